From an optimization exercise on the open Yosys and OpenROAD flow, aimed at small area, a short achievable clock period and few clock cycles per item; shortcuts taken in it are not production practice.
Where RTL was checked, it was by simulation tests only, not by an equivalence proof against the original.
Order is by start time. A run may have started before the one above it ended, and the first run may already hold edits.
Not every run is shown, and edits may drop behaviour that the tests do not exercise.
No functional check of the RTL was part of runs 2, 5 to 13, 15 to 18, 21 to 24 and 28.

==> flow/design.v <==
`timescale 1ns / 1ps
package fsa_pkg;
   localparam int ACC_WIDTH        = 32;
   localparam int REM_WIDTH        = 24;
   localparam int QUO_WIDTH        = 16;
   localparam int CNT_WIDTH        = 4;
   localparam int PC_WIDTH         = 4;
   localparam int STEP_LEN_WIDTH   = 25;
   localparam int STEP_LIM_WIDTH   = 8;
   localparam int PROD_WIDTH       = STEP_LEN_WIDTH + STEP_LIM_WIDTH;
   localparam int DROP_TIME_WIDTH  = 48;
   localparam int COUNT_WIDTH      = 32;
   localparam int ELAPSED_WIDTH    = 32;
   localparam int BLEND_WIDTH      = 17;
   localparam int CSR_INDEX_WIDTH  = 4;
   localparam int CSR_DATA_WIDTH   = 25;
   localparam logic [STEP_LEN_WIDTH-1:0] STEP_LENGTH_MIN   = 25'd65536;
   localparam logic [STEP_LEN_WIDTH-1:0] STEP_LENGTH_MAX   = 25'd16777216;
   localparam logic [STEP_LEN_WIDTH-1:0] STEP_LENGTH_RESET = 25'd279620;
   localparam logic [STEP_LIM_WIDTH-1:0] STEP_LIMIT_RESET  = 8'd5;
   localparam logic [STEP_LIM_WIDTH-1:0] STEP_LIMIT_MAX    = 8'd255;
   localparam logic [CSR_INDEX_WIDTH-1:0] REG_STEP_LENGTH = 4'd0;
   localparam logic [CSR_INDEX_WIDTH-1:0] REG_STEP_LIMIT  = 4'd1;
   localparam logic OP_ADVANCE = 1'b0;
   localparam logic OP_CLEAR   = 1'b1;
   localparam logic [CNT_WIDTH-1:0] DIV_LAST = CNT_WIDTH'(QUO_WIDTH - 1);
   localparam logic [PC_WIDTH-1:0] PC_IDLE       = 4'd0;
   localparam logic [PC_WIDTH-1:0] PC_DIV_INIT   = 4'd1;
   localparam logic [PC_WIDTH-1:0] PC_DIV_STEP   = 4'd2;
   localparam logic [PC_WIDTH-1:0] PC_CLAMP      = 4'd3;
   localparam logic [PC_WIDTH-1:0] PC_LEFTOVER   = 4'd4;
   localparam logic [PC_WIDTH-1:0] PC_DROP       = 4'd5;
   localparam logic [PC_WIDTH-1:0] PC_CLEAR      = 4'd6;
   localparam logic [PC_WIDTH-1:0] PC_BLEND_INIT = 4'd7;
   localparam logic [PC_WIDTH-1:0] PC_BLEND_STEP = 4'd8;
   localparam logic [PC_WIDTH-1:0] PC_EMIT       = 4'd9;
   localparam logic [PC_WIDTH-1:0] PC_RETURN     = 4'd10;
   typedef enum logic [3:0] {
      ACT_NOP,
      ACT_ACCEPT,
      ACT_DIV_INIT,
      ACT_DIV_STEP,
      ACT_CLAMP,
      ACT_LEFTOVER,
      ACT_DROP,
      ACT_CLEAR,
      ACT_BLEND_INIT,
      ACT_EMIT
   } action_type;
   typedef enum logic [2:0] {
      COND_NEXT,
      COND_ALWAYS,
      COND_NO_REQ,
      COND_OP_CLEAR,
      COND_CNT_NZ,
      COND_OUT_BUSY
   } cond_type;
   typedef struct packed {
      action_type          action;
      cond_type            cond;
      logic [PC_WIDTH-1:0] target;
      logic                load_cnt;
   } word_type;
   typedef struct packed {
      logic req_valid;
      logic op_clear;
      logic out_busy;
   } status_type;
   typedef struct packed {
      action_type action;
   } ctrl_type;
endpackage
`timescale 1ns / 1ps
import fsa_pkg::*;
module fsa_seq (
   input  logic                clock,
   input  logic                reset,
   input  fsa_pkg::status_type status,
   output fsa_pkg::ctrl_type   ctrl
);
   logic [PC_WIDTH-1:0]  pc_ff, pc_in;
   logic [CNT_WIDTH-1:0] cnt_ff, cnt_in;
   fsa_pkg::word_type             word;
   logic                 taken;
   logic                 cnt_nz;
   always_comb begin
      unique case (pc_ff)
         PC_IDLE:       begin word.action = ACT_ACCEPT; word.cond = COND_NO_REQ; word.target = PC_IDLE; word.load_cnt = 1'b0; end
         PC_DIV_INIT:   begin word.action = ACT_DIV_INIT; word.cond = COND_OP_CLEAR; word.target = PC_CLEAR; word.load_cnt = 1'b1; end
         PC_DIV_STEP:   begin word.action = ACT_DIV_STEP; word.cond = COND_CNT_NZ; word.target = PC_DIV_STEP; word.load_cnt = 1'b0; end
         PC_CLAMP:      begin word.action = ACT_CLAMP; word.cond = COND_NEXT; word.target = PC_IDLE; word.load_cnt = 1'b0; end
         PC_LEFTOVER:   begin word.action = ACT_LEFTOVER; word.cond = COND_NEXT; word.target = PC_IDLE; word.load_cnt = 1'b0; end
         PC_DROP:       begin word.action = ACT_DROP; word.cond = COND_ALWAYS; word.target = PC_BLEND_INIT; word.load_cnt = 1'b0; end
         PC_CLEAR:      begin word.action = ACT_CLEAR; word.cond = COND_NEXT; word.target = PC_IDLE; word.load_cnt = 1'b0; end
         PC_BLEND_INIT: begin word.action = ACT_BLEND_INIT; word.cond = COND_NEXT; word.target = PC_IDLE; word.load_cnt = 1'b1; end
         PC_BLEND_STEP: begin word.action = ACT_DIV_STEP; word.cond = COND_CNT_NZ; word.target = PC_BLEND_STEP; word.load_cnt = 1'b0; end
         PC_EMIT:       begin word.action = ACT_EMIT; word.cond = COND_OUT_BUSY; word.target = PC_EMIT; word.load_cnt = 1'b0; end
         PC_RETURN:     begin word.action = ACT_NOP; word.cond = COND_ALWAYS; word.target = PC_IDLE; word.load_cnt = 1'b0; end
         default:       begin word.action = ACT_NOP; word.cond = COND_ALWAYS; word.target = PC_IDLE; word.load_cnt = 1'b0; end
      endcase
   end
   assign cnt_nz = (cnt_ff != '0);
   always_comb begin
      unique case (word.cond)
         COND_NEXT:     taken = 1'b0;
         COND_ALWAYS:   taken = 1'b1;
         COND_NO_REQ:   taken = !status.req_valid;
         COND_OP_CLEAR: taken = status.op_clear;
         COND_CNT_NZ:   taken = cnt_nz;
         COND_OUT_BUSY: taken = status.out_busy;
         default:       taken = 1'b1;
      endcase
   end
   always_comb begin
      pc_in = taken ? word.target : pc_ff + 1'b1;
      if (word.load_cnt) begin
         cnt_in = DIV_LAST;
      end else if (word.cond == COND_CNT_NZ && cnt_nz) begin
         cnt_in = cnt_ff - 1'b1;
      end else begin
         cnt_in = cnt_ff;
      end
   end
   always_ff @(posedge clock) begin
      if (reset) begin
         pc_ff  <= PC_IDLE;
         cnt_ff <= '0;
      end else begin
         pc_ff  <= pc_in;
         cnt_ff <= cnt_in;
      end
   end
   assign ctrl.action = word.action;
endmodule
`timescale 1ns / 1ps
import fsa_pkg::*;
module fixed_step_accumulator (
   input  logic                                 clock,
   input  logic                                 reset,
   input  logic                                 req_valid,
   output logic                                 req_ready,
   input  logic                                 req_operation,
   input  logic signed [fsa_pkg::ELAPSED_WIDTH-1:0] req_elapsed,
   output logic                                 rsp_valid,
   input  logic                                 rsp_ready,
   output logic [fsa_pkg::STEP_LIM_WIDTH-1:0]   rsp_step_count,
   output logic                                 rsp_dropped,
   output logic [fsa_pkg::BLEND_WIDTH-1:0]      rsp_blend_fraction,
   output logic [fsa_pkg::COUNT_WIDTH-1:0]      rsp_drop_count,
   output logic [fsa_pkg::DROP_TIME_WIDTH-1:0]  rsp_dropped_time,
   output logic [fsa_pkg::COUNT_WIDTH-1:0]      rsp_total_steps,
   input  logic                                 csr_valid,
   output logic                                 csr_ready,
   input  logic [fsa_pkg::CSR_INDEX_WIDTH-1:0]  csr_index,
   input  logic [fsa_pkg::CSR_DATA_WIDTH-1:0]   csr_data
);
   logic [STEP_LEN_WIDTH-1:0] step_ff;
   logic [STEP_LIM_WIDTH-1:0] limit_ff;
   logic [STEP_LEN_WIDTH-1:0] csr_len;
   logic [STEP_LIM_WIDTH-1:0] csr_lim;
   logic [REM_WIDTH-1:0]       rem_ff;
   logic [DROP_TIME_WIDTH-1:0] disc_ff;
   logic [COUNT_WIDTH-1:0]     drops_ff;
   logic [COUNT_WIDTH-1:0]     total_ff;
   logic                      op_ff;
   logic [ACC_WIDTH-1:0]      acc_ff;
   logic [REM_WIDTH-1:0]      p_ff;
   logic [QUO_WIDTH-1:0]      q_ff;
   logic [STEP_LIM_WIDTH-1:0] steps_ff;
   logic                      drop_ff;
   logic [PROD_WIDTH-1:0]     prod_ff;
   logic [ACC_WIDTH-1:0]      left_ff;
   logic                       rsp_valid_ff;
   logic [STEP_LIM_WIDTH-1:0]  out_steps_ff;
   logic                       out_drop_ff;
   logic [BLEND_WIDTH-1:0]     out_blend_ff;
   logic [COUNT_WIDTH-1:0]     out_drops_ff;
   logic [DROP_TIME_WIDTH-1:0] out_disc_ff;
   logic [COUNT_WIDTH-1:0]     out_total_ff;
   fsa_pkg::status_type status;
   fsa_pkg::ctrl_type   ctrl;
   logic                      req_xfer;
   logic                      out_busy;
   logic                      emit;
   logic [ACC_WIDTH-1:0]      add_in;
   logic [STEP_LEN_WIDTH-1:0] trial;
   logic [STEP_LEN_WIDTH:0]   diff;
   logic                      fits;
   logic [DROP_TIME_WIDTH:0]  disc_sum;
   fsa_seq u_seq (
      .clock  (clock),
      .reset  (reset),
      .status (status),
      .ctrl   (ctrl)
   );
   assign out_busy         = rsp_valid_ff && !rsp_ready;
   assign status.req_valid = req_valid;
   assign status.op_clear  = (op_ff == OP_CLEAR);
   assign status.out_busy  = out_busy;
   assign req_ready = (ctrl.action == ACT_ACCEPT);
   assign req_xfer     = req_valid && req_ready;
   assign emit         = (ctrl.action == ACT_EMIT) && !out_busy;
   assign add_in = (req_elapsed > 0) ?
                   ACC_WIDTH'(req_elapsed[ELAPSED_WIDTH-2:0]) : '0;
   assign trial = {p_ff, q_ff[QUO_WIDTH-1]};
   assign diff  = {1'b0, trial} - {1'b0, step_ff};
   assign fits  = !diff[STEP_LEN_WIDTH];
   assign disc_sum = {1'b0, disc_ff} + (DROP_TIME_WIDTH+1)'(left_ff);
   always_comb begin
      csr_len = csr_data[STEP_LEN_WIDTH-1:0];
      if (csr_len < STEP_LENGTH_MIN) begin
         csr_len = STEP_LENGTH_MIN;
      end else if (csr_len > STEP_LENGTH_MAX) begin
         csr_len = STEP_LENGTH_MAX;
      end
      csr_lim = csr_data[STEP_LIM_WIDTH-1:0];
      if (csr_lim == '0) begin
         csr_lim = 8'd1;
      end else if (csr_lim > STEP_LIMIT_MAX) begin
         csr_lim = STEP_LIMIT_MAX;
      end
   end
   assign csr_ready = 1'b1;
   always_ff @(posedge clock) begin
      if (reset) begin
         step_ff  <= STEP_LENGTH_RESET;
         limit_ff <= STEP_LIMIT_RESET;
      end else if (csr_valid) begin
         if (csr_index == REG_STEP_LENGTH) begin
            step_ff <= csr_len;
         end
         if (csr_index == REG_STEP_LIMIT) begin
            limit_ff <= csr_lim;
         end
      end
   end
   always_ff @(posedge clock) begin
      if (reset) begin
         rem_ff       <= '0;
         disc_ff      <= '0;
         drops_ff     <= '0;
         total_ff     <= '0;
         rsp_valid_ff <= 1'b0;
      end else begin
         unique case (ctrl.action)
            ACT_CLAMP: begin
               if (q_ff <= QUO_WIDTH'(limit_ff)) begin
                  rem_ff <= p_ff;
               end
            end
            ACT_LEFTOVER: begin
               total_ff <= total_ff + COUNT_WIDTH'(steps_ff);
            end
            ACT_DROP: begin
               if (drop_ff) begin
                  rem_ff  <= '0;
                  disc_ff <= disc_sum[DROP_TIME_WIDTH] ? '1 :
                             disc_sum[DROP_TIME_WIDTH-1:0];
                  if (drops_ff != '1) begin
                     drops_ff <= drops_ff + 1'b1;
                  end
               end
            end
            ACT_CLEAR: begin
               rem_ff   <= '0;
               disc_ff  <= '0;
               drops_ff <= '0;
            end
            default: begin
            end
         endcase
         if (emit) begin
            rsp_valid_ff <= 1'b1;
         end else if (rsp_ready) begin
            rsp_valid_ff <= 1'b0;
         end
      end
   end
   always_ff @(posedge clock) begin
      unique case (ctrl.action)
         ACT_ACCEPT: begin
            if (req_xfer) begin
               op_ff  <= req_operation;
               acc_ff <= ACC_WIDTH'(rem_ff) + add_in;
            end
         end
         ACT_DIV_INIT: begin
            p_ff <= REM_WIDTH'(acc_ff[ACC_WIDTH-1:QUO_WIDTH]);
            q_ff <= acc_ff[QUO_WIDTH-1:0];
         end
         ACT_DIV_STEP: begin
            p_ff <= fits ? diff[REM_WIDTH-1:0] : trial[REM_WIDTH-1:0];
            q_ff <= {q_ff[QUO_WIDTH-2:0], fits};
         end
         ACT_CLAMP: begin
            prod_ff <= PROD_WIDTH'(limit_ff) * PROD_WIDTH'(step_ff);
            if (q_ff > QUO_WIDTH'(limit_ff)) begin
               steps_ff <= limit_ff;
               drop_ff  <= 1'b1;
            end else begin
               steps_ff <= q_ff[STEP_LIM_WIDTH-1:0];
               drop_ff  <= 1'b0;
            end
         end
         ACT_LEFTOVER: begin
            left_ff <= acc_ff - prod_ff[ACC_WIDTH-1:0];
         end
         ACT_CLEAR: begin
            steps_ff <= '0;
            drop_ff  <= 1'b0;
         end
         ACT_BLEND_INIT: begin
            p_ff <= rem_ff;
            q_ff <= '0;
         end
         default: begin
         end
      endcase
   end
   always_ff @(posedge clock) begin
      if (emit) begin
         out_steps_ff <= steps_ff;
         out_drop_ff  <= drop_ff;
         out_blend_ff <= BLEND_WIDTH'(q_ff);
         out_drops_ff <= drops_ff;
         out_disc_ff  <= disc_ff;
         out_total_ff <= total_ff;
      end
   end
   assign rsp_valid          = rsp_valid_ff;
   assign rsp_step_count     = out_steps_ff;
   assign rsp_dropped        = out_drop_ff;
   assign rsp_blend_fraction = out_blend_ff;
   assign rsp_drop_count     = out_drops_ff;
   assign rsp_dropped_time   = out_disc_ff;
   assign rsp_total_steps    = out_total_ff;
endmodule
==> flow/run.sh <==
#!/bin/bash
# synth_recipe.tcl (not shown) runs the flow's synth.tcl, then flattens the netlist and writes it again
# the make line also repeats each setting of config.mk as NAME=value (left out here)
make -C /OpenROAD-flow-scripts/flow DESIGN_CONFIG=/design/flow/config.mk WORK_HOME=/design/flow/orfs CLKGATE_MAP_FILE= SYNTH_SCRIPT=/design/flow/synth_recipe.tcl finish
==> flow/config.mk <==
export PLATFORM = sky130hd
export DESIGN_NAME = fixed_step_accumulator
export DESIGN_NICKNAME = fixed_step_accumulator
export VERILOG_FILES = /design/flow/design.v
export SDC_FILE = /design/flow/constraint.sdc
export NUM_CORES = 4
export LEC_CHECK = 0
export CAP_MARGIN = 20
export CORE_MARGIN = 2
export CORE_UTILIZATION = 40
export SLEW_MARGIN = 20
==> flow/constraint.sdc <==
create_clock -name core_clock -period 10.0 [get_ports {clock}]
set_input_delay 2.0000 -clock core_clock [delete_from_list [all_inputs] [get_ports {clock}]]
set_output_delay 2.0000 -clock core_clock [all_outputs]
set_load 0.01 [all_outputs]
==> impl_metrics.tcl, run 1 <==
set metrics [dict create \
    ctsResizeCount 0 \
    required_ns 10.36 \
    antenna_found_initial 1 \
    die-area_um2 76000 \
    drv_cap 0 \
    synth_area_leaders "edfxtp_1 29%, dfxtp_1 13%, fa_1 9.6%" \
    slowest_stage "dfxtp_1" \
    netlist_area_um2 29500 \
    ys_ff_latch 473 \
    clk_pin_slew_worst_paths_ns 0.06 \
    grt_pass1_wl_mm 121 \
    final_common_cell "nor2_1" \
    finalHoldViolCount 0 \
    async_flop_share_pct 0 \
    grt_usage_pct 20.2 \
    portBuffers 205 \
    crit_path_max_incr_delay_ns 0.62 \
    multi_input_area_um2 15800 \
    ios 208 \
    cts_setup_buffers 0 \
    post_drt_wl_per_cell_um 18.1 \
    cts_sinks 473 \
    dr.pass1.iters 16 \
    vias_per_cell 5.25 \
    synth_top_area_share_pct 28.8 \
    hold_buffers 0 \
    postSynthAreaPerCell_um2 9.67 \
    rows 99 \
    cts_buffers 54 \
    die_y_um 276 \
    synth-edff-count 283 \
    path_max_fanout 21 \
    drc 0 \
    critPathTopFamily "adder cells" \
    synth_fp_nets 3451 \
    clock_path_buffers 3 \
    dr.first_iter.drc_count 1342 \
    nets 3622 \
    cts_tree "done" \
    ys_types 76 \
    wirelength_mm 76.5 \
    grt_max_degree 60 \
    slew_headroom_pct 29.4 \
    most-common-layout-cells "348 x nor2_1, 284 x nand2_1, 283 x edfxtp_1" \
    ys.flop_type "edfxtp_1" \
    critPathMostFrequentCell "fa_1" \
    hold_class "reg -> reg" \
    ys_seq_area_share_pct 41.7 \
    netlist_instances 3055 \
    regArea_um2 12300 \
    critPathKind "reg -> reg" \
    fillers 6974 \
    fin_worst_skew_ns 0.0354 \
    end_kind "flip-flop" \
    gp_congestion 0.900 \
    cts.htree.levels 2 \
    vias 22200 \
    drive_gt1_share_pct 4.83 \
    finalCritPeriodShare_pct 67.1 \
    synth_top_cell_by_area "edfxtp_1" \
    yosys_warnings 2 \
    status "finished clean" \
    core_area_um2 73100 \
    area_growth_pct 16.6 \
    path_buf_inv 3 \
    start_util_pct 40.4 \
    worst-slew-pin-transition_ns 1.06 \
    overflow 0 \
    root_buffer "clkbuf_16" \
    max_freq_mhz 149 \
    chipWidth_um 276 \
    worstSkewPairLatency_ns 0.64 \
    setup_viol 0 \
    startpoint_type "flip-flop" \
    finalCriticalPeriod_ns 6.71 \
    dp_hpwl_mm 58.5 \
    grt_pass1_vias 21800 \
    ant_nets 0 \
    final_max_slew_viol_count 0 \
    setup_tns_ns 0 \
    crit_arrival_ns 7.07 \
    rsz0062_at_grt "no" \
    path_cells "inv_1 -> nor2_1 -> fa_1 -> fa_1 -> fa_1 -> inv_1 -> fa_1 -> inv_1 -> ha_1 -> o2111a_1 -> o2111ai_1 -> a21oi_1 -> o2111ai_1 -> a2111oi_0 -> o21a_1 -> o31a_1 -> nor4_1 -> a311o_1" \
]
## cells by family after synthesis
logic type / Yosys count / share of synthesized area (%)
XOR/XNOR: 187 / 5.55
multiplexers: 31 / 1.05
flip-flops: 473 / 41.7
AO/OA/AOI/OAI: 630 / 13.2
other: 2 / 0.0254
adder cells (fa/ha/maj): 329 / 17.6
buffers and inverters: 394 / 5.06
AND/OR/NAND/NOR: 1009 / 15.9
## cell type report
| type | count | area share, % |
|---|---|---|
| Antenna cell | 1 | 0.00727 |
| Clock buffer | 68 | 4.19 |
| Clock inverter | 34 | 1.25 |
| Inverter | 280 | 3.05 |
| Multi-Input combinational cell | 2188 | 45.8 |
| Sequential cell | 473 | 35.7 |
| Tap cell | 959 | 3.48 |
| Timing Repair Buffer | 229 | 6.47 |
## synth_stat cells, types with 37 or more instances
cell type	number
ha_1	187
and2_1	53
a21o_1	54
a21oi_1	214
clkbuf_1	106
nor3_1	42
fa_1	142
o21ai_0	151
nor2b_1	37
dfxtp_1	190
xor2_1	78
inv_1	271
xnor2_1	109
nand3_1	64
nand2_1	284
edfxtp_1	283
nor2_1	353
## path summary, 6_finish.rpt
path	start	to	slack, ns	depth (start not counted)
max	limit_ff[5]$_SDFFE_PP0P_	prod_ff[29]$_DFFE_PP_	3.29	18
min	total_ff[26]$_SDFFE_PP0N_	out_total_ff[26]$_DFFE_PP_	0.44	0
max reg2reg	limit_ff[5]$_SDFFE_PP0P_	prod_ff[29]$_DFFE_PP_	3.29	18
min reg2reg	total_ff[26]$_SDFFE_PP0N_	out_total_ff[26]$_DFFE_PP_	0.44	0
## per-layer routing
metal / up-vias / global-route usage [%] / routed length [um]
li1: 10900 / - / -
met1: 10600 / 27.2 / 34500
met2: 586 / 33.6 / 35700
met3: 111 / 3.16 / 4380
met4: 0 / 5.84 / 1910
met5: - / 0 / 0
## registers in the layout (all words and copies together) (netlist names), 4 cells and up
register and flops:
acc_ff 32, ctrl 4, disc_ff 48, drops_ff 32
left_ff 32, limit_ff 8, out_blend_ff 16, out_disc_ff 48
out_drops_ff 32, out_steps_ff 8, out_total_ff 32, p_ff 24
prod_ff 32, q_ff 16, rem_ff 24, step_ff 25
steps_ff 8, total_ff 32, u_seq.cnt_ff 4, u_seq.pc_ff 4
u_seq.word 8
## worst register-to-register path: cells and delay by family, from the launching register on
kind	cells	cell delay [ns]
adder cells (fa/ha/maj)	5	2.47
AO/OA/AOI/OAI	8	2.32
buffers and inverters	3	0.67
flip-flops	1	0.62
AND/OR/NAND/NOR	2	0.35
## per-stage QoR
step / std cells / hold WS [ns] / cell area, um2 / util (%) / setup slack (ns)
final: 4232 / 0.440 / 34400 / 47.1 / 3.29
after global routing: 4232 / 0.457 / 34400 / 47.1 / 2.79
after CTS: 4231 / 0.441 / 34400 / 47.1 / 3.29
after detailed placement: 4129 / 0.426 / 32600 / 44.6 / 2.72
after global placement: 4129 / 0.422 / 32600 / 44.6 / 2.71
after floorplan: 3055 / 0.406 / 29500 / - / 4.17
Testbench counts, summed over its fixed seeds: cycles 126,956, items 3,200.
Power of run 1 is not shown: the default activity estimate is doubtful for this run.
==> run 2, diff against run 1 <==
==> flow/design.v (replaced) <==
`timescale 1ns / 1ps
package fsa_pkg;
   localparam int STEP_LEN_WIDTH   = 25;
   localparam int STEP_LIM_WIDTH   = 8;
   localparam int REM_WIDTH        = 24;
   localparam int DROP_TIME_WIDTH  = 48;
   localparam int COUNT_WIDTH      = 32;
   localparam int ELAPSED_WIDTH    = 32;
   localparam int BLEND_WIDTH      = 17;
   localparam int CSR_INDEX_WIDTH  = 4;
   localparam int CSR_DATA_WIDTH   = 25;
   localparam logic [STEP_LEN_WIDTH-1:0] STEP_LENGTH_MIN   = 25'd65536;
   localparam logic [STEP_LEN_WIDTH-1:0] STEP_LENGTH_MAX   = 25'd16777216;
   localparam logic [STEP_LEN_WIDTH-1:0] STEP_LENGTH_RESET = 25'd279620;
   localparam logic [STEP_LIM_WIDTH-1:0] STEP_LIMIT_RESET  = 8'd5;
   localparam logic [CSR_INDEX_WIDTH-1:0] REG_STEP_LENGTH = 4'd0;
   localparam logic [CSR_INDEX_WIDTH-1:0] REG_STEP_LIMIT  = 4'd1;
endpackage
`timescale 1ns / 1ps
`timescale 1ns / 1ps
import fsa_pkg::*;
module fixed_step_accumulator (
   input  logic                                 clock,
   input  logic                                 reset,
   input  logic                                 req_valid,
   output logic                                 req_ready,
   input  logic                                 req_operation,
   input  logic signed [fsa_pkg::ELAPSED_WIDTH-1:0] req_elapsed,
   output logic                                 rsp_valid,
   input  logic                                 rsp_ready,
   output logic [fsa_pkg::STEP_LIM_WIDTH-1:0]   rsp_step_count,
   output logic                                 rsp_dropped,
   output logic [fsa_pkg::BLEND_WIDTH-1:0]      rsp_blend_fraction,
   output logic [fsa_pkg::COUNT_WIDTH-1:0]      rsp_drop_count,
   output logic [fsa_pkg::DROP_TIME_WIDTH-1:0]  rsp_dropped_time,
   output logic [fsa_pkg::COUNT_WIDTH-1:0]      rsp_total_steps,
   input  logic                                 csr_valid,
   output logic                                 csr_ready,
   input  logic [fsa_pkg::CSR_INDEX_WIDTH-1:0]  csr_index,
   input  logic [fsa_pkg::CSR_DATA_WIDTH-1:0]   csr_data
);
   localparam int K    = 4;
   localparam int NFC  = 16 / K;           
   localparam int QW   = 24;               
   localparam int CW   = 4;                
   localparam logic [1:0] ST_IDLE = 2'd0;
   localparam logic [1:0] ST_INT  = 2'd1;
   localparam logic [1:0] ST_FRAC = 2'd2;
   localparam logic [1:0] ST_CLR  = 2'd3;
   logic [STEP_LEN_WIDTH-1:0] step_ff;
   logic [STEP_LIM_WIDTH-1:0] limit_ff;
   logic [STEP_LEN_WIDTH-1:0] csr_len;
   logic [STEP_LIM_WIDTH-1:0] csr_lim;
   logic [REM_WIDTH-1:0]       rem_ff;
   logic [DROP_TIME_WIDTH-1:0] disc_ff;
   logic [COUNT_WIDTH-1:0]     drops_ff;
   logic [COUNT_WIDTH-1:0]     total_ff;
   logic [1:0]    st_ff;
   logic [CW-1:0] cnt_ff;
   logic          first_ff;
   logic [31:0]   rw_ff;       
   logic [QW-1:0] qs_ff;       
   logic [7:0]    lsh_ff;      
   logic          tight_ff;
   logic                      rsp_valid_ff;
   logic [STEP_LIM_WIDTH-1:0] out_steps_ff;
   logic                      out_drop_ff;
   logic [15:0]               out_blend_ff;
   always_comb begin
      csr_len = csr_data[STEP_LEN_WIDTH-1:0];
      if (csr_len < STEP_LENGTH_MIN) begin
         csr_len = STEP_LENGTH_MIN;
      end else if (csr_len > STEP_LENGTH_MAX) begin
         csr_len = STEP_LENGTH_MAX;
      end
      csr_lim = csr_data[STEP_LIM_WIDTH-1:0];
      if (csr_lim == '0) begin
         csr_lim = 8'd1;
      end
   end
   assign csr_ready = 1'b1;
   logic [3:0] nbc;      
   always_comb begin
      int bl;
      bl = 1;
      for (int b = 0; b < 8; b++) begin
         if (limit_ff[b]) bl = b + 1;
      end
      nbc = 4'((bl + K - 1) / K);
   end
   logic [31:0]   r_s [0:K];
   logic [QW-1:0] q_s [0:K];
   logic          t_s [0:K];
   logic          clamp;
   assign clamp  = (st_ff == ST_INT);
   assign r_s[0] = rw_ff;
   assign q_s[0] = qs_ff;
   assign t_s[0] = tight_ff;
   for (genvar i = 0; i < K; i++) begin : g_step
      logic [31:0] t;
      logic [32:0] diff;
      logic        fits;
      logic        lbit;
      logic        qbit;
      assign t    = {r_s[i][30:0], q_s[i][QW-1]};
      assign diff = {1'b0, t} - {8'd0, step_ff};
      assign fits = !diff[32];
      assign lbit = lsh_ff[7-i];
      assign qbit = fits && (!(clamp && t_s[i]) || lbit);
      assign r_s[i+1] = qbit ? diff[31:0] : t;
      assign q_s[i+1] = {q_s[i][QW-2:0], qbit};
      assign t_s[i+1] = t_s[i] && !(lbit && !fits);
   end
   logic adv;
   logic drop;
   logic fin;
   logic emit;
   logic accept;
   logic int_last;
   logic frac_last;
   assign drop      = tight_ff && (rw_ff >= 32'(step_ff));
   assign int_last  = (st_ff == ST_INT) && (cnt_ff == '0);
   assign frac_last = (st_ff == ST_FRAC) && (cnt_ff == '0);
   assign adv       = !(rsp_valid_ff && !rsp_ready);
   assign fin       = (st_ff == ST_CLR) || frac_last ||
                      ((st_ff == ST_FRAC) && first_ff && drop);
   assign emit      = fin && adv;
   assign req_ready = (st_ff == ST_IDLE) ||
                      (((st_ff == ST_CLR) || frac_last) && !rsp_valid_ff);
   assign accept    = req_valid && req_ready;
   logic [31:0] a_sum;
   assign a_sum = 32'(rem_ff) + (req_elapsed[31] ? 32'd0 : {1'b0, req_elapsed[30:0]});
   logic [31:0]   rw_ld;
   logic [QW-1:0] qs_ld;
   logic [7:0]    lsh_ld;
   always_comb begin
      rw_ld  = a_sum;
      qs_ld  = '0;
      lsh_ld = limit_ff;
      for (int c = 1; c <= 8 / K; c++) begin
         if (nbc == 4'(c)) begin
            rw_ld  = a_sum >> (c * K);
            qs_ld  = QW'(a_sum) << (QW - c * K);
            lsh_ld = limit_ff << (8 - c * K);
         end
      end
   end
   always_ff @(posedge clock) begin
      if (reset) begin
         step_ff  <= STEP_LENGTH_RESET;
         limit_ff <= STEP_LIMIT_RESET;
      end else if (csr_valid) begin
         if (csr_index == REG_STEP_LENGTH) begin
            step_ff <= csr_len;
         end
         if (csr_index == REG_STEP_LIMIT) begin
            limit_ff <= csr_lim;
         end
      end
   end
   always_ff @(posedge clock) begin
      if (reset) begin
         st_ff <= ST_IDLE;
      end else if (accept) begin
         st_ff    <= req_operation ? ST_CLR : ST_INT;
         cnt_ff   <= nbc - 4'd1;
         rw_ff    <= rw_ld;
         qs_ff    <= qs_ld;
         lsh_ff   <= lsh_ld;
         tight_ff <= 1'b1;
      end else if (adv) begin
         unique case (st_ff)
            ST_INT: begin
               rw_ff    <= r_s[K];
               qs_ff    <= q_s[K];
               lsh_ff   <= lsh_ff << K;
               tight_ff <= t_s[K];
               cnt_ff   <= cnt_ff - 4'd1;
               first_ff <= 1'b1;
               if (cnt_ff == '0) begin
                  st_ff  <= ST_FRAC;
                  cnt_ff <= CW'(NFC - 1);
               end
            end
            ST_FRAC: begin
               rw_ff    <= r_s[K];
               qs_ff    <= q_s[K];
               cnt_ff   <= cnt_ff - 4'd1;
               first_ff <= 1'b0;
               if (fin) begin
                  st_ff <= ST_IDLE;
               end
            end
            ST_CLR: begin
               st_ff <= ST_IDLE;
            end
            default: begin
            end
         endcase
      end
   end
   always_ff @(posedge clock) begin
      logic [DROP_TIME_WIDTH:0] dsum;
      dsum = {1'b0, disc_ff} + (DROP_TIME_WIDTH+1)'(rw_ff);
      if (reset) begin
         rem_ff       <= '0;
         disc_ff      <= '0;
         drops_ff     <= '0;
         total_ff     <= '0;
         rsp_valid_ff <= 1'b0;
      end else begin
         if (accept && req_operation) begin
            rem_ff <= '0;
         end
         if (adv && int_last) begin
            out_steps_ff <= q_s[K][7:0];
         end
         if (adv && (st_ff == ST_FRAC) && first_ff) begin
            rem_ff <= drop ? '0 : rw_ff[REM_WIDTH-1:0];
         end
         if (emit) begin
            rsp_valid_ff <= 1'b1;
            if (st_ff != ST_CLR) begin
               total_ff <= total_ff + COUNT_WIDTH'(out_steps_ff);
            end
            if (st_ff == ST_CLR) begin
               out_steps_ff <= '0;
               out_drop_ff  <= 1'b0;
               out_blend_ff <= '0;
               disc_ff      <= '0;
               drops_ff     <= '0;
            end else if (first_ff && drop) begin
               out_drop_ff  <= 1'b1;
               out_blend_ff <= '0;
               disc_ff      <= dsum[DROP_TIME_WIDTH] ? '1 : dsum[DROP_TIME_WIDTH-1:0];
               if (drops_ff != '1) begin
                  drops_ff <= drops_ff + 1'b1;
               end
            end else begin
               out_drop_ff  <= 1'b0;
               out_blend_ff <= q_s[K][15:0];
            end
         end else if (rsp_ready) begin
            rsp_valid_ff <= 1'b0;
         end
      end
   end
   assign rsp_valid          = rsp_valid_ff;
   assign rsp_step_count     = out_steps_ff;
   assign rsp_dropped        = out_drop_ff;
   assign rsp_blend_fraction = {1'b0, out_blend_ff};
   assign rsp_drop_count     = drops_ff;
   assign rsp_dropped_time   = disc_ff;
   assign rsp_total_steps    = total_ff;
endmodule
==> impl_metrics.tcl, run 2 <==
set metrics [dict create \
    finalCriticalPeriod_ns 11.64 \
    synth_top_cell_by_area "dfxtp_1" \
    drc 0 \
    async_flop_share_pct 0 \
    most-common-layout-cells "533 x buf_4, 330 x nor2_1, 247 x a21oi_1" \
    ys_seq_area_share_pct 28.8 \
    dp_hpwl_mm 66.1 \
    hold_buffers 0 \
    rows 85 \
    antenna_found_initial 2 \
    crit_arrival_ns 11.97 \
    area_growth_pct 38.5 \
    wirelength_mm 84.3 \
    critPathKind "reg -> reg" \
    worstSkewPairLatency_ns 0.58 \
    yosys_warnings 4 \
    finalHoldViolCount 0 \
    n_antenna_cell 0 \
    layout_setup_ws_ns -1.64 \
    violations "negative setup slack" \
    ys_types 83 \
    gp_congestion 1.01 \
    required_ns 10.33 \
    cts.htree.levels 1 \
    netlist_instances 2740 \
    drv_cap 0 \
    dr.pass1.iters 5 \
    fillers 4879 \
    top_register "disc_ff" \
    end_kind "flip-flop" \
    grt_max_degree 86 \
    cts_sinks 267 \
    grt_pass1_wl_mm 128 \
    ios 208 \
    portBuffers 205 \
    vias_per_cell 5.67 \
    met1_usage_pct 40.3 \
    status "failed layout checks" \
    max_freq_mhz 85.9 \
    vias 23500 \
    die_y_um 238 \
    die-area_um2 56500 \
    overflow 0 \
    chipWidth_um 238 \
    slowest_stage "o41a_1" \
    slew_headroom_pct 29.7 \
    final_common_cell "buf_4" \
    fin_worst_skew_ns 0.0138 \
    clk_pin_slew_worst_paths_ns 0.07 \
    grt_pass1_vias 22600 \
    rsz0062_at_grt "yes" \
    dr.first_iter.drc_count 1757 \
    ant_nets 0 \
    grt_util_met3_pct 3.59 \
    hold_class "reg -> reg" \
    synth_area_leaders "dfxtp_1 16%, edfxtp_1 13%, ha_1 11%" \
    cts_tree "done" \
    start_util_pct 40.5 \
    root_buffer "clkbuf_16" \
    ys_ff_latch 267 \
    critPathMostFrequentCell "o21ai_2" \
    clock_path_buffers 3 \
    critPathTopFamily "compound AO/OA/AOI/OAI gates" \
    synth.most_common_cell "nor2_1" \
    place_inst 4015 \
    ys_top_cells_by_count "340 x nor2_1, 268 x a21oi_1, 241 x nand2_1" \
    stdcell_count 4149 \
    path_buf_inv 10 \
    path_max_fanout 7 \
    postSynthAreaPerCell_um2 7.98 \
    nets 3705 \
    synth_fp_nets 3012 \
    finalCritPeriodShare_pct 116 \
    netlist_area_um2 21900 \
    crit_path_max_incr_delay_ns 0.42 \
    startpoint_type "flip-flop" \
    gr-usage-met2_pct 47.3 \
    post_drt_wl_per_cell_um 20.3 \
    ys.flop_type "dfxtp_1" \
    final_max_slew_viol_count 0 \
    core_area_um2 53900 \
    setup_viol 36 \
    synth-edff-count 95 \
    largest_register_ffs 48 \
    drive_gt1_share_pct 21.6 \
    worst-slew-pin-transition_ns 1.04 \
    grt-busiest-layer "met2" \
    grt_usage_pct 28.9 \
    synth_top_area_share_pct 15.7 \
    cts_buffers 30 \
]
-- run 2: cell types whose count changed after synthesis, sizes merged, moves of 21 or more --
cell | before | now
edfxtp | 283 | 95
inv | 272 | 94
fa | 142 | 7
a21oi | 215 | 268
nand2 | 284 | 241
mux2i | 31 | 57
and3 | 26 | 49
o21ai | 163 | 186
or3b | 24 | 1
clkbuf | 106 | 84
a211oi | 23 | 44
-- run 2: path summary, 6_finish.rpt --
path,start,endpoint,slack [ns],cells after the start
worst min-delay path,limit_ff[3]$_SDFFE_PP0P_,limit_ff[3]$_SDFFE_PP0P_,0.47,2
worst min register to register,limit_ff[3]$_SDFFE_PP0P_,limit_ff[3]$_SDFFE_PP0P_,0.47,2
worst max-delay path,qs_ff[23]$_DFFE_PP_,rw_ff[19]$_DFFE_PP_,-1.64,60
worst max register to register,qs_ff[23]$_DFFE_PP_,rw_ff[19]$_DFFE_PP_,-1.64,60
-- run 2: cell type report --
cell class,instances,area [um2],share of cell area (%)
Inverter,94,353,1.17
Clock buffer,39,847,2.80
Sequential cell,267,6300,20.8
Clock inverter,13,144,0.475
Multi-Input combinational cell,2279,15400,50.7
Tap cell,696,871,2.88
Timing Repair Buffer,761,6400,21.1
-- run 2: worst reg2reg max path: cells and delay by family (launching register included) --
family / cells / cell delay (ns)
multiplexers: 2 / 0.56
adder cells (fa/ha/maj): 5 / 1.49
flip-flops: 1 / 0.41
AO/OA/AOI/OAI: 31 / 6.44
AND/OR/NAND/NOR: 12 / 1.33
buffers and inverters: 10 / 1.16
-- run 2: metrics by stage --
stage          area, um2  utilization [%]  TNS, ns  hold slack, ns  setup WS [ns]
2_1_floorplan      22100                -   -31.12           0.445          -1.01
5_1_grt            30300             56.1   -70.26           0.507          -2.04
6_report           30300             56.1   -55.04           0.471          -1.64
3_5_place_dp       28100             52.2   -75.73           0.467          -2.20
4_1_cts            30000             55.6   -43.69           0.476          -1.31
3_3_place_gp       28100             52.2   -64.89           0.464          -1.88
-- run 2: repair_timing --
item,CTS,global route
pin swaps,46,60
endpoints found under the setup margin,36,36
cloned,2,0
hold endpoints to repair,0,0
setup buffers,67,19
gates resized for setup,69,45
-- run 2: cells by family (layout without fill, tap and decap cells) --
logic type | after synthesis | count (layout) | share of synthesized area [%]
multiplexers | 71 | 71 | 3.33
AND/OR/NAND/NOR | 1011 | 1011 | 21.9
AO/OA/AOI/OAI | 808 | 808 | 23.1
flip-flops | 267 | 267 | 28.8
buffers and inverters | 194 | 907 | 3.48
XOR/XNOR | 182 | 182 | 7.32
adder cells (fa/ha/maj) | 205 | 205 | 12.0
other | 2 | 2 | 0.0343
-- run 2: layer usage --
metal  wire (um)  vias up
met4        2290        4
met1       37900    11200
met2       38200      863
li1            -    11300
met3        5960      141
met5          27        -
Power of run 2 is not shown: default switching activity piles up to over one toggle a cycle in this logic, so the estimate is an artifact.
==> run 3, diff against run 2 <==
--- a/flow/design.v
+++ b/flow/design.v
@@ -40,8 +40,11 @@
    input  logic [fsa_pkg::CSR_DATA_WIDTH-1:0]   csr_data
 );
-   localparam int K    = 4;
-   localparam int NFC  = 16 / K;           
-   localparam int QW   = 24;               
-   localparam int CW   = 4;                
+   localparam int J    = 2;
+   localparam int BPC  = 2 * J;                      
+   localparam int NFC  = 16 / BPC;                   
+   localparam int NIC  = (9 + BPC - 1) / BPC;        
+   localparam int MW   = NIC * BPC;                  
+   localparam int QW   = MW + 16;                    
+   localparam int CW   = 3;
    localparam logic [1:0] ST_IDLE = 2'd0;
    localparam logic [1:0] ST_INT  = 2'd1;
@@ -50,4 +53,5 @@
    logic [STEP_LEN_WIDTH-1:0] step_ff;
    logic [STEP_LIM_WIDTH-1:0] limit_ff;
+   logic [25:0]               step3_ff;      
    logic [STEP_LEN_WIDTH-1:0] csr_len;
    logic [STEP_LIM_WIDTH-1:0] csr_lim;
@@ -56,11 +60,14 @@
    logic [COUNT_WIDTH-1:0]     drops_ff;
    logic [COUNT_WIDTH-1:0]     total_ff;
+   logic        buf_ff;
+   logic        bop_ff;
+   logic [30:0] bel_ff;
    logic [1:0]    st_ff;
    logic [CW-1:0] cnt_ff;
-   logic          first_ff;
    logic [31:0]   rw_ff;       
    logic [QW-1:0] qs_ff;       
-   logic [7:0]    lsh_ff;      
+   logic [MW-1:0] msh_ff;      
    logic          tight_ff;
+   logic          drop_ff;
    logic                      rsp_valid_ff;
    logic [STEP_LIM_WIDTH-1:0] out_steps_ff;
@@ -80,16 +87,18 @@
    end
    assign csr_ready = 1'b1;
-   logic [3:0] nbc;      
+   logic [8:0] lim_m;
+   logic [2:0] nbc;
+   assign lim_m = {1'b0, limit_ff} + 9'd1;
    always_comb begin
       int bl;
       bl = 1;
-      for (int b = 0; b < 8; b++) begin
-         if (limit_ff[b]) bl = b + 1;
-      end
-      nbc = 4'((bl + K - 1) / K);
-   end
-   logic [31:0]   r_s [0:K];
-   logic [QW-1:0] q_s [0:K];
-   logic          t_s [0:K];
+      for (int b = 0; b < 9; b++) begin
+         if (lim_m[b]) bl = b + 1;
+      end
+      nbc = 3'((bl + BPC - 1) / BPC);
+   end
+   logic [31:0]   r_s [0:J];
+   logic [QW-1:0] q_s [0:J];
+   logic          t_s [0:J];
    logic          clamp;
    assign clamp  = (st_ff == ST_INT);
@@ -97,50 +106,55 @@
    assign q_s[0] = qs_ff;
    assign t_s[0] = tight_ff;
-   for (genvar i = 0; i < K; i++) begin : g_step
+   for (genvar i = 0; i < J; i++) begin : g_step
       logic [31:0] t;
-      logic [32:0] diff;
-      logic        fits;
-      logic        lbit;
-      logic        qbit;
-      assign t    = {r_s[i][30:0], q_s[i][QW-1]};
-      assign diff = {1'b0, t} - {8'd0, step_ff};
-      assign fits = !diff[32];
-      assign lbit = lsh_ff[7-i];
-      assign qbit = fits && (!(clamp && t_s[i]) || lbit);
-      assign r_s[i+1] = qbit ? diff[31:0] : t;
-      assign q_s[i+1] = {q_s[i][QW-2:0], qbit};
-      assign t_s[i+1] = t_s[i] && !(lbit && !fits);
+      logic [32:0] d1, d2, d3;
+      logic        f1, f2, f3;
+      logic [1:0]  m;
+      logic        ct;
+      logic        s1, s2, s3;
+      assign t  = {r_s[i][29:0], q_s[i][QW-1:QW-2]};
+      assign d1 = {1'b0, t} - {8'd0, step_ff};
+      assign d2 = {1'b0, t} - {7'd0, step_ff, 1'b0};
+      assign d3 = {1'b0, t} - {7'd0, step3_ff};
+      assign f1 = !d1[32];
+      assign f2 = !d2[32];
+      assign f3 = !d3[32];
+      assign m  = msh_ff[MW-1-2*i -: 2];
+      assign ct = clamp && t_s[i];
+      assign s3 = f3 && (!ct || (m == 2'd3));
+      assign s2 = f2 && !s3 && (!ct || m[1]);
+      assign s1 = f1 && !s3 && !s2 && (!ct || (m != 2'd0));
+      assign r_s[i+1] = s3 ? d3[31:0] : s2 ? d2[31:0] : s1 ? d1[31:0] : t;
+      assign q_s[i+1] = {q_s[i][QW-3:0], s3 || s2, s3 || s1};
+      assign t_s[i+1] = t_s[i] && ((m == 2'd0) || (m == 2'd1 && f1) ||
+                                   (m == 2'd2 && f2) || (m == 2'd3 && f3));
    end
    logic adv;
-   logic drop;
    logic fin;
    logic emit;
-   logic accept;
+   logic start;
    logic int_last;
    logic frac_last;
-   assign drop      = tight_ff && (rw_ff >= 32'(step_ff));
    assign int_last  = (st_ff == ST_INT) && (cnt_ff == '0);
    assign frac_last = (st_ff == ST_FRAC) && (cnt_ff == '0);
    assign adv       = !(rsp_valid_ff && !rsp_ready);
-   assign fin       = (st_ff == ST_CLR) || frac_last ||
-                      ((st_ff == ST_FRAC) && first_ff && drop);
+   assign fin       = (st_ff == ST_CLR) || frac_last || ((st_ff == ST_FRAC) && drop_ff);
    assign emit      = fin && adv;
-   assign req_ready = (st_ff == ST_IDLE) ||
-                      (((st_ff == ST_CLR) || frac_last) && !rsp_valid_ff);
-   assign accept    = req_valid && req_ready;
+   assign start     = buf_ff && ((st_ff == ST_IDLE) || emit);
+   assign req_ready = !buf_ff;
    logic [31:0] a_sum;
-   assign a_sum = 32'(rem_ff) + (req_elapsed[31] ? 32'd0 : {1'b0, req_elapsed[30:0]});
+   assign a_sum = 32'(rem_ff) + 32'(bel_ff);
    logic [31:0]   rw_ld;
    logic [QW-1:0] qs_ld;
-   logic [7:0]    lsh_ld;
+   logic [MW-1:0] msh_ld;
    always_comb begin
       rw_ld  = a_sum;
       qs_ld  = '0;
-      lsh_ld = limit_ff;
-      for (int c = 1; c <= 8 / K; c++) begin
-         if (nbc == 4'(c)) begin
-            rw_ld  = a_sum >> (c * K);
-            qs_ld  = QW'(a_sum) << (QW - c * K);
-            lsh_ld = limit_ff << (8 - c * K);
+      msh_ld = '0;
+      for (int c = 1; c <= NIC; c++) begin
+         if (nbc == 3'(c)) begin
+            rw_ld  = a_sum >> (c * BPC);
+            qs_ld  = QW'(a_sum) << (QW - c * BPC);
+            msh_ld = MW'(lim_m) << (MW - c * BPC);
          end
       end
@@ -160,32 +174,46 @@
    end
    always_ff @(posedge clock) begin
+      step3_ff <= 26'(step_ff) + {step_ff, 1'b0};
+   end
+   always_ff @(posedge clock) begin
+      if (reset) begin
+         buf_ff <= 1'b0;
+      end else if (req_valid && !buf_ff) begin
+         buf_ff <= 1'b1;
+         bop_ff <= req_operation;
+         bel_ff <= req_elapsed[31] ? 31'd0 : req_elapsed[30:0];
+      end else if (start) begin
+         buf_ff <= 1'b0;
+      end
+   end
+   always_ff @(posedge clock) begin
       if (reset) begin
          st_ff <= ST_IDLE;
-      end else if (accept) begin
-         st_ff    <= req_operation ? ST_CLR : ST_INT;
-         cnt_ff   <= nbc - 4'd1;
+      end else if (start) begin
+         st_ff    <= bop_ff ? ST_CLR : ST_INT;
+         cnt_ff   <= CW'(nbc - 3'd1);
          rw_ff    <= rw_ld;
          qs_ff    <= qs_ld;
-         lsh_ff   <= lsh_ld;
+         msh_ff   <= msh_ld;
          tight_ff <= 1'b1;
+         drop_ff  <= 1'b0;
       end else if (adv) begin
          unique case (st_ff)
             ST_INT: begin
-               rw_ff    <= r_s[K];
-               qs_ff    <= q_s[K];
-               lsh_ff   <= lsh_ff << K;
-               tight_ff <= t_s[K];
-               cnt_ff   <= cnt_ff - 4'd1;
-               first_ff <= 1'b1;
+               rw_ff    <= r_s[J];
+               qs_ff    <= q_s[J];
+               msh_ff   <= msh_ff << BPC;
+               tight_ff <= t_s[J];
+               cnt_ff   <= cnt_ff - 1'b1;
                if (cnt_ff == '0) begin
-                  st_ff  <= ST_FRAC;
-                  cnt_ff <= CW'(NFC - 1);
+                  st_ff   <= ST_FRAC;
+                  cnt_ff  <= CW'(NFC - 1);
+                  drop_ff <= t_s[J];
                end
             end
             ST_FRAC: begin
-               rw_ff    <= r_s[K];
-               qs_ff    <= q_s[K];
-               cnt_ff   <= cnt_ff - 4'd1;
-               first_ff <= 1'b0;
+               rw_ff  <= r_s[J];
+               qs_ff  <= q_s[J];
+               cnt_ff <= cnt_ff - 1'b1;
                if (fin) begin
                   st_ff <= ST_IDLE;
@@ -200,7 +228,7 @@
       end
    end
-   always_ff @(posedge clock) begin
-      logic [DROP_TIME_WIDTH:0] dsum;
-      dsum = {1'b0, disc_ff} + (DROP_TIME_WIDTH+1)'(rw_ff);
+   logic [DROP_TIME_WIDTH:0] dsum;
+   assign dsum = {1'b0, disc_ff} + 49'(rw_ff) + 49'(step_ff);
+   always_ff @(posedge clock) begin
       if (reset) begin
          rem_ff       <= '0;
@@ -210,18 +238,13 @@
          rsp_valid_ff <= 1'b0;
       end else begin
-         if (accept && req_operation) begin
+         if (start && bop_ff) begin
             rem_ff <= '0;
          end
          if (adv && int_last) begin
-            out_steps_ff <= q_s[K][7:0];
-         end
-         if (adv && (st_ff == ST_FRAC) && first_ff) begin
-            rem_ff <= drop ? '0 : rw_ff[REM_WIDTH-1:0];
+            rem_ff       <= t_s[J] ? '0 : r_s[J][REM_WIDTH-1:0];
+            out_steps_ff <= t_s[J] ? limit_ff : q_s[J][7:0];
          end
          if (emit) begin
             rsp_valid_ff <= 1'b1;
-            if (st_ff != ST_CLR) begin
-               total_ff <= total_ff + COUNT_WIDTH'(out_steps_ff);
-            end
             if (st_ff == ST_CLR) begin
                out_steps_ff <= '0;
@@ -230,14 +253,17 @@
                disc_ff      <= '0;
                drops_ff     <= '0;
-            end else if (first_ff && drop) begin
-               out_drop_ff  <= 1'b1;
-               out_blend_ff <= '0;
-               disc_ff      <= dsum[DROP_TIME_WIDTH] ? '1 : dsum[DROP_TIME_WIDTH-1:0];
-               if (drops_ff != '1) begin
-                  drops_ff <= drops_ff + 1'b1;
+            end else begin
+               total_ff <= total_ff + COUNT_WIDTH'(out_steps_ff);
+               if (drop_ff) begin
+                  out_drop_ff  <= 1'b1;
+                  out_blend_ff <= '0;
+                  disc_ff      <= dsum[DROP_TIME_WIDTH] ? '1 : dsum[DROP_TIME_WIDTH-1:0];
+                  if (drops_ff != '1) begin
+                     drops_ff <= drops_ff + 1'b1;
+                  end
+               end else begin
+                  out_drop_ff  <= 1'b0;
+                  out_blend_ff <= q_s[J][15:0];
                end
-            end else begin
-               out_drop_ff  <= 1'b0;
-               out_blend_ff <= q_s[K][15:0];
             end
          end else if (rsp_ready) begin
==> impl_metrics.tcl, run 3 <==
set metrics [dict create \
    status "finished clean" \
    fillers 6890 \
    final_max_slew_viol_count 0 \
    worst-slew-pin-transition_ns 1.14 \
    top_register "disc_ff" \
    core_area_um2 68800 \
    ys_ff_latch 333 \
    ant_nets 0 \
    cts.htree.levels 2 \
    clk_pin_slew_worst_paths_ns 0.06 \
    synth_compound_area_share_pct 24.6 \
    hold_buffers 0 \
    finalCriticalPeriod_ns 8.64 \
    antenna_found_initial 0 \
    synth_area_leaders "edfxtp_1 14%, dfxtp_1 14%, ha_1 12%" \
    portBuffers 205 \
    async_flop_share_pct 0 \
    start_util_pct 40.5 \
    yosys_warnings 4 \
    most-common-layout-cells "328 x nor2_1, 313 x nand2_1, 304 x a21oi_1" \
    yosys.area_share.simple_pct 19.1 \
    grt_pass1_wl_mm 140 \
    vias 26100 \
    grt_max_degree 73 \
    cts_tree "done" \
    synth_top_area_share_pct 14.4 \
    startpoint_type "flip-flop" \
    final_common_cell "nor2_1" \
    finalCritPeriodShare_pct 86.4 \
    finalHoldViolCount 0 \
    die-area_um2 71900 \
    synth_comb_area_leader "compound AO/OA/AOI/OAI gates" \
    n_antenna_cell 0 \
    finish.utilization_pct 47.0 \
    vias_per_cell 5.78 \
    gp_congestion 0.976 \
    required_ns 10.49 \
    postSynthAreaPerCell_um2 8.22 \
    chipWidth_um 268 \
    ios 208 \
    area_growth_pct 15.9 \
    slew_headroom_pct 23.0 \
    path_max_fanout 16 \
    synth.most_common_cell "nor2_1" \
    layout_setup_ws_ns 1.36 \
    synth_fa_ha_area_share_pct 14.1 \
    dr.pass1.iters 8 \
    dr.first_iter.drc_count 2560 \
    setup_viol 0 \
    synth-edff-count 134 \
    clock_path_buffers 3 \
    root_buffer "clkbuf_16" \
    nets 3920 \
    critPathKind "reg -> reg" \
    synth_top_cell_by_area "edfxtp_1" \
    hold_class "reg -> reg" \
    synth_fp_nets 3756 \
    dp_slack_ns 1.52 \
    cts_sinks 333 \
    cts_setup_buffers 0 \
    drv_cap 0 \
    max_freq_mhz 116 \
    rsz0062_at_grt "no" \
    drc 0 \
    wirelength_mm 91.7 \
    synth-xor-area-share_pct 8.10 \
    worstSkewPairLatency_ns 0.59 \
    fin_worst_skew_ns 0.0326 \
    ys.flop_type "dfxtp_1" \
    dp_hpwl_mm 72.3 \
    grt_pass1_vias 24300 \
    largest_register_ffs 48 \
    cts_buffers 41 \
    ctsResizeCount 0 \
    die_y_um 268 \
    ys_top_cells_by_count "330 x nor2_1, 313 x nand2_1, 308 x a21oi_1" \
    ys_types 88 \
    grt_usage_pct 24.8 \
    synthMuxAreaShare_pct 1.30 \
    setup_tns_ns 0 \
    overflow 0 \
    rows 96 \
    drive_gt1_share_pct 4.37 \
    netlist_instances 3395 \
    end_kind "flip-flop" \
    ys_seq_area_share_pct 28.7 \
    post_drt_wl_per_cell_um 20.3 \
    crit_arrival_ns 9.13 \
    netlist_area_um2 27900 \
]
[run 3: changes by cell type after synthesis, sizes merged, moves of 31 or more]
cell,delta
inv,+71
edfxtp,+39
o211ai,+31
ha,+61
a21oi,+41
xor2,+32
o21ai,+61
mux2i,-32
nand2,+72
xnor2,+44
[run 3: per-layer routing]
metal | vias to the layer above | part of all wire [%] | wire length (um) | GRT usage (%)
li1 | 12700 | - | - | -
met5 | - | 0 | 0 | 0
met4 | 0 | 2.5 | 2330 | 6.39
met2 | 894 | 44 | 40100 | 38.8
met1 | 12400 | 47 | 43000 | 36.0
met3 | 130 | 6.8 | 6230 | 3.27
[run 3: cells by family after synthesis]
group,Yosys count
xor+xnor,258
flops,333
buf+inv,284
mux,35
simple gates,1127
compound gates,1062
other cells,2
fa+ha+maj,294
[run 3: critical path, stage by stage (launching register included)]
cell and delay, ns:
dfxtp_1 0.50, inv_1 0.29, fa_1 0.54, a211oi_1 0.24, o21ai_1 0.17, o311ai_1 0.59
a211oi_1 0.20, nor3_1 0.35, nor2_1 0.28, o21ai_0 0.22, a21oi_1 0.09, o21ai_0 0.49
ha_1 0.38, o21ai_0 0.27, o21ai_0 0.19, a2111oi_0 0.75, o311a_1 0.27, o31ai_1 0.11
a31oi_1 0.25, o21ai_0 0.19, o41a_1 0.42, nor2_1 0.12, a211oi_1 0.08, o31ai_4 0.24
buf_4 0.28, and3_1 0.62, nand2_1 0.19, o221ai_1 0.19
[run 3: path summary, 6_finish.rpt]
check                                 from                  endpoint  slack (ns)  depth (start not counted)
setup / recovery   step_ff[1]$_SDFFE_PP0P_    rem_ff[1]$_SDFFE_PP0P_        1.36                         27
hold / removal    disc_ff[29]$_SDFFE_PP0P_  disc_ff[29]$_SDFFE_PP0P_        0.46                          2
setup reg to reg   step_ff[1]$_SDFFE_PP0P_    rem_ff[1]$_SDFFE_PP0P_        1.36                         27
hold reg to reg   disc_ff[29]$_SDFFE_PP0P_  disc_ff[29]$_SDFFE_PP0P_        0.46                          2
[run 3: per-stage QoR]
step                instances  cell area, um2  hold WS (ns)
floorplan                3395           27900         0.430
global placement         4444           30900         0.460
detailed placement       4446           31000         0.455
CTS                      4521           32300         0.470
global route             4522           32300         0.493
finish                   4522           32300         0.465
[run 3: cell type report]
cell class	count	area, um2	area share, %
Multi-Input combinational cell	2778	18800	58.3
Sequential cell	333	8010	24.8
Timing Repair Buffer	240	2360	7.29
Clock buffer	66	1230	3.82
Tap cell	931	1160	3.60
Inverter	165	619	1.92
Clock inverter	9	101	0.313
Testbench counts for the RTL of run 3, summed over its fixed seeds: cycles 14,884, items 3,200.
Power of run 3 is not shown: the default activity estimate is doubtful for this run.
==> run 4, diff against run 3 <==
--- a/flow/config.mk
+++ b/flow/config.mk
@@ -6,6 +6,8 @@
 export NUM_CORES = 4
 export LEC_CHECK = 0
+export ABC_CLOCK_PERIOD_IN_PS = 6000
 export CAP_MARGIN = 20
 export CORE_MARGIN = 2
 export CORE_UTILIZATION = 40
+export SETUP_SLACK_MARGIN = 3
 export SLEW_MARGIN = 20
==> impl_metrics.tcl, run 4 <==
set metrics [dict create \
    status "finished clean" \
    cts_tree "done" \
    cts_sinks 333 \
    rsz0062_at_grt "yes" \
    dp_hpwl_mm 72.3 \
    dr.first_iter.drc_count 2721 \
    path_depth 27 \
    path_max_fanout 10 \
    worst-slew-pin-transition_ns 0.989 \
    n_antenna_cell 0 \
    ys_seq_area_share_pct 28.7 \
    nets 4004 \
    most-common-layout-cells "321 x nor2_1, 312 x nand2_1, 288 x a21oi_1" \
    synth_top_area_share_pct 14.4 \
    chipWidth_um 268 \
    crit_path_start "rw_ff[3]$_DFFE_PP_" \
    rows 96 \
    gp_congestion 0.976 \
    netlist_area_um2 27900 \
    grt_max_degree 73 \
    start_util_pct 40.5 \
    critPathTopFamily "compound AO/OA/AOI/OAI gates" \
    holdCritStartpoint "step_ff[0]$_SDFFE_PP0P_" \
    slew_headroom_pct 34.1 \
    worstSkewPairLatency_ns 0.59 \
    path_buf_inv 4 \
    finalHoldViolCount 0 \
    wirelength_mm 94.2 \
    required_ns 10.29 \
    vias 26700 \
    cts_buffers 41 \
    finalCritPeriodShare_pct 69.6 \
    ant_nets 0 \
    vias_per_cell 5.79 \
    r2r_end "rw_ff[29]$_DFFE_PP_" \
    slowest_stage "edfxtp_1" \
    stdcell_count 4606 \
    place_inst 4446 \
    whs_path_depth 0 \
    netlist_instances 3395 \
    fin_hold_ws_ns 0.464 \
    ys.flop_type "dfxtp_1" \
    drc 0 \
    dr.pass1.iters 9 \
    async_flop_share_pct 0 \
    ff2ff_path_depth 27 \
    largest_register_ffs 48 \
    ys_types 88 \
    grt_usage_pct 25.3 \
    ios 208 \
    critPathKind "reg -> reg" \
    final_max_slew_viol_count 0 \
    area_growth_pct 20.8 \
    post_drt_wl_per_cell_um 20.5 \
    grt_pass1_wl_mm 142 \
    drive_gt1_share_pct 9.58 \
    synth-edff-count 134 \
    max_freq_mhz 144 \
    end_kind "flip-flop" \
    worstHoldEndpoint "step3_ff[0]$_DFF_P_" \
    fillers 6756 \
    synth_fp_nets 3756 \
    yosys_warnings 4 \
    overflow 0 \
    reg2reg_from "rw_ff[3]$_DFFE_PP_" \
    fin_worst_skew_ns 0.0318 \
    core_area_um2 68800 \
    synth.most_common_cell "nor2_1" \
    hold_class "reg -> reg" \
    ys_ff_latch 333 \
    setup_viol 0 \
    top_register "disc_ff" \
    crit_path_max_incr_delay_ns 0.54 \
    startpoint_type "flip-flop" \
    cts.htree.levels 2 \
    synth_top_cell_by_area "edfxtp_1" \
    portBuffers 205 \
    clock_path_buffers 3 \
    grt_pass1_vias 24700 \
    setup_tns_ns 0 \
    clk_pin_slew_worst_paths_ns 0.06 \
    die-area_um2 71900 \
    ys_top_cells_by_count "330 x nor2_1, 313 x nand2_1, 308 x a21oi_1" \
    final_common_cell "nor2_1" \
    finalCriticalPeriod_ns 6.96 \
    drv_cap 0 \
    crit_arrival_ns 7.26 \
    critPathMostFrequentCell "buf_4" \
    die_y_um 268 \
    root_buffer "clkbuf_16" \
    hold_buffers 0 \
    synth_area_leaders "edfxtp_1 14%, dfxtp_1 14%, ha_1 12%" \
    antenna_found_initial 0 \
    postSynthAreaPerCell_um2 8.22 \
    r2r_slack_ns 3.04 \
]
run 4: through the flow:
| stage | area [um2] | worst slack (ns) | utilization (%) |
|---|---|---|---|
| after floorplan | 27900 | 3.15 | - |
| after global placement | 30900 | 1.70 | 44.9 |
| after detailed placement | 31000 | 1.52 | 45.0 |
| after CTS | 33000 | 2.99 | 47.9 |
| after global routing | 33700 | 2.81 | 49.0 |
| final | 33700 | 3.04 | 49.0 |
run 4: routing by layer:
layer	track usage [%]	wire length, um	share of wire, %	up-vias
li1	-	-	-	12900
met1	36.3	43300	46	12600
met2	39.8	41500	44	971
met3	3.23	6580	7.0	172
met4	6.79	2820	3.0	0
met5	0	0	0	-
run 4: timing repair:
item / CTS / global route
pin swaps: 10 / 31
hold endpoints to repair: 0 / 0
endpoints found under the setup margin: 70 / 70
setup buffers: 42 / 36
cloned: 3 / 3
resized for setup: 76 / 97
run 4: area by class of cell:
cell class                 instances  area [um2]  share of cell area, %
clock buffer                      66        1230                   3.66
clock inverter                     9         101                  0.301
inverter                         165         627                   1.86
multi-input combinational       2782       19500                   57.8
sequential                       333        8030                   23.8
tap                              931        1160                   3.46
timing repair buffer             320        3070                   9.12
run 4: cells by family after synthesis:
family / Yosys count / share of synthesized area, %
other: 2 / 0.0269
and+or+nand+nor: 1127 / 19.1
buffers and inverters: 284 / 3.98
DFF: 333 / 28.7
AOI/OAI and AO/OA: 1062 / 24.6
xor gates and xnor gates: 258 / 8.10
muxes: 35 / 1.30
adders and majority gates: 294 / 14.1
run 4: worst max path at each step:
| stage | endpoint | slack, ns |
|---|---|---|
| after floorplan | rw_ff[27]$_DFFE_PP_ | 3.15 |
| final | rw_ff[29]$_DFFE_PP_ | 3.04 |
| after detailed placement | rem_ff[1]$_SDFFE_PP0P_ | 1.52 |
| after CTS | rw_ff[10]$_DFFE_PP_ | 2.99 |
| after global placement | rem_ff[1]$_SDFFE_PP0P_ | 1.70 |
| after global routing | rem_ff[18]$_SDFFE_PP0P_ | 2.81 |
Power of run 4 is not shown: the default activity estimate is doubtful for this run.
==> run 5, diff against run 4 <==
--- a/flow/design.v
+++ b/flow/design.v
@@ -40,15 +40,16 @@
    input  logic [fsa_pkg::CSR_DATA_WIDTH-1:0]   csr_data
 );
-   localparam int J    = 2;
+   localparam int J    = 1;
    localparam int BPC  = 2 * J;                      
    localparam int NFC  = 16 / BPC;                   
-   localparam int NIC  = (9 + BPC - 1) / BPC;        
+   localparam int NIC  = (8 + BPC - 1) / BPC;        
    localparam int MW   = NIC * BPC;                  
    localparam int QW   = MW + 16;                    
    localparam int CW   = 3;
-   localparam logic [1:0] ST_IDLE = 2'd0;
-   localparam logic [1:0] ST_INT  = 2'd1;
-   localparam logic [1:0] ST_FRAC = 2'd2;
-   localparam logic [1:0] ST_CLR  = 2'd3;
+   localparam logic [2:0] ST_IDLE = 3'd0;
+   localparam logic [2:0] ST_INT  = 3'd1;
+   localparam logic [2:0] ST_FRAC = 3'd2;
+   localparam logic [2:0] ST_CLR  = 3'd3;
+   localparam logic [2:0] ST_DROP = 3'd4;
    logic [STEP_LEN_WIDTH-1:0] step_ff;
    logic [STEP_LIM_WIDTH-1:0] limit_ff;
@@ -60,14 +61,12 @@
    logic [COUNT_WIDTH-1:0]     drops_ff;
    logic [COUNT_WIDTH-1:0]     total_ff;
-   logic        buf_ff;
-   logic        bop_ff;
-   logic [30:0] bel_ff;
-   logic [1:0]    st_ff;
+   logic [2:0]    st_ff;
    logic [CW-1:0] cnt_ff;
+   logic          first_ff;
    logic [31:0]   rw_ff;       
    logic [QW-1:0] qs_ff;       
-   logic [MW-1:0] msh_ff;      
+   logic [MW-1:0] lsh_ff;      
    logic          tight_ff;
-   logic          drop_ff;
+   logic          dc_ff;       
    logic                      rsp_valid_ff;
    logic [STEP_LIM_WIDTH-1:0] out_steps_ff;
@@ -87,12 +86,10 @@
    end
    assign csr_ready = 1'b1;
-   logic [8:0] lim_m;
    logic [2:0] nbc;
-   assign lim_m = {1'b0, limit_ff} + 9'd1;
    always_comb begin
       int bl;
       bl = 1;
-      for (int b = 0; b < 9; b++) begin
-         if (lim_m[b]) bl = b + 1;
+      for (int b = 0; b < 8; b++) begin
+         if (limit_ff[b]) bl = b + 1;
       end
       nbc = 3'((bl + BPC - 1) / BPC);
@@ -120,5 +117,5 @@
       assign f2 = !d2[32];
       assign f3 = !d3[32];
-      assign m  = msh_ff[MW-1-2*i -: 2];
+      assign m  = lsh_ff[MW-1-2*i -: 2];
       assign ct = clamp && t_s[i];
       assign s3 = f3 && (!ct || (m == 2'd3));
@@ -133,28 +130,34 @@
    logic fin;
    logic emit;
-   logic start;
+   logic accept;
+   logic drop;
+   logic dchk;
    logic int_last;
    logic frac_last;
+   logic drop_last;
+   assign adv       = !(rsp_valid_ff && !rsp_ready);
    assign int_last  = (st_ff == ST_INT) && (cnt_ff == '0);
    assign frac_last = (st_ff == ST_FRAC) && (cnt_ff == '0);
-   assign adv       = !(rsp_valid_ff && !rsp_ready);
-   assign fin       = (st_ff == ST_CLR) || frac_last || ((st_ff == ST_FRAC) && drop_ff);
+   assign drop_last = (st_ff == ST_DROP) && (cnt_ff == '0);
+   assign dchk      = (st_ff == ST_FRAC) && first_ff;
+   assign drop      = tight_ff && (rw_ff >= 32'(step_ff));
+   assign fin       = (st_ff == ST_CLR) || frac_last || drop_last;
    assign emit      = fin && adv;
-   assign start     = buf_ff && ((st_ff == ST_IDLE) || emit);
-   assign req_ready = !buf_ff;
+   assign req_ready = (st_ff == ST_IDLE) || (fin && !rsp_valid_ff);
+   assign accept    = req_valid && req_ready;
    logic [31:0] a_sum;
-   assign a_sum = 32'(rem_ff) + 32'(bel_ff);
+   assign a_sum = 32'(rem_ff) + (req_elapsed[31] ? 32'd0 : {1'b0, req_elapsed[30:0]});
    logic [31:0]   rw_ld;
    logic [QW-1:0] qs_ld;
-   logic [MW-1:0] msh_ld;
+   logic [MW-1:0] lsh_ld;
    always_comb begin
       rw_ld  = a_sum;
       qs_ld  = '0;
-      msh_ld = '0;
+      lsh_ld = '0;
       for (int c = 1; c <= NIC; c++) begin
          if (nbc == 3'(c)) begin
             rw_ld  = a_sum >> (c * BPC);
             qs_ld  = QW'(a_sum) << (QW - c * BPC);
-            msh_ld = MW'(lim_m) << (MW - c * BPC);
+            lsh_ld = MW'(limit_ff) << (MW - c * BPC);
          end
       end
@@ -176,26 +179,16 @@
       step3_ff <= 26'(step_ff) + {step_ff, 1'b0};
    end
-   always_ff @(posedge clock) begin
-      if (reset) begin
-         buf_ff <= 1'b0;
-      end else if (req_valid && !buf_ff) begin
-         buf_ff <= 1'b1;
-         bop_ff <= req_operation;
-         bel_ff <= req_elapsed[31] ? 31'd0 : req_elapsed[30:0];
-      end else if (start) begin
-         buf_ff <= 1'b0;
-      end
-   end
+   logic [16:0] dpart;
+   assign dpart = {1'b0, disc_ff[15:0]} + {1'b0, rw_ff[15:0]} + {16'd0, dc_ff && !dchk};
    always_ff @(posedge clock) begin
       if (reset) begin
          st_ff <= ST_IDLE;
-      end else if (start) begin
-         st_ff    <= bop_ff ? ST_CLR : ST_INT;
+      end else if (accept) begin
+         st_ff    <= req_operation ? ST_CLR : ST_INT;
          cnt_ff   <= CW'(nbc - 3'd1);
          rw_ff    <= rw_ld;
          qs_ff    <= qs_ld;
-         msh_ff   <= msh_ld;
+         lsh_ff   <= lsh_ld;
          tight_ff <= 1'b1;
-         drop_ff  <= 1'b0;
       end else if (adv) begin
          unique case (st_ff)
@@ -203,18 +196,34 @@
                rw_ff    <= r_s[J];
                qs_ff    <= q_s[J];
-               msh_ff   <= msh_ff << BPC;
+               lsh_ff   <= lsh_ff << BPC;
                tight_ff <= t_s[J];
                cnt_ff   <= cnt_ff - 1'b1;
+               first_ff <= 1'b1;
                if (cnt_ff == '0) begin
-                  st_ff   <= ST_FRAC;
-                  cnt_ff  <= CW'(NFC - 1);
-                  drop_ff <= t_s[J];
+                  st_ff  <= ST_FRAC;
+                  cnt_ff <= CW'(NFC - 1);
                end
             end
             ST_FRAC: begin
-               rw_ff  <= r_s[J];
-               qs_ff  <= q_s[J];
+               first_ff <= 1'b0;
+               if (dchk && drop) begin
+                  st_ff  <= ST_DROP;
+                  cnt_ff <= CW'(1);
+                  rw_ff  <= rw_ff >> 16;
+                  dc_ff  <= dpart[16];
+               end else begin
+                  rw_ff  <= r_s[J];
+                  qs_ff  <= q_s[J];
+                  cnt_ff <= cnt_ff - 1'b1;
+                  if (cnt_ff == '0) begin
+                     st_ff <= ST_IDLE;
+                  end
+               end
+            end
+            ST_DROP: begin
+               rw_ff  <= rw_ff >> 16;
+               dc_ff  <= dpart[16];
                cnt_ff <= cnt_ff - 1'b1;
-               if (fin) begin
+               if (cnt_ff == '0) begin
                   st_ff <= ST_IDLE;
                end
@@ -224,10 +233,9 @@
             end
             default: begin
+               st_ff <= ST_IDLE;
             end
          endcase
       end
    end
-   logic [DROP_TIME_WIDTH:0] dsum;
-   assign dsum = {1'b0, disc_ff} + 49'(rw_ff) + 49'(step_ff);
    always_ff @(posedge clock) begin
       if (reset) begin
@@ -238,10 +246,19 @@
          rsp_valid_ff <= 1'b0;
       end else begin
-         if (start && bop_ff) begin
+         if (accept && req_operation) begin
             rem_ff <= '0;
          end
          if (adv && int_last) begin
-            rem_ff       <= t_s[J] ? '0 : r_s[J][REM_WIDTH-1:0];
-            out_steps_ff <= t_s[J] ? limit_ff : q_s[J][7:0];
+            out_steps_ff <= q_s[J][7:0];
+         end
+         if (adv && dchk) begin
+            rem_ff <= drop ? '0 : rw_ff[REM_WIDTH-1:0];
+         end
+         if (adv && ((dchk && drop) || (st_ff == ST_DROP))) begin
+            if (drop_last && dpart[16]) begin
+               disc_ff <= '1;
+            end else begin
+               disc_ff <= {dpart[15:0], disc_ff[DROP_TIME_WIDTH-1:16]};
+            end
          end
          if (emit) begin
@@ -255,8 +272,7 @@
             end else begin
                total_ff <= total_ff + COUNT_WIDTH'(out_steps_ff);
-               if (drop_ff) begin
+               if (st_ff == ST_DROP) begin
                   out_drop_ff  <= 1'b1;
                   out_blend_ff <= '0;
-                  disc_ff      <= dsum[DROP_TIME_WIDTH] ? '1 : dsum[DROP_TIME_WIDTH-1:0];
                   if (drops_ff != '1) begin
                      drops_ff <= drops_ff + 1'b1;
--- a/flow/config.mk
+++ b/flow/config.mk
@@ -6,8 +6,6 @@
 export NUM_CORES = 4
 export LEC_CHECK = 0
-export ABC_CLOCK_PERIOD_IN_PS = 6000
 export CAP_MARGIN = 20
 export CORE_MARGIN = 2
 export CORE_UTILIZATION = 40
-export SETUP_SLACK_MARGIN = 3
 export SLEW_MARGIN = 20
==> impl_metrics.tcl, run 5 <==
set metrics [dict create \
    status "finished clean" \
    cts_buffers 37 \
    netlist_instances 2601 \
    required_ns 10.29 \
    netlist_area_um2 21400 \
    dr.pass1.iters 6 \
    grt_pass1_wl_mm 113 \
    synth_top_cell_by_area "dfxtp_1" \
    ctsResizeCount 0 \
    grt_max_degree 64 \
    stdcell_count 3473 \
    r2r_slack_ns 5.20 \
    cts_setup_buffers 0 \
    post_drt_wl_per_cell_um 21.0 \
    die-area_um2 55500 \
    async_flop_share_pct 0 \
    root_buffer "clkbuf_16" \
    worst-slew-pin-transition_ns 1.08 \
    area_growth_pct 18.5 \
    drc 0 \
    die_y_um 235 \
    path_max_fanout 31 \
    grt_pass1_vias 19500 \
    ys.flop_type "dfxtp_1" \
    dp_hpwl_mm 55.9 \
    finalHoldViolCount 0 \
    hold_class "reg -> reg" \
    end_kind "flip-flop" \
    setup_viol 0 \
    dr.first_iter.drc_count 1939 \
    ys_types 84 \
    synth_fp_nets 2857 \
    synth-edff-count 95 \
    wirelength_mm 73.1 \
    postSynthAreaPerCell_um2 8.24 \
    finalCritPeriodShare_pct 57.3 \
    vias_per_cell 5.94 \
    slew_headroom_pct 27.4 \
    max_freq_mhz 174 \
    antenna_found_initial 1 \
    top_register "disc_ff" \
    ys_seq_area_share_pct 31.9 \
    vias 20600 \
    synth.most_common_cell "nor2_1" \
    finalInstanceArea_um2 25400 \
    clock_path_buffers 3 \
    clk_pin_slew_worst_paths_ns 0.06 \
    ios 208 \
    cts_sinks 294 \
    core_area_um2 52800 \
    setup_tns_ns 0 \
    final_common_cell "nor2_1" \
    finalCriticalPeriod_ns 5.73 \
    startpoint_type "input port" \
    gp_congestion 0.988 \
    cts_tree "done" \
    start_util_pct 40.6 \
    portBuffers 205 \
    ys_ff_latch 294 \
    rows 84 \
    fillers 5118 \
    post_dp_cell_area_um2 24100 \
    yosys_warnings 4 \
    overflow 0 \
    fin_hold_ws_ns 0.475 \
    largest_register_ffs 48 \
    grt_usage_pct 25.6 \
    nets 3011 \
    critPathKind "in -> reg" \
    fin_worst_skew_ns 0.0200 \
    synth_top_area_share_pct 18.6 \
    synth_area_leaders "dfxtp_1 19%, edfxtp_1 13%, ha_1 11%" \
    hold_buffers 0 \
    place_inst 3404 \
    drive_gt1_share_pct 6.25 \
    chipWidth_um 235 \
    ys_top_cells_by_count "272 x nor2_1, 252 x a21oi_1, 237 x nand2_1" \
    final_max_slew_viol_count 0 \
    drv_cap 0 \
    crit_arrival_ns 6.03 \
    cts.htree.levels 2 \
    worstSkewPairLatency_ns 0.57 \
    rsz0062_at_grt "no" \
    most-common-layout-cells "271 x nor2_1, 248 x a21oi_1, 236 x nand2_1" \
    ant_nets 0 \
]
-- run 5: cell types whose count changed in the layout (fill, tap and decap cells not counted), moves of 50 or more --
cell     before  now
buf_4       102   26
nand2_1     312  236
ha_1        246  181
xnor2_1     150   91
inv_1       157  105
nor2_1      321  271
-- run 5: layout make-up --
cell class                 instances  area, um2  area share [%]
sequential                       294       6840            26.9
antenna                            1       2.50         0.00985
multi-input combinational       2087      13800            54.4
inverter                         105        394            1.55
tap                              688        861            3.39
timing repair buffer             230       2240            8.80
clock buffer                      44       1010            3.99
clock inverter                    24        249           0.980
-- run 5: worst paths after layout --
| path | startpoint | end | cells after the start |
|---|---|---|---|
| worst max-delay path | req_elapsed[31] | rw_ff[12]$_DFFE_PP_ | 15 |
| worst min-delay path | total_ff[2]$_SDFFE_PP0P_ | total_ff[2]$_SDFFE_PP0P_ | 2 |
| worst max register to register | rw_ff[11]$_DFFE_PP_ | rw_ff[3]$_DFFE_PP_ | 13 |
| worst min register to register | total_ff[2]$_SDFFE_PP0P_ | total_ff[2]$_SDFFE_PP0P_ | 2 |
-- run 5: kinds of logic (layout without fill, tap and decap cells) --
kind of cell    after synthesis  in the layout  share of synthesized area [%]
other cells                   2              3                         0.0350
compound gates              832            832                           25.6
xor+xnor                    177            177                           7.23
simple gates                873            873                           19.3
flops                       294            294                           31.9
fa+ha+maj                   189            189                           11.3
buf+inv                     220            403                           3.95
mux                          14             14                          0.695
-- run 5: per-stage QoR --
stage          utilization (%)  worst slack (ns)
5_1_grt                   48.2              3.93
3_3_place_gp              45.8              3.85
2_1_floorplan                -              4.71
6_report                  48.2              4.27
3_5_place_dp              45.8              3.76
4_1_cts                   48.1              4.32
-- run 5: per-layer routing --
layer / track usage, % / wire length, um
met1: 33.5 / 31600
met2: 43.1 / 34100
met3: 4.16 / 5150
met4: 8.26 / 2140
met5: 0 / 0
-- run 5: worst max-delay path, stage by stage --
cell,delay [ns]
clkdlybuf4s50_1,0.45
buf_4,0.31
nor2b_1,0.09
ha_1,0.23
fa_1,0.44
a211oi_1,0.34
nor2_1,0.12
a21o_1,0.22
o211ai_1,0.40
o21ai_0,0.26
a31oi_1,0.29
xor2_1,0.33
o21ai_0,0.12
a222oi_1,0.28
o21ai_0,0.12
Power of run 5 is not shown: the default activity estimate is doubtful for this run.
==> run 6, diff against run 5 <==
--- a/flow/config.mk
+++ b/flow/config.mk
@@ -6,6 +6,8 @@
 export NUM_CORES = 4
 export LEC_CHECK = 0
+export ABC_CLOCK_PERIOD_IN_PS = 3000
 export CAP_MARGIN = 20
 export CORE_MARGIN = 2
 export CORE_UTILIZATION = 40
+export SETUP_SLACK_MARGIN = 3
 export SLEW_MARGIN = 20
==> impl_metrics.tcl, run 6 <==
set metrics [dict create \
    status "finished clean" \
    finalHoldViolCount 0 \
    synth_fp_nets 2857 \
    yosys_warnings 4 \
    cts_sinks 294 \
    final_common_cell "nor2_1" \
    synth_top_cell_by_area "dfxtp_1" \
    largest_register_ffs 48 \
    path_max_fanout 31 \
    synth-edff-count 95 \
    ios 208 \
    root_buffer "clkbuf_16" \
    synth_top_area_share_pct 18.6 \
    ys_types 84 \
    grt_max_degree 64 \
    met2_length_mm 34.1 \
    highest_layer "met4" \
    wl_met1_mm 31.6 \
    hold_buffers 0 \
    hold_class "reg -> reg" \
    whs_path_depth 2 \
    netlist_instances 2601 \
    dr.first_iter.drc_count 1939 \
    slew_headroom_pct 27.4 \
    crit_path_start "req_elapsed[31]" \
    clk_pin_slew_worst_paths_ns 0.06 \
    clock_path_buffers 3 \
    ys_seq_area_share_pct 31.9 \
    vias_per_cell 5.94 \
    finalCriticalPeriod_ns 5.73 \
    antenna_found_initial 1 \
    finalCritPeriodShare_pct 57.3 \
    setup_viol 0 \
    chipWidth_um 235 \
    critPathKind "in -> reg" \
    rows 84 \
    dp_hpwl_mm 55.9 \
    most-common-layout-cells "271 x nor2_1, 248 x a21oi_1, 236 x nand2_1" \
    setup_tns_ns 0 \
    startpoint_type "input port" \
    start_util_pct 40.6 \
    rsz0062_at_grt "no" \
    area_growth_pct 18.5 \
    async_flop_share_pct 0 \
    r2r_slack_ns 5.20 \
    drc 0 \
    post_drt_wl_per_cell_um 21.0 \
    drv_cap 0 \
    dr.pass1.iters 6 \
    wirelength_mm 73.1 \
    drive_gt1_share_pct 6.25 \
    holdCritStartpoint "total_ff[2]$_SDFFE_PP0P_" \
    overflow 0 \
    ant_nets 0 \
    postSynthAreaPerCell_um2 8.24 \
    end_kind "flip-flop" \
    cts_buffers 37 \
    required_ns 10.29 \
    ys_top_cells_by_count "272 x nor2_1, 252 x a21oi_1, 237 x nand2_1" \
    final_max_slew_viol_count 0 \
    ctsResizeCount 0 \
    cts_setup_buffers 0 \
    ys_ff_latch 294 \
    fin_worst_skew_ns 0.0200 \
    synth_area_leaders "dfxtp_1 19%, edfxtp_1 13%, ha_1 11%" \
    nets 3011 \
    portBuffers 205 \
    max_freq_mhz 174 \
    vias 20600 \
    worst-slew-pin-transition_ns 1.08 \
    reg2reg_from "rw_ff[11]$_DFFE_PP_" \
    ys.flop_type "dfxtp_1" \
    cts.htree.levels 2 \
    r2r_end "rw_ff[3]$_DFFE_PP_" \
    die_y_um 235 \
    gp_congestion 0.988 \
    grt_pass1_wl_mm 113 \
    worstHoldEndpoint "total_ff[2]$_SDFFE_PP0P_" \
    top_register "disc_ff" \
    grt_pass1_vias 19500 \
    crit_arrival_ns 6.03 \
    synth.most_common_cell "nor2_1" \
    netlist_area_um2 21400 \
    core_area_um2 52800 \
    die-area_um2 55500 \
    met3_length_mm 5.15 \
    grt_usage_pct 25.6 \
    cts_tree "done" \
    ff2ff_path_depth 13 \
    worstSkewPairLatency_ns 0.57 \
]
==> run 6: logic make-up after synthesis <==
group | Yosys count | synth area share [%]
flops | 294 | 31.9
xor+xnor | 177 | 7.23
other cells | 2 | 0.0350
simple gates | 873 | 19.3
fa+ha+maj | 189 | 11.3
buf+inv | 220 | 3.95
mux | 14 | 0.695
compound gates | 832 | 25.6
==> run 6: layout make-up <==
cell class | instances | area, um2
multi-input cells | 2087 | 13800
well taps | 688 | 861
fillers | 5118 | 27400
inverters | 105 | 394
clock inverters | 24 | 249
diodes | 1 | 2.50
flip-flops and latches | 294 | 6840
clock buffers | 44 | 1010
repair buffers | 230 | 2240
==> run 6: worst max-delay path, cell delays in order <==
cell and delay, ns:
clkdlybuf4s50_1 0.45, buf_4 0.31, nor2b_1 0.09, ha_1 0.23, fa_1 0.44, a211oi_1 0.34
nor2_1 0.12, a21o_1 0.22, o211ai_1 0.40, o21ai_0 0.26, a31oi_1 0.29, xor2_1 0.33
o21ai_0 0.12, a222oi_1 0.28, o21ai_0 0.12
==> run 6: per-layer routing <==
metal | track usage (%) | vias up
met5 | 0 | -
met4 | 8.26 | 0
met3 | 4.16 | 152
met2 | 43.1 | 771
met1 | 33.5 | 9796
li1 | - | 9910
==> run 6: stage by stage <==
stage                     instances  area [um2]  setup slack, ns  hold slack, ns  utilization [%]
after floorplan                2601       21400             4.71           0.403                -
after global placement         3404       24100             3.85           0.465             45.8
after detailed placement       3404       24100             3.76           0.470             45.8
after CTS                      3472       25400             4.32           0.481             48.1
after global routing           3472       25400             3.93           0.519             48.2
final                          3473       25400             4.27           0.475             48.2
==> run 6: worst max path at each step <==
stage / to / slack (ns) / cells after the start
2_1_floorplan: rw_ff[12]$_DFFE_PP_ / 4.71 / 15
3_3_place_gp: rw_ff[12]$_DFFE_PP_ / 3.85 / 15
3_5_place_dp: rw_ff[12]$_DFFE_PP_ / 3.76 / 15
4_1_cts: rw_ff[12]$_DFFE_PP_ / 4.32 / 15
5_1_grt: rw_ff[12]$_DFFE_PP_ / 3.93 / 15
6_report: rw_ff[12]$_DFFE_PP_ / 4.27 / 15
Power of run 6 is not shown: the default activity estimate is doubtful for this run.
==> run 7, diff against run 6 <==
--- a/flow/design.v
+++ b/flow/design.v
@@ -61,4 +61,7 @@
    logic [COUNT_WIDTH-1:0]     drops_ff;
    logic [COUNT_WIDTH-1:0]     total_ff;
+   logic        buf_ff;
+   logic        bop_ff;
+   logic [30:0] bel_ff;
    logic [2:0]    st_ff;
    logic [CW-1:0] cnt_ff;
@@ -130,5 +133,5 @@
    logic fin;
    logic emit;
-   logic accept;
+   logic start;
    logic drop;
    logic dchk;
@@ -144,8 +147,8 @@
    assign fin       = (st_ff == ST_CLR) || frac_last || drop_last;
    assign emit      = fin && adv;
-   assign req_ready = (st_ff == ST_IDLE) || (fin && !rsp_valid_ff);
-   assign accept    = req_valid && req_ready;
+   assign start     = buf_ff && ((st_ff == ST_IDLE) || emit);
+   assign req_ready = !buf_ff;
    logic [31:0] a_sum;
-   assign a_sum = 32'(rem_ff) + (req_elapsed[31] ? 32'd0 : {1'b0, req_elapsed[30:0]});
+   assign a_sum = 32'(rem_ff) + 32'(bel_ff);
    logic [31:0]   rw_ld;
    logic [QW-1:0] qs_ld;
@@ -179,4 +182,15 @@
       step3_ff <= 26'(step_ff) + {step_ff, 1'b0};
    end
+   always_ff @(posedge clock) begin
+      if (reset) begin
+         buf_ff <= 1'b0;
+      end else if (req_valid && !buf_ff) begin
+         buf_ff <= 1'b1;
+         bop_ff <= req_operation;
+         bel_ff <= req_elapsed[31] ? 31'd0 : req_elapsed[30:0];
+      end else if (start) begin
+         buf_ff <= 1'b0;
+      end
+   end
    logic [16:0] dpart;
    assign dpart = {1'b0, disc_ff[15:0]} + {1'b0, rw_ff[15:0]} + {16'd0, dc_ff && !dchk};
@@ -184,6 +198,6 @@
       if (reset) begin
          st_ff <= ST_IDLE;
-      end else if (accept) begin
-         st_ff    <= req_operation ? ST_CLR : ST_INT;
+      end else if (start) begin
+         st_ff    <= bop_ff ? ST_CLR : ST_INT;
          cnt_ff   <= CW'(nbc - 3'd1);
          rw_ff    <= rw_ld;
@@ -246,5 +260,5 @@
          rsp_valid_ff <= 1'b0;
       end else begin
-         if (accept && req_operation) begin
+         if (start && bop_ff) begin
             rem_ff <= '0;
          end
--- a/flow/config.mk
+++ b/flow/config.mk
@@ -6,8 +6,7 @@
 export NUM_CORES = 4
 export LEC_CHECK = 0
-export ABC_CLOCK_PERIOD_IN_PS = 3000
 export CAP_MARGIN = 20
 export CORE_MARGIN = 2
 export CORE_UTILIZATION = 40
-export SETUP_SLACK_MARGIN = 3
+export SETUP_SLACK_MARGIN = 5
 export SLEW_MARGIN = 20
==> impl_metrics.tcl, run 7 <==
set metrics [dict create \
    status "finished clean" \
    clock_path_buffers 3 \
    core_area_um2 56400 \
    ant_nets 0 \
    dr.pass1.iters 6 \
    async_flop_share_pct 0 \
    setup_viol 0 \
    hold_buffers 0 \
    rows 87 \
    start_util_pct 40.5 \
    final_max_slew_viol_count 0 \
    postSynthAreaPerCell_um2 8.57 \
    required_ns 10.41 \
    dr.first_iter.drc_count 1957 \
    yosys_warnings 4 \
    synth_area_leaders "dfxtp_1 18%, edfxtp_1 17%, ha_1 9.9%" \
    dp_hpwl_mm 59.3 \
    slew_headroom_pct 38.1 \
    fillers 5443 \
    n_antenna_cell 0 \
    met2_length_mm 34.0 \
    cts.htree.levels 2 \
    ys_ff_latch 327 \
    synth_fp_nets 2919 \
    netlist_area_um2 22800 \
    hold_class "reg -> reg" \
    finalHoldViolCount 0 \
    synth_top_cell_by_area "dfxtp_1" \
    grt_pass1_vias 20000 \
    ys_top_cells_by_count "274 x nor2_1, 213 x nand2_1, 211 x a21oi_1" \
    worst-slew-pin-transition_ns 0.917 \
    nets 3070 \
    antenna_found_initial 2 \
    chipWidth_um 243 \
    netlist_instances 2663 \
    vias_per_cell 5.94 \
    grt_pass1_wl_mm 120 \
    synth_top_area_share_pct 17.6 \
    wirelength_mm 77.7 \
    regArea_um2 7820 \
    overflow 0 \
    synth-xor-area-share_pct 6.41 \
    synth-edff-count 127 \
    met3_length_mm 5.81 \
    root_buffer "clkbuf_16" \
    rsz0062_at_grt "yes" \
    post_dp_cell_area_um2 25600 \
    setup_tns_ns 0 \
    max_freq_mhz 210 \
    post_drt_wl_per_cell_um 21.6 \
    portBuffers 205 \
    cts_sinks 327 \
    synthMuxAreaShare_pct 0.768 \
    vias 21400 \
    finalInstanceArea_um2 26900 \
    synth.most_common_cell "nor2_1" \
    path_max_fanout 20 \
    finalCriticalPeriod_ns 4.76 \
    startpoint_type "flip-flop" \
    end_kind "flip-flop" \
    critPathKind "reg -> reg" \
    fin_worst_skew_ns 0.0242 \
    worstSkewPairLatency_ns 0.59 \
    cts_buffers 40 \
    synth_compound_area_share_pct 24.9 \
    fin_hold_ws_ns 0.468 \
    area_growth_pct 17.8 \
    top_register "disc_ff" \
    clk_pin_slew_worst_paths_ns 0.06 \
    multi_input_area_um2 14200 \
    ios 208 \
    die_y_um 243 \
    drv_cap 0 \
    synth_fa_ha_area_share_pct 10.7 \
    synth_comb_area_leader "compound AO/OA/AOI/OAI gates" \
    final_common_cell "nor2_1" \
    grt_max_degree 60 \
    crit_arrival_ns 5.17 \
    die-area_um2 59000 \
    finalCritPeriodShare_pct 47.6 \
    cts_tree "done" \
    most-common-layout-cells "271 x nor2_1, 212 x nand2_1, 208 x a21oi_1" \
    ys.flop_type "dfxtp_1" \
    ys_types 91 \
    gp_congestion 0.950 \
    largest_register_ffs 48 \
    ys_seq_area_share_pct 34.3 \
    wl_met1_mm 35.6 \
    drc 0 \
    highest_layer "met5" \
    yosys.area_share.simple_pct 18.9 \
    drive_gt1_share_pct 6.36 \
    grt_usage_pct 25.7 \
]
## run 7: cell types whose count changed in the layout (fill, tap and decap cells not counted), moves of 9 or more
| cell | before | now |
|---|---|---|
| a21oi_1 | 248 | 208 |
| edfxtp_1 | 95 | 127 |
| and2_1 | 31 | 55 |
| nand2_1 | 236 | 212 |
| o21ai_0 | 156 | 139 |
| a21o_1 | 39 | 54 |
| xor2_1 | 86 | 73 |
| a221oi_1 | 14 | 26 |
| a211oi_1 | 43 | 32 |
| o211ai_1 | 57 | 46 |
| a211o_1 | 7 | 16 |
| a31oi_1 | 17 | 26 |
| clkbuf_1 | 2 | 11 |
## run 7: what timing repair did
| action | 4_1_cts | 5_1_grt |
|---|---|---|
| setup buffers | 0 | 0 |
| gates resized for setup | 2 | 7 |
| setup endpoints to repair | 16 | 72 |
## run 7: worst max-delay path, cell delays in order, from the launching register on
cell,delay [ns]
edfxtp_1,0.75
ha_1,0.41
o211ai_1,0.19
a21oi_1,0.09
o41ai_1,0.69
o211ai_1,0.22
nand2_1,0.37
o211ai_4,0.23
o211ai_2,0.20
buf_4,0.30
and2_0,0.64
a221oi_1,0.26
o21ai_0,0.22
## run 7: path summary, 6_finish.rpt
kind | startpoint | end | slack (ns) | cells after the start
max reg2reg | rw_ff[1]$_DFFE_PP_ | rw_ff[19]$_DFFE_PP_ | 5.24 | 12
max | rw_ff[1]$_DFFE_PP_ | rw_ff[19]$_DFFE_PP_ | 5.24 | 12
min reg2reg | step_ff[0]$_SDFFE_PP0P_ | step3_ff[0]$_DFF_P_ | 0.47 | 0
min | step_ff[0]$_SDFFE_PP0P_ | step3_ff[0]$_DFF_P_ | 0.47 | 0
## run 7: layout make-up
| type | count | area share [%] |
|---|---|---|
| inverter | 113 | 1.58 |
| clock buffer | 55 | 4.17 |
| tap | 756 | 3.52 |
| timing repair buffer | 237 | 8.49 |
| clock inverter | 18 | 0.479 |
| multi-input combinational | 2095 | 52.7 |
| sequential | 327 | 29.1 |
## run 7: logic make-up after synthesis
logic type,Yosys count
and+or+nand+nor,893
AOI/OAI and AO/OA,826
DFF,327
buffers and inverters,241
adders and majority gates,190
xor gates and xnor gates,167
muxes,17
other,2
## run 7: layer usage
layer  up-vias  track usage [%]
met5         -                0
met4         6             8.17
met3       133             4.82
met2       777             39.3
met1     10300             36.4
li1      10200                -
## run 7: stage by stage
step / cells / setup WS (ns) / util [%]
3_5_place_dp: 3527 / 4.25 / 45.4
5_1_grt: 3601 / 4.92 / 47.7
3_3_place_gp: 3526 / 4.38 / 45.4
2_1_floorplan: 2663 / 5.19 / -
6_report: 3601 / 5.24 / 47.7
4_1_cts: 3600 / 5.07 / 47.6
Power of run 7 is not shown: the default activity estimate is doubtful for this run.
==> run 8, diff against run 7 <==
--- a/flow/design.v
+++ b/flow/design.v
@@ -40,5 +40,5 @@
    input  logic [fsa_pkg::CSR_DATA_WIDTH-1:0]   csr_data
 );
-   localparam int J    = 1;
+   localparam int J    = 2;
    localparam int BPC  = 2 * J;                      
    localparam int NFC  = 16 / BPC;                   
==> impl_metrics.tcl, run 8 <==
set metrics [dict create \
    portBuffers 205 \
    status "finished clean" \
    cts.htree.levels 2 \
    stdcell_count 4313 \
    place_inst 4044 \
    cts_tree "done" \
    met2_length_mm 47.8 \
    synth_fp_nets 3400 \
    most-common-layout-cells "304 x nor2_1, 222 x a21oi_1, 221 x nand2_1" \
    ant_nets 0 \
    die-area_um2 66600 \
    final_common_cell "nor2_1" \
    ff2ff_path_depth 31 \
    root_buffer "clkbuf_16" \
    grt_max_degree 74 \
    ios 208 \
    synth-edff-count 127 \
    hold_buffers 0 \
    worst-slew-pin-transition_ns 1.12 \
    grt_pass1_wl_mm 151 \
    drc 0 \
    rows 93 \
    yosys_warnings 4 \
    startpoint_type "flip-flop" \
    dp_hpwl_mm 75.3 \
    drive_gt1_share_pct 15.8 \
    nets 3756 \
    wl_met1_mm 43.5 \
    rsz0062_at_grt "yes" \
    worstSkewPairLatency_ns 0.58 \
    hold_class "reg -> reg" \
    critPathMostFrequentCell "inv_2" \
    highest_layer "met5" \
    start_util_pct 40.3 \
    setup_viol 0 \
    async_flop_share_pct 0 \
    netlist_area_um2 25800 \
    ys_seq_area_share_pct 30.3 \
    path_max_fanout 6 \
    crit_path_max_incr_delay_ns 0.56 \
    slowest_stage "or4b_4" \
    dr.first_iter.drc_count 2887 \
    ys_top_cells_by_count "316 x nor2_1, 254 x ha_1, 244 x a21oi_1" \
    netlist_instances 3068 \
    whs_path_depth 0 \
    ys_ff_latch 327 \
    largest_register_ffs 48 \
    grt_usage_pct 29.3 \
    max_freq_mhz 145 \
    synth_top_cell_by_area "dfxtp_1" \
    required_ns 10.31 \
    postSynthAreaPerCell_um2 8.42 \
    post_drt_wl_per_cell_um 23.9 \
    finalCritPeriodShare_pct 69.1 \
    synth_top_area_share_pct 15.5 \
    end_kind "flip-flop" \
    finalHoldViolCount 0 \
    critPathKind "reg -> reg" \
    chipWidth_um 258 \
    clock_path_buffers 3 \
    final_max_slew_viol_count 0 \
    overflow 0 \
    die_y_um 258 \
    setup_tns_ns 0 \
    drv_cap 0 \
    clk_pin_slew_worst_paths_ns 0.05 \
    dr.pass1.iters 6 \
    gp_congestion 1.01 \
    synth_area_leaders "dfxtp_1 16%, edfxtp_1 15%, ha_1 12%" \
    met3_length_mm 7.11 \
    top_register "disc_ff" \
    cts_sinks 327 \
    ys_types 95 \
    slew_headroom_pct 25.5 \
    crit_arrival_ns 7.23 \
    fin_worst_skew_ns 0.0195 \
    vias 25900 \
    antenna_found_initial 3 \
    finalCriticalPeriod_ns 6.91 \
    core_area_um2 64100 \
    synth.most_common_cell "nor2_1" \
    grt_pass1_vias 24200 \
    vias_per_cell 6.02 \
    area_growth_pct 28.5 \
    wirelength_mm 103 \
    ys.flop_type "dfxtp_1" \
    cts_buffers 41 \
]
[run 8: changes by cell type after synthesis, moves of 17 or more]
cell,change
nor2_1,+42
xor2_1,+26
xnor2_1,+39
ha_1,+73
and2_1,-22
a21oi_1,+33
o21a_1,+21
and3_1,+18
nand2_1,+18
a21o_1,+30
nand3_1,+17
o21ai_0,+52
inv_1,+19
[run 8: area by class of cell]
| type | count | area (um2) |
|---|---|---|
| diodes | 2 | 5.00 |
| clock buffers | 58 | 1150 |
| clock inverters | 17 | 116 |
| fillers | 5956 | 30900 |
| inverters | 133 | 513 |
| multi-input cells | 2500 | 18600 |
| flip-flops and latches | 327 | 7830 |
| well taps | 855 | 1070 |
| repair buffers | 421 | 3910 |
[run 8: final timing paths]
check	start	to	slack (ns)
worst max register to register	qs_ff[22]$_DFFE_PP_	rw_ff[1]$_DFFE_PP_	3.09
worst max-delay path	qs_ff[22]$_DFFE_PP_	rw_ff[1]$_DFFE_PP_	3.09
worst min-delay path	step_ff[0]$_SDFFE_PP0P_	step3_ff[0]$_DFF_P_	0.44
worst min register to register	step_ff[0]$_SDFFE_PP0P_	step3_ff[0]$_DFF_P_	0.44
[run 8: through the flow]
stage | hold slack [ns] | utilization, % | instance area [um2] | worst slack (ns)
detailed placement | 0.435 | 45.4 | 29100 | 1.62
global placement | 0.432 | 45.4 | 29100 | 1.58
floorplan | 0.401 | - | 26200 | 3.66
global route | 0.458 | 51.7 | 33200 | 2.87
CTS | 0.442 | 50.2 | 32200 | 3.22
finish | 0.445 | 51.7 | 33200 | 3.09
[run 8: kinds of logic (layout without fill, tap and decap cells)]
group / after synthesis / in the layout / share of synthesized area, %
buffers and inverters: 246 / 629 / 3.72
other: 2 / 4 / 0.0291
and+or+nand+nor: 993 / 995 / 18.3
adders and majority gates: 266 / 266 / 13.2
DFF: 327 / 327 / 30.3
AOI/OAI and AO/OA: 972 / 975 / 25.4
xor gates and xnor gates: 232 / 232 / 7.87
muxes: 30 / 30 / 1.18
[run 8: worst max-delay path, delay by kind of cell, from the launching register on]
kind / cells / cell delay, ns
muxes: 1 / 0.23
DFF: 1 / 0.41
AOI/OAI and AO/OA: 16 / 3.48
and+or+nand+nor: 6 / 1.22
buffers and inverters: 5 / 0.53
adders and majority gates: 3 / 0.76
[run 8: routing by layer]
layer / vias up / GRT usage, %
li1: 12100 / -
met1: 12600 / 38.4
met2: 1055 / 48.4
met3: 246 / 3.92
met4: 2 / 12.6
met5: - / 0
[run 8: what timing repair did]
item / in CTS / in global routing
gates resized for setup: 162 / 97
endpoints found under the hold margin: 0 / 0
pin swaps: 73 / 80
endpoints found under the setup margin: 89 / 93
setup buffers: 120 / 63
cloned: 3 / 5
Power of run 8 is not shown: the default activity estimate is doubtful for this run.
==> run 9, diff against run 8 <==
--- a/flow/design.v
+++ b/flow/design.v
@@ -40,5 +40,5 @@
    input  logic [fsa_pkg::CSR_DATA_WIDTH-1:0]   csr_data
 );
-   localparam int J    = 2;
+   localparam int J    = 1;
    localparam int BPC  = 2 * J;                      
    localparam int NFC  = 16 / BPC;                   
==> flow/flow/run.sh (new file) <==
#!/bin/bash
set -euo pipefail
bash standard.sh SETUP_SLACK_MARGIN=6.5 finish > standard_make.log 2>&1
==> flow/standard.sh (new file) <==
#!/bin/bash
# synth_recipe.tcl (not shown) runs the flow's synth.tcl, then flattens the netlist and writes it again
# the make line also repeats each setting of config.mk as NAME=value (left out here)
make -C /OpenROAD-flow-scripts/flow DESIGN_CONFIG=/design/flow/config.mk WORK_HOME=/design/flow/orfs CLKGATE_MAP_FILE= SYNTH_SCRIPT=/design/flow/synth_recipe.tcl "${@:-finish}"
--- a/flow/config.mk
+++ b/flow/config.mk
@@ -9,4 +9,3 @@
 export CORE_MARGIN = 2
 export CORE_UTILIZATION = 40
-export SETUP_SLACK_MARGIN = 5
 export SLEW_MARGIN = 20
removed: flow/run.sh
==> impl_metrics.tcl, run 9 <==
set metrics [dict create \
    status "finished clean" \
    final_max_slew_viol_count 0 \
    final_common_cell "nor2_1" \
    ys_top_cells_by_count "274 x nor2_1, 213 x nand2_1, 211 x a21oi_1" \
    met3_length_mm 6.30 \
    synth_top_area_share_pct 17.6 \
    most-common-layout-cells "259 x nor2_1, 199 x a21oi_1, 198 x nand2_1" \
    drv_cap 0 \
    dp_hpwl_mm 58.2 \
    drc 0 \
    setup_viol 0 \
    dr.pass1.iters 6 \
    critPathKind "reg -> reg" \
    wl_met1_mm 36.5 \
    portBuffers 205 \
    root_buffer "clkbuf_16" \
    wirelength_mm 84.3 \
    overflow 0 \
    clk_pin_slew_worst_paths_ns 0.06 \
    hold_class "reg -> reg" \
    largest_register_ffs 48 \
    yosys_warnings 4 \
    ys_ff_latch 327 \
    place_inst 3522 \
    setup_tns_ns 0 \
    synth_fp_nets 2919 \
    required_ns 10.46 \
    crit_arrival_ns 4.40 \
    critPathTopFamily "compound AO/OA/AOI/OAI gates" \
    grt_pass1_vias 21200 \
    async_flop_share_pct 0 \
    nets 3240 \
    path_buf_inv 1 \
    stdcell_count 3776 \
    multi_input_area_um2 15400 \
    area_growth_pct 31.0 \
    dr.first_iter.drc_count 2085 \
    synth.most_common_cell "nor2_1" \
    finalCritPeriodShare_pct 39.4 \
    vias 22600 \
    dp_slack_ns 4.61 \
    vias_per_cell 5.99 \
    ios 208 \
    slowest_stage "or4b_4" \
    postSynthAreaPerCell_um2 8.57 \
    ys_types 91 \
    rsz0062_at_grt "yes" \
    netlist_instances 2663 \
    cts.htree.levels 2 \
    ys_seq_area_share_pct 34.3 \
    chipWidth_um 243 \
    path_max_fanout 6 \
    cts_tree "done" \
    grt_max_degree 56 \
    highest_layer "met5" \
    synth_area_leaders "dfxtp_1 18%, edfxtp_1 17%, ha_1 9.9%" \
    synth_top_cell_by_area "dfxtp_1" \
    clock_path_buffers 3 \
    cts_buffers 40 \
    antenna_found_initial 4 \
    rows 87 \
    synth-edff-count 127 \
    met2_length_mm 37.8 \
    path_cells "buf_4 -> ha_1 -> o21ai_0 -> o211ai_1 -> a21o_1 -> a21o_1 -> a211o_1 -> a211o_4 -> o211ai_4 -> or4b_4 -> o311a_1 -> nand3_1" \
    regArea_um2 7880 \
    finalCriticalPeriod_ns 3.94 \
    worst-slew-pin-transition_ns 1.02 \
    slew_headroom_pct 32.1 \
    grt_pass1_wl_mm 128 \
    start_util_pct 40.5 \
    startpoint_type "flip-flop" \
    top_register "disc_ff" \
    end_kind "flip-flop" \
    max_freq_mhz 254 \
    core_area_um2 56400 \
    fin_worst_skew_ns 0.0229 \
    worstSkewPairLatency_ns 0.60 \
    die-area_um2 59000 \
    ant_nets 0 \
    grt_usage_pct 27.4 \
    hold_buffers 0 \
    fillers 5266 \
    layout_setup_ws_ns 6.06 \
    cts_sinks 327 \
    ys.flop_type "dfxtp_1" \
    netlist_area_um2 22800 \
    finalHoldViolCount 0 \
    r2r_slack_ns 6.06 \
    post_drt_wl_per_cell_um 22.3 \
    gp_congestion 0.956 \
    drive_gt1_share_pct 17.2 \
    finalInstanceArea_um2 29900 \
    die_y_um 243 \
    post_dp_cell_area_um2 25700 \
    crit_path_max_incr_delay_ns 0.56 \
    critPathMostFrequentCell "a21o_1" \
]
-- run 9: worst paths after layout --
kind	startpoint	end	cells past startpoint
worst min-delay path	step_ff[0]$_SDFFE_PP0P_	step3_ff[0]$_DFF_P_	0
worst max-delay path	rw_ff[16]$_DFFE_PP_	rw_ff[29]$_DFFE_PP_	12
worst max register to register	rw_ff[16]$_DFFE_PP_	rw_ff[29]$_DFFE_PP_	12
worst min register to register	step_ff[0]$_SDFFE_PP0P_	step3_ff[0]$_DFF_P_	0
-- run 9: worst register-to-register path: stages, from the launching register on --
cell and delay, ns:
edfxtp_1 0.51, buf_4 0.21, ha_1 0.33, o21ai_0 0.28, o211ai_1 0.17, a21o_1 0.20
a21o_1 0.22, a211o_1 0.31, a211o_4 0.36, o211ai_4 0.26, or4b_4 0.56, o311a_1 0.31
nand3_1 0.09
-- run 9: timing repair --
item,4_1_cts,5_1_grt
pin swaps,90,49
setup buffers,111,47
gates cloned,15,3
resized for setup,338,86
setup endpoints to repair,427,165
hold endpoints to repair,0,0
-- run 9: kinds of logic after synthesis --
| family | after synthesis | synth area share, % |
|---|---|---|
| compound gates | 826 | 24.9 |
| xor+xnor | 167 | 6.41 |
| fa+ha+maj | 190 | 10.7 |
| buf+inv | 241 | 4.11 |
| flops | 327 | 34.3 |
| mux | 17 | 0.768 |
| other cells | 2 | 0.0329 |
| simple gates | 893 | 18.9 |
-- run 9: per-stage QoR --
step | utilization, % | hold WS, ns
2_1_floorplan | - | 0.403
3_3_place_gp | 45.5 | 0.469
3_5_place_dp | 45.6 | 0.477
4_1_cts | 51.6 | 0.483
5_1_grt | 53.0 | 0.446
6_report | 53.0 | 0.433
-- run 9: final cells by class --
type	instances	area share (%)
clock inverter	21	0.762
inverter	113	1.43
tap	756	3.16
antenna	4	0.0335
sequential	327	26.3
clock buffer	53	3.76
multi-input combinational	2105	51.6
timing repair buffer	397	12.9
-- run 9: layer usage --
layer	track usage [%]	up-vias
li1	-	10600
met1	37.5	10900
met2	43.5	990
met3	4.21	212
met4	10.7	2
met5	0	-
Power of run 9 is not shown: the default activity estimate is doubtful for this run.
==> run 10, diff against run 9 <==
--- a/flow/design.v
+++ b/flow/design.v
@@ -18,4 +18,39 @@
 endpackage
 `timescale 1ns / 1ps
+module fsa_bk_add #(
+   parameter int N = 32
+) (
+   input  logic [N-1:0] a,
+   input  logic [N-1:0] b,
+   input  logic         cin,
+   output logic [N-1:0] s,
+   output logic         cout
+);
+   logic [N-1:0] p;
+   logic [N-1:0] gg;
+   logic [N-1:0] pp;
+   always_comb begin
+      p  = a ^ b;
+      gg = a & b;
+      pp = p;
+      gg[0] = gg[0] | (p[0] & cin);
+      for (int k = 0; (1 << k) < N; k++) begin
+         for (int i = (2 << k) - 1; i < N; i += (2 << k)) begin
+            gg[i] = gg[i] | (pp[i] & gg[i - (1 << k)]);
+            pp[i] = pp[i] & pp[i - (1 << k)];
+         end
+      end
+      for (int k = 5; k >= 0; k--) begin
+         for (int i = 3 * (1 << k) - 1; i < N; i += (2 << k)) begin
+            gg[i] = gg[i] | (pp[i] & gg[i - (1 << k)]);
+         end
+      end
+      s[0] = p[0] ^ cin;
+      for (int i = 1; i < N; i++) begin
+         s[i] = p[i] ^ gg[i - 1];
+      end
+      cout = gg[N - 1];
+   end
+endmodule
 `timescale 1ns / 1ps
 import fsa_pkg::*;
@@ -69,5 +104,4 @@
    logic [31:0]   rw_ff;       
    logic [QW-1:0] qs_ff;       
-   logic [MW-1:0] lsh_ff;      
    logic          tight_ff;
    logic          dc_ff;       
@@ -103,4 +137,17 @@
    logic          clamp;
    assign clamp  = (st_ff == ST_INT);
+   logic [1:0] lsh_dig [0:J-1];
+   always_comb begin
+      logic [MW-1:0] lw;
+      lw = MW'(limit_ff);
+      for (int i = 0; i < J; i++) begin
+         lsh_dig[i] = 2'd0;
+         for (int c = 0; c < NIC; c++) begin
+            if (cnt_ff == CW'(c)) begin
+               lsh_dig[i] = lw[c*BPC + 2*i +: 2];
+            end
+         end
+      end
+   end
    assign r_s[0] = rw_ff;
    assign q_s[0] = qs_ff;
@@ -120,5 +167,5 @@
       assign f2 = !d2[32];
       assign f3 = !d3[32];
-      assign m  = lsh_ff[MW-1-2*i -: 2];
+      assign m  = lsh_dig[J-1-i];
       assign ct = clamp && t_s[i];
       assign s3 = f3 && (!ct || (m == 2'd3));
@@ -144,5 +191,10 @@
    assign drop_last = (st_ff == ST_DROP) && (cnt_ff == '0);
    assign dchk      = (st_ff == ST_FRAC) && first_ff;
-   assign drop      = tight_ff && (rw_ff >= 32'(step_ff));
+   logic [31:0] dcmp_s;
+   logic        rw_ge_s;
+   fsa_bk_add #(.N(32)) u_dcmp (
+      .a(rw_ff), .b(~{7'd0, step_ff}), .cin(1'b1), .s(dcmp_s), .cout(rw_ge_s)
+   );
+   assign drop      = tight_ff && rw_ge_s;
    assign fin       = (st_ff == ST_CLR) || frac_last || drop_last;
    assign emit      = fin && adv;
@@ -150,17 +202,17 @@
    assign req_ready = !buf_ff;
    logic [31:0] a_sum;
-   assign a_sum = 32'(rem_ff) + 32'(bel_ff);
+   logic a_co;
+   fsa_bk_add #(.N(32)) u_asum (
+      .a({8'd0, rem_ff}), .b({1'b0, bel_ff}), .cin(1'b0), .s(a_sum), .cout(a_co)
+   );
    logic [31:0]   rw_ld;
    logic [QW-1:0] qs_ld;
-   logic [MW-1:0] lsh_ld;
    always_comb begin
       rw_ld  = a_sum;
       qs_ld  = '0;
-      lsh_ld = '0;
       for (int c = 1; c <= NIC; c++) begin
          if (nbc == 3'(c)) begin
             rw_ld  = a_sum >> (c * BPC);
             qs_ld  = QW'(a_sum) << (QW - c * BPC);
-            lsh_ld = MW'(limit_ff) << (MW - c * BPC);
          end
       end
@@ -179,6 +231,11 @@
       end
    end
+   logic [25:0] step3;
+   logic        step3_co;
+   fsa_bk_add #(.N(26)) u_step3 (
+      .a({1'b0, step_ff}), .b({step_ff, 1'b0}), .cin(1'b0), .s(step3), .cout(step3_co)
+   );
    always_ff @(posedge clock) begin
-      step3_ff <= 26'(step_ff) + {step_ff, 1'b0};
+      step3_ff <= step3;
    end
    always_ff @(posedge clock) begin
@@ -194,5 +251,13 @@
    end
    logic [16:0] dpart;
-   assign dpart = {1'b0, disc_ff[15:0]} + {1'b0, rw_ff[15:0]} + {16'd0, dc_ff && !dchk};
+   fsa_bk_add #(.N(16)) u_dpart (
+      .a(disc_ff[15:0]), .b(rw_ff[15:0]), .cin(dc_ff && !dchk),
+      .s(dpart[15:0]), .cout(dpart[16])
+   );
+   logic [COUNT_WIDTH-1:0] tsum;
+   logic                   tsum_co;
+   fsa_bk_add #(.N(COUNT_WIDTH)) u_tsum (
+      .a(total_ff), .b({24'd0, out_steps_ff}), .cin(1'b0), .s(tsum), .cout(tsum_co)
+   );
    always_ff @(posedge clock) begin
       if (reset) begin
@@ -203,5 +268,4 @@
          rw_ff    <= rw_ld;
          qs_ff    <= qs_ld;
-         lsh_ff   <= lsh_ld;
          tight_ff <= 1'b1;
       end else if (adv) begin
@@ -210,5 +274,4 @@
                rw_ff    <= r_s[J];
                qs_ff    <= q_s[J];
-               lsh_ff   <= lsh_ff << BPC;
                tight_ff <= t_s[J];
                cnt_ff   <= cnt_ff - 1'b1;
@@ -285,5 +348,5 @@
                drops_ff     <= '0;
             end else begin
-               total_ff <= total_ff + COUNT_WIDTH'(out_steps_ff);
+               total_ff <= tsum;
                if (st_ff == ST_DROP) begin
                   out_drop_ff  <= 1'b1;
==> flow/flow/run.sh (replaced) <==
#!/bin/bash
set -euo pipefail
bash standard.sh SETUP_SLACK_MARGIN=6 finish > standard_make.log 2>&1
==> impl_metrics.tcl, run 10 <==
set metrics [dict create \
    top_register "disc_ff" \
    grt_pass1_vias 18900 \
    path_depth 21 \
    crit_arrival_ns 4.50 \
    finalHoldViolCount 0 \
    vias_per_cell 5.89 \
    clock_path_buffers 3 \
    final_max_slew_viol_count 0 \
    grt_util_met3_pct 4.76 \
    drive_gt1_share_pct 14.3 \
    die_y_um 237 \
    core_area_um2 53600 \
    rows 85 \
    gp_congestion 0.948 \
    stdcell_count 3403 \
    ys.flop_type "dfxtp_1" \
    required_ns 10.41 \
    antenna_found_initial 4 \
    worstSkewPairLatency_ns 0.57 \
    crit_path_max_incr_delay_ns 0.37 \
    ys_seq_area_share_pct 35.0 \
    critPathTopFamily "compound AO/OA/AOI/OAI gates" \
    vias 20000 \
    cts_sinks 319 \
    synth-edff-count 119 \
    critPathKind "reg -> reg" \
    whs_path_depth 0 \
    slew_headroom_pct 28.3 \
    synth_fp_nets 2719 \
    ys_top_cells_by_count "244 x nor2_1, 226 x nand2_1, 200 x dfxtp_1" \
    path_max_fanout 3 \
    rsz0062_at_grt "yes" \
    place_inst 3233 \
    postSynthAreaPerCell_um2 8.95 \
    setup_viol 0 \
    async_flop_share_pct 0 \
    synth_area_leaders "dfxtp_1 19%, edfxtp_1 17%, ha_1 11%" \
    cts.htree.levels 2 \
    dp_hpwl_mm 54.1 \
    met1_usage_pct 35.6 \
    ant_nets 0 \
    hold_class "reg -> reg" \
    dr.pass1.iters 8 \
    nets 2977 \
    ys_types 85 \
    gr-usage-met2_pct 39.9 \
    root_buffer "clkbuf_16" \
    ys_ff_latch 319 \
    synth_top_area_share_pct 18.5 \
    ff2ff_path_depth 21 \
    netlist_area_um2 21600 \
    path_buf_inv 2 \
    cts_tree "done" \
    netlist_instances 2417 \
    most-common-layout-cells "228 x nor2_1, 219 x nand2_1, 204 x clkdlybuf4s50_1" \
    fin_worst_skew_ns 0.0115 \
    layout_setup_ws_ns 5.92 \
    overflow 0 \
    fillers 5014 \
    hold_buffers 0 \
    dp_slack_ns 4.03 \
    area_growth_pct 26.6 \
    final_common_cell "nor2_1" \
    ios 208 \
    grt_usage_pct 25.9 \
    synth_top_cell_by_area "dfxtp_1" \
    post_drt_wl_per_cell_um 22.2 \
    drv_cap 0 \
    wirelength_mm 75.6 \
    end_kind "flip-flop" \
    startpoint_type "flip-flop" \
    status "finished clean" \
    grt_pass1_wl_mm 113 \
    dr.first_iter.drc_count 1802 \
    cts_buffers 40 \
    finalCriticalPeriod_ns 4.08 \
    path_cells "ha_2 -> inv_2 -> fa_2 -> nor2b_1 -> o21a_1 -> o21a_1 -> o21ai_2 -> a21oi_2 -> a21oi_2 -> o311ai_1 -> nand2_1 -> buf_6 -> o21ai_4 -> and3_4 -> ha_4 -> xor2_4 -> nor2_1 -> or3_1 -> o211ai_1 -> o2111ai_2 -> o211ai_1" \
    drc 0 \
    largest_register_ffs 48 \
    yosys_warnings 8 \
    portBuffers 205 \
    chipWidth_um 237 \
    grt_max_degree 66 \
    grt-busiest-layer "met2" \
    max_freq_mhz 245 \
    clk_pin_slew_worst_paths_ns 0.06 \
    setup_tns_ns 0 \
    worst-slew-pin-transition_ns 1.07 \
    die-area_um2 56000 \
    start_util_pct 40.4 \
    finalCritPeriodShare_pct 40.8 \
    synth.most_common_cell "nor2_1" \
    slowest_stage "edfxtp_1" \
]
==> run 10: through the flow <==
stage | instance area, um2 | hold slack [ns] | utilization, %
after floorplan | 21700 | 0.399 | -
after global placement | 24400 | 0.466 | 45.6
after detailed placement | 24400 | 0.483 | 45.6
after CTS | 26600 | 0.443 | 49.7
after global routing | 27400 | 0.447 | 51.1
final | 27400 | 0.449 | 51.1
==> run 10: final cells by class <==
type,instances,area (um2),share of cell area (%)
inverter,108,405,1.48
timing repair buffer,324,3140,11.5
tap,696,871,3.18
sequential,319,7590,27.7
clock buffer,51,1120,4.10
clock inverter,21,163,0.594
multi-input combinational,1882,14100,51.4
antenna,2,5.00,0.0183
==> run 10: cells by family (layout without fill, tap and decap cells) <==
group / Yosys count / in the layout / synth area share [%]
AOI/OAI and AO/OA: 687 / 688 / 22.0
buffers and inverters: 221 / 504 / 4.01
DFF: 319 / 319 / 35.0
other: 2 / 4 / 0.0347
muxes: 16 / 16 / 0.746
and+or+nand+nor: 789 / 793 / 17.2
xor gates and xnor gates: 147 / 147 / 5.95
adders and majority gates: 236 / 236 / 15.0
==> run 10: repair_timing <==
action / CTS / global route
pin swaps: 46 / 45
gates resized for setup: 120 / 66
setup endpoints to repair: 203 / 161
cloned: 7 / 4
setup buffers: 39 / 46
==> run 10: final timing paths <==
path	from	to	slack [ns]
worst max-delay path	bel_ff[0]$_SDFFCE_PP0P_	rw_ff[25]$_DFFE_PP_	5.92
worst min-delay path	step_ff[0]$_SDFFE_PP0P_	step3_ff[0]$_DFF_P_	0.45
worst max register to register	bel_ff[0]$_SDFFCE_PP0P_	rw_ff[25]$_DFFE_PP_	5.92
worst min register to register	step_ff[0]$_SDFFE_PP0P_	step3_ff[0]$_DFF_P_	0.45
==> run 10: per-layer routing <==
layer | vias to the layer above | part of all wire (%)
met5 | - | 0
met2 | 861 | 45
met4 | 0 | 3.9
met1 | 9631 | 43
met3 | 168 | 8.2
li1 | 9368 | -
Power of run 10 is not shown: the default activity estimate is doubtful for this run.
==> run 11, diff against run 10 <==
==> flow/flow/run.sh (replaced) <==
#!/bin/bash
set -euo pipefail
bash standard.sh SETUP_SLACK_MARGIN=6.5 finish > standard_make.log 2>&1
--- a/flow/config.mk
+++ b/flow/config.mk
@@ -8,4 +8,4 @@
 export CAP_MARGIN = 20
 export CORE_MARGIN = 2
-export CORE_UTILIZATION = 40
+export CORE_UTILIZATION = 60
 export SLEW_MARGIN = 20
==> impl_metrics.tcl, run 11 <==
set metrics [dict create \
    area_growth_pct 32.4 \
    synth_comb_area_leader "compound AO/OA/AOI/OAI gates" \
    crit_arrival_ns 4.52 \
    netlist_area_um2 21600 \
    rsz0062_at_grt "yes" \
    post_drt_wl_per_cell_um 23.3 \
    clk_pin_slew_worst_paths_ns 0.07 \
    startpoint_type "flip-flop" \
    cts_tree "done" \
    vias 21300 \
    final_common_cell "nor2_1" \
    die-area_um2 37600 \
    grt_pass1_wl_mm 112 \
    dr.pass1.iters 7 \
    cts_buffers 36 \
    hold_class "reg -> reg" \
    synth_area_leaders "dfxtp_1 19%, edfxtp_1 17%, ha_1 11%" \
    max_freq_mhz 238 \
    path_max_fanout 5 \
    synth_top_cell_by_area "dfxtp_1" \
    chipWidth_um 194 \
    synth_fp_nets 2719 \
    top_register "disc_ff" \
    synth_compound_area_share_pct 22.0 \
    required_ns 10.31 \
    fin_worst_skew_ns 0.0228 \
    cts_sinks 319 \
    ys_ff_latch 319 \
    ys_top_cells_by_count "244 x nor2_1, 226 x nand2_1, 200 x dfxtp_1" \
    path_buf_inv 1 \
    nets 3031 \
    synth-xor-area-share_pct 5.95 \
    setup_viol 0 \
    die_y_um 194 \
    slowest_stage "dfxtp_1" \
    ys_types 85 \
    hold_buffers 0 \
    clock_path_buffers 3 \
    core_area_um2 35600 \
    postSynthAreaPerCell_um2 8.95 \
    overflow 0 \
    yosys_warnings 8 \
    grt_usage_pct 37.3 \
    drc 0 \
    final_max_slew_viol_count 0 \
    wirelength_mm 74.9 \
    grt_max_degree 70 \
    portBuffers 205 \
    netlist_instances 2417 \
    n_antenna_cell 0 \
    crit_path_max_incr_delay_ns 0.45 \
    critPathTopFamily "compound AO/OA/AOI/OAI gates" \
    synthMuxAreaShare_pct 0.746 \
    most-common-layout-cells "226 x nor2_1, 205 x nand2_1, 175 x ha_1" \
    ant_nets 0 \
    status "finished clean" \
    path_cells "ha_1 -> a21oi_1 -> nor2b_1 -> o21ai_0 -> nand2b_1 -> a21oi_1 -> o311ai_2 -> nand2_2 -> inv_2 -> a31o_4 -> fa_2 -> xnor2_4 -> a211oi_1 -> a211oi_1 -> a211oi_1 -> a21oi_1 -> nor2_1 -> nor4_1 -> a2bb2oi_1" \
    largest_register_ffs 48 \
    drive_gt1_share_pct 21.3 \
    worstSkewPairLatency_ns 0.56 \
    synth_fa_ha_area_share_pct 15.0 \
    finalCriticalPeriod_ns 4.21 \
    rows 69 \
    ys.flop_type "dfxtp_1" \
    cts.htree.levels 2 \
    ios 208 \
    finalCritPeriodShare_pct 42.1 \
    worst-slew-pin-transition_ns 1.01 \
    dp_hpwl_mm 49.6 \
    gp_congestion 0.972 \
    dr.first_iter.drc_count 2250 \
    async_flop_share_pct 0 \
    yosys.area_share.simple_pct 17.2 \
    start_util_pct 60.8 \
    synth-edff-count 119 \
    vias_per_cell 6.61 \
    end_kind "flip-flop" \
    synth_top_area_share_pct 18.5 \
    drv_cap 0 \
    grt_pass1_vias 20100 \
    root_buffer "clkbuf_16" \
    synth.most_common_cell "nor2_1" \
    ys_seq_area_share_pct 35.0 \
    fillers 2240 \
    finalHoldViolCount 0 \
    antenna_found_initial 0 \
    slew_headroom_pct 32.5 \
    setup_tns_ns 0 \
    critPathKind "reg -> reg" \
]
[run 11: cell types whose count changed in the layout (fill, tap and decap cells not counted), sizes merged, moves of 5 or more]
cell and delta:
clkdlybuf4s50 -122, dlygate4sd2 +80, buf +53, dlymetal6s2s +37, clkbuf -6, nand2 +5
[run 11: worst reg2reg max path: cells and delay by family (launching register included)]
kind	cells	cell delay (ns)
AOI/OAI and AO/OA	10	1.87
xor gates and xnor gates	1	0.22
adders and majority gates	2	0.75
buffers and inverters	1	0.06
DFF	1	0.45
and+or+nand+nor	5	0.62
[run 11: logic make-up (layout without fill, tap and decap cells)]
family,count (synthesis),in the layout
flops,319,319
other cells,2,2
compound gates,687,690
mux,16,16
xor+xnor,147,147
buf+inv,221,549
fa+ha+maj,236,236
simple gates,789,798
[run 11: path summary, 6_finish.rpt]
| path | slack [ns] | start | end | cells past startpoint |
|---|---|---|---|---|
| max | 5.79 | rem_ff[13]$_SDFFE_PP0P_ | rw_ff[23]$_DFFE_PP_ | 19 |
| min | 0.44 | step_ff[0]$_SDFFE_PP0P_ | step3_ff[0]$_DFF_P_ | 0 |
| max reg2reg | 5.79 | rem_ff[13]$_SDFFE_PP0P_ | rw_ff[23]$_DFFE_PP_ | 19 |
| min reg2reg | 0.44 | step_ff[0]$_SDFFE_PP0P_ | step3_ff[0]$_DFF_P_ | 0 |
[run 11: routing by layer]
layer	wire length, um	track usage, %
met1	28900	47.4
met2	35000	62.2
met3	6950	6.47
met4	4150	17.2
met5	0	0
[run 11: area by class of cell]
type,instances,area (um2),share of cell area (%)
inverter,108,405,1.42
clock inverter,20,219,0.764
clock buffer,46,990,3.46
sequential,319,7650,26.7
timing repair buffer,375,3620,12.6
multi-input combinational,1889,15200,53.0
tap,461,577,2.01
[run 11: what timing repair did]
item	CTS	global route
setup buffers	94	54
gates resized for setup	304	178
setup endpoints to repair	367	214
endpoints found under the hold margin	0	0
pin swaps	85	87
gates cloned	14	2
[run 11: per-stage QoR]
stage | hold slack (ns) | util [%] | instances | setup slack [ns] | cell area, um2
after floorplan | 0.399 | - | 2417 | 5.94 | 22400
after global placement | 0.460 | 69.1 | 2988 | 4.83 | 24600
after detailed placement | 0.476 | 69.1 | 2988 | 4.76 | 24600
after CTS | 0.426 | 77.4 | 3162 | 5.91 | 27500
after global routing | 0.430 | 80.5 | 3218 | 5.63 | 28600
final | 0.437 | 80.5 | 3218 | 5.79 | 28600
Power of run 11 is not shown: the default activity estimate is doubtful for this run.
==> run 12, diff against run 11 <==
--- a/flow/design.v
+++ b/flow/design.v
@@ -80,5 +80,5 @@
    localparam int NIC  = (8 + BPC - 1) / BPC;        
    localparam int MW   = NIC * BPC;                  
-   localparam int QW   = MW + 16;                    
+   localparam int QW   = MW;                         
    localparam int CW   = 3;
    localparam logic [2:0] ST_IDLE = 3'd0;
@@ -109,5 +109,5 @@
    logic [STEP_LIM_WIDTH-1:0] out_steps_ff;
    logic                      out_drop_ff;
-   logic [15:0]               out_blend_ff;
+   logic [15:0]               out_blend_ff;    
    always_comb begin
       csr_len = csr_data[STEP_LEN_WIDTH-1:0];
@@ -133,5 +133,5 @@
    end
    logic [31:0]   r_s [0:J];
-   logic [QW-1:0] q_s [0:J];
+   logic [1:0]    dig [0:J-1];
    logic          t_s [0:J];
    logic          clamp;
@@ -151,5 +151,4 @@
    end
    assign r_s[0] = rw_ff;
-   assign q_s[0] = qs_ff;
    assign t_s[0] = tight_ff;
    for (genvar i = 0; i < J; i++) begin : g_step
@@ -160,5 +159,5 @@
       logic        ct;
       logic        s1, s2, s3;
-      assign t  = {r_s[i][29:0], q_s[i][QW-1:QW-2]};
+      assign t  = {r_s[i][29:0], clamp ? qs_ff[QW-1-2*i -: 2] : 2'b00};
       assign d1 = {1'b0, t} - {8'd0, step_ff};
       assign d2 = {1'b0, t} - {7'd0, step_ff, 1'b0};
@@ -173,8 +172,18 @@
       assign s1 = f1 && !s3 && !s2 && (!ct || (m != 2'd0));
       assign r_s[i+1] = s3 ? d3[31:0] : s2 ? d2[31:0] : s1 ? d1[31:0] : t;
-      assign q_s[i+1] = {q_s[i][QW-3:0], s3 || s2, s3 || s1};
+      assign dig[i]   = {s3 || s2, s3 || s1};
       assign t_s[i+1] = t_s[i] && ((m == 2'd0) || (m == 2'd1 && f1) ||
                                    (m == 2'd2 && f2) || (m == 2'd3 && f3));
    end
+   logic [BPC-1:0] digs;
+   always_comb begin
+      for (int i = 0; i < J; i++) begin
+         digs[BPC-1-2*i -: 2] = dig[i];
+      end
+   end
+   logic [QW-1:0] qs_nx;
+   logic [15:0]   bl_nx;
+   assign qs_nx = {qs_ff[QW-1-BPC:0], digs};
+   assign bl_nx = {out_blend_ff[15-BPC:0], digs};
    logic adv;
    logic fin;
@@ -273,5 +282,5 @@
             ST_INT: begin
                rw_ff    <= r_s[J];
-               qs_ff    <= q_s[J];
+               qs_ff    <= qs_nx;
                tight_ff <= t_s[J];
                cnt_ff   <= cnt_ff - 1'b1;
@@ -291,5 +300,4 @@
                end else begin
                   rw_ff  <= r_s[J];
-                  qs_ff  <= q_s[J];
                   cnt_ff <= cnt_ff - 1'b1;
                   if (cnt_ff == '0) begin
@@ -327,5 +335,8 @@
          end
          if (adv && int_last) begin
-            out_steps_ff <= q_s[J][7:0];
+            out_steps_ff <= 8'(qs_nx);
+         end
+         if (adv && (st_ff == ST_FRAC)) begin
+            out_blend_ff <= bl_nx;
          end
          if (adv && dchk) begin
@@ -357,5 +368,4 @@
                end else begin
                   out_drop_ff  <= 1'b0;
-                  out_blend_ff <= q_s[J][15:0];
                end
             end
==> flow/flow/run.sh (replaced) <==
#!/bin/bash
set -euo pipefail
bash standard.sh SETUP_SLACK_MARGIN=6 finish > standard_make.log 2>&1
--- a/flow/config.mk
+++ b/flow/config.mk
@@ -8,4 +8,4 @@
 export CAP_MARGIN = 20
 export CORE_MARGIN = 2
-export CORE_UTILIZATION = 60
+export CORE_UTILIZATION = 40
 export SLEW_MARGIN = 20
==> impl_metrics.tcl, run 12 <==
set metrics [dict create \
    portBuffers 205 \
    whs_path_depth 2 \
    area_growth_pct 26.1 \
    ff2ff_path_depth 21 \
    dp_hpwl_mm 52.6 \
    final_max_slew_viol_count 0 \
    slew_headroom_pct 27.9 \
    dr.pass1.iters 5 \
    synth_top_area_share_pct 18.8 \
    worstSkewPairLatency_ns 0.57 \
    synth_top_cell_by_area "dfxtp_1" \
    ys.flop_type "dfxtp_1" \
    largest_register_ffs 48 \
    netlist_instances 2449 \
    cts_tree "done" \
    end_kind "flip-flop" \
    setup_tns_ns 0 \
    vias_per_cell 5.85 \
    layout_setup_ws_ns 5.78 \
    postSynthAreaPerCell_um2 8.69 \
    top_register "disc_ff" \
    final_common_cell "nand2_1" \
    r2r_end "rw_ff[25]$_DFFE_PP_" \
    clk_pin_slew_worst_paths_ns 0.06 \
    nets 2968 \
    fin_worst_skew_ns 0.0186 \
    ant_nets 0 \
    cts_buffers 38 \
    worstHoldEndpoint "total_ff[30]$_SDFFE_PP0P_" \
    synth-edff-count 103 \
    drc 0 \
    finalCritPeriodShare_pct 42.2 \
    grt_max_degree 57 \
    ios 208 \
    hold_class "reg -> reg" \
    yosys.area_share.simple_pct 17.7 \
    netlist_area_um2 21300 \
    core_area_um2 52600 \
    synth_compound_area_share_pct 23.2 \
    r2r_slack_ns 5.78 \
    regArea_um2 7110 \
    cts_sinks 303 \
    synth-xor-area-share_pct 5.76 \
    async_flop_share_pct 0 \
    post_drt_wl_per_cell_um 20.8 \
    multi_input_area_um2 14300 \
    startpoint_type "flip-flop" \
    holdCritStartpoint "total_ff[30]$_SDFFE_PP0P_" \
    rows 84 \
    critPathKind "reg -> reg" \
    synth_area_leaders "dfxtp_1 19%, edfxtp_1 15%, ha_1 11%" \
    die_y_um 235 \
    clock_path_buffers 3 \
    start_util_pct 40.5 \
    grt_pass1_wl_mm 108 \
    dp_slack_ns 4.19 \
    synth_fp_nets 2751 \
    synth_comb_area_leader "compound AO/OA/AOI/OAI gates" \
    setup_viol 0 \
    rsz0062_at_grt "yes" \
    synth.most_common_cell "nor2_1" \
    path_max_fanout 4 \
    vias 19800 \
    worst-slew-pin-transition_ns 1.08 \
    drive_gt1_share_pct 13.4 \
    synth_fa_ha_area_share_pct 15.3 \
    antenna_found_initial 0 \
    drv_cap 0 \
    crit_arrival_ns 4.53 \
    chipWidth_um 235 \
    reg2reg_from "bel_ff[0]$_SDFFCE_PP0P_" \
    max_freq_mhz 237 \
    finalHoldViolCount 0 \
    finalCriticalPeriod_ns 4.22 \
    yosys_warnings 8 \
    cts.htree.levels 2 \
    status "finished clean" \
    fillers 4837 \
    ys_types 88 \
    required_ns 10.31 \
    die-area_um2 55000 \
    dr.first_iter.drc_count 1478 \
    overflow 0 \
    fin_hold_ws_ns 0.482 \
    ys_ff_latch 303 \
    grt_usage_pct 24.4 \
    synthMuxAreaShare_pct 0.665 \
    ys_seq_area_share_pct 33.4 \
    ys_top_cells_by_count "271 x nor2_1, 265 x nand2_1, 200 x dfxtp_1" \
    gp_congestion 0.927 \
    n_antenna_cell 0 \
    crit_path_start "bel_ff[0]$_SDFFCE_PP0P_" \
    wirelength_mm 70.4 \
    grt_pass1_vias 18900 \
    most-common-layout-cells "260 x nand2_1, 251 x nor2_1, 203 x clkdlybuf4s50_1" \
    root_buffer "clkbuf_16" \
]
run 12: repair_timing:
| action | 4_1_cts | 5_1_grt |
|---|---|---|
| cloned | 4 | 2 |
| hold buffers | 0 | 0 |
| setup endpoints to repair | 154 | 123 |
| setup buffers | 34 | 27 |
| pin swaps | 38 | 63 |
| gates resized for setup | 106 | 115 |
run 12: cell families after synthesis:
group                      after synthesis
xor gates and xnor gates               140
AOI/OAI and AO/OA                      710
DFF                                    303
adders and majority gates              236
and+or+nand+nor                        827
buffers and inverters                  217
muxes                                   14
other                                    2
run 12: final cells by class:
| type | instances | share of cell area [%] |
|---|---|---|
| clock buffer | 53 | 4.29 |
| clock inverter | 17 | 0.569 |
| inverter | 104 | 1.47 |
| multi-input combinational | 1929 | 53.3 |
| sequential | 303 | 26.5 |
| tap | 688 | 3.21 |
| timing repair buffer | 290 | 10.6 |
run 12: metal layers:
metal	share of wire (%)	vias up	routed length [um]	global-route usage (%)
li1	-	9374	-	-
met2	47	717	33300	41.3
met4	4.9	0	3470	11.3
met5	0	-	0	0
met3	5.9	189	4150	3.51
met1	42	9520	29400	30.7
run 12: worst max-delay path, stage by stage (launching register included):
cell and delay [ns]:
edfxtp_1 0.40, ha_2 0.21, fa_2 0.36, a21o_1 0.16
a21o_1 0.16, a21o_1 0.17, nor3_2 0.17, nor2_1 0.09
a211oi_2 0.18, buf_4 0.17, o41ai_4 0.09, a31o_2 0.30
a31oi_4 0.23, nor2_2 0.08, ha_4 0.18, xnor2_4 0.17
nand2_1 0.08, o211ai_1 0.12, o211ai_1 0.11, o21ai_1 0.16
nor3_2 0.10, a221o_1 0.28
run 12: how the worst max path moves through the flow:
stage	to
2_1_floorplan	rw_ff[25]$_DFFE_PP_
3_3_place_gp	rw_ff[31]$_DFFE_PP_
3_5_place_dp	rw_ff[31]$_DFFE_PP_
4_1_cts	rw_ff[25]$_DFFE_PP_
5_1_grt	rw_ff[23]$_DFFE_PP_
6_report	rw_ff[25]$_DFFE_PP_
run 12: through the flow:
step	utilization, %	instances	area [um2]
2_1_floorplan	-	2449	21300
3_3_place_gp	45.5	3247	23900
3_5_place_dp	45.5	3247	23900
4_1_cts	49.6	3355	26100
5_1_grt	51.1	3384	26800
6_report	51.1	3384	26800
Power of run 12 is not shown: the default activity estimate is doubtful for this run.
==> run 13, diff against run 12 <==
--- a/flow/design.v
+++ b/flow/design.v
@@ -211,8 +211,5 @@
    assign req_ready = !buf_ff;
    logic [31:0] a_sum;
-   logic a_co;
-   fsa_bk_add #(.N(32)) u_asum (
-      .a({8'd0, rem_ff}), .b({1'b0, bel_ff}), .cin(1'b0), .s(a_sum), .cout(a_co)
-   );
+   assign a_sum = 32'(rem_ff) + 32'(bel_ff);
    logic [31:0]   rw_ld;
    logic [QW-1:0] qs_ld;
==> impl_metrics.tcl, run 13 <==
set metrics [dict create \
    ant_nets 0 \
    antenna_found_initial 1 \
    netlist_area_um2 21800 \
    ys.flop_type "dfxtp_1" \
    core_area_um2 53800 \
    portBuffers 205 \
    yosys_warnings 8 \
    cts_tree "done" \
    post_drt_wl_per_cell_um 22.5 \
    grt_pass1_wl_mm 120 \
    top_register "disc_ff" \
    final_max_slew_viol_count 0 \
    fin_worst_skew_ns 0.0305 \
    final_common_cell "nand2_1" \
    stdcell_count 3551 \
    ios 208 \
    crit_arrival_ns 4.67 \
    overflow 0 \
    start_util_pct 40.5 \
    finalCritPeriodShare_pct 42.2 \
    dr.first_iter.drc_count 1812 \
    synth_top_area_share_pct 18.4 \
    drive_gt1_share_pct 14.9 \
    setup_viol 0 \
    reg2reg_from "st_ff[0]$_SDFFE_PP0P_" \
    vias 21300 \
    dr.pass1.iters 7 \
    holdCritStartpoint "total_ff[0]$_SDFFE_PP0P_" \
    drv_cap 0 \
    post_dp_cell_area_um2 24800 \
    ys_top_cells_by_count "252 x nand2_1, 250 x nor2_1, 200 x dfxtp_1" \
    place_inst 3336 \
    finalHoldViolCount 0 \
    nets 3111 \
    finalInstanceArea_um2 28200 \
    synth_top_cell_by_area "dfxtp_1" \
    finalCriticalPeriod_ns 4.22 \
    clock_path_buffers 3 \
    max_freq_mhz 237 \
    ys_types 85 \
    clk_pin_slew_worst_paths_ns 0.06 \
    setup_tns_ns 0 \
    grt_pass1_vias 19700 \
    status "finished clean" \
    synth.most_common_cell "nand2_1" \
    hold_class "reg -> reg" \
    crit_path_start "st_ff[0]$_SDFFE_PP0P_" \
    async_flop_share_pct 0 \
    dp_hpwl_mm 56.8 \
    drc 0 \
    synth_fp_nets 2817 \
    gp_congestion 0.942 \
    most-common-layout-cells "244 x nand2_1, 240 x nor2_1, 202 x clkdlybuf4s50_1" \
    path_max_fanout 9 \
    largest_register_ffs 48 \
    wirelength_mm 79.8 \
    vias_per_cell 6.01 \
    worstSkewPairLatency_ns 0.58 \
    chipWidth_um 237 \
    synth-edff-count 103 \
    end_kind "flip-flop" \
    cts_buffers 39 \
    root_buffer "clkbuf_16" \
    rsz0062_at_grt "yes" \
    ys_ff_latch 303 \
    slew_headroom_pct 22.3 \
    grt_max_degree 61 \
    synth_area_leaders "dfxtp_1 18%, edfxtp_1 14%, ha_1 11%" \
    cts.htree.levels 2 \
    netlist_instances 2529 \
    hold_buffers 0 \
    critPathKind "reg -> reg" \
    die_y_um 237 \
    area_growth_pct 29.7 \
    required_ns 10.45 \
    worst-slew-pin-transition_ns 1.16 \
    ys_seq_area_share_pct 32.6 \
    cts_sinks 303 \
    startpoint_type "flip-flop" \
    grt_usage_pct 27.3 \
    rows 85 \
    die-area_um2 56300 \
    postSynthAreaPerCell_um2 8.61 \
]
## run 13: cell count changes after synthesis, sizes merged, moves of 13 or more
cell	before	now
nor2	272	251
nor3	41	64
xnor2	61	77
clkbuf	94	111
nand2	265	252
mux2i	13	29
## run 13: worst paths after layout
check,end,slack (ns),cells past startpoint
setup / recovery,disc_ff[26]$_SDFF_PP0_,5.78,15
hold / removal,total_ff[0]$_SDFFE_PP0P_,0.48,2
setup reg to reg,disc_ff[26]$_SDFF_PP0_,5.78,15
hold reg to reg,total_ff[0]$_SDFFE_PP0P_,0.48,2
## run 13: per-stage QoR
step / util, % / hold WS, ns / setup slack [ns]
after floorplan: - / 0.399 / 5.86
after global placement: 46.0 / 0.465 / 4.38
after detailed placement: 46.0 / 0.474 / 4.24
after CTS: 50.7 / 0.483 / 5.75
after global routing: 52.5 / 0.505 / 5.65
final: 52.5 / 0.479 / 5.78
## run 13: cells by family after synthesis
group	after synthesis	synth area share, %
adder cells (fa/ha/maj)	222	13.7
multiplexers	31	1.44
AO/OA/AOI/OAI	727	23.4
XOR/XNOR	154	6.19
flip-flops	303	32.6
AND/OR/NAND/NOR	858	18.5
buffers and inverters	232	4.12
other	2	0.0345
## run 13: layout make-up
| type | instances | area (um2) |
|---|---|---|
| Fill cell | 5010 | 25600 |
| Multi-Input combinational cell | 2002 | 15000 |
| Sequential cell | 303 | 7120 |
| Timing Repair Buffer | 367 | 3400 |
| Clock buffer | 58 | 1240 |
| Tap cell | 696 | 871 |
| Inverter | 110 | 413 |
| Clock inverter | 12 | 150 |
| Antenna cell | 3 | 7.51 |
## run 13: layer usage
layer	track usage [%]	wire length, um	up-vias	part of all wire (%)
li1	-	-	9965	-
met1	36.3	34200	10400	43
met2	43.8	36300	805	46
met3	4.90	5840	180	7.3
met4	11.4	3360	0	4.2
met5	0	0	-	0
## run 13: critical path: stages (launching register included)
cell       delay (ns)
dfxtp_4          0.36
nor3b_4          0.21
and2_4           0.18
nor2b_2          0.05
fa_2             0.35
fa_2             0.35
a21o_1           0.17
a21o_1           0.20
a2111oi_4        0.35
o31ai_2          0.12
o41a_1           0.34
a31o_1           0.25
a21o_1           0.19
a21o_4           0.26
a311o_2          0.45
o221a_1          0.25
## run 13: timing repair
action                                  CTS  global route
endpoints found under the setup margin  169           132
resized for setup                       104            89
pin swaps                                24            50
gates cloned                             10             1
setup buffers                            66            64
Power of run 13 is not shown: the default activity estimate is doubtful for this run.
==> run 14, diff against run 13 <==
--- a/flow/design.v
+++ b/flow/design.v
@@ -160,10 +160,16 @@
       logic        s1, s2, s3;
       assign t  = {r_s[i][29:0], clamp ? qs_ff[QW-1-2*i -: 2] : 2'b00};
-      assign d1 = {1'b0, t} - {8'd0, step_ff};
-      assign d2 = {1'b0, t} - {7'd0, step_ff, 1'b0};
-      assign d3 = {1'b0, t} - {7'd0, step3_ff};
-      assign f1 = !d1[32];
-      assign f2 = !d2[32];
-      assign f3 = !d3[32];
+      fsa_bk_add #(.N(32)) u_d1 (
+         .a(t), .b(~{7'd0, step_ff}), .cin(1'b1), .s(d1[31:0]), .cout(f1)
+      );
+      fsa_bk_add #(.N(32)) u_d2 (
+         .a(t), .b(~{6'd0, step_ff, 1'b0}), .cin(1'b1), .s(d2[31:0]), .cout(f2)
+      );
+      fsa_bk_add #(.N(32)) u_d3 (
+         .a(t), .b(~{6'd0, step3_ff}), .cin(1'b1), .s(d3[31:0]), .cout(f3)
+      );
+      assign d1[32] = 1'b0;
+      assign d2[32] = 1'b0;
+      assign d3[32] = 1'b0;
       assign m  = lsh_dig[J-1-i];
       assign ct = clamp && t_s[i];
==> impl_metrics.tcl, run 14 <==
set metrics [dict create \
    critPathKind "reg -> reg" \
    cts.htree.levels 2 \
    die-area_um2 54700 \
    ant_nets 0 \
    fillers 4852 \
    yosys_warnings 8 \
    setup_tns_ns 0 \
    clock_path_buffers 3 \
    top_register "disc_ff" \
    gp_congestion 0.932 \
    antenna_found_initial 0 \
    cts_sinks 303 \
    netlist_instances 2340 \
    portBuffers 205 \
    synth.most_common_cell "nand2_1" \
    path_max_fanout 4 \
    hold_class "reg -> reg" \
    startpoint_type "flip-flop" \
    post_drt_wl_per_cell_um 20.9 \
    dr.pass1.iters 9 \
    netlist_area_um2 21100 \
    path_cells "ha_1 -> nor2b_2 -> o31a_1 -> nor3_2 -> o21ai_2 -> o41a_1 -> buf_6 -> a21o_1 -> o31a_1 -> inv_1 -> ha_1 -> inv_1 -> or2_2 -> a31oi_4 -> xnor2_1 -> o21ai_1" \
    clk_pin_slew_worst_paths_ns 0.06 \
    ios 208 \
    rsz0062_at_grt "yes" \
    dr.first_iter.drc_count 1519 \
    drc 0 \
    ys_seq_area_share_pct 33.6 \
    slowest_stage "o41a_1" \
    worst-slew-pin-transition_ns 1.07 \
    ys.flop_type "dfxtp_1" \
    grt_usage_pct 24.6 \
    grt_pass1_vias 18400 \
    final_max_slew_viol_count 0 \
    vias_per_cell 5.84 \
    status "finished clean" \
    chipWidth_um 234 \
    synth_area_leaders "dfxtp_1 19%, edfxtp_1 15%, ha_1 12%" \
    grt_pass1_wl_mm 106 \
    end_kind "flip-flop" \
    grt_max_degree 65 \
    nets 2901 \
    finalCriticalPeriod_ns 4.01 \
    drv_cap 0 \
    core_area_um2 52300 \
    max_freq_mhz 249 \
    cts_tree "done" \
    worstSkewPairLatency_ns 0.56 \
    drive_gt1_share_pct 12.5 \
    fin_hold_ws_ns 0.482 \
    required_ns 10.30 \
    root_buffer "clkbuf_16" \
    slew_headroom_pct 28.3 \
    most-common-layout-cells "228 x nand2_1, 203 x clkdlybuf4s50_1, 196 x nor2_1, 196 x ha_1, 192 x dfxtp_1" \
    async_flop_share_pct 0 \
    overflow 0 \
    vias 19200 \
    finalCritPeriodShare_pct 40.1 \
    place_inst 3151 \
    largest_register_ffs 48 \
    ys_top_cells_by_count "237 x nand2_1, 211 x nor2_1, 200 x dfxtp_1" \
    final_common_cell "nand2_1" \
    wirelength_mm 68.6 \
    postSynthAreaPerCell_um2 9.03 \
    start_util_pct 40.4 \
    dp_slack_ns 4.60 \
    crit_arrival_ns 4.31 \
    ys_ff_latch 303 \
    layout_setup_ws_ns 5.99 \
    synth_top_cell_by_area "dfxtp_1" \
    dp_hpwl_mm 50.0 \
    ys_types 81 \
    synth_top_area_share_pct 18.9 \
    rows 84 \
    setup_viol 0 \
    cts_buffers 36 \
    finalHoldViolCount 0 \
    n_antenna_cell 0 \
    synth-edff-count 103 \
    area_growth_pct 24.3 \
    crit_path_max_incr_delay_ns 0.48 \
    stdcell_count 3284 \
    fin_worst_skew_ns 0.0226 \
    synth_fp_nets 2670 \
    die_y_um 234 \
]
==> run 14: changes by cell type after synthesis, sizes merged, moves of 13 or more <==
cell	change
xnor2	-24
a211oi	-14
and3	-16
clkbuf	-20
nor2	-40
fa	+35
a21oi	-13
nor3	-24
nand2	-14
==> run 14: worst max-delay path, delay by kind of cell, from the launching register on <==
kind	cells	cell delay [ns]
adder cells (fa/ha/maj)	2	0.47
buffers and inverters	3	0.29
AO/OA/AOI/OAI	7	1.68
flip-flops	1	0.46
AND/OR/NAND/NOR	3	0.70
XOR/XNOR	1	0.14
==> run 14: area by class of cell <==
cell class / count / area, um2 / share of cell area [%]
multi-input combinational: 1824 / 13800 / 52.7
timing repair buffer: 298 / 2890 / 11.0
tap: 688 / 861 / 3.28
clock inverter: 12 / 97.6 / 0.372
sequential: 303 / 7110 / 27.1
inverter: 108 / 405 / 1.54
clock buffer: 51 / 1060 / 4.04
==> run 14: metrics by stage <==
stage | util, % | area [um2]
6_report | 50.2 | 26300
2_1_floorplan | - | 21200
3_3_place_gp | 45.6 | 23900
4_1_cts | 49.1 | 25700
5_1_grt | 50.2 | 26300
3_5_place_dp | 45.6 | 23900
==> run 14: per-layer routing <==
layer / vias up / wire, um / GRT usage, %
li1: 9012 / - / -
met1: 9322 / 28400 / 31.3
met2: 696 / 33100 / 42.0
met3: 151 / 4430 / 3.56
met4: 0 / 2760 / 9.99
met5: - / 0 / 0
==> run 14: what timing repair did <==
action                     in CTS  in global routing
cloned                          8                  0
setup endpoints to repair     163                156
hold buffers                    0                  0
setup buffers                  34                 27
pin swaps                      20                 27
resized for setup              82                 73
==> run 14: kinds of logic after synthesis <==
group / after synthesis / share of synthesized area, %
AND/OR/NAND/NOR: 716 / 15.6
AO/OA/AOI/OAI: 678 / 21.9
flip-flops: 303 / 33.6
adder cells (fa/ha/maj): 264 / 17.9
buffers and inverters: 218 / 4.13
XOR/XNOR: 128 / 5.31
multiplexers: 31 / 1.49
other: 2 / 0.0355
==> run 14: path summary, 6_finish.rpt <==
kind	cells past startpoint	end	slack (ns)	from
worst min register to register	2	total_ff[30]$_SDFFE_PP0P_	0.48	total_ff[30]$_SDFFE_PP0P_
worst max register to register	16	rw_ff[27]$_DFFE_PP_	5.99	rw_ff[0]$_DFFE_PP_
worst max-delay path	16	rw_ff[27]$_DFFE_PP_	5.99	rw_ff[0]$_DFFE_PP_
worst min-delay path	2	total_ff[30]$_SDFFE_PP0P_	0.48	total_ff[30]$_SDFFE_PP0P_
Testbench counts for the RTL of run 14, summed over its fixed seeds: cycles 29,163, items 3,200.
Power of run 14 is not shown: the default activity estimate is doubtful for this run.
==> run 15, diff against run 14 <==
--- a/flow/design.v
+++ b/flow/design.v
@@ -153,32 +153,41 @@
    assign t_s[0] = tight_ff;
    for (genvar i = 0; i < J; i++) begin : g_step
-      logic [31:0] t;
-      logic [32:0] d1, d2, d3;
+      logic [26:0] tn;
+      logic [4:0]  th;
+      logic        wide;
+      logic [26:0] n1, n2, n3;
       logic        f1, f2, f3;
+      logic        g1, g2, g3;
       logic [1:0]  m;
       logic        ct;
       logic        s1, s2, s3;
-      assign t  = {r_s[i][29:0], clamp ? qs_ff[QW-1-2*i -: 2] : 2'b00};
-      fsa_bk_add #(.N(32)) u_d1 (
-         .a(t), .b(~{7'd0, step_ff}), .cin(1'b1), .s(d1[31:0]), .cout(f1)
+      logic [26:0] rn;
+      logic        bm;
+      assign tn   = {r_s[i][24:0], clamp ? qs_ff[QW-1-2*i -: 2] : 2'b00};
+      assign th   = r_s[i][29:25];
+      assign wide = |r_s[i][31:25];
+      fsa_bk_add #(.N(27)) u_n1 (
+         .a(tn), .b(~{2'd0, step_ff}), .cin(1'b1), .s(n1), .cout(f1)
       );
-      fsa_bk_add #(.N(32)) u_d2 (
-         .a(t), .b(~{6'd0, step_ff, 1'b0}), .cin(1'b1), .s(d2[31:0]), .cout(f2)
+      fsa_bk_add #(.N(27)) u_n2 (
+         .a(tn), .b(~{1'd0, step_ff, 1'b0}), .cin(1'b1), .s(n2), .cout(f2)
       );
-      fsa_bk_add #(.N(32)) u_d3 (
-         .a(t), .b(~{6'd0, step3_ff}), .cin(1'b1), .s(d3[31:0]), .cout(f3)
+      fsa_bk_add #(.N(27)) u_n3 (
+         .a(tn), .b(~{1'd0, step3_ff}), .cin(1'b1), .s(n3), .cout(f3)
       );
-      assign d1[32] = 1'b0;
-      assign d2[32] = 1'b0;
-      assign d3[32] = 1'b0;
       assign m  = lsh_dig[J-1-i];
       assign ct = clamp && t_s[i];
-      assign s3 = f3 && (!ct || (m == 2'd3));
-      assign s2 = f2 && !s3 && (!ct || m[1]);
-      assign s1 = f1 && !s3 && !s2 && (!ct || (m != 2'd0));
-      assign r_s[i+1] = s3 ? d3[31:0] : s2 ? d2[31:0] : s1 ? d1[31:0] : t;
+      assign g1 = f1 || wide;
+      assign g2 = f2 || wide;
+      assign g3 = f3 || wide;
+      assign s3 = g3 && (!ct || (m == 2'd3));
+      assign s2 = g2 && !s3 && (!ct || m[1]);
+      assign s1 = g1 && !s3 && !s2 && (!ct || (m != 2'd0));
+      assign rn = s3 ? n3 : s2 ? n2 : s1 ? n1 : tn;
+      assign bm = (m == 2'd3) ? !f3 : (m == 2'd2) ? !f2 : (m == 2'd1) ? !f1 : 1'b0;
+      assign r_s[i+1] = {wide ? th - 5'(bm) : 5'd0, rn};
       assign dig[i]   = {s3 || s2, s3 || s1};
-      assign t_s[i+1] = t_s[i] && ((m == 2'd0) || (m == 2'd1 && f1) ||
-                                   (m == 2'd2 && f2) || (m == 2'd3 && f3));
+      assign t_s[i+1] = t_s[i] && ((m == 2'd0) || (m == 2'd1 && g1) ||
+                                   (m == 2'd2 && g2) || (m == 2'd3 && g3));
    end
    logic [BPC-1:0] digs;
==> impl_metrics.tcl, run 15 <==
set metrics [dict create \
    n_antenna_cell 0 \
    top_register "disc_ff" \
    core_area_um2 51200 \
    ys_seq_area_share_pct 34.3 \
    portBuffers 205 \
    nets 2906 \
    setup_viol 0 \
    required_ns 10.37 \
    crit_path_end "rw_ff[13]$_DFFE_PP_" \
    multi_input_area_um2 13600 \
    critPathKind "reg -> reg" \
    hold_class "reg -> reg" \
    grt_usage_pct 24.3 \
    clock_path_buffers 3 \
    netlist_area_um2 20700 \
    drv_cap 0 \
    start_util_pct 40.4 \
    synth.most_common_cell "nor2_1" \
    async_flop_share_pct 0 \
    antenna_found_initial 0 \
    final_common_cell "nor2_1" \
    crit_arrival_ns 5.01 \
    grt_pass1_wl_mm 103 \
    max_freq_mhz 215 \
    crit_path_start "st_ff[1]$_SDFFE_PP0P_" \
    grt_pass1_vias 18100 \
    fin_worst_skew_ns 0.0220 \
    ant_nets 0 \
    die_y_um 232 \
    most-common-layout-cells "254 x nor2_1, 213 x nand2_1, 203 x clkdlybuf4s50_1" \
    area_growth_pct 27.4 \
    synth_top_area_share_pct 19.3 \
    ys_types 84 \
    worst-slew-pin-transition_ns 1.04 \
    dr.first_iter.drc_count 1528 \
    end_kind "flip-flop" \
    finalCriticalPeriod_ns 4.65 \
    wirelength_mm 66.5 \
    r2r_slack_ns 5.35 \
    ys_ff_latch 303 \
    setup_tns_ns 0 \
    ys.flop_type "dfxtp_1" \
    synth_fp_nets 2650 \
    slew_headroom_pct 30.9 \
    status "finished clean" \
    worstSkewPairLatency_ns 0.57 \
    overflow 0 \
    largest_register_ffs 48 \
    regArea_um2 7120 \
    post_drt_wl_per_cell_um 20.2 \
    vias_per_cell 5.73 \
    finalHoldViolCount 0 \
    path_max_fanout 8 \
    rsz0062_at_grt "yes" \
    ys_top_cells_by_count "267 x nor2_1, 219 x nand2_1, 200 x dfxtp_1" \
    netlist_instances 2324 \
    yosys_warnings 9 \
    cts_sinks 303 \
    ff2ff_path_depth 23 \
    reg2reg_from "st_ff[1]$_SDFFE_PP0P_" \
    r2r_end "rw_ff[13]$_DFFE_PP_" \
    finalCritPeriodShare_pct 46.5 \
    synth_top_cell_by_area "dfxtp_1" \
    fillers 4734 \
    synth-edff-count 103 \
    cts_buffers 38 \
    root_buffer "clkbuf_16" \
    hold_buffers 0 \
    rows 83 \
    cts.htree.levels 2 \
    final_max_slew_viol_count 0 \
    die-area_um2 53600 \
    dr.pass1.iters 5 \
    gp_congestion 0.918 \
    clk_pin_slew_worst_paths_ns 0.06 \
    postSynthAreaPerCell_um2 8.91 \
    grt_max_degree 60 \
    startpoint_type "flip-flop" \
    chipWidth_um 232 \
    vias 18800 \
    drive_gt1_share_pct 13.3 \
    drc 0 \
    ios 208 \
    cts_tree "done" \
    synth_area_leaders "dfxtp_1 19%, edfxtp_1 15%, ha_1 12%" \
    dp_hpwl_mm 48.3 \
]
==> run 15: changes by cell type after synthesis, sizes merged, moves of 12 or more <==
cell / before / now
a211oi: 26 / 46
a21oi: 179 / 161
inv: 108 / 96
nand2: 238 / 219
nand3: 49 / 37
nor2: 211 / 267
nor3: 40 / 80
o211ai: 40 / 15
o221a: 48 / 0
or3: 20 / 6
==> run 15: worst max-delay path: stages (launching register included) <==
cell,delay [ns]
dfxtp_4,0.35
nor3b_4,0.26
nand2_2,0.14
buf_4,0.17
ha_4,0.15
fa_2,0.40
nor2b_2,0.15
o31ai_2,0.09
a2bb2oi_2,0.19
a31o_4,0.20
a311o_1,0.20
a41oi_2,0.14
a21oi_2,0.18
a31o_2,0.19
a21o_1,0.12
a21oi_2,0.05
ha_2,0.19
a22oi_2,0.17
buf_6,0.16
buf_12,0.14
nor3_1,0.06
a2111oi_2,0.37
a311oi_1,0.09
a221oi_1,0.25
==> run 15: what timing repair did <==
action                                  in CTS  in global routing
resized for setup                          101                 53
endpoints found under the setup margin     178                132
pin swaps                                   41                 29
gates cloned                                 5                  1
setup buffers                               57                 24
==> run 15: cells by family (layout without fill, tap and decap cells) <==
group / count (synthesis) / count (layout) / synth area share [%]
AOI/OAI and AO/OA: 633 / 633 / 20.2
xor gates and xnor gates: 136 / 136 / 5.75
adders and majority gates: 260 / 260 / 18.0
buffers and inverters: 206 / 491 / 3.85
DFF: 303 / 303 / 34.3
muxes: 26 / 26 / 1.26
other: 2 / 2 / 0.0363
and+or+nand+nor: 758 / 758 / 16.6
==> run 15: area by class of cell <==
type	count	share of cell area, %
inverter	96	1.37
tap	680	3.23
sequential	303	27.0
clock buffer	51	4.10
clock inverter	18	0.844
multi-input combinational	1815	51.5
timing repair buffer	326	12.0
==> run 15: how the worst min path moves through the flow <==
| stage | slack (ns) | from | cells after the start | endpoint |
|---|---|---|---|---|
| after detailed placement | 0.48 | total_ff[0]$_SDFFE_PP0P_ | 2 | total_ff[0]$_SDFFE_PP0P_ |
| after global routing | 0.52 | total_ff[8]$_SDFFE_PP0P_ | 2 | total_ff[8]$_SDFFE_PP0P_ |
| final | 0.48 | total_ff[0]$_SDFFE_PP0P_ | 2 | total_ff[0]$_SDFFE_PP0P_ |
| after global placement | 0.47 | total_ff[30]$_SDFFE_PP0P_ | 2 | total_ff[30]$_SDFFE_PP0P_ |
| after floorplan | 0.40 | step_ff[0]$_SDFFE_PP0P_ | 0 | step3_ff[0]$_DFF_P_ |
| after CTS | 0.49 | total_ff[0]$_SDFFE_PP0P_ | 2 | total_ff[0]$_SDFFE_PP0P_ |
==> run 15: metal layers <==
metal,up-vias,global-route usage [%],wire length (um)
met1,9155,33.6,29900
li1,8900,-,-
met3,120,3.16,4190
met5,-,0,0
met4,0,7.58,1880
met2,660,39.4,30500
==> run 15: through the flow <==
stage	setup slack (ns)	area [um2]	std cells	utilization (%)	hold WS [ns]
final	5.35	26400	3289	51.5	0.485
after global routing	5.15	26400	3289	51.5	0.523
after CTS	5.38	25900	3264	50.7	0.488
after detailed placement	4.07	23700	3133	46.2	0.480
after global placement	4.24	23700	3133	46.2	0.466
after floorplan	5.68	21000	2324	-	0.396
Power of run 15 is not shown: the default activity estimate is doubtful for this run.
==> run 16, diff against run 15 <==
--- a/flow/design.v
+++ b/flow/design.v
@@ -105,4 +105,5 @@
    logic [QW-1:0] qs_ff;       
    logic          tight_ff;
+   logic          int_ff;      
    logic          dc_ff;       
    logic                      rsp_valid_ff;
@@ -136,5 +137,5 @@
    logic          t_s [0:J];
    logic          clamp;
-   assign clamp  = (st_ff == ST_INT);
+   assign clamp  = int_ff;
    logic [1:0] lsh_dig [0:J-1];
    always_comb begin
@@ -164,5 +165,5 @@
       logic [26:0] rn;
       logic        bm;
-      assign tn   = {r_s[i][24:0], clamp ? qs_ff[QW-1-2*i -: 2] : 2'b00};
+      assign tn   = {r_s[i][24:0], qs_ff[QW-1-2*i -: 2]};
       assign th   = r_s[i][29:25];
       assign wide = |r_s[i][31:25];
@@ -283,7 +284,9 @@
    always_ff @(posedge clock) begin
       if (reset) begin
-         st_ff <= ST_IDLE;
+         st_ff  <= ST_IDLE;
+         int_ff <= 1'b0;
       end else if (start) begin
          st_ff    <= bop_ff ? ST_CLR : ST_INT;
+         int_ff   <= !bop_ff;
          cnt_ff   <= CW'(nbc - 3'd1);
          rw_ff    <= rw_ld;
@@ -300,4 +303,6 @@
                if (cnt_ff == '0) begin
                   st_ff  <= ST_FRAC;
+                  int_ff <= 1'b0;
+                  qs_ff  <= '0;
                   cnt_ff <= CW'(NFC - 1);
                end
==> impl_metrics.tcl, run 16 <==
set metrics [dict create \
    dp_hpwl_mm 49.2 \
    portBuffers 205 \
    end_kind "flip-flop" \
    top_register "disc_ff" \
    vias_per_cell 5.85 \
    hold_buffers 0 \
    dr.pass1.iters 6 \
    ant_nets 0 \
    holdCritStartpoint "step_ff[0]$_SDFFE_PP0P_" \
    cts.htree.levels 2 \
    start_util_pct 40.3 \
    cts_tree "done" \
    ys_seq_area_share_pct 33.8 \
    postSynthAreaPerCell_um2 9.16 \
    finalCritPeriodShare_pct 47.9 \
    largest_register_ffs 48 \
    overflow 0 \
    r2r_slack_ns 5.21 \
    drc 0 \
    path_max_fanout 4 \
    synth_fp_nets 2622 \
    clock_path_buffers 3 \
    ys_ff_latch 304 \
    netlist_area_um2 21000 \
    crit_arrival_ns 5.09 \
    startpoint_type "flip-flop" \
    critPathKind "reg -> reg" \
    r2r_end "rw_ff[24]$_DFFE_PP_" \
    synth_top_area_share_pct 19.1 \
    die-area_um2 54400 \
    synth_area_leaders "dfxtp_1 19%, edfxtp_1 15%, ha_1 12%" \
    fin_worst_skew_ns 0.0151 \
    vias 19200 \
    reg2reg_from "qs_ff[6]$_DFFE_PP_" \
    grt_usage_pct 24.6 \
    antenna_found_initial 0 \
    setup_viol 0 \
    finalCriticalPeriod_ns 4.79 \
    async_flop_share_pct 0 \
    ios 208 \
    grt_max_degree 70 \
    area_growth_pct 27.0 \
    chipWidth_um 233 \
    netlist_instances 2296 \
    synth-edff-count 103 \
    finalHoldViolCount 0 \
    worstSkewPairLatency_ns 0.56 \
    whs_path_depth 0 \
    setup_tns_ns 0 \
    slew_headroom_pct 31.8 \
    grt_pass1_vias 18300 \
    final_common_cell "nand2_1" \
    core_area_um2 52200 \
    grt_pass1_wl_mm 104 \
    clk_pin_slew_worst_paths_ns 0.06 \
    ys_top_cells_by_count "230 x nand2_1, 225 x nor2_1, 201 x dfxtp_1" \
    worstHoldEndpoint "step3_ff[0]$_DFF_P_" \
    status "finished clean" \
    gp_congestion 0.904 \
    drv_cap 0 \
    wirelength_mm 69.5 \
    most-common-layout-cells "223 x nand2_1, 213 x nor2_1, 202 x clkdlybuf4s50_1" \
    rsz0062_at_grt "yes" \
    drive_gt1_share_pct 15.0 \
    final_max_slew_viol_count 0 \
    post_drt_wl_per_cell_um 21.1 \
    synth.most_common_cell "nand2_1" \
    ff2ff_path_depth 21 \
    cts_buffers 39 \
    n_antenna_cell 0 \
    root_buffer "clkbuf_16" \
    worst-slew-pin-transition_ns 1.02 \
    max_freq_mhz 209 \
    dr.first_iter.drc_count 1660 \
    ys.flop_type "dfxtp_1" \
    required_ns 10.30 \
    die_y_um 233 \
    cts_sinks 304 \
    ys_types 88 \
    nets 2895 \
    hold_class "reg -> reg" \
    rows 84 \
    synth_top_cell_by_area "dfxtp_1" \
    yosys_warnings 9 \
]
## run 16: cell count changes in the layout (fill, tap and decap cells not counted), sizes merged, moves of 14 or more
| cell | delta |
|---|---|
| a211oi | -16 |
| a21oi | -27 |
| and3 | +14 |
| clkbuf | +14 |
| inv | +14 |
| nand3 | +17 |
| nor2 | -39 |
| nor3 | -31 |
| o21ai | -38 |
| o221a | +39 |
## run 16: critical path: stages (launching register included)
cell and delay (ns):
edfxtp_1 0.41, inv_2 0.10, ha_4 0.12, inv_2 0.03
fa_2 0.34, a21o_1 0.18, a21oi_2 0.15, o21bai_1 0.09
o31a_1 0.27, o41a_1 0.37, a211oi_2 0.27, o31ai_2 0.14
a211oi_2 0.26, o21a_1 0.15, ha_2 0.19, nand2_2 0.06
o21ai_4 0.12, buf_12 0.14, mux2_4 0.29, a222oi_1 0.38
o21ai_1 0.10, o32a_1 0.36
## run 16: metrics by stage
stage	hold slack (ns)	setup WS, ns	std cells	utilization [%]	instance area, um2
after floorplan	0.399	5.54	2296	-	21100
after global placement	0.459	4.43	3098	45.4	23700
after detailed placement	0.461	4.48	3098	45.4	23700
after CTS	0.448	5.25	3242	49.7	26000
after global routing	0.447	5.01	3288	51.1	26700
final	0.440	5.21	3288	51.1	26700
## run 16: area by class of cell
cell class                      instances  area, um2
Fill cell                            4895      25500
Multi-Input combinational cell       1776      13800
Sequential cell                       304       7140
Timing Repair Buffer                  339       3290
Inverter                              109        412
Tap cell                              688        861
Clock inverter                         11       76.3
Clock buffer                           61       1170
## run 16: layer usage
layer | vias to the layer above | global-route usage, % | routed length (um)
li1 | 8975 | - | -
met3 | 214 | 3.76 | 4740
met5 | - | 0 | 0
met2 | 790 | 40.5 | 32500
met4 | 0 | 13.2 | 4070
met1 | 9251 | 30.9 | 28200
## run 16: how the worst max path moves through the flow
stage | start | to | slack [ns] | depth (start not counted)
2_1_floorplan | qs_ff[6]$_DFFE_PP_ | rw_ff[24]$_DFFE_PP_ | 5.54 | 20
3_3_place_gp | rsp_ready | rw_ff[7]$_DFFE_PP_ | 4.43 | 9
3_5_place_dp | rsp_ready | qs_ff[6]$_DFFE_PP_ | 4.48 | 8
4_1_cts | qs_ff[6]$_DFFE_PP_ | rw_ff[24]$_DFFE_PP_ | 5.25 | 21
5_1_grt | qs_ff[6]$_DFFE_PP_ | rw_ff[24]$_DFFE_PP_ | 5.01 | 21
6_report | qs_ff[6]$_DFFE_PP_ | rw_ff[24]$_DFFE_PP_ | 5.21 | 21
## run 16: cell families (layout without fill, tap and decap cells)
kind of cell,Yosys count,after routing,share of synthesized area (%)
AOI/OAI and AO/OA,613,613,21.0
xor gates and xnor gates,123,123,5.12
adders and majority gates,260,260,17.7
buffers and inverters,219,520,4.24
DFF,304,304,33.8
muxes,31,31,1.49
other,2,2,0.0357
and+or+nand+nor,744,747,16.5
## run 16: what timing repair did
| item | CTS | global route |
|---|---|---|
| pin swaps | 28 | 53 |
| cloned | 3 | 7 |
| setup buffers | 69 | 39 |
| resized for setup | 127 | 76 |
| setup endpoints to repair | 175 | 157 |
Power of run 16 is not shown: the default activity estimate is doubtful for this run.
==> run 17, diff against run 16 <==
--- a/flow/design.v
+++ b/flow/design.v
@@ -154,41 +154,32 @@
    assign t_s[0] = tight_ff;
    for (genvar i = 0; i < J; i++) begin : g_step
-      logic [26:0] tn;
-      logic [4:0]  th;
-      logic        wide;
-      logic [26:0] n1, n2, n3;
+      logic [31:0] t;
+      logic [32:0] d1, d2, d3;
       logic        f1, f2, f3;
-      logic        g1, g2, g3;
       logic [1:0]  m;
       logic        ct;
       logic        s1, s2, s3;
-      logic [26:0] rn;
-      logic        bm;
-      assign tn   = {r_s[i][24:0], qs_ff[QW-1-2*i -: 2]};
-      assign th   = r_s[i][29:25];
-      assign wide = |r_s[i][31:25];
-      fsa_bk_add #(.N(27)) u_n1 (
-         .a(tn), .b(~{2'd0, step_ff}), .cin(1'b1), .s(n1), .cout(f1)
+      assign t  = {r_s[i][29:0], qs_ff[QW-1-2*i -: 2]};
+      fsa_bk_add #(.N(32)) u_d1 (
+         .a(t), .b(~{7'd0, step_ff}), .cin(1'b1), .s(d1[31:0]), .cout(f1)
       );
-      fsa_bk_add #(.N(27)) u_n2 (
-         .a(tn), .b(~{1'd0, step_ff, 1'b0}), .cin(1'b1), .s(n2), .cout(f2)
+      fsa_bk_add #(.N(32)) u_d2 (
+         .a(t), .b(~{6'd0, step_ff, 1'b0}), .cin(1'b1), .s(d2[31:0]), .cout(f2)
       );
-      fsa_bk_add #(.N(27)) u_n3 (
-         .a(tn), .b(~{1'd0, step3_ff}), .cin(1'b1), .s(n3), .cout(f3)
+      fsa_bk_add #(.N(32)) u_d3 (
+         .a(t), .b(~{6'd0, step3_ff}), .cin(1'b1), .s(d3[31:0]), .cout(f3)
       );
+      assign d1[32] = 1'b0;
+      assign d2[32] = 1'b0;
+      assign d3[32] = 1'b0;
       assign m  = lsh_dig[J-1-i];
       assign ct = clamp && t_s[i];
-      assign g1 = f1 || wide;
-      assign g2 = f2 || wide;
-      assign g3 = f3 || wide;
-      assign s3 = g3 && (!ct || (m == 2'd3));
-      assign s2 = g2 && !s3 && (!ct || m[1]);
-      assign s1 = g1 && !s3 && !s2 && (!ct || (m != 2'd0));
-      assign rn = s3 ? n3 : s2 ? n2 : s1 ? n1 : tn;
-      assign bm = (m == 2'd3) ? !f3 : (m == 2'd2) ? !f2 : (m == 2'd1) ? !f1 : 1'b0;
-      assign r_s[i+1] = {wide ? th - 5'(bm) : 5'd0, rn};
+      assign s3 = f3 && (!ct || (m == 2'd3));
+      assign s2 = f2 && !s3 && (!ct || m[1]);
+      assign s1 = f1 && !s3 && !s2 && (!ct || (m != 2'd0));
+      assign r_s[i+1] = s3 ? d3[31:0] : s2 ? d2[31:0] : s1 ? d1[31:0] : t;
       assign dig[i]   = {s3 || s2, s3 || s1};
-      assign t_s[i+1] = t_s[i] && ((m == 2'd0) || (m == 2'd1 && g1) ||
-                                   (m == 2'd2 && g2) || (m == 2'd3 && g3));
+      assign t_s[i+1] = t_s[i] && ((m == 2'd0) || (m == 2'd1 && f1) ||
+                                   (m == 2'd2 && f2) || (m == 2'd3 && f3));
    end
    logic [BPC-1:0] digs;
@@ -273,6 +264,8 @@
    end
    logic [16:0] dpart;
+   logic [15:0] lpart;
+   assign lpart = dchk ? rw_ff[15:0] : (cnt_ff == CW'(1)) ? rw_ff[31:16] : 16'd0;
    fsa_bk_add #(.N(16)) u_dpart (
-      .a(disc_ff[15:0]), .b(rw_ff[15:0]), .cin(dc_ff && !dchk),
+      .a(disc_ff[15:0]), .b(lpart), .cin(dc_ff && !dchk),
       .s(dpart[15:0]), .cout(dpart[16])
    );
@@ -313,5 +306,4 @@
                   st_ff  <= ST_DROP;
                   cnt_ff <= CW'(1);
-                  rw_ff  <= rw_ff >> 16;
                   dc_ff  <= dpart[16];
                end else begin
@@ -324,5 +316,4 @@
             end
             ST_DROP: begin
-               rw_ff  <= rw_ff >> 16;
                dc_ff  <= dpart[16];
                cnt_ff <= cnt_ff - 1'b1;
==> impl_metrics.tcl, run 17 <==
set metrics [dict create \
    status "finished clean" \
    postSynthAreaPerCell_um2 8.97 \
    critPathKind "reg -> reg" \
    finalInstanceArea_um2 27000 \
    regArea_um2 7150 \
    synth_fp_nets 2701 \
    crit_arrival_ns 4.51 \
    crit_path_max_incr_delay_ns 0.37 \
    stdcell_count 3331 \
    post_drt_wl_per_cell_um 20.8 \
    overflow 0 \
    portBuffers 205 \
    synth_top_cell_by_area "dfxtp_1" \
    drive_gt1_share_pct 13.5 \
    clock_path_buffers 3 \
    ys_seq_area_share_pct 33.5 \
    async_flop_share_pct 0 \
    met2_length_mm 32.7 \
    nets 2941 \
    netlist_instances 2371 \
    vias 19300 \
    slowest_stage "dfxtp_4" \
    path_cells "and2b_2 -> nor2b_4 -> and2_4 -> nor3b_4 -> buf_6 -> a22o_4 -> ha_4 -> or2_1 -> a21oi_2 -> a21oi_2 -> o41ai_2 -> nor2_1 -> a211oi_2 -> o21ai_2 -> a41oi_4 -> clkbuf_16 -> nand2_8 -> o221a_4" \
    path_max_fanout 8 \
    cts_buffers 37 \
    ios 208 \
    place_inst 3177 \
    worst-slew-pin-transition_ns 0.875 \
    setup_tns_ns 0 \
    highest_layer "met4" \
    ant_nets 0 \
    end_kind "flip-flop" \
    grt_pass1_vias 18500 \
    drc 0 \
    grt_max_degree 55 \
    clk_pin_slew_worst_paths_ns 0.06 \
    core_area_um2 52600 \
    most-common-layout-cells "251 x nand2_1, 202 x clkdlybuf4s50_1, 195 x nor2_1" \
    synth_top_area_share_pct 18.9 \
    worstSkewPairLatency_ns 0.57 \
    fillers 4833 \
    wirelength_mm 69.4 \
    final_max_slew_viol_count 0 \
    hold_class "reg -> reg" \
    met3_length_mm 5.06 \
    start_util_pct 40.5 \
    ys_types 93 \
    gp_congestion 0.923 \
    finalHoldViolCount 0 \
    synth_area_leaders "dfxtp_1 19%, edfxtp_1 15%, ha_1 12%" \
    required_ns 10.45 \
    slew_headroom_pct 41.5 \
    largest_register_ffs 48 \
    dr.first_iter.drc_count 1504 \
    cts_sinks 304 \
    multi_input_area_um2 14400 \
    vias_per_cell 5.78 \
    finalCriticalPeriod_ns 4.06 \
    setup_viol 0 \
    netlist_area_um2 21300 \
    startpoint_type "flip-flop" \
    grt_pass1_wl_mm 105 \
    synth-edff-count 103 \
    rows 84 \
    ys.flop_type "dfxtp_1" \
    dr.pass1.iters 6 \
    fin_worst_skew_ns 0.0211 \
    antenna_found_initial 2 \
    cts.htree.levels 2 \
    grt_usage_pct 24.4 \
    top_register "disc_ff" \
    root_buffer "clkbuf_16" \
    crit_path_start "st_ff[1]$_SDFFE_PP0P_" \
    hold_buffers 0 \
    critPathMostFrequentCell "a21oi_2" \
    chipWidth_um 235 \
    post_dp_cell_area_um2 24000 \
    reg2reg_from "st_ff[1]$_SDFFE_PP0P_" \
    yosys_warnings 8 \
    cts_tree "done" \
    area_growth_pct 26.9 \
    finalCritPeriodShare_pct 40.6 \
    die-area_um2 55000 \
    wl_met1_mm 28.7 \
    ys_top_cells_by_count "259 x nand2_1, 204 x nor2_1, 201 x dfxtp_1" \
    synth.most_common_cell "nand2_1" \
    max_freq_mhz 246 \
    die_y_um 235 \
    holdCritStartpoint "step_ff[0]$_SDFFE_PP0P_" \
    drv_cap 0 \
    rsz0062_at_grt "yes" \
    final_common_cell "nand2_1" \
    dp_hpwl_mm 50.2 \
    ys_ff_latch 304 \
]
## run 17: changes by cell type after synthesis, sizes merged, moves of 10 or more
cell,previous run,this run
a22o,3,25
nand2,231,261
nand3,54,44
a21oi,134,197
nor3,49,29
o21ai,93,137
inv,109,123
a22oi,52,38
and3,31,17
nor2,226,206
## run 17: cell type report
cell class              count  area share, %
repair buffers            300           10.9
clock buffers              54           4.01
flip-flops and latches    304           26.5
diodes                      3         0.0278
well taps                 688           3.19
multi-input cells        1845           53.2
clock inverters            14          0.454
inverters                 123           1.71
## run 17: final timing paths
kind,depth (start not counted),slack (ns),endpoint
worst min register to register,0,0.45,step3_ff[0]$_DFF_P_
worst max-delay path,18,5.94,disc_ff[3]$_SDFF_PP0_
worst max register to register,18,5.94,disc_ff[3]$_SDFF_PP0_
worst min-delay path,0,0.45,step3_ff[0]$_DFF_P_
## run 17: repair_timing
item / in CTS / in global routing
pin swaps: 16 / 56
setup buffers: 32 / 37
setup endpoints to repair: 215 / 168
resized for setup: 80 / 118
gates cloned: 5 / 9
## run 17: logic make-up after synthesis
family / share of synthesized area, %
mux: 0.995
other cells: 0.0353
compound gates: 21.8
simple gates: 16.1
xor+xnor: 5.46
buf+inv: 4.27
flops: 33.5
fa+ha+maj: 17.8
## run 17: through the flow
step | util, % | worst slack (ns) | hold WS (ns)
floorplan | - | 6.00 | 0.394
global placement | 45.6 | 4.05 | 0.463
detailed placement | 45.6 | 3.75 | 0.475
CTS | 49.2 | 6.01 | 0.484
global route | 51.3 | 5.76 | 0.449
finish | 51.4 | 5.94 | 0.447
## run 17: per-layer routing
metal  GRT usage, %  up-vias
li1               -     9117
met1           31.2     9250
met2           40.8      736
met3           4.11      159
met4           9.94        0
met5              0        -
## run 17: worst max-delay path: cells and delay by family (launching register included)
family | cells | cell delay [ns]
simple gates | 7 | 1.33
buf+inv | 2 | 0.43
flops | 1 | 0.37
fa+ha+maj | 1 | 0.20
compound gates | 8 | 1.60
Power of run 17 is not shown: the default activity estimate is doubtful for this run.
==> run 18, diff against run 17 <==
--- a/flow/design.v
+++ b/flow/design.v
@@ -96,7 +96,4 @@
    logic [COUNT_WIDTH-1:0]     drops_ff;
    logic [COUNT_WIDTH-1:0]     total_ff;
-   logic        buf_ff;
-   logic        bop_ff;
-   logic [30:0] bel_ff;
    logic [2:0]    st_ff;
    logic [CW-1:0] cnt_ff;
@@ -197,4 +194,5 @@
    logic emit;
    logic start;
+   logic req_clear;
    logic drop;
    logic dchk;
@@ -215,8 +213,9 @@
    assign fin       = (st_ff == ST_CLR) || frac_last || drop_last;
    assign emit      = fin && adv;
-   assign start     = buf_ff && ((st_ff == ST_IDLE) || emit);
-   assign req_ready = !buf_ff;
+   assign req_ready = (st_ff == ST_IDLE) || (fin && !rsp_valid_ff);
+   assign start     = req_valid && req_ready;
+   assign req_clear    = req_operation;
    logic [31:0] a_sum;
-   assign a_sum = 32'(rem_ff) + 32'(bel_ff);
+   assign a_sum = 32'(rem_ff) + (req_elapsed[31] ? 32'd0 : {1'b0, req_elapsed[30:0]});
    logic [31:0]   rw_ld;
    logic [QW-1:0] qs_ld;
@@ -252,15 +251,4 @@
       step3_ff <= step3;
    end
-   always_ff @(posedge clock) begin
-      if (reset) begin
-         buf_ff <= 1'b0;
-      end else if (req_valid && !buf_ff) begin
-         buf_ff <= 1'b1;
-         bop_ff <= req_operation;
-         bel_ff <= req_elapsed[31] ? 31'd0 : req_elapsed[30:0];
-      end else if (start) begin
-         buf_ff <= 1'b0;
-      end
-   end
    logic [16:0] dpart;
    logic [15:0] lpart;
@@ -280,6 +268,6 @@
          int_ff <= 1'b0;
       end else if (start) begin
-         st_ff    <= bop_ff ? ST_CLR : ST_INT;
-         int_ff   <= !bop_ff;
+         st_ff    <= req_clear ? ST_CLR : ST_INT;
+         int_ff   <= !req_clear;
          cnt_ff   <= CW'(nbc - 3'd1);
          rw_ff    <= rw_ld;
@@ -339,5 +327,5 @@
          rsp_valid_ff <= 1'b0;
       end else begin
-         if (start && bop_ff) begin
+         if (start && req_clear) begin
             rem_ff <= '0;
          end
==> impl_metrics.tcl, run 18 <==
set metrics [dict create \
    final_common_cell "nand2_1" \
    grt_pass1_vias 18400 \
    cts_sinks 271 \
    die_y_um 228 \
    start_util_pct 40.4 \
    fin_worst_skew_ns 0.0254 \
    finalInstanceArea_um2 26600 \
    dr.first_iter.drc_count 1523 \
    n_antenna_cell 0 \
    drv_cap 0 \
    ios 208 \
    cts_tree "done" \
    dr.pass1.iters 5 \
    overflow 0 \
    slew_headroom_pct 32.6 \
    drive_gt1_share_pct 17.6 \
    clk_pin_slew_worst_paths_ns 0.06 \
    final_max_slew_viol_count 0 \
    setup_viol 0 \
    vias_per_cell 5.73 \
    regArea_um2 6150 \
    synth-edff-count 71 \
    end_kind "flip-flop" \
    drc 0 \
    grt_max_degree 52 \
    portBuffers 205 \
    async_flop_share_pct 0 \
    netlist_area_um2 20100 \
    cts.htree.levels 2 \
    die-area_um2 52100 \
    area_growth_pct 32.1 \
    ys.flop_type "dfxtp_1" \
    chipWidth_um 228 \
    post_drt_wl_per_cell_um 20.8 \
    multi_input_area_um2 14600 \
    clock_path_buffers 3 \
    rows 82 \
    yosys_warnings 8 \
    place_inst 3106 \
    synth_area_leaders "dfxtp_1 20%, ha_1 12%, edfxtp_1 11%" \
    ys_top_cells_by_count "251 x nand2_1, 204 x a21oi_1, 204 x nor2_1" \
    ys_seq_area_share_pct 30.5 \
    most-common-layout-cells "246 x nand2_1, 194 x nor2_1, 192 x dfxtp_1" \
    synth_top_cell_by_area "dfxtp_1" \
    synth_fp_nets 2649 \
    synth_top_area_share_pct 19.9 \
    finalHoldViolCount 0 \
    core_area_um2 49900 \
    finalCriticalPeriod_ns 4.43 \
    ant_nets 0 \
    gp_congestion 0.942 \
    cts_buffers 35 \
    dp_hpwl_mm 49.1 \
    worstSkewPairLatency_ns 0.57 \
    post_dp_cell_area_um2 22900 \
    antenna_found_initial 1 \
    finalCritPeriodShare_pct 44.3 \
    postSynthAreaPerCell_um2 8.68 \
    crit_arrival_ns 4.83 \
    finish.utilization_pct 53.3 \
    critPathKind "in -> reg" \
    fillers 4610 \
    wirelength_mm 68.8 \
    ys_types 98 \
    required_ns 10.40 \
    grt_usage_pct 25.4 \
    synth.most_common_cell "nand2_1" \
    vias 18900 \
    worst-slew-pin-transition_ns 1.01 \
    netlist_instances 2319 \
    max_freq_mhz 226 \
    largest_register_ffs 48 \
    grt_pass1_wl_mm 106 \
    stdcell_count 3304 \
    root_buffer "clkbuf_16" \
    nets 2935 \
    status "finished clean" \
    rsz0062_at_grt "yes" \
    startpoint_type "input port" \
    hold_class "reg -> reg" \
    ys_ff_latch 271 \
    top_register "disc_ff" \
    setup_tns_ns 0 \
    path_max_fanout 7 \
    hold_buffers 0 \
]
-- run 18: cell count changes in the layout (fill, tap and decap cells not counted), sizes merged, moves of 7 or more --
cell	previous run	this run
edfxtp	103	71
xor2	75	61
buf	92	156
a31oi	20	7
a21oi	199	206
nand2	267	251
mux2i	20	13
clkdlybuf4s50	202	188
nor2b	50	37
clkbuf	58	44
-- run 18: logic make-up (layout without fill, tap and decap cells) --
logic type               Yosys count  after routing  synth area share (%)
AO/OA/AOI/OAI                    697            700                  23.5
XOR/XNOR                         122            122                  5.31
adder cells (fa/ha/maj)          263            263                  18.7
buffers and inverters            240            549                  4.89
flip-flops                       271            271                  30.5
multiplexers                      16             16                 0.815
other                              2              2                0.0373
AND/OR/NAND/NOR                  708            709                  16.2
-- run 18: timing repair --
action / CTS / global route
endpoints found under the setup margin: 129 / 147
pin swaps: 105 / 96
setup buffers: 85 / 44
resized for setup: 258 / 99
gates cloned: 3 / 2
-- run 18: metal layers --
layer | vias up | GRT usage, % | wire, um
met5 | - | 0 | 12
met4 | 2 | 10.3 | 2680
met3 | 145 | 3.59 | 3660
met2 | 599 | 43.4 | 33100
met1 | 9205 | 32.4 | 29300
li1 | 8965 | - | -
-- run 18: worst max-delay path: stages --
cell      delay [ns]
buf_8           0.08
buf_12          0.12
nor2b_4         0.04
ha_4            0.15
fa_2            0.34
a21o_1          0.22
a311oi_4        0.30
buf_4           0.19
nor3_4          0.06
nor3b_4         0.30
o21ai_2         0.11
xor2_2          0.24
nand2_1         0.08
a311oi_1        0.29
o21ai_1         0.11
o221ai_1        0.19
-- run 18: metrics by stage --
| step | setup WS, ns | hold WS, ns |
|---|---|---|
| after global placement | 4.29 | 0.462 |
| after CTS | 5.66 | 0.476 |
| after detailed placement | 4.19 | 0.466 |
| after global routing | 5.46 | 0.505 |
| final | 5.57 | 0.475 |
| after floorplan | 5.34 | 0.399 |
-- run 18: cell type report --
cell class	count	share of cell area, %
clock inverter	20	0.848
inverter	128	1.82
clock buffer	44	3.46
tap	672	3.16
sequential	271	23.1
multi-input combinational	1812	55.0
timing repair buffer	357	12.5
-- run 18: final timing paths --
kind	from	to	slack (ns)	cells past startpoint
max reg2reg	rw_ff[11]$_DFFE_PP_	rw_ff[15]$_DFFE_PP_	5.83	12
min	total_ff[30]$_SDFFE_PP0P_	total_ff[30]$_SDFFE_PP0P_	0.47	2
max	req_elapsed[31]	rw_ff[18]$_DFFE_PP_	5.57	16
min reg2reg	total_ff[30]$_SDFFE_PP0P_	total_ff[30]$_SDFFE_PP0P_	0.47	2
Power of run 18 is not shown: the default activity estimate is doubtful for this run.
==> run 19, diff against run 18 <==
==> flow/design.v: back to that of run 14 <==
==> flow/flow/run.sh (replaced) <==
#!/bin/bash
set -euo pipefail
bash standard.sh SETUP_SLACK_MARGIN=6.5 finish > standard_make.log 2>&1
==> impl_metrics.tcl, run 19 <==
set metrics [dict create \
    status "finished clean" \
    dr.first_iter.drc_count 1668 \
    largest_register_ffs 48 \
    startpoint_type "flip-flop" \
    finalCriticalPeriod_ns 3.98 \
    cts_sinks 303 \
    area_growth_pct 35.2 \
    clk_pin_slew_worst_paths_ns 0.06 \
    worstSkewPairLatency_ns 0.57 \
    ys_seq_area_share_pct 33.6 \
    top_register "disc_ff" \
    die-area_um2 54700 \
    grt_max_degree 55 \
    final_common_cell "nand2_1" \
    hold_class "reg -> reg" \
    fin_worst_skew_ns 0.0199 \
    synth.most_common_cell "nand2_1" \
    start_util_pct 40.4 \
    wirelength_mm 74.9 \
    overflow 0 \
    ff2ff_path_depth 20 \
    cts_buffers 39 \
    slowest_stage "fa_2" \
    worst-slew-pin-transition_ns 0.890 \
    gp_congestion 0.922 \
    chipWidth_um 234 \
    async_flop_share_pct 0 \
    finalCritPeriodShare_pct 39.8 \
    root_buffer "clkbuf_16" \
    grt_pass1_vias 19000 \
    setup_viol 0 \
    setup_tns_ns 0 \
    grt_pass1_wl_mm 112 \
    synth-edff-count 103 \
    required_ns 10.32 \
    rows 84 \
    fin_hold_ws_ns 0.474 \
    path_cells "nor2b_4 -> nor2b_4 -> nand2_4 -> ha_4 -> fa_2 -> nor2b_2 -> o31a_1 -> o211ai_1 -> buf_4 -> a31oi_4 -> or2_4 -> buf_12 -> a31oi_4 -> o21bai_1 -> a21oi_2 -> fa_2 -> nand2_1 -> o211ai_1 -> a31oi_2 -> a22o_1" \
    crit_arrival_ns 4.30 \
    nets 2998 \
    ys_types 81 \
    regArea_um2 7140 \
    final_max_slew_viol_count 0 \
    netlist_area_um2 21100 \
    end_kind "flip-flop" \
    dp_hpwl_mm 50.4 \
    grt_usage_pct 26.3 \
    ant_nets 0 \
    slew_headroom_pct 40.5 \
    most-common-layout-cells "219 x nand2_1, 194 x ha_1, 193 x nor2_1" \
    vias 19900 \
    synth_top_area_share_pct 18.9 \
    dr.pass1.iters 6 \
    yosys_warnings 8 \
    ys_top_cells_by_count "237 x nand2_1, 211 x nor2_1, 200 x dfxtp_1" \
    multi_input_area_um2 15100 \
    fillers 4594 \
    portBuffers 205 \
    drive_gt1_share_pct 20.7 \
    critPathKind "reg -> reg" \
    ios 208 \
    synth_top_cell_by_area "dfxtp_1" \
    cts.htree.levels 2 \
    cts_tree "done" \
    max_freq_mhz 251 \
    die_y_um 234 \
    vias_per_cell 5.88 \
    antenna_found_initial 2 \
    netlist_instances 2340 \
    drc 0 \
    finalHoldViolCount 0 \
    drv_cap 0 \
    clock_path_buffers 3 \
    crit_path_max_incr_delay_ns 0.53 \
    synth_fp_nets 2670 \
    path_max_fanout 3 \
    post_drt_wl_per_cell_um 22.1 \
    finalInstanceArea_um2 28600 \
    rsz0062_at_grt "yes" \
    postSynthAreaPerCell_um2 9.03 \
    synth_area_leaders "dfxtp_1 19%, edfxtp_1 15%, ha_1 12%" \
    post_dp_cell_area_um2 24100 \
    ys.flop_type "dfxtp_1" \
    whs_path_depth 0 \
    core_area_um2 52300 \
    hold_buffers 0 \
    ys_ff_latch 303 \
]
==> run 19: cell types whose count changed after synthesis, moves of 12 or more <==
cell	before	now
a21o_1	46	61
a21oi_1	204	178
a22o_1	24	3
a22oi_1	35	51
edfxtp_1	71	103
inv_1	126	108
mux2i_1	13	30
nand2_1	251	237
nor2b_1	37	49
o211ai_1	27	40
o221a_1	30	0
o221a_2	6	48
xor2_1	61	75
==> run 19: repair_timing <==
item	CTS	global route
endpoints found under the setup margin	386	213
pin swaps	116	121
setup buffers	102	41
gates cloned	23	3
resized for setup	382	161
endpoints found under the hold margin	0	0
==> run 19: critical path: cells and delay by family, from the launching register on <==
kind / cells / cell delay, ns
compound gates: 9 / 1.28
fa+ha+maj: 3 / 1.03
simple gates: 6 / 0.80
flops: 1 / 0.34
buf+inv: 2 / 0.27
==> run 19: kinds of logic (layout without fill, tap and decap cells) <==
logic type                 count (synthesis)  after routing  synth area share (%)
and+or+nand+nor                          716            723                  15.6
xor gates and xnor gates                 128            128                  5.31
adders and majority gates                264            264                  17.9
buffers and inverters                    218            562                  4.13
AOI/OAI and AO/OA                        678            684                  21.9
muxes                                     31             31                  1.49
DFF                                      303            303                  33.6
other                                      2              5                0.0355
==> run 19: stage by stage <==
step	utilization, %	cells	worst slack, ns
after floorplan	-	2340	6.18
after global placement	46.0	3145	4.40
after detailed placement	46.1	3146	4.54
after CTS	52.3	3341	6.04
after global routing	54.6	3386	5.85
final	54.6	3388	6.02
==> run 19: cell type report <==
cell class                 count  area share (%)
multi-input combinational   1832            52.7
sequential                   303            25.0
timing repair buffer         383            13.3
clock buffer                  47            3.70
tap                          688            3.01
inverter                     108            1.43
clock inverter                23           0.806
antenna                        3          0.0263
timing repair inverter         1          0.0175
==> run 19: metal layers <==
| layer | wire, um | vias up | track usage [%] |
|---|---|---|---|
| met1 | 32100 | 9648 | 36.0 |
| met3 | 5980 | 173 | 4.85 |
| met4 | 2840 | 0 | 10.5 |
| met2 | 33900 | 849 | 41.1 |
| li1 | - | 9261 | - |
| met5 | 0 | - | 0 |
==> run 19: path summary, 6_finish.rpt <==
kind / slack, ns / from / endpoint
max reg2reg: 6.02 / st_ff[0]$_SDFFE_PP0P_ / rw_ff[18]$_DFFE_PP_
min: 0.47 / step_ff[0]$_SDFFE_PP0P_ / step3_ff[0]$_DFF_P_
max: 6.02 / st_ff[0]$_SDFFE_PP0P_ / rw_ff[18]$_DFFE_PP_
min reg2reg: 0.47 / step_ff[0]$_SDFFE_PP0P_ / step3_ff[0]$_DFF_P_
Testbench counts for the RTL of run 19, summed over its fixed seeds: cycles 29,163, items 3,200.
Power of run 19 is not shown: the default activity estimate is doubtful for this run.
==> run 20, diff against run 19 <==
==> flow/flow/run.sh (replaced) <==
#!/bin/bash
set -euo pipefail
bash standard.sh SETUP_SLACK_MARGIN=5.5 finish > standard_make.log 2>&1
==> impl_metrics.tcl, run 20 <==
set metrics [dict create \
    antenna_found_initial 0 \
    vias_per_cell 5.76 \
    finalHoldViolCount 0 \
    fin_worst_skew_ns 0.0277 \
    status "finished clean" \
    vias 18600 \
    netlist_area_um2 21100 \
    root_buffer "clkbuf_16" \
    ios 208 \
    fin_hold_ws_ns 0.479 \
    ys_types 81 \
    synth.most_common_cell "nand2_1" \
    hold_class "reg -> reg" \
    overflow 0 \
    die_y_um 234 \
    place_inst 3149 \
    largest_register_ffs 48 \
    n_antenna_cell 0 \
    start_util_pct 40.4 \
    path_cells "ha_1 -> a211oi_1 -> o211ai_1 -> o221ai_1 -> o211ai_1 -> nand4_1 -> o21ai_1 -> nor2_1 -> nor2_1 -> a21oi_1 -> o221ai_1" \
    final_max_slew_viol_count 0 \
    synth_top_area_share_pct 18.9 \
    area_growth_pct 19.7 \
    synth_top_cell_by_area "dfxtp_1" \
    slowest_stage "edfxtp_1" \
    stdcell_count 3236 \
    slew_headroom_pct 31.7 \
    clk_pin_slew_worst_paths_ns 0.06 \
    drive_gt1_share_pct 8.01 \
    synth-edff-count 103 \
    final_common_cell "nand2_1" \
    critPathKind "reg -> reg" \
    dr.first_iter.drc_count 1604 \
    setup_tns_ns 0 \
    grt_pass1_wl_mm 102 \
    synth_fp_nets 2670 \
    multi_input_area_um2 13300 \
    dr.pass1.iters 6 \
    drc 0 \
    die-area_um2 54700 \
    finalCriticalPeriod_ns 4.40 \
    async_flop_share_pct 0 \
    grt_pass1_vias 18000 \
    crit_arrival_ns 4.69 \
    setup_viol 0 \
    portBuffers 205 \
    end_kind "flip-flop" \
    hold_buffers 0 \
    grt_usage_pct 23.6 \
    gp_congestion 0.939 \
    netlist_instances 2340 \
    cts_sinks 303 \
    path_max_fanout 12 \
    required_ns 10.29 \
    core_area_um2 52300 \
    finalCritPeriodShare_pct 44.0 \
    ys_seq_area_share_pct 33.6 \
    regArea_um2 7100 \
    worstSkewPairLatency_ns 0.57 \
    fillers 4960 \
    synth_area_leaders "dfxtp_1 19%, edfxtp_1 15%, ha_1 12%" \
    ys_top_cells_by_count "237 x nand2_1, 211 x nor2_1, 200 x dfxtp_1" \
    ys.flop_type "dfxtp_1" \
    most-common-layout-cells "233 x nand2_1, 204 x nor2_1, 203 x clkdlybuf4s50_1" \
    rows 84 \
    wirelength_mm 64.9 \
    top_register "disc_ff" \
    cts_tree "done" \
    post_drt_wl_per_cell_um 20.1 \
    nets 2850 \
    postSynthAreaPerCell_um2 9.03 \
    drv_cap 0 \
    max_freq_mhz 227 \
    crit_path_max_incr_delay_ns 0.62 \
    grt_max_degree 58 \
    cts_buffers 37 \
    cts.htree.levels 2 \
    ys_ff_latch 303 \
    worst-slew-pin-transition_ns 1.02 \
    chipWidth_um 234 \
    startpoint_type "flip-flop" \
    rsz0062_at_grt "yes" \
    clock_path_buffers 3 \
    ant_nets 0 \
    dp_hpwl_mm 49.5 \
    yosys_warnings 8 \
]
[run 20: cell counts after synthesis]
Identical to the previous run, type by type.
[run 20: per-stage QoR]
step                setup WS, ns  util [%]  area, um2
floorplan                   5.62         -      21100
global placement            4.31      45.5      23800
detailed placement          4.25      45.5      23800
CTS                         5.51      48.0      25100
global route                5.40      48.3      25300
finish                      5.60      48.3      25300
[run 20: what timing repair did]
| action | in CTS | in global routing |
|---|---|---|
| resized for setup | 27 | 23 |
| setup buffers | 3 | 17 |
| endpoints found under the setup margin | 116 | 114 |
| pin swaps | 0 | 3 |
[run 20: cell type report]
type	count	area share (%)
Clock buffer	58	4.34
Sequential cell	303	28.1
Clock inverter	9	0.321
Tap cell	688	3.40
Inverter	108	1.60
Timing Repair Buffer	251	9.52
Multi-Input combinational cell	1819	52.7
[run 20: logic make-up after synthesis]
group / synth area share [%]
AO/OA/AOI/OAI: 21.9
XOR/XNOR: 5.31
adder cells (fa/ha/maj): 17.9
buffers and inverters: 4.13
flip-flops: 33.6
multiplexers: 1.49
other: 0.0355
AND/OR/NAND/NOR: 15.6
[run 20: per-layer routing]
metal | wire [um] | track usage [%] | up-vias
met5 | 0 | 0 | -
met3 | 4190 | 4.04 | 136
met4 | 2180 | 7.77 | 0
met2 | 31000 | 40.0 | 668
met1 | 27600 | 30.4 | 8925
li1 | - | - | 8907
[run 20: path summary, 6_finish.rpt]
path,startpoint,endpoint,slack (ns),depth (start not counted)
hold reg to reg,total_ff[30]$_SDFFE_PP0P_,total_ff[30]$_SDFFE_PP0P_,0.48,2
setup reg to reg,rw_ff[21]$_DFFE_PP_,rw_ff[1]$_DFFE_PP_,5.60,11
setup / recovery,rw_ff[21]$_DFFE_PP_,rw_ff[1]$_DFFE_PP_,5.60,11
hold / removal,total_ff[30]$_SDFFE_PP0P_,total_ff[30]$_SDFFE_PP0P_,0.48,2
[run 20: critical path, delay by kind of cell (launching register included)]
kind | cells | cell delay, ns
compound gates | 7 | 1.87
fa+ha+maj | 1 | 0.42
flops | 1 | 0.62
simple gates | 3 | 1.23
Power of run 20 is not shown: the default activity estimate is doubtful for this run.
==> run 21, diff against run 20 <==
--- a/flow/design.v
+++ b/flow/design.v
@@ -105,4 +105,5 @@
    logic [QW-1:0] qs_ff;       
    logic          tight_ff;
+   logic          int_ff;      
    logic          dc_ff;       
    logic                      rsp_valid_ff;
@@ -136,5 +137,5 @@
    logic          t_s [0:J];
    logic          clamp;
-   assign clamp  = (st_ff == ST_INT);
+   assign clamp  = int_ff;
    logic [1:0] lsh_dig [0:J-1];
    always_comb begin
@@ -159,5 +160,5 @@
       logic        ct;
       logic        s1, s2, s3;
-      assign t  = {r_s[i][29:0], clamp ? qs_ff[QW-1-2*i -: 2] : 2'b00};
+      assign t  = {r_s[i][29:0], qs_ff[QW-1-2*i -: 2]};
       fsa_bk_add #(.N(32)) u_d1 (
          .a(t), .b(~{7'd0, step_ff}), .cin(1'b1), .s(d1[31:0]), .cout(f1)
@@ -263,6 +264,8 @@
    end
    logic [16:0] dpart;
+   logic [15:0] lpart;
+   assign lpart = (cnt_ff == CW'(2)) ? rw_ff[15:0] : (cnt_ff == CW'(1)) ? rw_ff[31:16] : 16'd0;
    fsa_bk_add #(.N(16)) u_dpart (
-      .a(disc_ff[15:0]), .b(rw_ff[15:0]), .cin(dc_ff && !dchk),
+      .a(disc_ff[15:0]), .b(lpart), .cin(dc_ff && (cnt_ff != CW'(2))),
       .s(dpart[15:0]), .cout(dpart[16])
    );
@@ -274,7 +277,9 @@
    always_ff @(posedge clock) begin
       if (reset) begin
-         st_ff <= ST_IDLE;
+         st_ff  <= ST_IDLE;
+         int_ff <= 1'b0;
       end else if (start) begin
          st_ff    <= bop_ff ? ST_CLR : ST_INT;
+         int_ff   <= !bop_ff;
          cnt_ff   <= CW'(nbc - 3'd1);
          rw_ff    <= rw_ld;
@@ -291,4 +296,6 @@
                if (cnt_ff == '0) begin
                   st_ff  <= ST_FRAC;
+                  int_ff <= 1'b0;
+                  qs_ff  <= '0;
                   cnt_ff <= CW'(NFC - 1);
                end
@@ -298,7 +305,5 @@
                if (dchk && drop) begin
                   st_ff  <= ST_DROP;
-                  cnt_ff <= CW'(1);
-                  rw_ff  <= rw_ff >> 16;
-                  dc_ff  <= dpart[16];
+                  cnt_ff <= CW'(2);
                end else begin
                   rw_ff  <= r_s[J];
@@ -310,5 +315,4 @@
             end
             ST_DROP: begin
-               rw_ff  <= rw_ff >> 16;
                dc_ff  <= dpart[16];
                cnt_ff <= cnt_ff - 1'b1;
@@ -344,7 +348,8 @@
          end
          if (adv && dchk) begin
-            rem_ff <= drop ? '0 : rw_ff[REM_WIDTH-1:0];
+            rem_ff <= rw_ff[REM_WIDTH-1:0];
          end
-         if (adv && ((dchk && drop) || (st_ff == ST_DROP))) begin
+         if (adv && (st_ff == ST_DROP)) begin
+            rem_ff <= '0;
             if (drop_last && dpart[16]) begin
                disc_ff <= '1;
==> flow/flow/run.sh (replaced) <==
#!/bin/bash
set -euo pipefail
bash standard.sh SETUP_SLACK_MARGIN=6 finish > standard_make.log 2>&1
==> impl_metrics.tcl, run 21 <==
set metrics [dict create \
    startpoint_type "flip-flop" \
    clk_pin_slew_worst_paths_ns 0.06 \
    portBuffers 205 \
    path_buf_inv 0 \
    antenna_found_initial 2 \
    setup_tns_ns 0 \
    finalHoldViolCount 0 \
    grt_usage_pct 24.6 \
    critPathKind "reg -> reg" \
    area_growth_pct 24.1 \
    ant_nets 0 \
    synth-edff-count 103 \
    dp_slack_ns 4.60 \
    fin_worst_skew_ns 0.0212 \
    drc 0 \
    postSynthAreaPerCell_um2 8.88 \
    place_inst 3205 \
    netlist_instances 2413 \
    worstHoldEndpoint "step3_ff[0]$_DFF_P_" \
    slowest_stage "edfxtp_1" \
    vias 19500 \
    r2r_slack_ns 6.03 \
    synth.most_common_cell "nand2_1" \
    async_flop_share_pct 0 \
    dp_hpwl_mm 51.8 \
    cts_sinks 304 \
    layout_setup_ws_ns 6.03 \
    crit_arrival_ns 4.29 \
    status "finished clean" \
    r2r_end "rw_ff[31]$_DFFE_PP_" \
    synth_area_leaders "dfxtp_1 19%, edfxtp_1 14%, ha_1 12%" \
    grt_pass1_vias 18200 \
    synth_top_area_share_pct 18.8 \
    cts_buffers 37 \
    whs_path_depth 0 \
    top_register "disc_ff" \
    synth_top_cell_by_area "dfxtp_1" \
    drive_gt1_share_pct 12.4 \
    path_cells "ha_1 -> a21oi_2 -> nand2_1 -> o211ai_1 -> nand3_2 -> a311oi_4 -> nand2b_4 -> o21a_1 -> o21bai_1 -> a21o_1 -> nor2_1 -> ha_1 -> a41o_1 -> o22ai_2 -> xnor2_1 -> a32o_1" \
    gp_congestion 0.942 \
    drv_cap 0 \
    ys_types 92 \
    ys_seq_area_share_pct 33.2 \
    nets 2968 \
    ios 208 \
    post_drt_wl_per_cell_um 21.2 \
    slew_headroom_pct 36.3 \
    finalCriticalPeriod_ns 3.97 \
    worstSkewPairLatency_ns 0.57 \
    yosys_warnings 8 \
    synth_fp_nets 2743 \
    dr.first_iter.drc_count 1711 \
    netlist_area_um2 21400 \
    wirelength_mm 71.2 \
    grt_pass1_wl_mm 107 \
    reg2reg_from "rw_ff[3]$_DFFE_PP_" \
    end_kind "flip-flop" \
    clock_path_buffers 3 \
    most-common-layout-cells "235 x nand2_1, 202 x clkdlybuf4s50_1, 198 x a21oi_1" \
    required_ns 10.31 \
    rsz0062_at_grt "yes" \
    critPathTopFamily "compound AO/OA/AOI/OAI gates" \
    root_buffer "clkbuf_16" \
    ys_ff_latch 304 \
    grt_max_degree 79 \
    crit_path_start "rw_ff[3]$_DFFE_PP_" \
    hold_class "reg -> reg" \
    ys_top_cells_by_count "239 x nand2_1, 209 x a21oi_1, 205 x nor2_1" \
    dr.pass1.iters 8 \
    core_area_um2 52800 \
    ys.flop_type "dfxtp_1" \
    path_max_fanout 4 \
    start_util_pct 40.6 \
    rows 84 \
    die_y_um 235 \
    max_freq_mhz 252 \
    overflow 0 \
    final_common_cell "nand2_1" \
    critPathMostFrequentCell "ha_1" \
    finalCritPeriodShare_pct 39.7 \
    final_max_slew_viol_count 0 \
    holdCritStartpoint "step_ff[0]$_SDFFE_PP0P_" \
    crit_path_max_incr_delay_ns 0.52 \
    cts.htree.levels 2 \
    ff2ff_path_depth 16 \
    largest_register_ffs 48 \
    vias_per_cell 5.81 \
    worst-slew-pin-transition_ns 0.956 \
    cts_tree "done" \
    setup_viol 0 \
    die-area_um2 55400 \
    stdcell_count 3355 \
    chipWidth_um 235 \
]
-- run 21: changes by cell type after synthesis, sizes merged, moves of 10 or more --
| cell | delta |
|---|---|
| a21oi | +31 |
| a22o | +15 |
| clkbuf | +15 |
| inv | +16 |
| mux2i | -21 |
| nand3 | +11 |
| nor3 | +10 |
| o221a | -13 |
| o22ai | +12 |
-- run 21: logic make-up (layout without fill, tap and decap cells) --
group	count (synthesis)	after routing	share of synthesized area (%)
AOI/OAI and AO/OA	700	704	21.9
xor gates and xnor gates	129	129	5.27
adders and majority gates	264	264	17.6
buffers and inverters	249	497	4.54
DFF	304	304	33.2
muxes	16	16	0.806
other	2	3	0.0350
and+or+nand+nor	749	750	16.6
-- run 21: timing repair --
item | CTS | global route
gates resized for setup | 68 | 70
setup buffers | 38 | 35
pin swaps | 15 | 19
gates cloned | 5 | 4
endpoints found under the setup margin | 194 | 167
hold buffers | 0 | 0
-- run 21: worst max path at each step --
stage,slack [ns],depth (start not counted),to
floorplan,6.01,8,rw_ff[0]$_DFFE_PP_
global placement,4.69,16,disc_ff[19]$_SDFF_PP0_
detailed placement,4.60,10,rw_ff[27]$_DFFE_PP_
CTS,5.90,9,rw_ff[11]$_DFFE_PP_
global route,5.98,11,rw_ff[17]$_DFFE_PP_
finish,6.03,16,rw_ff[31]$_DFFE_PP_
-- run 21: layout make-up --
class                      count  area [um2]
tap                          688         861
fill                        4917       26200
sequential                   304        7150
multi-input combinational   1865       13900
clock buffer                  50        1090
antenna                        1        2.50
clock inverter                17         174
inverter                     124         469
timing repair buffer         306        2910
-- run 21: stage by stage --
stage | instance area (um2) | hold WS [ns] | utilization [%]
after CTS | 26000 | 0.469 | 49.3
after detailed placement | 24100 | 0.477 | 45.7
final | 26600 | 0.454 | 50.4
after floorplan | 21500 | 0.399 | -
after global placement | 24100 | 0.463 | 45.7
after global routing | 26600 | 0.463 | 50.4
-- run 21: routing by layer --
metal | vias to the layer above | track usage [%] | share of wire (%) | wire length, um
li1 | 9232 | - | - | -
met1 | 9420 | 32.8 | 43 | 30900
met2 | 686 | 39.8 | 46 | 33000
met3 | 142 | 4.34 | 6.6 | 4700
met4 | 2 | 9.57 | 3.6 | 2570
met5 | - | 0 | 0.022 | 16
Power of run 21 is not shown: the default activity estimate is doubtful for this run.
==> run 22, diff against run 21 <==
--- a/flow/design.v
+++ b/flow/design.v
@@ -96,7 +96,4 @@
    logic [COUNT_WIDTH-1:0]     drops_ff;
    logic [COUNT_WIDTH-1:0]     total_ff;
-   logic        buf_ff;
-   logic        bop_ff;
-   logic [30:0] bel_ff;
    logic [2:0]    st_ff;
    logic [CW-1:0] cnt_ff;
@@ -197,4 +194,5 @@
    logic emit;
    logic start;
+   logic req_clear;
    logic drop;
    logic dchk;
@@ -215,8 +213,11 @@
    assign fin       = (st_ff == ST_CLR) || frac_last || drop_last;
    assign emit      = fin && adv;
-   assign start     = buf_ff && ((st_ff == ST_IDLE) || emit);
-   assign req_ready = !buf_ff;
+   assign req_ready = (st_ff == ST_IDLE) || (fin && !rsp_valid_ff);
+   assign start     = req_valid && req_ready;
+   assign req_clear = req_operation;
+   logic [31:0] a_add;
    logic [31:0] a_sum;
-   assign a_sum = 32'(rem_ff) + 32'(bel_ff);
+   assign a_add = 32'(rem_ff) + {1'b0, req_elapsed[30:0]};
+   assign a_sum = req_elapsed[31] ? 32'(rem_ff) : a_add;
    logic [31:0]   rw_ld;
    logic [QW-1:0] qs_ld;
@@ -252,15 +253,4 @@
       step3_ff <= step3;
    end
-   always_ff @(posedge clock) begin
-      if (reset) begin
-         buf_ff <= 1'b0;
-      end else if (req_valid && !buf_ff) begin
-         buf_ff <= 1'b1;
-         bop_ff <= req_operation;
-         bel_ff <= req_elapsed[31] ? 31'd0 : req_elapsed[30:0];
-      end else if (start) begin
-         buf_ff <= 1'b0;
-      end
-   end
    logic [16:0] dpart;
    logic [15:0] lpart;
@@ -280,6 +270,6 @@
          int_ff <= 1'b0;
       end else if (start) begin
-         st_ff    <= bop_ff ? ST_CLR : ST_INT;
-         int_ff   <= !bop_ff;
+         st_ff    <= req_clear ? ST_CLR : ST_INT;
+         int_ff   <= !req_clear;
          cnt_ff   <= CW'(nbc - 3'd1);
          rw_ff    <= rw_ld;
@@ -338,5 +328,5 @@
          rsp_valid_ff <= 1'b0;
       end else begin
-         if (start && bop_ff) begin
+         if (start && req_clear) begin
             rem_ff <= '0;
          end
==> impl_metrics.tcl, run 22 <==
set metrics [dict create \
    finalHoldViolCount 0 \
    cts.htree.levels 2 \
    setup_tns_ns 0 \
    root_buffer "clkbuf_16" \
    rsz0062_at_grt "yes" \
    fillers 4772 \
    required_ns 10.32 \
    chipWidth_um 231 \
    critPathKind "in -> reg" \
    dp_slack_ns 4.50 \
    netlist_area_um2 20600 \
    most-common-layout-cells "250 x nand2_1, 244 x nor2_1, 186 x dfxtp_1" \
    finish.utilization_pct 51.5 \
    top_register "disc_ff" \
    stdcell_count 3382 \
    final_max_slew_viol_count 0 \
    yosys_warnings 8 \
    cts_tree "done" \
    gp_congestion 0.962 \
    max_freq_mhz 229 \
    slew_headroom_pct 41.9 \
    synth.most_common_cell "nand2_1" \
    ios 208 \
    grt_pass1_vias 18500 \
    yosys.area_share.simple_pct 16.6 \
    slowest_stage "o31ai_4" \
    synth_fa_ha_area_share_pct 18.4 \
    cts_sinks 271 \
    grt_usage_pct 25.8 \
    overflow 0 \
    ys_top_cells_by_count "255 x nand2_1, 253 x nor2_1, 200 x dfxtp_1" \
    path_max_fanout 5 \
    die_y_um 231 \
    hold_buffers 0 \
    vias_per_cell 5.71 \
    drv_cap 0 \
    worstSkewPairLatency_ns 0.57 \
    synth_comb_area_leader "compound AO/OA/AOI/OAI gates" \
    ys_seq_area_share_pct 29.8 \
    final_common_cell "nand2_1" \
    dr.first_iter.drc_count 1478 \
    setup_viol 0 \
    synth_fp_nets 2754 \
    rows 83 \
    end_kind "flip-flop" \
    synth-edff-count 71 \
    netlist_instances 2424 \
    synth_top_area_share_pct 19.5 \
    ys.flop_type "dfxtp_1" \
    vias 19300 \
    critPathTopFamily "compound AO/OA/AOI/OAI gates" \
    post_drt_wl_per_cell_um 20.8 \
    antenna_found_initial 1 \
    crit_path_max_incr_delay_ns 0.36 \
    dp_hpwl_mm 50.7 \
    clk_pin_slew_worst_paths_ns 0.07 \
    layout_setup_ws_ns 5.63 \
    drc 0 \
    ys_ff_latch 271 \
    hold_class "reg -> reg" \
    crit_arrival_ns 4.69 \
    clock_path_buffers 3 \
    synth-xor-area-share_pct 5.45 \
    path_cells "buf_6 -> ha_4 -> fa_2 -> a21o_1 -> a22o_1 -> o31ai_4 -> o21bai_4 -> a211oi_4 -> buf_4 -> nor3_2 -> xnor2_2 -> buf_4 -> o21ai_1 -> o21ai_1 -> o21ai_1" \
    synth_compound_area_share_pct 22.2 \
    portBuffers 205 \
    wirelength_mm 70.4 \
    ant_nets 0 \
    ys_types 92 \
    finalCritPeriodShare_pct 43.7 \
    cts_buffers 34 \
    grt_max_degree 77 \
    nets 3008 \
    area_growth_pct 27.8 \
    synth_area_leaders "dfxtp_1 19%, ha_1 12%, edfxtp_1 10%" \
    drive_gt1_share_pct 14.8 \
    grt_pass1_wl_mm 108 \
    largest_register_ffs 48 \
    startpoint_type "input port" \
    die-area_um2 53200 \
    place_inst 3215 \
    path_buf_inv 3 \
    status "finished clean" \
    fin_worst_skew_ns 0.0312 \
    core_area_um2 51100 \
    synthMuxAreaShare_pct 2.54 \
    async_flop_share_pct 0 \
    synth_top_cell_by_area "dfxtp_1" \
    postSynthAreaPerCell_um2 8.48 \
    start_util_pct 40.2 \
    critPathMostFrequentCell "o21ai_1" \
    dr.pass1.iters 6 \
    worst-slew-pin-transition_ns 0.872 \
    finalCriticalPeriod_ns 4.37 \
]
run 22: logic make-up (layout without fill, tap and decap cells):
group                      Yosys count  count (layout)
xor gates and xnor gates           128             128
DFF                                271             271
buffers and inverters              252             529
other                                2               3
AOI/OAI and AO/OA                  705             705
muxes                               50              50
adders and majority gates          264             264
and+or+nand+nor                    752             752
run 22: cell type report:
cell class	instances	area (um2)	area share [%]
diodes	1	2.50	0.00952
inverters	132	495	1.88
clock inverters	17	155	0.590
repair buffers	338	3150	12.0
flip-flops and latches	271	6160	23.4
clock buffers	42	955	3.63
multi-input cells	1901	14500	55.2
well taps	680	851	3.24
run 22: worst paths after layout:
path	start	slack (ns)	end	cells after the start
worst max-delay path	req_elapsed[0]	5.63	rw_ff[26]$_DFFE_PP_	15
worst min-delay path	step_ff[0]$_SDFFE_PP0P_	0.44	step3_ff[0]$_DFF_P_	0
worst max register to register	step_ff[1]$_SDFFE_PP0P_	5.98	rw_ff[23]$_DFFE_PP_	18
worst min register to register	step_ff[0]$_SDFFE_PP0P_	0.44	step3_ff[0]$_DFF_P_	0
run 22: what timing repair did:
| action | CTS | global route |
|---|---|---|
| setup buffers | 72 | 31 |
| resized for setup | 186 | 101 |
| endpoints found under the setup margin | 163 | 136 |
| cloned | 0 | 2 |
| pin swaps | 66 | 62 |
run 22: worst reg2reg max path: cells and delay by family (launching register included):
| kind | cells | cell delay (ns) |
|---|---|---|
| flops | 1 | 0.47 |
| fa+ha+maj | 2 | 0.74 |
| simple gates | 5 | 0.63 |
| xor+xnor | 1 | 0.19 |
| buf+inv | 3 | 0.42 |
| compound gates | 7 | 1.42 |
run 22: layer usage:
| metal | share of wire (%) | vias up | wire, um | track usage [%] |
|---|---|---|---|---|
| met5 | 0 | - | 0 | 0 |
| met4 | 4.6 | 0 | 3210 | 11.7 |
| met3 | 5.6 | 158 | 3950 | 3.52 |
| met2 | 48 | 612 | 33700 | 43.4 |
| met1 | 42 | 9296 | 29600 | 32.8 |
| li1 | - | 9229 | - | - |
run 22: metrics by stage:
step	cell area (um2)	hold WS (ns)
floorplan	20600	0.399
global placement	23200	0.464
detailed placement	23200	0.468
CTS	25600	0.476
global route	26300	0.433
finish	26300	0.440
Power of run 22 is not shown: the default activity estimate is doubtful for this run.
==> run 23, diff against run 22 <==
--- a/flow/design.v
+++ b/flow/design.v
@@ -96,4 +96,7 @@
    logic [COUNT_WIDTH-1:0]     drops_ff;
    logic [COUNT_WIDTH-1:0]     total_ff;
+   logic        buf_ff;
+   logic        bop_ff;
+   logic [30:0] bel_ff;
    logic [2:0]    st_ff;
    logic [CW-1:0] cnt_ff;
@@ -151,31 +154,41 @@
    assign t_s[0] = tight_ff;
    for (genvar i = 0; i < J; i++) begin : g_step
-      logic [31:0] t;
-      logic [32:0] d1, d2, d3;
+      logic [26:0] tn;
+      logic [4:0]  th;
+      logic [4:0]  th_dec;
+      logic        wide;
+      logic [26:0] n1, n2, n3;
       logic        f1, f2, f3;
       logic [1:0]  m;
       logic        ct;
+      logic        c1, c2, c3;
       logic        s1, s2, s3;
-      assign t  = {r_s[i][29:0], qs_ff[QW-1-2*i -: 2]};
-      fsa_bk_add #(.N(32)) u_d1 (
-         .a(t), .b(~{7'd0, step_ff}), .cin(1'b1), .s(d1[31:0]), .cout(f1)
+      logic        bm;
+      assign tn     = {r_s[i][24:0], qs_ff[QW-1-2*i -: 2]};
+      assign th     = r_s[i][29:25];
+      assign th_dec = th - 5'd1;
+      assign wide   = |r_s[i][31:25];
+      fsa_bk_add #(.N(27)) u_n1 (
+         .a(tn), .b(~{2'd0, step_ff}), .cin(1'b1), .s(n1), .cout(f1)
       );
-      fsa_bk_add #(.N(32)) u_d2 (
-         .a(t), .b(~{6'd0, step_ff, 1'b0}), .cin(1'b1), .s(d2[31:0]), .cout(f2)
+      fsa_bk_add #(.N(27)) u_n2 (
+         .a(tn), .b(~{1'd0, step_ff, 1'b0}), .cin(1'b1), .s(n2), .cout(f2)
       );
-      fsa_bk_add #(.N(32)) u_d3 (
-         .a(t), .b(~{6'd0, step3_ff}), .cin(1'b1), .s(d3[31:0]), .cout(f3)
+      fsa_bk_add #(.N(27)) u_n3 (
+         .a(tn), .b(~{1'd0, step3_ff}), .cin(1'b1), .s(n3), .cout(f3)
       );
-      assign d1[32] = 1'b0;
-      assign d2[32] = 1'b0;
-      assign d3[32] = 1'b0;
       assign m  = lsh_dig[J-1-i];
       assign ct = clamp && t_s[i];
-      assign s3 = f3 && (!ct || (m == 2'd3));
-      assign s2 = f2 && !s3 && (!ct || m[1]);
-      assign s1 = f1 && !s3 && !s2 && (!ct || (m != 2'd0));
-      assign r_s[i+1] = s3 ? d3[31:0] : s2 ? d2[31:0] : s1 ? d1[31:0] : t;
+      assign c3 = !ct || (m == 2'd3);
+      assign c2 = !ct || m[1];
+      assign c1 = !ct || (m != 2'd0);
+      assign s3 = (f3 && c3) || (wide && c3);
+      assign s2 = ((f2 && c2) || (wide && c2)) && !s3;
+      assign s1 = ((f1 && c1) || (wide && c1)) && !s3 && !s2;
+      assign r_s[i+1][26:0] = s3 ? n3 : s2 ? n2 : s1 ? n1 : tn;
+      assign bm = (m == 2'd3) ? !f3 : (m == 2'd2) ? !f2 : (m == 2'd1) ? !f1 : 1'b0;
+      assign r_s[i+1][31:27] = !wide ? 5'd0 : bm ? th_dec : th;
       assign dig[i]   = {s3 || s2, s3 || s1};
-      assign t_s[i+1] = t_s[i] && ((m == 2'd0) || (m == 2'd1 && f1) ||
+      assign t_s[i+1] = t_s[i] && (wide || (m == 2'd0) || (m == 2'd1 && f1) ||
                                    (m == 2'd2 && f2) || (m == 2'd3 && f3));
    end
@@ -194,5 +207,4 @@
    logic emit;
    logic start;
-   logic req_clear;
    logic drop;
    logic dchk;
@@ -213,11 +225,8 @@
    assign fin       = (st_ff == ST_CLR) || frac_last || drop_last;
    assign emit      = fin && adv;
-   assign req_ready = (st_ff == ST_IDLE) || (fin && !rsp_valid_ff);
-   assign start     = req_valid && req_ready;
-   assign req_clear = req_operation;
-   logic [31:0] a_add;
+   assign start     = buf_ff && ((st_ff == ST_IDLE) || emit);
+   assign req_ready = !buf_ff;
    logic [31:0] a_sum;
-   assign a_add = 32'(rem_ff) + {1'b0, req_elapsed[30:0]};
-   assign a_sum = req_elapsed[31] ? 32'(rem_ff) : a_add;
+   assign a_sum = 32'(rem_ff) + 32'(bel_ff);
    logic [31:0]   rw_ld;
    logic [QW-1:0] qs_ld;
@@ -253,4 +262,15 @@
       step3_ff <= step3;
    end
+   always_ff @(posedge clock) begin
+      if (reset) begin
+         buf_ff <= 1'b0;
+      end else if (req_valid && !buf_ff) begin
+         buf_ff <= 1'b1;
+         bop_ff <= req_operation;
+         bel_ff <= req_elapsed[31] ? 31'd0 : req_elapsed[30:0];
+      end else if (start) begin
+         buf_ff <= 1'b0;
+      end
+   end
    logic [16:0] dpart;
    logic [15:0] lpart;
@@ -270,6 +290,6 @@
          int_ff <= 1'b0;
       end else if (start) begin
-         st_ff    <= req_clear ? ST_CLR : ST_INT;
-         int_ff   <= !req_clear;
+         st_ff    <= bop_ff ? ST_CLR : ST_INT;
+         int_ff   <= !bop_ff;
          cnt_ff   <= CW'(nbc - 3'd1);
          rw_ff    <= rw_ld;
@@ -328,5 +348,5 @@
          rsp_valid_ff <= 1'b0;
       end else begin
-         if (start && req_clear) begin
+         if (start && bop_ff) begin
             rem_ff <= '0;
          end
==> impl_metrics.tcl, run 23 <==
set metrics [dict create \
    status "finished clean" \
    synth_top_area_share_pct 19.3 \
    most-common-layout-cells "225 x nand2_1, 203 x clkdlybuf4s50_1, 194 x nor2_1, 194 x dfxtp_1, 186 x ha_1" \
    area_growth_pct 29.1 \
    ys_types 89 \
    netlist_instances 2299 \
    dp_hpwl_mm 48.5 \
    ys.flop_type "dfxtp_1" \
    finalHoldViolCount 0 \
    finalCritPeriodShare_pct 42.8 \
    synth_area_leaders "dfxtp_1 19%, edfxtp_1 15%, ha_1 12%" \
    nets 2910 \
    synth.most_common_cell "nand2_1" \
    synth_top_cell_by_area "dfxtp_1" \
    ys_top_cells_by_count "234 x nand2_1, 209 x nor2_1, 201 x dfxtp_1" \
    wirelength_mm 69.3 \
    finalCriticalPeriod_ns 4.28 \
    grt_max_degree 53 \
    postSynthAreaPerCell_um2 9.07 \
    die-area_um2 54000 \
    path_max_fanout 4 \
    largest_register_ffs 48 \
    path_cells "inv_2 -> ha_2 -> fa_2 -> nor2b_1 -> o21ai_2 -> a21boi_2 -> o2111ai_4 -> o311ai_4 -> a31oi_4 -> nor2b_1 -> o21a_2 -> o41ai_4 -> o21a_1 -> ha_4 -> buf_4 -> a22o_4 -> o211ai_1 -> a21oi_2 -> a311o_1 -> a21oi_1 -> a31oi_1" \
    setup_tns_ns 0 \
    n_antenna_cell 0 \
    cts.htree.levels 2 \
    grt_pass1_wl_mm 107 \
    yosys_warnings 9 \
    overflow 0 \
    worst-slew-pin-transition_ns 1.00 \
    netlist_area_um2 20800 \
    ios 208 \
    async_flop_share_pct 0 \
    grt_usage_pct 25.1 \
    clock_path_buffers 3 \
    grt_pass1_vias 18800 \
    drive_gt1_share_pct 16.0 \
    crit_arrival_ns 4.58 \
    post_drt_wl_per_cell_um 21.0 \
    clk_pin_slew_worst_paths_ns 0.06 \
    ys_seq_area_share_pct 34.1 \
    synth-edff-count 103 \
    cts_tree "done" \
    die_y_um 232 \
    rsz0062_at_grt "yes" \
    critPathMostFrequentCell "nor2b_1" \
    top_register "disc_ff" \
    core_area_um2 51400 \
    hold_buffers 0 \
    final_common_cell "nand2_1" \
    drv_cap 0 \
    slowest_stage "o311ai_4" \
    hold_class "reg -> reg" \
    slew_headroom_pct 33.2 \
    gp_congestion 0.938 \
    fin_worst_skew_ns 0.0377 \
    crit_path_max_incr_delay_ns 0.38 \
    vias 19200 \
    synth_fp_nets 2624 \
    root_buffer "clkbuf_16" \
    max_freq_mhz 234 \
    drc 0 \
    worstSkewPairLatency_ns 0.59 \
    rows 83 \
    end_kind "flip-flop" \
    dr.pass1.iters 6 \
    chipWidth_um 232 \
    critPathKind "reg -> reg" \
    cts_sinks 304 \
    final_max_slew_viol_count 0 \
    portBuffers 205 \
    antenna_found_initial 0 \
    setup_viol 0 \
    required_ns 10.30 \
    cts_buffers 36 \
    ant_nets 0 \
    dr.first_iter.drc_count 1787 \
    ys_ff_latch 304 \
    startpoint_type "flip-flop" \
    vias_per_cell 5.84 \
    start_util_pct 40.6 \
]
-- run 23: cell count changes after synthesis, sizes merged, moves of 21 or more --
cell	before	now
edfxtp	71	103
nor2b	18	53
o221a	1	35
mux2i	41	14
o21ai	170	122
nand2	255	234
nor2	254	210
-- run 23: routing by layer --
layer,up-vias,routed length [um],global-route usage [%]
li1,8965,-,-
met1,9176,27500,30.5
met4,0,3600,12.5
met2,815,32900,41.7
met3,262,5330,5.75
met5,-,0,0.276
-- run 23: kinds of logic (layout without fill, tap and decap cells) --
family                     Yosys count  after routing  synth area share [%]
adders and majority gates          259            259                  17.8
other                                2              2                0.0360
DFF                                304            304                  34.1
xor gates and xnor gates           131            131                  5.67
muxes                               16             16                 0.780
and+or+nand+nor                    705            706                  15.7
buffers and inverters              223            530                  4.15
AOI/OAI and AO/OA                  659            665                  21.6
-- run 23: cell type report --
cell class	instances	area, um2
Clock buffer	52	1090
Sequential cell	304	7130
Timing Repair Buffer	347	3450
Tap cell	680	851
Clock inverter	14	151
Inverter	117	439
Fill cell	4727	24500
Multi-Input combinational cell	1779	13800
-- run 23: final timing paths --
check | start | endpoint | slack, ns | cells past startpoint
worst max register to register | qs_ff[6]$_DFFE_PP_ | rw_ff[25]$_DFFE_PP_ | 5.72 | 21
worst min register to register | step_ff[0]$_SDFFE_PP0P_ | step3_ff[0]$_DFF_P_ | 0.41 | 0
worst min-delay path | step_ff[0]$_SDFFE_PP0P_ | step3_ff[0]$_DFF_P_ | 0.41 | 0
worst max-delay path | qs_ff[6]$_DFFE_PP_ | rw_ff[25]$_DFFE_PP_ | 5.72 | 21
-- run 23: per-stage QoR --
step	setup slack (ns)	hold WS (ns)	util (%)	cells	cell area, um2
global route	5.49	0.428	52.4	3293	26900
CTS	5.74	0.422	51.4	3265	26400
detailed placement	4.40	0.444	45.9	3103	23600
finish	5.72	0.414	52.4	3293	26900
global placement	4.42	0.432	45.9	3103	23600
floorplan	5.85	0.399	-	2299	21000
-- run 23: what timing repair did --
| action | in CTS | in global routing |
|---|---|---|
| hold endpoints to repair | 0 | 0 |
| setup endpoints to repair | 220 | 162 |
| pin swaps | 88 | 37 |
| gates resized for setup | 162 | 60 |
| setup buffers | 85 | 25 |
| cloned | 11 | 1 |
-- run 23: critical path: cells and delay by family, from the launching register on --
| kind | cells | cell delay, ns |
|---|---|---|
| AOI/OAI and AO/OA | 14 | 2.49 |
| and+or+nand+nor | 2 | 0.29 |
| buffers and inverters | 2 | 0.18 |
| DFF | 1 | 0.36 |
| adders and majority gates | 3 | 0.69 |
Power of run 23 is not shown: the default activity estimate is doubtful for this run.
==> run 24, diff against run 23 <==
--- a/flow/design.v
+++ b/flow/design.v
@@ -275,7 +275,7 @@
    logic [16:0] dpart;
    logic [15:0] lpart;
-   assign lpart = (cnt_ff == CW'(2)) ? rw_ff[15:0] : (cnt_ff == CW'(1)) ? rw_ff[31:16] : 16'd0;
+   assign lpart = dchk ? rw_ff[15:0] : (cnt_ff == CW'(1)) ? rw_ff[31:16] : 16'd0;
    fsa_bk_add #(.N(16)) u_dpart (
-      .a(disc_ff[15:0]), .b(lpart), .cin(dc_ff && (cnt_ff != CW'(2))),
+      .a(disc_ff[15:0]), .b(lpart), .cin(dc_ff && !dchk),
       .s(dpart[15:0]), .cout(dpart[16])
    );
@@ -315,5 +315,6 @@
                if (dchk && drop) begin
                   st_ff  <= ST_DROP;
-                  cnt_ff <= CW'(2);
+                  cnt_ff <= CW'(1);
+                  dc_ff  <= dpart[16];
                end else begin
                   rw_ff  <= r_s[J];
@@ -358,8 +359,7 @@
          end
          if (adv && dchk) begin
-            rem_ff <= rw_ff[REM_WIDTH-1:0];
+            rem_ff <= drop ? '0 : rw_ff[REM_WIDTH-1:0];
          end
-         if (adv && (st_ff == ST_DROP)) begin
-            rem_ff <= '0;
+         if (adv && ((dchk && drop) || (st_ff == ST_DROP))) begin
             if (drop_last && dpart[16]) begin
                disc_ff <= '1;
==> impl_metrics.tcl, run 24 <==
set metrics [dict create \
    status "finished clean" \
    wl_met1_mm 28.3 \
    required_ns 10.30 \
    slowest_stage "edfxtp_1" \
    path_depth 21 \
    nets 2889 \
    setup_tns_ns 0 \
    dp_slack_ns 4.53 \
    drv_cap 0 \
    post_dp_cell_area_um2 23600 \
    cts_sinks 304 \
    grt_usage_pct 24.4 \
    dr.first_iter.drc_count 1525 \
    largest_register_ffs 48 \
    dp_hpwl_mm 48.4 \
    whs_path_depth 0 \
    grt_pass1_vias 18300 \
    layout_setup_ws_ns 5.67 \
    met2_length_mm 31.9 \
    ys_seq_area_share_pct 34.1 \
    cts.htree.levels 2 \
    hold_class "reg -> reg" \
    rows 83 \
    path_buf_inv 3 \
    hold_buffers 0 \
    path_cells "inv_2 -> ha_4 -> fa_2 -> nor2b_4 -> o2111ai_2 -> nand3_2 -> a221oi_4 -> nor3_4 -> o41ai_2 -> o21a_1 -> nor2b_2 -> o41ai_2 -> ha_2 -> a22o_4 -> buf_12 -> buf_4 -> nor2_4 -> a21oi_2 -> o22ai_2 -> a211oi_2 -> a221oi_2" \
    setup_viol 0 \
    async_flop_share_pct 0 \
    post_drt_wl_per_cell_um 20.7 \
    highest_layer "met4" \
    grt_pass1_wl_mm 104 \
    crit_path_max_incr_delay_ns 0.43 \
    clock_path_buffers 3 \
    met3_length_mm 4.43 \
    wirelength_mm 67.7 \
    cts_tree "done" \
    end_kind "flip-flop" \
    finalCriticalPeriod_ns 4.33 \
    critPathKind "reg -> reg" \
    startpoint_type "flip-flop" \
    synth-edff-count 103 \
    top_register "disc_ff" \
    finish.utilization_pct 52.3 \
    overflow 0 \
    synth.most_common_cell "nand2_1" \
    synth_fp_nets 2625 \
    finalCritPeriodShare_pct 43.3 \
    ys_types 87 \
    n_antenna_cell 0 \
    ys_top_cells_by_count "231 x nand2_1, 209 x nor2_1, 201 x dfxtp_1" \
    finalInstanceArea_um2 26900 \
    start_util_pct 40.6 \
    gp_congestion 0.953 \
    chipWidth_um 232 \
    ff2ff_path_depth 21 \
    max_freq_mhz 231 \
    drc 0 \
    critPathTopFamily "compound AO/OA/AOI/OAI gates" \
    fin_worst_skew_ns 0.0241 \
    die-area_um2 54000 \
    finalHoldViolCount 0 \
    critPathMostFrequentCell "o41ai_2" \
    vias 18800 \
    synth_top_area_share_pct 19.3 \
    worst-slew-pin-transition_ns 1.17 \
    path_max_fanout 6 \
    yosys_warnings 9 \
    final_max_slew_viol_count 0 \
    postSynthAreaPerCell_um2 9.07 \
    rsz0062_at_grt "yes" \
    synth_top_cell_by_area "dfxtp_1" \
    portBuffers 205 \
    ios 208 \
    drive_gt1_share_pct 15.3 \
    netlist_instances 2300 \
    core_area_um2 51400 \
    worstSkewPairLatency_ns 0.58 \
    netlist_area_um2 20900 \
    grt_max_degree 60 \
    synth_area_leaders "dfxtp_1 19%, edfxtp_1 15%, ha_1 12%" \
    root_buffer "clkbuf_16" \
    ant_nets 0 \
    ys.flop_type "dfxtp_1" \
    ys_ff_latch 304 \
    slew_headroom_pct 19.9 \
    clk_pin_slew_worst_paths_ns 0.07 \
    final_common_cell "nand2_1" \
    antenna_found_initial 0 \
    cts_buffers 37 \
    die_y_um 232 \
    dr.pass1.iters 6 \
    area_growth_pct 28.9 \
    vias_per_cell 5.75 \
    crit_arrival_ns 4.63 \
    most-common-layout-cells "222 x nand2_1, 203 x clkdlybuf4s50_1, 188 x dfxtp_1" \
]
[run 24: cell count changes after synthesis, moves of 9 or more]
cell      delta
a22oi_1     -19
nand3_1      -9
o221a_1     +30
o211ai_1    -12
a22o_1      +12
o221a_2     -29
[run 24: logic make-up (layout without fill, tap and decap cells)]
group	count (synthesis)	count (layout)	share of synthesized area, %
XOR/XNOR	135	135	5.67
AO/OA/AOI/OAI	628	630	20.6
buffers and inverters	230	517	4.38
multiplexers	22	22	1.07
AND/OR/NAND/NOR	720	724	16.3
adder cells (fa/ha/maj)	259	259	17.8
flip-flops	304	304	34.1
other	2	2	0.0360
[run 24: worst register-to-register path: cells and delay by family (launching register included)]
family / cells / cell delay (ns)
and+or+nand+nor: 5 / 0.39
adders and majority gates: 3 / 0.67
AOI/OAI and AO/OA: 10 / 2.17
buffers and inverters: 3 / 0.41
DFF: 1 / 0.43
[run 24: final cells by class]
type	instances	area [um2]
multi-input combinational	1772	14000
sequential	304	7130
timing repair buffer	329	3230
inverter	120	450
clock buffer	52	1070
fill	4648	24500
tap	680	851
clock inverter	16	193
[run 24: metal layers]
| layer | global-route usage (%) | up-vias |
|---|---|---|
| met5 | 0 | - |
| met4 | 10.1 | 0 |
| met3 | 4.11 | 199 |
| met2 | 40.5 | 681 |
| met1 | 31.4 | 9075 |
| li1 | - | 8874 |
[run 24: final timing paths]
path | slack [ns] | from | endpoint
max reg2reg | 5.67 | qs_ff[6]$_DFFE_PP_ | rw_ff[3]$_DFFE_PP_
min | 0.44 | step_ff[0]$_SDFFE_PP0P_ | step3_ff[0]$_DFF_P_
max | 5.67 | qs_ff[6]$_DFFE_PP_ | rw_ff[3]$_DFFE_PP_
min reg2reg | 0.44 | step_ff[0]$_SDFFE_PP0P_ | step3_ff[0]$_DFF_P_
[run 24: repair_timing]
action,in CTS,in global routing
setup buffers,62,35
gates resized for setup,151,117
gates cloned,8,2
endpoints found under the setup margin,198,153
pin swaps,43,63
[run 24: per-stage QoR]
stage	instances	hold slack (ns)
floorplan	2300	0.399
global placement	3097	0.444
detailed placement	3098	0.464
CTS	3236	0.437
global route	3273	0.445
finish	3273	0.435
Power of run 24 is not shown: the default activity estimate is doubtful for this run.
==> run 25, diff against run 24 <==
==> flow/design.v: back to that of run 14 <==
==> flow/run.sh (new file) <==
#!/bin/bash
# synth_recipe.tcl (not shown) runs the flow's synth.tcl, then flattens the netlist and writes it again
# the make line also repeats each setting of config.mk as NAME=value (left out here)
make -C /OpenROAD-flow-scripts/flow DESIGN_CONFIG=/design/flow/config.mk WORK_HOME=/design/flow/orfs CLKGATE_MAP_FILE= SYNTH_SCRIPT=/design/flow/synth_recipe.tcl finish
--- a/flow/config.mk
+++ b/flow/config.mk
@@ -9,3 +9,4 @@
 export CORE_MARGIN = 2
 export CORE_UTILIZATION = 40
+export SETUP_SLACK_MARGIN = 5
 export SLEW_MARGIN = 20
removed: flow/flow/run.sh
removed: flow/standard.sh
==> impl_metrics.tcl, run 25 <==
set metrics [dict create \
    status "finished clean" \
    worstSkewPairLatency_ns 0.56 \
    rows 84 \
    final_max_slew_viol_count 0 \
    grt_pass1_wl_mm 100 \
    r2r_slack_ns 5.22 \
    fin_worst_skew_ns 0.0276 \
    cts_tree "done" \
    required_ns 10.31 \
    cts_sinks 303 \
    overflow 0 \
    synth_fp_nets 2670 \
    finalInstanceArea_um2 25100 \
    finalHoldViolCount 0 \
    stdcell_count 3219 \
    most-common-layout-cells "236 x nand2_1, 205 x nor2_1, 203 x clkdlybuf4s50_1" \
    ys.flop_type "dfxtp_1" \
    startpoint_type "input port" \
    dr.pass1.iters 5 \
    final_common_cell "nand2_1" \
    finalCritPeriodShare_pct 48.4 \
    rsz0062_at_grt "yes" \
    synth.most_common_cell "nand2_1" \
    whs_path_depth 2 \
    r2r_end "rw_ff[22]$_DFFE_PP_" \
    setup_viol 0 \
    critPathTopFamily "simple AND/OR/NAND/NOR gates" \
    dr.first_iter.drc_count 1543 \
    finish.utilization_pct 48.0 \
    vias_per_cell 5.75 \
    antenna_found_initial 0 \
    holdCritStartpoint "total_ff[0]$_SDFFE_PP0P_" \
    max_freq_mhz 207 \
    cts.htree.levels 2 \
    synth_area_leaders "dfxtp_1 19%, edfxtp_1 15%, ha_1 12%" \
    multi_input_area_um2 13300 \
    area_growth_pct 18.9 \
    post_dp_cell_area_um2 23800 \
    ff2ff_path_depth 19 \
    ys_top_cells_by_count "237 x nand2_1, 211 x nor2_1, 200 x dfxtp_1" \
    top_register "disc_ff" \
    path_cells "clkdlybuf4s50_1 -> nor2b_1 -> buf_4 -> nor2_1 -> o21a_1 -> buf_6 -> nor2_2 -> nand2_1 -> o21ai_0 -> a221o_1" \
    hold_buffers 0 \
    dp_hpwl_mm 49.0 \
    ys_seq_area_share_pct 33.6 \
    finalCriticalPeriod_ns 4.84 \
    setup_tns_ns 0 \
    slew_headroom_pct 25.9 \
    root_buffer "clkbuf_16" \
    cts_buffers 37 \
    portBuffers 205 \
    vias 18500 \
    clock_path_buffers 3 \
    critPathKind "in -> reg" \
    grt_usage_pct 23.2 \
    crit_arrival_ns 5.15 \
    yosys_warnings 8 \
    grt_pass1_vias 17700 \
    netlist_area_um2 21100 \
    slowest_stage "nor2_1" \
    ios 208 \
    gp_congestion 0.907 \
    netlist_instances 2340 \
    core_area_um2 52300 \
    end_kind "flip-flop" \
    regArea_um2 7100 \
    chipWidth_um 234 \
    n_antenna_cell 0 \
    die_y_um 234 \
    worst-slew-pin-transition_ns 1.11 \
    path_buf_inv 3 \
    crit_path_start "rsp_ready" \
    drv_cap 0 \
    drive_gt1_share_pct 6.80 \
    ys_types 81 \
    die-area_um2 54700 \
    fillers 4916 \
    post_drt_wl_per_cell_um 19.9 \
    clk_pin_slew_worst_paths_ns 0.06 \
    synth-edff-count 103 \
    async_flop_share_pct 0 \
    largest_register_ffs 48 \
    grt_max_degree 67 \
    drc 0 \
    place_inst 3150 \
    worstHoldEndpoint "total_ff[0]$_SDFFE_PP0P_" \
    reg2reg_from "st_ff[0]$_SDFFE_PP0P_" \
    start_util_pct 40.4 \
    hold_class "reg -> reg" \
    path_max_fanout 25 \
    crit_path_max_incr_delay_ns 0.70 \
    postSynthAreaPerCell_um2 9.03 \
    ant_nets 0 \
    wirelength_mm 64.2 \
    nets 2832 \
    synth_top_cell_by_area "dfxtp_1" \
    ys_ff_latch 303 \
    synth_top_area_share_pct 18.9 \
]
[run 25: layer usage]
layer / routed length [um] / part of all wire, % / up-vias / GRT usage [%]
li1: - / - / 8878 / -
met1: 27800 / 43 / 8912 / 30.4
met2: 30000 / 47 / 605 / 38.2
met3: 4110 / 6.4 / 127 / 4.10
met4: 2280 / 3.6 / 0 / 8.56
met5: 0 / 0 / - / 0
[run 25: timing repair]
action / CTS / global route
endpoints found under the setup margin: 80 / 72
setup buffers: 0 / 1
resized for setup: 8 / 12
pin swaps: 0 / 1
[run 25: tightest hold or removal path: cells and delay by family, from the launching register on]
kind	cells	cell delay [ns]
DFF	1	0.32
and+or+nand+nor	1	0.06
AOI/OAI and AO/OA	1	0.05
[run 25: kinds of logic (layout without fill, tap and decap cells)]
| family | Yosys count | in the layout | synth area share, % |
|---|---|---|---|
| simple gates | 716 | 716 | 15.6 |
| compound gates | 678 | 678 | 21.9 |
| flops | 303 | 303 | 33.6 |
| fa+ha+maj | 264 | 264 | 17.9 |
| buf+inv | 218 | 409 | 4.13 |
| xor+xnor | 128 | 128 | 5.31 |
| mux | 31 | 31 | 1.49 |
| other cells | 2 | 2 | 0.0355 |
[run 25: how the worst max path moves through the flow]
| stage | end | depth (start not counted) |
|---|---|---|
| global placement | rw_ff[5]$_DFFE_PP_ | 11 |
| CTS | rw_ff[22]$_DFFE_PP_ | 19 |
| finish | rw_ff[11]$_DFFE_PP_ | 10 |
| detailed placement | rw_ff[5]$_DFFE_PP_ | 11 |
| global route | rw_ff[22]$_DFFE_PP_ | 19 |
| floorplan | cnt_ff[0]$_DFFE_PP_ | 6 |
[run 25: final cells by class]
| cell class | count | share of cell area [%] |
|---|---|---|
| clock buffers | 56 | 4.42 |
| flip-flops and latches | 303 | 28.3 |
| inverters | 108 | 1.61 |
| multi-input cells | 1819 | 52.8 |
| well taps | 688 | 3.43 |
| clock inverters | 12 | 0.453 |
| repair buffers | 233 | 9.01 |
[run 25: through the flow]
step	setup WS [ns]	hold slack, ns
after CTS	5.02	0.485
final	5.16	0.482
after floorplan	5.38	0.399
after global routing	4.90	0.518
after detailed placement	4.39	0.473
after global placement	4.37	0.469
Testbench counts for the RTL of run 25, summed over its fixed seeds: cycles 29,163, items 3,200.
Power of run 25 is not shown: the default activity estimate is doubtful for this run.
==> run 26, diff against run 25 <==
==> flow/flow/run.sh (new file) <==
#!/bin/bash
set -euo pipefail
bash standard.sh SETUP_SLACK_MARGIN=6 finish > standard_make.log 2>&1
==> flow/standard.sh (new file) <==
#!/bin/bash
# synth_recipe.tcl (not shown) runs the flow's synth.tcl, then flattens the netlist and writes it again
# the make line also repeats each setting of config.mk as NAME=value (left out here)
make -C /OpenROAD-flow-scripts/flow DESIGN_CONFIG=/design/flow/config.mk WORK_HOME=/design/flow/orfs CLKGATE_MAP_FILE= SYNTH_SCRIPT=/design/flow/synth_recipe.tcl "${@:-finish}"
--- a/flow/config.mk
+++ b/flow/config.mk
@@ -8,5 +8,4 @@
 export CAP_MARGIN = 20
 export CORE_MARGIN = 2
-export CORE_UTILIZATION = 40
-export SETUP_SLACK_MARGIN = 5
+export CORE_UTILIZATION = 50
 export SLEW_MARGIN = 20
removed: flow/run.sh
==> impl_metrics.tcl, run 26 <==
set metrics [dict create \
    worstSkewPairLatency_ns 0.56 \
    final_max_slew_viol_count 0 \
    grt-busiest-layer "met2" \
    synth_fp_nets 2670 \
    grt_max_degree 63 \
    rows 75 \
    start_util_pct 50.5 \
    cts_buffers 36 \
    final_common_cell "nand2_1" \
    slowest_stage "fa_2" \
    finalCriticalPeriod_ns 3.97 \
    antenna_found_initial 0 \
    max_freq_mhz 252 \
    nets 2892 \
    clk_pin_slew_worst_paths_ns 0.06 \
    synthMuxAreaShare_pct 1.49 \
    async_flop_share_pct 0 \
    largest_register_ffs 48 \
    drive_gt1_share_pct 11.6 \
    finalHoldViolCount 0 \
    hold_class "reg -> reg" \
    startpoint_type "flip-flop" \
    synth.most_common_cell "nand2_1" \
    crit_path_max_incr_delay_ns 0.41 \
    slew_headroom_pct 26.5 \
    end_kind "flip-flop" \
    synth-xor-area-share_pct 5.31 \
    path_cells "nor2b_4 -> nor2b_4 -> buf_4 -> nand2_4 -> fa_2 -> nor2b_2 -> o31a_1 -> o211ai_1 -> a31oi_2 -> or2_4 -> o211ai_1 -> nor2b_4 -> o21bai_1 -> a21o_1 -> fa_2 -> mux2i_1 -> a21oi_2 -> a22oi_1 -> o21ai_1" \
    status "finished clean" \
    overflow 0 \
    drv_cap 0 \
    fin_worst_skew_ns 0.0108 \
    critPathKind "reg -> reg" \
    ys.flop_type "dfxtp_1" \
    netlist_instances 2340 \
    netlist_area_um2 21100 \
    required_ns 10.31 \
    chipWidth_um 210 \
    wirelength_mm 65.6 \
    dp_hpwl_mm 48.4 \
    cts.htree.levels 2 \
    drc 0 \
    dr.first_iter.drc_count 1479 \
    setup_tns_ns 0 \
    grt_pass1_wl_mm 102 \
    dp_slack_ns 4.30 \
    path_max_fanout 4 \
    ant_nets 0 \
    met1_usage_pct 38.1 \
    grt_util_met3_pct 3.62 \
    rsz0062_at_grt "yes" \
    post_drt_wl_per_cell_um 21.0 \
    area_growth_pct 22.5 \
    ys_seq_area_share_pct 33.6 \
    setup_viol 0 \
    critPathMostFrequentCell "nor2b_4" \
    cts_sinks 303 \
    fin_hold_ws_ns 0.484 \
    synth_top_area_share_pct 18.9 \
    most-common-layout-cells "231 x nand2_1, 202 x clkdlybuf4s50_1, 199 x nor2_1" \
    portBuffers 205 \
    gr-usage-met2_pct 50.0 \
    synth_comb_area_leader "compound AO/OA/AOI/OAI gates" \
    ys_top_cells_by_count "237 x nand2_1, 211 x nor2_1, 200 x dfxtp_1" \
    layout_setup_ws_ns 6.03 \
    vias 19000 \
    synth_top_cell_by_area "dfxtp_1" \
    synth_compound_area_share_pct 21.9 \
    ios 208 \
    clock_path_buffers 3 \
    vias_per_cell 6.07 \
    hold_buffers 0 \
    finalCritPeriodShare_pct 39.7 \
    yosys.area_share.simple_pct 15.6 \
    crit_arrival_ns 4.28 \
    grt_usage_pct 29.4 \
    synth-edff-count 103 \
    gp_congestion 0.917 \
    yosys_warnings 8 \
    postSynthAreaPerCell_um2 9.03 \
    die-area_um2 43900 \
    n_antenna_cell 0 \
    worst-slew-pin-transition_ns 1.10 \
    synth_fa_ha_area_share_pct 17.9 \
    core_area_um2 41900 \
    synth_area_leaders "dfxtp_1 19%, edfxtp_1 15%, ha_1 12%" \
    ys_ff_latch 303 \
    cts_tree "done" \
    top_register "disc_ff" \
    grt_pass1_vias 18200 \
    dr.pass1.iters 5 \
    root_buffer "clkbuf_16" \
    die_y_um 210 \
    ys_types 81 \
]
[run 26: cell count changes in the layout (fill, tap and decap cells not counted), sizes merged]
cell and delta:
buf +55, nor2 +2, inv -1, clkinvlp +1
dlymetal6s2s +1, clkbuf -3, bufinv +1, clkdlybuf4s50 -1
[run 26: logic make-up (layout without fill, tap and decap cells)]
| group | count (synthesis) | after routing |
|---|---|---|
| other cells | 2 | 2 |
| buf+inv | 218 | 462 |
| flops | 303 | 303 |
| xor+xnor | 128 | 128 |
| fa+ha+maj | 264 | 264 |
| mux | 31 | 31 |
| simple gates | 716 | 718 |
| compound gates | 678 | 678 |
[run 26: layer usage]
layer  vias up  routed length, um
met3       158               3660
met5         -                  0
li1       8995                  -
met2       641              31300
met1      9173              27900
met4         0               2780
[run 26: per-stage QoR]
stage,instances,area (um2),utilization [%]
2_1_floorplan,2340,21200,-
3_3_place_gp,2999,23700,56.5
3_5_place_dp,2999,23700,56.5
4_1_cts,3092,25300,60.5
5_1_grt,3125,25900,61.9
6_report,3125,25900,61.9
[run 26: path summary, 6_finish.rpt]
kind                                                start                        end  slack (ns)  cells after the start
worst max register to register      st_ff[0]$_SDFFE_PP0P_        rw_ff[22]$_DFFE_PP_        6.03                     19
worst min-delay path            total_ff[30]$_SDFFE_PP0P_  total_ff[30]$_SDFFE_PP0P_        0.48                      2
worst max-delay path                st_ff[0]$_SDFFE_PP0P_        rw_ff[22]$_DFFE_PP_        6.03                     19
worst min register to register  total_ff[30]$_SDFFE_PP0P_  total_ff[30]$_SDFFE_PP0P_        0.48                      2
[run 26: final cells by class]
class | instances | area [um2]
Clock buffer | 49 | 991
Clock inverter | 13 | 141
Fill cell | 3649 | 16000
Inverter | 108 | 405
Multi-Input combinational cell | 1821 | 13700
Sequential cell | 303 | 7110
Tap cell | 539 | 674
Timing Repair Buffer | 292 | 2850
[run 26: worst max-delay path: cells and delay by family, from the launching register on]
family          cells  cell delay, ns
compound gates      9            1.52
flops               1            0.34
buf+inv             1            0.14
fa+ha+maj           2            0.64
simple gates        6            0.90
mux                 1            0.18
[run 26: timing repair]
action	CTS	global route
pin swaps	15	36
gates resized for setup	87	51
gates cloned	2	5
setup buffers	29	28
setup endpoints to repair	180	182
Power of run 26 is not shown: the default activity estimate is doubtful for this run.
==> run 27, diff against run 26 <==
--- a/flow/config.mk
+++ b/flow/config.mk
@@ -8,4 +8,4 @@
 export CAP_MARGIN = 20
 export CORE_MARGIN = 2
-export CORE_UTILIZATION = 50
+export CORE_UTILIZATION = 60
 export SLEW_MARGIN = 20
==> impl_metrics.tcl, run 27 <==
set metrics [dict create \
    status "finished clean" \
    critPathKind "reg -> reg" \
    largest_register_ffs 48 \
    finalHoldViolCount 0 \
    portBuffers 205 \
    synth_compound_area_share_pct 21.9 \
    worstSkewPairLatency_ns 0.56 \
    wirelength_mm 64.1 \
    rows 68 \
    slew_headroom_pct 28.3 \
    vias_per_cell 6.35 \
    die_y_um 192 \
    core_area_um2 34600 \
    whs_path_depth 2 \
    most-common-layout-cells "228 x nand2_1, 203 x clkdlybuf4s50_1, 198 x nor2_1" \
    ios 208 \
    cts_buffers 34 \
    drive_gt1_share_pct 12.1 \
    top_register "disc_ff" \
    grt_max_degree 69 \
    ant_nets 0 \
    grt_util_met3_pct 5.66 \
    yosys.area_share.simple_pct 15.6 \
    dr.pass1.iters 6 \
    synth_fp_nets 2670 \
    required_ns 10.44 \
    netlist_instances 2340 \
    rsz0062_at_grt "yes" \
    drc 0 \
    n_antenna_cell 0 \
    finalCriticalPeriod_ns 3.94 \
    synth-xor-area-share_pct 5.31 \
    synth_area_leaders "dfxtp_1 19%, edfxtp_1 15%, ha_1 12%" \
    grt_pass1_vias 18200 \
    met1_usage_pct 43.3 \
    hold_class "reg -> reg" \
    dr.first_iter.drc_count 1903 \
    finish.utilization_pct 74.6 \
    root_buffer "clkbuf_16" \
    grt_pass1_wl_mm 98.2 \
    overflow 0 \
    cts_tree "done" \
    drv_cap 0 \
    max_freq_mhz 254 \
    synth-edff-count 103 \
    ys_ff_latch 303 \
    path_max_fanout 23 \
    place_inst 2917 \
    grt-busiest-layer "met2" \
    fillers 2515 \
    gr-usage-met2_pct 55.9 \
    ff2ff_path_depth 16 \
    synth_top_area_share_pct 18.9 \
    layout_setup_ws_ns 6.06 \
    synth_comb_area_leader "compound AO/OA/AOI/OAI gates" \
    yosys_warnings 8 \
    start_util_pct 61.0 \
    fin_worst_skew_ns 0.0161 \
    antenna_found_initial 0 \
    post_drt_wl_per_cell_um 21.0 \
    setup_viol 0 \
    finalCritPeriodShare_pct 39.4 \
    area_growth_pct 22.3 \
    dp_hpwl_mm 46.0 \
    ys_seq_area_share_pct 33.6 \
    startpoint_type "flip-flop" \
    netlist_area_um2 21100 \
    grt_usage_pct 34.1 \
    end_kind "flip-flop" \
    stdcell_count 3052 \
    clk_pin_slew_worst_paths_ns 0.06 \
    cts.htree.levels 2 \
    ys_top_cells_by_count "237 x nand2_1, 211 x nor2_1, 200 x dfxtp_1" \
    nets 2904 \
    synth_top_cell_by_area "dfxtp_1" \
    crit_arrival_ns 4.38 \
    gp_congestion 0.971 \
    async_flop_share_pct 0 \
    dp_slack_ns 4.70 \
    cts_sinks 303 \
    final_max_slew_viol_count 0 \
    final_common_cell "nand2_1" \
    worst-slew-pin-transition_ns 1.07 \
    postSynthAreaPerCell_um2 9.03 \
    synth_fa_ha_area_share_pct 17.9 \
    die-area_um2 36700 \
    clock_path_buffers 3 \
    chipWidth_um 192 \
    vias 19400 \
    setup_tns_ns 0 \
    ys.flop_type "dfxtp_1" \
    synth.most_common_cell "nand2_1" \
    synthMuxAreaShare_pct 1.49 \
    ys_types 81 \
]
run 27: through the flow:
stage / hold slack, ns / instance area, um2
floorplan: 0.401 / 21200
global placement: 0.463 / 23600
detailed placement: 0.473 / 23600
CTS: 0.484 / 25300
global route: 0.504 / 25800
finish: 0.481 / 25800
run 27: metal layers:
| metal | vias to the layer above | wire [um] |
|---|---|---|
| li1 | 9040 | - |
| met4 | 0 | 3420 |
| met2 | 912 | 30400 |
| met5 | - | 0 |
| met3 | 223 | 4970 |
| met1 | 9193 | 25300 |
run 27: path summary, 6_finish.rpt:
check                                 from  slack [ns]                       end
setup reg to reg     st_ff[1]$_SDFFE_PP0P_        6.06     disc_ff[1]$_SDFF_PP0_
setup / recovery     st_ff[1]$_SDFFE_PP0P_        6.06     disc_ff[1]$_SDFF_PP0_
hold / removal    total_ff[0]$_SDFFE_PP0P_        0.48  total_ff[0]$_SDFFE_PP0P_
hold reg to reg   total_ff[0]$_SDFFE_PP0P_        0.48  total_ff[0]$_SDFFE_PP0P_
run 27: cell families (layout without fill, tap and decap cells):
logic type | after synthesis | after routing
adder cells (fa/ha/maj) | 264 | 264
AO/OA/AOI/OAI | 678 | 679
XOR/XNOR | 128 | 128
buffers and inverters | 218 | 472
multiplexers | 31 | 31
flip-flops | 303 | 303
AND/OR/NAND/NOR | 716 | 718
other | 2 | 2
run 27: area by class of cell:
cell class,instances,area (um2),share of cell area [%]
inverters,108,405,1.57
clock inverters,12,111,0.431
flip-flops and latches,303,7110,27.5
multi-input cells,1822,13700,53.1
clock buffers,47,992,3.84
repair buffers,305,2920,11.3
well taps,455,569,2.20
run 27: worst max-delay path, stage by stage, from the launching register on:
cell and delay, ns:
dfxtp_4 0.40, nor2b_2 0.19, nor2b_4 0.18, a21boi_1 0.11, fa_2 0.38, fa_2 0.36, a21o_1 0.18, a21o_4 0.23
a2111oi_4 0.38, o31ai_2 0.12, a21o_1 0.19, nand2_1 0.10, a21oi_2 0.10, a21oi_2 0.19, nand2_2 0.12, bufbuf_16 0.34
o221a_2 0.24
run 27: what timing repair did:
item                                    in CTS  in global routing
setup buffers                               33                 38
cloned                                       4                  1
pin swaps                                   21                 33
resized for setup                           78                 60
hold buffers                                 0                  0
endpoints found under the setup margin     156                147
Power of run 27 is not shown: the default activity estimate is doubtful for this run.
==> run 28, diff against run 27 <==
--- a/flow/design.v
+++ b/flow/design.v
@@ -75,5 +75,5 @@
    input  logic [fsa_pkg::CSR_DATA_WIDTH-1:0]   csr_data
 );
-   localparam int J    = 1;
+   localparam int J    = 2;
    localparam int BPC  = 2 * J;                      
    localparam int NFC  = 16 / BPC;                   
==> flow/run.sh (new file) <==
#!/bin/bash
# synth_recipe.tcl (not shown) runs the flow's synth.tcl, then flattens the netlist and writes it again
# the make line also repeats each setting of config.mk as NAME=value (left out here)
make -C /OpenROAD-flow-scripts/flow DESIGN_CONFIG=/design/flow/config.mk WORK_HOME=/design/flow/orfs CLKGATE_MAP_FILE= SYNTH_SCRIPT=/design/flow/synth_recipe.tcl finish
--- a/flow/config.mk
+++ b/flow/config.mk
@@ -8,4 +8,5 @@
 export CAP_MARGIN = 20
 export CORE_MARGIN = 2
-export CORE_UTILIZATION = 60
+export CORE_UTILIZATION = 50
+export SETUP_SLACK_MARGIN = 5
 export SLEW_MARGIN = 20
removed: flow/flow/run.sh
removed: flow/standard.sh
==> impl_metrics.tcl, run 28 <==
set metrics [dict create \
    netlist_instances 2778 \
    fillers 4102 \
    synth-edff-count 103 \
    clock_path_buffers 3 \
    core_area_um2 48800 \
    max_freq_mhz 145 \
    status "finished clean" \
    setup_viol 0 \
    final_max_slew_viol_count 0 \
    synth_area_leaders "dfxtp_1 16%, ha_1 14%, edfxtp_1 13%" \
    cts.htree.levels 2 \
    ys_top_cells_by_count "276 x ha_1, 268 x nor2_1, 264 x nand2_1" \
    yosys_warnings 8 \
    dr.first_iter.drc_count 2160 \
    netlist_area_um2 24700 \
    synth.most_common_cell "ha_1" \
    ys.flop_type "dfxtp_1" \
    drive_gt1_share_pct 17.1 \
    post_dp_cell_area_um2 27900 \
    cts_tree "done" \
    cts_sinks 303 \
    cts_buffers 38 \
    n_antenna_cell 0 \
    drv_cap 0 \
    nets 3571 \
    ant_nets 0 \
    hold_class "reg -> reg" \
    setup_tns_ns 0 \
    antenna_found_initial 0 \
    startpoint_type "flip-flop" \
    hold_buffers 0 \
    synth_top_area_share_pct 16.2 \
    postSynthAreaPerCell_um2 8.90 \
    wirelength_mm 91.5 \
    finalCritPeriodShare_pct 68.9 \
    die_y_um 226 \
    slew_headroom_pct 28.6 \
    grt_pass1_wl_mm 136 \
    met1_usage_pct 45.0 \
    critPathKind "reg -> reg" \
    die-area_um2 51200 \
    synth_compound_area_share_pct 21.7 \
    synth_fp_nets 3221 \
    ys_seq_area_share_pct 28.7 \
    grt_util_met3_pct 5.11 \
    drc 0 \
    ys_ff_latch 303 \
    worst-slew-pin-transition_ns 1.06 \
    most-common-layout-cells "258 x nor2_1, 258 x ha_1, 250 x nand2_1" \
    portBuffers 205 \
    yosys.area_share.simple_pct 15.6 \
    async_flop_share_pct 0 \
    ys_types 103 \
    synth-xor-area-share_pct 5.81 \
    finalHoldViolCount 0 \
    grt-busiest-layer "met2" \
    grt_max_degree 63 \
    rsz0062_at_grt "yes" \
    end_kind "flip-flop" \
    synth_fa_ha_area_share_pct 22.1 \
    dr.pass1.iters 6 \
    crit_path_max_incr_delay_ns 0.43 \
    synth_top_cell_by_area "dfxtp_1" \
    clk_pin_slew_worst_paths_ns 0.06 \
    dp_slack_ns 1.48 \
    dp_hpwl_mm 66.4 \
    fin_worst_skew_ns 0.0205 \
    top_register "disc_ff" \
    start_util_pct 50.6 \
    layout_setup_ws_ns 3.11 \
    synthMuxAreaShare_pct 1.73 \
    worstSkewPairLatency_ns 0.59 \
    finalCriticalPeriod_ns 6.89 \
    chipWidth_um 226 \
    required_ns 10.29 \
    largest_register_ffs 48 \
    overflow 0 \
    finalInstanceArea_um2 31800 \
    path_max_fanout 8 \
    root_buffer "clkbuf_16" \
    gr-usage-met2_pct 56.1 \
    grt_usage_pct 35.2 \
    vias_per_cell 6.13 \
    post_drt_wl_per_cell_um 24.0 \
    area_growth_pct 28.6 \
    ios 208 \
    vias 23400 \
    synth_comb_area_leader "adder cells" \
    crit_arrival_ns 7.18 \
    grt_pass1_vias 22300 \
    gp_congestion 1.01 \
    slowest_stage "or3_4" \
    rows 81 \
]
[run 28: cell count changes in the layout (fill, tap and decap cells not counted), sizes merged, moves of 13 or more]
cell,before,now
o21ai,123,153
xnor2,53,69
nand2,238,266
inv,112,143
fa,64,100
o221a,48,0
buf,100,224
a211oi,26,39
a21o,61,97
a21oi,179,219
ha,199,276
nor2,213,270
xor2,75,95
[run 28: kinds of logic (layout without fill, tap and decap cells)]
| family | count (synthesis) | after routing |
|---|---|---|
| buffers and inverters | 267 | 643 |
| adder cells (fa/ha/maj) | 377 | 377 |
| multiplexers | 42 | 42 |
| other | 2 | 2 |
| flip-flops | 303 | 303 |
| AO/OA/AOI/OAI | 797 | 797 |
| AND/OR/NAND/NOR | 826 | 828 |
| XOR/XNOR | 164 | 164 |
[run 28: per-stage QoR]
stage / cells / utilization [%] / hold WS, ns
2_1_floorplan: 2778 / - / 0.445
3_3_place_gp: 3566 / 57.1 / 0.462
3_5_place_dp: 3566 / 57.1 / 0.476
4_1_cts: 3764 / 63.4 / 0.484
5_1_grt: 3820 / 65.1 / 0.513
6_report: 3820 / 65.1 / 0.480
[run 28: layout make-up]
cell class              instances  area, um2  area share (%)
multi-input cells            2210      17900            56.3
flip-flops and latches        303       7130            22.4
repair buffers                427       4020            12.7
clock buffers                  47       1010            3.19
well taps                     664        831            2.61
inverters                     148        588            1.85
clock inverters                21        293           0.921
[run 28: worst max-delay path, delay by kind of cell (launching register included)]
family	cells	cell delay (ns)
buffers and inverters	7	1.05
and+or+nand+nor	10	1.99
DFF	1	0.35
adders and majority gates	3	0.55
AOI/OAI and AO/OA	15	2.65
[run 28: worst paths after layout]
check / from / to / slack (ns) / cells past startpoint
max reg2reg: st_ff[1]$_SDFFE_PP0P_ / rw_ff[9]$_DFFE_PP_ / 3.11 / 35
max: st_ff[1]$_SDFFE_PP0P_ / rw_ff[9]$_DFFE_PP_ / 3.11 / 35
min: total_ff[30]$_SDFFE_PP0P_ / total_ff[30]$_SDFFE_PP0P_ / 0.48 / 2
min reg2reg: total_ff[30]$_SDFFE_PP0P_ / total_ff[30]$_SDFFE_PP0P_ / 0.48 / 2
[run 28: metal layers]
| metal | vias to the layer above | share of wire [%] | wire length (um) |
|---|---|---|---|
| li1 | 10800 | - | - |
| met1 | 11300 | 40 | 36600 |
| met2 | 1044 | 45 | 41500 |
| met3 | 291 | 7.4 | 6810 |
| met4 | 0 | 7.2 | 6610 |
| met5 | - | 0 | 0 |
[run 28: what timing repair did]
item | 4_1_cts | 5_1_grt
endpoints found under the setup margin | 88 | 74
pin swaps | 76 | 51
setup buffers | 124 | 56
gates resized for setup | 154 | 86
cloned | 6 | 0
Power of run 28 is not shown: the default activity estimate is doubtful for this run.

[afterwards: timing with drivers on the ports]
The results above use ideal ports. As a check the final layouts listed here were re-extracted and re-timed, cells and wires unchanged.
Step 1 (the two cells are an assumption about what drives the block):
set clk [get_ports {clock}]
set_driving_cell -lib_cell sky130_fd_sc_hd__clkbuf_16 $clk
set_driving_cell -lib_cell sky130_fd_sc_hd__buf_2 [delete_from_list [all_inputs] $clk]
Step 2 adds t to the input delays and takes it off the output delays; t is the mean of the earliest and latest rising clock arrival at the registers after step 1. Input paths then give back, and output paths get back, about the clock's delay inside the block.
Slacks: ideal ports / drivers / drivers and shift; pairs: ideal ports / drivers.
| run | t (ns) | slack for setup (ns) | worst hold slack (ns) | worst setup path at the end | worst data-port slew with drivers (ns) |
|---|---|---|---|---|---|
| run 1 | 0.683 | 3.293 / 3.293 / 2.733 | 0.440 / 0.440 / 0.440 | input to register | 0.08 |
| run 2 | 0.622 | -1.641 / -1.641 / -1.641 | 0.471 / 0.471 / 0.471 | register to register | 0.06 |
| run 3 | 0.636 | 1.360 / 1.360 / 1.360 | 0.465 / 0.465 / 0.465 | register to register | 0.07 |
| run 4 | 0.635 | 3.036 / 3.036 / 3.036 | 0.464 / 0.464 / 0.464 | register to register | 0.07 |
| run 5 | 0.615 | 4.269 / 4.300 / 3.685 | 0.475 / 0.475 / 0.475 | input to register | 0.06 |
| run 6 | 0.615 | 4.269 / 4.300 / 3.685 | 0.475 / 0.475 / 0.475 | input to register | 0.06 |
| run 7 | 0.635 | 5.237 / 5.237 / 4.671 | 0.468 / 0.468 / 0.468 | input to register | 0.08 |
| run 8 | 0.633 | 3.089 / 3.089 / 3.089 | 0.445 / 0.445 / 0.445 | register to register | 0.11 |
| run 9 | 0.649 | 6.059 / 6.059 / 5.632 | 0.433 / 0.433 / 0.433 | input to register | 0.10 |
| run 10 | 0.621 | 5.919 / 5.919 / 5.421 | 0.449 / 0.449 / 0.449 | input to register | 0.09 |
| run 11 | 0.613 | 5.792 / 5.792 / 5.792 | 0.437 / 0.437 / 0.437 | register to register | 0.07 |
| run 12 | 0.614 | 5.780 / 5.780 / 5.477 | 0.482 / 0.482 / 0.482 | input to register | 0.06 |
| run 13 | 0.625 | 5.781 / 5.781 / 5.566 | 0.479 / 0.479 / 0.479 | input to register | 0.07 |
| run 14 | 0.607 | 5.987 / 5.987 / 5.523 | 0.482 / 0.482 / 0.482 | input to register | 0.07 |
| run 15 | 0.621 | 5.353 / 5.353 / 5.353 | 0.485 / 0.485 / 0.485 | register to register | 0.06 |
| run 16 | 0.615 | 5.214 / 5.214 / 5.214 | 0.440 / 0.440 / 0.440 | register to register | 0.07 |
| run 17 | 0.610 | 5.938 / 5.938 / 5.569 | 0.447 / 0.447 / 0.447 | input to register | 0.08 |
| run 18 | 0.612 | 5.571 / 5.580 / 4.968 | 0.475 / 0.475 / 0.475 | input to register | 0.09 |
| run 19 | 0.625 | 6.023 / 6.023 / 5.752 | 0.474 / 0.474 / 0.474 | input to register | 0.08 |
| run 20 | 0.615 | 5.597 / 5.597 / 5.000 | 0.479 / 0.479 / 0.479 | input to register | 0.07 |
| run 21 | 0.615 | 6.030 / 6.030 / 5.632 | 0.454 / 0.454 / 0.454 | input to register | 0.07 |
| run 22 | 0.613 | 5.634 / 5.663 / 5.050 | 0.440 / 0.440 / 0.440 | input to register | 0.09 |
| run 23 | 0.631 | 5.720 / 5.720 / 5.164 | 0.414 / 0.414 / 0.414 | input to register | 0.06 |
| run 24 | 0.625 | 5.673 / 5.673 / 5.079 | 0.435 / 0.435 / 0.435 | input to register | 0.08 |
| run 25 | 0.609 | 5.162 / 5.151 / 4.543 | 0.482 / 0.482 / 0.482 | input to register | 0.07 |
| run 26 | 0.611 | 6.026 / 6.026 / 5.498 | 0.484 / 0.484 / 0.484 | input to register | 0.06 |
| run 27 | 0.607 | 6.062 / 6.062 / 5.459 | 0.481 / 0.481 / 0.481 | input to register | 0.06 |
| run 28 | 0.640 | 3.105 / 3.105 / 3.105 | 0.480 / 0.480 / 0.480 | register to register | 0.05 |
For run 25, which loses most, drivers alone change the setup slack by -0.011 ns; drivers and shift together by -0.619 ns.
